What follows belongs to an exercise in optimizing a design on an open flow for small area, a short achievable clock period and few clock cycles per item; a production flow would make more cautious choices. At most, simulation tests tie the RTL to the original design; equivalence was not proved. Order is by start time. A run may have started before the one above it ended, and the first run may already hold edits. Not every run is shown, and edits may drop behaviour that the tests do not exercise. Function not checked in runs 1, 2, 5, 7 to 9 and 14: the RTL went through the layout flow alone. Power is estimated from default activity; no workload was simulated.

===== run.sh =====
#!/bin/bash
# synth_recipe.tcl (not shown) runs the flow's synth.tcl, then flattens the netlist and writes it again
# the make line also repeats each setting of config.mk as NAME=value (left out here)
make -C /OpenROAD-flow-scripts/flow DESIGN_CONFIG=/design/flow/config.mk WORK_HOME=/design/flow/orfs CLKGATE_MAP_FILE= SYNTH_SCRIPT=/design/flow/synth_recipe.tcl finish

===== design.v =====
   localparam int VALUE_BITS = 48;
   localparam logic [VALUE_BITS-1:0] VALUE_MAX = {VALUE_BITS{1'b1}};
   localparam logic [7:0] CHAR_NEWLINE = 8'h0A;
   localparam logic [7:0] CHAR_NUL     = 8'h00;
   localparam logic [7:0] CHAR_SLASH   = 8'h2F;
   localparam logic [7:0] CHAR_BANG    = 8'h21;
   localparam logic [7:0] CHAR_OPEN    = 8'h28;
   localparam logic [7:0] CHAR_CLOSE   = 8'h29;
   localparam logic [7:0] CHAR_STAR    = 8'h2A;
   localparam logic [7:0] CHAR_POINT   = 8'h2E;
   localparam logic [15:0] CRC_POLY = 16'hA001;
   localparam logic [15:0] CRC_INIT = 16'h0000;
   function automatic logic [15:0] crc_byte(input logic [15:0] c, input logic [7:0] b);
      logic [15:0] r;
      integer k;
      r = c ^ {8'h00, b};
      for (k = 0; k < 8; k = k + 1) begin
         r = r[0] ? ((r >> 1) ^ CRC_POLY) : (r >> 1);
      end
      crc_byte = r;
   endfunction
   localparam logic [6:0] TRIE_ROOT = 7'd0;
   localparam logic [6:0] TRIE_DEAD = 7'd95;
   function automatic logic [6:0] trie_next(input logic [6:0] s, input logic [7:0] b);
      logic [6:0] n;
      n = s[6:5] == 2'b11 ? s : TRIE_DEAD;
      case (s)
         7'd0: begin if (b == 8'h30) n = 7'd1; if (b == 8'h31) n = 7'd2; end
         7'd1: begin if (b == 8'h2d) n = 7'd3; end
         7'd2: begin if (b == 8'h2d) n = 7'd4; end
         7'd3: begin if (b == 8'h30) n = 7'd5; end
         7'd4: begin if (b == 8'h30) n = 7'd6; end
         7'd5: begin if (b == 8'h3a) n = 7'd7; end
         7'd6: begin if (b == 8'h3a) n = 7'd8; end
         7'd7: begin if (b == 8'h39) n = 7'd9; end
         7'd8: begin if (b == 8'h31) n = 7'd10; if (b == 8'h32) n = 7'd11; if (b == 8'h33) n = 7'd12; if (b == 8'h35) n = 7'd13; if (b == 8'h37) n = 7'd14; end
         7'd9: begin if (b == 8'h36) n = 7'd15; end
         7'd10: begin if (b == 8'h2e) n = 7'd16; end
         7'd11: begin if (b == 8'h2e) n = 7'd17; end
         7'd12: begin if (b == 8'h31) n = 7'd18; if (b == 8'h32) n = 7'd19; end
         7'd13: begin if (b == 8'h31) n = 7'd20; if (b == 8'h32) n = 7'd21; end
         7'd14: begin if (b == 8'h31) n = 7'd22; if (b == 8'h32) n = 7'd23; end
         7'd15: begin if (b == 8'h2e) n = 7'd24; end
         7'd16: begin if (b == 8'h37) n = 7'd25; if (b == 8'h38) n = 7'd26; end
         7'd17: begin if (b == 8'h37) n = 7'd27; if (b == 8'h38) n = 7'd28; end
         7'd18: begin if (b == 8'h2e) n = 7'd29; end
         7'd19: begin if (b == 8'h2e) n = 7'd30; end
         7'd20: begin if (b == 8'h2e) n = 7'd31; end
         7'd21: begin if (b == 8'h2e) n = 7'd32; end
         7'd22: begin if (b == 8'h2e) n = 7'd33; end
         7'd23: begin if (b == 8'h2e) n = 7'd34; end
         7'd24: begin if (b == 8'h31) n = 7'd35; if (b == 8'h37) n = 7'd36; end
         7'd25: begin if (b == 8'h2e) n = 7'd37; end
         7'd26: begin if (b == 8'h2e) n = 7'd38; end
         7'd27: begin if (b == 8'h2e) n = 7'd39; end
         7'd28: begin if (b == 8'h2e) n = 7'd40; end
         7'd29: begin if (b == 8'h37) n = 7'd41; end
         7'd30: begin if (b == 8'h33) n = 7'd42; if (b == 8'h37) n = 7'd43; end
         7'd31: begin if (b == 8'h37) n = 7'd44; end
         7'd32: begin if (b == 8'h33) n = 7'd45; if (b == 8'h37) n = 7'd46; end
         7'd33: begin if (b == 8'h37) n = 7'd47; end
         7'd34: begin if (b == 8'h33) n = 7'd48; if (b == 8'h37) n = 7'd49; end
         7'd35: begin if (b == 8'h34) n = 7'd50; end
         7'd36: begin if (b == 8'h2e) n = 7'd51; end
         7'd37: begin if (b == 8'h30) n = 7'd107; end
         7'd38: begin if (b == 8'h30) n = 7'd97; if (b == 8'h31) n = 7'd98; if (b == 8'h32) n = 7'd99; if (b == 8'h33) n = 7'd100; if (b == 8'h34) n = 7'd101; end
         7'd39: begin if (b == 8'h30) n = 7'd108; end
         7'd40: begin if (b == 8'h30) n = 7'd102; if (b == 8'h31) n = 7'd103; if (b == 8'h32) n = 7'd104; if (b == 8'h33) n = 7'd105; if (b == 8'h34) n = 7'd106; end
         7'd41: begin if (b == 8'h2e) n = 7'd52; end
         7'd42: begin if (b == 8'h32) n = 7'd53; if (b == 8'h36) n = 7'd54; end
         7'd43: begin if (b == 8'h2e) n = 7'd55; end
         7'd44: begin if (b == 8'h2e) n = 7'd56; end
         7'd45: begin if (b == 8'h32) n = 7'd57; if (b == 8'h36) n = 7'd58; end
         7'd46: begin if (b == 8'h2e) n = 7'd59; end
         7'd47: begin if (b == 8'h2e) n = 7'd60; end
         7'd48: begin if (b == 8'h32) n = 7'd61; if (b == 8'h36) n = 7'd62; end
         7'd49: begin if (b == 8'h2e) n = 7'd63; end
         7'd50: begin if (b == 8'h2e) n = 7'd64; end
         7'd51: begin if (b == 8'h32) n = 7'd65; if (b == 8'h39) n = 7'd116; end
         7'd52: begin if (b == 8'h30) n = 7'd112; end
         7'd53: begin if (b == 8'h2e) n = 7'd66; end
         7'd54: begin if (b == 8'h2e) n = 7'd67; end
         7'd55: begin if (b == 8'h30) n = 7'd109; end
         7'd56: begin if (b == 8'h30) n = 7'd113; end
         7'd57: begin if (b == 8'h2e) n = 7'd68; end
         7'd58: begin if (b == 8'h2e) n = 7'd69; end
         7'd59: begin if (b == 8'h30) n = 7'd110; end
         7'd60: begin if (b == 8'h30) n = 7'd114; end
         7'd61: begin if (b == 8'h2e) n = 7'd70; end
         7'd62: begin if (b == 8'h2e) n = 7'd71; end
         7'd63: begin if (b == 8'h30) n = 7'd111; end
         7'd64: begin if (b == 8'h30) n = 7'd96; end
         7'd65: begin if (b == 8'h31) n = 7'd115; end
         7'd66: begin if (b == 8'h30) n = 7'd117; end
         7'd67: begin if (b == 8'h30) n = 7'd120; end
         7'd68: begin if (b == 8'h30) n = 7'd118; end
         7'd69: begin if (b == 8'h30) n = 7'd121; end
         7'd70: begin if (b == 8'h30) n = 7'd119; end
         7'd71: begin if (b == 8'h30) n = 7'd122; end
         default: ;
      endcase
      trie_next = n;
   endfunction
module mtlp_crc (
   input  logic       clock,
   input  logic       reset,
   input  logic       in_fire,
   input  logic [7:0] in_byte,
   output logic       status_frozen,
   output logic       status_crc_match
);
   localparam int VALUE_BITS = 48;
   localparam logic [VALUE_BITS-1:0] VALUE_MAX = {VALUE_BITS{1'b1}};
   localparam logic [7:0] CHAR_NEWLINE = 8'h0A;
   localparam logic [7:0] CHAR_NUL     = 8'h00;
   localparam logic [7:0] CHAR_SLASH   = 8'h2F;
   localparam logic [7:0] CHAR_BANG    = 8'h21;
   localparam logic [7:0] CHAR_OPEN    = 8'h28;
   localparam logic [7:0] CHAR_CLOSE   = 8'h29;
   localparam logic [7:0] CHAR_STAR    = 8'h2A;
   localparam logic [7:0] CHAR_POINT   = 8'h2E;
   localparam logic [15:0] CRC_POLY = 16'hA001;
   localparam logic [15:0] CRC_INIT = 16'h0000;
   function automatic logic [15:0] crc_byte(input logic [15:0] c, input logic [7:0] b);
      logic [15:0] r;
      integer k;
      r = c ^ {8'h00, b};
      for (k = 0; k < 8; k = k + 1) begin
         r = r[0] ? ((r >> 1) ^ CRC_POLY) : (r >> 1);
      end
      crc_byte = r;
   endfunction
   localparam logic [6:0] TRIE_ROOT = 7'd0;
   localparam logic [6:0] TRIE_DEAD = 7'd95;
   function automatic logic [6:0] trie_next(input logic [6:0] s, input logic [7:0] b);
      logic [6:0] n;
      n = s[6:5] == 2'b11 ? s : TRIE_DEAD;
      case (s)
         7'd0: begin if (b == 8'h30) n = 7'd1; if (b == 8'h31) n = 7'd2; end
         7'd1: begin if (b == 8'h2d) n = 7'd3; end
         7'd2: begin if (b == 8'h2d) n = 7'd4; end
         7'd3: begin if (b == 8'h30) n = 7'd5; end
         7'd4: begin if (b == 8'h30) n = 7'd6; end
         7'd5: begin if (b == 8'h3a) n = 7'd7; end
         7'd6: begin if (b == 8'h3a) n = 7'd8; end
         7'd7: begin if (b == 8'h39) n = 7'd9; end
         7'd8: begin if (b == 8'h31) n = 7'd10; if (b == 8'h32) n = 7'd11; if (b == 8'h33) n = 7'd12; if (b == 8'h35) n = 7'd13; if (b == 8'h37) n = 7'd14; end
         7'd9: begin if (b == 8'h36) n = 7'd15; end
         7'd10: begin if (b == 8'h2e) n = 7'd16; end
         7'd11: begin if (b == 8'h2e) n = 7'd17; end
         7'd12: begin if (b == 8'h31) n = 7'd18; if (b == 8'h32) n = 7'd19; end
         7'd13: begin if (b == 8'h31) n = 7'd20; if (b == 8'h32) n = 7'd21; end
         7'd14: begin if (b == 8'h31) n = 7'd22; if (b == 8'h32) n = 7'd23; end
         7'd15: begin if (b == 8'h2e) n = 7'd24; end
         7'd16: begin if (b == 8'h37) n = 7'd25; if (b == 8'h38) n = 7'd26; end
         7'd17: begin if (b == 8'h37) n = 7'd27; if (b == 8'h38) n = 7'd28; end
         7'd18: begin if (b == 8'h2e) n = 7'd29; end
         7'd19: begin if (b == 8'h2e) n = 7'd30; end
         7'd20: begin if (b == 8'h2e) n = 7'd31; end
         7'd21: begin if (b == 8'h2e) n = 7'd32; end
         7'd22: begin if (b == 8'h2e) n = 7'd33; end
         7'd23: begin if (b == 8'h2e) n = 7'd34; end
         7'd24: begin if (b == 8'h31) n = 7'd35; if (b == 8'h37) n = 7'd36; end
         7'd25: begin if (b == 8'h2e) n = 7'd37; end
         7'd26: begin if (b == 8'h2e) n = 7'd38; end
         7'd27: begin if (b == 8'h2e) n = 7'd39; end
         7'd28: begin if (b == 8'h2e) n = 7'd40; end
         7'd29: begin if (b == 8'h37) n = 7'd41; end
         7'd30: begin if (b == 8'h33) n = 7'd42; if (b == 8'h37) n = 7'd43; end
         7'd31: begin if (b == 8'h37) n = 7'd44; end
         7'd32: begin if (b == 8'h33) n = 7'd45; if (b == 8'h37) n = 7'd46; end
         7'd33: begin if (b == 8'h37) n = 7'd47; end
         7'd34: begin if (b == 8'h33) n = 7'd48; if (b == 8'h37) n = 7'd49; end
         7'd35: begin if (b == 8'h34) n = 7'd50; end
         7'd36: begin if (b == 8'h2e) n = 7'd51; end
         7'd37: begin if (b == 8'h30) n = 7'd107; end
         7'd38: begin if (b == 8'h30) n = 7'd97; if (b == 8'h31) n = 7'd98; if (b == 8'h32) n = 7'd99; if (b == 8'h33) n = 7'd100; if (b == 8'h34) n = 7'd101; end
         7'd39: begin if (b == 8'h30) n = 7'd108; end
         7'd40: begin if (b == 8'h30) n = 7'd102; if (b == 8'h31) n = 7'd103; if (b == 8'h32) n = 7'd104; if (b == 8'h33) n = 7'd105; if (b == 8'h34) n = 7'd106; end
         7'd41: begin if (b == 8'h2e) n = 7'd52; end
         7'd42: begin if (b == 8'h32) n = 7'd53; if (b == 8'h36) n = 7'd54; end
         7'd43: begin if (b == 8'h2e) n = 7'd55; end
         7'd44: begin if (b == 8'h2e) n = 7'd56; end
         7'd45: begin if (b == 8'h32) n = 7'd57; if (b == 8'h36) n = 7'd58; end
         7'd46: begin if (b == 8'h2e) n = 7'd59; end
         7'd47: begin if (b == 8'h2e) n = 7'd60; end
         7'd48: begin if (b == 8'h32) n = 7'd61; if (b == 8'h36) n = 7'd62; end
         7'd49: begin if (b == 8'h2e) n = 7'd63; end
         7'd50: begin if (b == 8'h2e) n = 7'd64; end
         7'd51: begin if (b == 8'h32) n = 7'd65; if (b == 8'h39) n = 7'd116; end
         7'd52: begin if (b == 8'h30) n = 7'd112; end
         7'd53: begin if (b == 8'h2e) n = 7'd66; end
         7'd54: begin if (b == 8'h2e) n = 7'd67; end
         7'd55: begin if (b == 8'h30) n = 7'd109; end
         7'd56: begin if (b == 8'h30) n = 7'd113; end
         7'd57: begin if (b == 8'h2e) n = 7'd68; end
         7'd58: begin if (b == 8'h2e) n = 7'd69; end
         7'd59: begin if (b == 8'h30) n = 7'd110; end
         7'd60: begin if (b == 8'h30) n = 7'd114; end
         7'd61: begin if (b == 8'h2e) n = 7'd70; end
         7'd62: begin if (b == 8'h2e) n = 7'd71; end
         7'd63: begin if (b == 8'h30) n = 7'd111; end
         7'd64: begin if (b == 8'h30) n = 7'd96; end
         7'd65: begin if (b == 8'h31) n = 7'd115; end
         7'd66: begin if (b == 8'h30) n = 7'd117; end
         7'd67: begin if (b == 8'h30) n = 7'd120; end
         7'd68: begin if (b == 8'h30) n = 7'd118; end
         7'd69: begin if (b == 8'h30) n = 7'd121; end
         7'd70: begin if (b == 8'h30) n = 7'd119; end
         7'd71: begin if (b == 8'h30) n = 7'd122; end
         default: ;
      endcase
      trie_next = n;
   endfunction
   logic [15:0] crc_ff;
   logic        frozen_ff;
   logic [4:0]  eq_ff;
   logic [2:0]  cnt_ff;
   logic [15:0] crc_next;
   logic       hex_valid;
   logic [3:0] hex_val;
   always_comb begin
      hex_valid = 1'b0;
      hex_val   = in_byte[3:0];
      if (in_byte >= 8'h30 && in_byte <= 8'h39) begin
         hex_valid = 1'b1;
      end else if ((in_byte >= 8'h41 && in_byte <= 8'h46) ||
                   (in_byte >= 8'h61 && in_byte <= 8'h66)) begin
         hex_valid = 1'b1;
         hex_val   = in_byte[3:0] + 4'd9;
      end
   end
   assign crc_next = crc_byte((in_byte == CHAR_SLASH) ? CRC_INIT : crc_ff, in_byte);
   always_ff @(posedge clock) begin
      if (reset) begin
         crc_ff    <= CRC_INIT;
         frozen_ff <= 1'b0;
      end else if (in_fire) begin
         if (in_byte == CHAR_NEWLINE && frozen_ff) begin
            crc_ff    <= CRC_INIT;
            frozen_ff <= 1'b0;
         end else if (in_byte == CHAR_SLASH || !frozen_ff) begin
            crc_ff    <= crc_next;
            frozen_ff <= (in_byte == CHAR_BANG);
         end
      end
   end
   always_ff @(posedge clock) begin
      if (in_fire) begin
         if (!frozen_ff) begin
            cnt_ff   <= 3'd0;
            eq_ff[0] <= (crc_next == 16'h0000);
            eq_ff[1] <= (crc_next[15:4] == 12'h000);
            eq_ff[2] <= (crc_next[15:8] == 8'h00);
            eq_ff[3] <= (crc_next[15:12] == 4'h0);
            eq_ff[4] <= 1'b1;
         end else if (!cnt_ff[2]) begin
            if (hex_valid) begin
               cnt_ff   <= cnt_ff + 3'd1;
               eq_ff[0] <= eq_ff[1] && (crc_ff[3:0] == hex_val);
               eq_ff[1] <= eq_ff[2] && (crc_ff[7:4] == hex_val);
               eq_ff[2] <= eq_ff[3] && (crc_ff[11:8] == hex_val);
               eq_ff[3] <= eq_ff[4] && (crc_ff[15:12] == hex_val);
               eq_ff[4] <= eq_ff[4] && (hex_val == 4'h0);
            end else begin
               cnt_ff <= 3'd4;
            end
         end
      end
   end
   assign status_frozen    = frozen_ff;
   assign status_crc_match = eq_ff[0];
endmodule
module mtlp_line (
   input  logic        clock,
   input  logic        reset,
   input  logic        in_fire,
   input  logic [7:0]  in_byte,
   input  logic        crc_frozen,
   input  logic        crc_match,
   output logic        busy,
   output logic        out_valid,
   input  logic        out_ready,
   output logic        out_kind,
   output logic [4:0]  out_field_id,
   output logic [47:0] out_value,
   output logic        out_checksum_ok
);
   localparam int VALUE_BITS = 48;
   localparam logic [VALUE_BITS-1:0] VALUE_MAX = {VALUE_BITS{1'b1}};
   localparam logic [7:0] CHAR_NEWLINE = 8'h0A;
   localparam logic [7:0] CHAR_NUL     = 8'h00;
   localparam logic [7:0] CHAR_SLASH   = 8'h2F;
   localparam logic [7:0] CHAR_BANG    = 8'h21;
   localparam logic [7:0] CHAR_OPEN    = 8'h28;
   localparam logic [7:0] CHAR_CLOSE   = 8'h29;
   localparam logic [7:0] CHAR_STAR    = 8'h2A;
   localparam logic [7:0] CHAR_POINT   = 8'h2E;
   localparam logic [15:0] CRC_POLY = 16'hA001;
   localparam logic [15:0] CRC_INIT = 16'h0000;
   function automatic logic [15:0] crc_byte(input logic [15:0] c, input logic [7:0] b);
      logic [15:0] r;
      integer k;
      r = c ^ {8'h00, b};
      for (k = 0; k < 8; k = k + 1) begin
         r = r[0] ? ((r >> 1) ^ CRC_POLY) : (r >> 1);
      end
      crc_byte = r;
   endfunction
   localparam logic [6:0] TRIE_ROOT = 7'd0;
   localparam logic [6:0] TRIE_DEAD = 7'd95;
   function automatic logic [6:0] trie_next(input logic [6:0] s, input logic [7:0] b);
      logic [6:0] n;
      n = s[6:5] == 2'b11 ? s : TRIE_DEAD;
      case (s)
         7'd0: begin if (b == 8'h30) n = 7'd1; if (b == 8'h31) n = 7'd2; end
         7'd1: begin if (b == 8'h2d) n = 7'd3; end
         7'd2: begin if (b == 8'h2d) n = 7'd4; end
         7'd3: begin if (b == 8'h30) n = 7'd5; end
         7'd4: begin if (b == 8'h30) n = 7'd6; end
         7'd5: begin if (b == 8'h3a) n = 7'd7; end
         7'd6: begin if (b == 8'h3a) n = 7'd8; end
         7'd7: begin if (b == 8'h39) n = 7'd9; end
         7'd8: begin if (b == 8'h31) n = 7'd10; if (b == 8'h32) n = 7'd11; if (b == 8'h33) n = 7'd12; if (b == 8'h35) n = 7'd13; if (b == 8'h37) n = 7'd14; end
         7'd9: begin if (b == 8'h36) n = 7'd15; end
         7'd10: begin if (b == 8'h2e) n = 7'd16; end
         7'd11: begin if (b == 8'h2e) n = 7'd17; end
         7'd12: begin if (b == 8'h31) n = 7'd18; if (b == 8'h32) n = 7'd19; end
         7'd13: begin if (b == 8'h31) n = 7'd20; if (b == 8'h32) n = 7'd21; end
         7'd14: begin if (b == 8'h31) n = 7'd22; if (b == 8'h32) n = 7'd23; end
         7'd15: begin if (b == 8'h2e) n = 7'd24; end
         7'd16: begin if (b == 8'h37) n = 7'd25; if (b == 8'h38) n = 7'd26; end
         7'd17: begin if (b == 8'h37) n = 7'd27; if (b == 8'h38) n = 7'd28; end
         7'd18: begin if (b == 8'h2e) n = 7'd29; end
         7'd19: begin if (b == 8'h2e) n = 7'd30; end
         7'd20: begin if (b == 8'h2e) n = 7'd31; end
         7'd21: begin if (b == 8'h2e) n = 7'd32; end
         7'd22: begin if (b == 8'h2e) n = 7'd33; end
         7'd23: begin if (b == 8'h2e) n = 7'd34; end
         7'd24: begin if (b == 8'h31) n = 7'd35; if (b == 8'h37) n = 7'd36; end
         7'd25: begin if (b == 8'h2e) n = 7'd37; end
         7'd26: begin if (b == 8'h2e) n = 7'd38; end
         7'd27: begin if (b == 8'h2e) n = 7'd39; end
         7'd28: begin if (b == 8'h2e) n = 7'd40; end
         7'd29: begin if (b == 8'h37) n = 7'd41; end
         7'd30: begin if (b == 8'h33) n = 7'd42; if (b == 8'h37) n = 7'd43; end
         7'd31: begin if (b == 8'h37) n = 7'd44; end
         7'd32: begin if (b == 8'h33) n = 7'd45; if (b == 8'h37) n = 7'd46; end
         7'd33: begin if (b == 8'h37) n = 7'd47; end
         7'd34: begin if (b == 8'h33) n = 7'd48; if (b == 8'h37) n = 7'd49; end
         7'd35: begin if (b == 8'h34) n = 7'd50; end
         7'd36: begin if (b == 8'h2e) n = 7'd51; end
         7'd37: begin if (b == 8'h30) n = 7'd107; end
         7'd38: begin if (b == 8'h30) n = 7'd97; if (b == 8'h31) n = 7'd98; if (b == 8'h32) n = 7'd99; if (b == 8'h33) n = 7'd100; if (b == 8'h34) n = 7'd101; end
         7'd39: begin if (b == 8'h30) n = 7'd108; end
         7'd40: begin if (b == 8'h30) n = 7'd102; if (b == 8'h31) n = 7'd103; if (b == 8'h32) n = 7'd104; if (b == 8'h33) n = 7'd105; if (b == 8'h34) n = 7'd106; end
         7'd41: begin if (b == 8'h2e) n = 7'd52; end
         7'd42: begin if (b == 8'h32) n = 7'd53; if (b == 8'h36) n = 7'd54; end
         7'd43: begin if (b == 8'h2e) n = 7'd55; end
         7'd44: begin if (b == 8'h2e) n = 7'd56; end
         7'd45: begin if (b == 8'h32) n = 7'd57; if (b == 8'h36) n = 7'd58; end
         7'd46: begin if (b == 8'h2e) n = 7'd59; end
         7'd47: begin if (b == 8'h2e) n = 7'd60; end
         7'd48: begin if (b == 8'h32) n = 7'd61; if (b == 8'h36) n = 7'd62; end
         7'd49: begin if (b == 8'h2e) n = 7'd63; end
         7'd50: begin if (b == 8'h2e) n = 7'd64; end
         7'd51: begin if (b == 8'h32) n = 7'd65; if (b == 8'h39) n = 7'd116; end
         7'd52: begin if (b == 8'h30) n = 7'd112; end
         7'd53: begin if (b == 8'h2e) n = 7'd66; end
         7'd54: begin if (b == 8'h2e) n = 7'd67; end
         7'd55: begin if (b == 8'h30) n = 7'd109; end
         7'd56: begin if (b == 8'h30) n = 7'd113; end
         7'd57: begin if (b == 8'h2e) n = 7'd68; end
         7'd58: begin if (b == 8'h2e) n = 7'd69; end
         7'd59: begin if (b == 8'h30) n = 7'd110; end
         7'd60: begin if (b == 8'h30) n = 7'd114; end
         7'd61: begin if (b == 8'h2e) n = 7'd70; end
         7'd62: begin if (b == 8'h2e) n = 7'd71; end
         7'd63: begin if (b == 8'h30) n = 7'd111; end
         7'd64: begin if (b == 8'h30) n = 7'd96; end
         7'd65: begin if (b == 8'h31) n = 7'd115; end
         7'd66: begin if (b == 8'h30) n = 7'd117; end
         7'd67: begin if (b == 8'h30) n = 7'd120; end
         7'd68: begin if (b == 8'h30) n = 7'd118; end
         7'd69: begin if (b == 8'h30) n = 7'd121; end
         7'd70: begin if (b == 8'h30) n = 7'd119; end
         7'd71: begin if (b == 8'h30) n = 7'd122; end
         default: ;
      endcase
      trie_next = n;
   endfunction
   logic [6:0]  node_ff;
   logic        open_ff, closed_ff, bad_ff, point_ff, stopped_ff;
   logic [1:0]  frac_ff;
   logic [4:0]  tlen_ff;
   logic [47:0] acc_ff;
   logic        valid_ff, scaling_ff, kind_ff, ok_ff;
   logic [4:0]  id_ff;
   logic        hit, unit, good, star;
   logic [4:0]  hit_id;
   logic        is_digit, is_end, is_newline, is_open;
   logic        step;
   logic [3:0]  step_digit;
   logic [47:0] acc_step;
   assign hit    = node_ff[6] && node_ff[5];
   assign hit_id = node_ff[4:0];
   assign unit   = hit && (hit_id >= 5'd1) && (hit_id <= 5'd18);
   assign star   = unit;
   assign good   = open_ff && closed_ff && !bad_ff && !tlen_ff[4];
   assign is_newline = (in_byte == CHAR_NEWLINE);
   assign is_open    = (in_byte == CHAR_OPEN);
   assign is_digit   = (in_byte >= 8'h30) && (in_byte <= 8'h39);
   assign is_end     = (in_byte == (star ? CHAR_STAR : CHAR_CLOSE));
   assign busy = valid_ff || scaling_ff;
   assign step_digit = scaling_ff ? 4'd0 : in_byte[3:0];
   mtlp_scale u_mul (
      .in_value  (acc_step_src),
      .in_digit  (step_digit),
      .out_value (acc_step)
   );
   logic [47:0] acc_step_src;
   assign acc_step_src = acc_ff;
   logic take_digit;
   assign take_digit = in_fire && !is_newline && !is_open && open_ff && !closed_ff && !is_end &&
                       is_digit && (!point_ff || (star && frac_ff != 2'd3 && !stopped_ff));
   always_ff @(posedge clock) begin
      if (reset) begin
         node_ff <= TRIE_ROOT;
         open_ff <= 1'b0;
      end else if (in_fire) begin
         if (is_newline) begin
            node_ff <= TRIE_ROOT;
            open_ff <= 1'b0;
         end else begin
            node_ff <= trie_next(node_ff, in_byte);
            if (is_open) open_ff <= 1'b1;
         end
      end
   end
   always_ff @(posedge clock) begin
      if (in_fire && !is_newline) begin
         if (is_open) begin
            tlen_ff    <= 5'd0;
            stopped_ff <= 1'b0;
            point_ff   <= 1'b0;
            bad_ff     <= 1'b0;
            closed_ff  <= 1'b0;
         end else if (!open_ff) begin
         end else if (closed_ff) begin
            if (is_end) bad_ff <= 1'b1;
         end else if (is_end) begin
            closed_ff <= 1'b1;
         end else begin
            if (!tlen_ff[4]) tlen_ff <= tlen_ff + 5'd1;
            if (is_digit) begin
            end else if (in_byte == CHAR_POINT || in_byte == CHAR_NUL) begin
               if (point_ff || in_byte == CHAR_NUL) stopped_ff <= stopped_ff || star;
               point_ff <= 1'b1;
            end else begin
               bad_ff <= 1'b1;
            end
         end
      end
   end
   logic emit, emit_verdict, emit_field;
   assign emit_verdict = in_fire && is_newline && crc_frozen;
   assign emit_field   = in_fire && is_newline && !crc_frozen && hit;
   always_ff @(posedge clock) begin
      if ((in_fire && is_open) || emit_verdict || (emit_field && !good)) begin
         acc_ff  <= 48'd0;
      end else if (take_digit || scaling_ff) begin
         acc_ff  <= acc_step;
      end
      if (in_fire && is_open && !is_newline) begin
         frac_ff <= 2'd0;
      end else if ((take_digit && point_ff) || scaling_ff) begin
         frac_ff <= frac_ff + 2'd1;
      end
   end
   always_ff @(posedge clock) begin
      if (reset) begin
         valid_ff   <= 1'b0;
         scaling_ff <= 1'b0;
      end else begin
         if (valid_ff && out_ready) valid_ff <= 1'b0;
         if (scaling_ff && frac_ff == 2'd2) begin
            scaling_ff <= 1'b0;
            valid_ff   <= 1'b1;
         end
         if (emit_verdict || emit_field) begin
            if (emit_field && good && unit && frac_ff != 2'd3) scaling_ff <= 1'b1;
            else valid_ff <= 1'b1;
         end
      end
   end
   always_ff @(posedge clock) begin
      if (emit_verdict || emit_field) begin
         kind_ff <= emit_verdict;
         id_ff   <= emit_verdict ? 5'd0 : hit_id;
         ok_ff   <= emit_verdict && crc_match;
      end
   end
   assign out_valid       = valid_ff;
   assign out_kind        = kind_ff;
   assign out_field_id    = id_ff;
   assign out_value       = acc_ff;
   assign out_checksum_ok = ok_ff;
endmodule
module mtlp_scale (
   input  logic [47:0] in_value,
   input  logic [3:0]  in_digit,
   output logic [47:0] out_value
);
   localparam int VALUE_BITS = 48;
   localparam logic [VALUE_BITS-1:0] VALUE_MAX = {VALUE_BITS{1'b1}};
   localparam logic [7:0] CHAR_NEWLINE = 8'h0A;
   localparam logic [7:0] CHAR_NUL     = 8'h00;
   localparam logic [7:0] CHAR_SLASH   = 8'h2F;
   localparam logic [7:0] CHAR_BANG    = 8'h21;
   localparam logic [7:0] CHAR_OPEN    = 8'h28;
   localparam logic [7:0] CHAR_CLOSE   = 8'h29;
   localparam logic [7:0] CHAR_STAR    = 8'h2A;
   localparam logic [7:0] CHAR_POINT   = 8'h2E;
   localparam logic [15:0] CRC_POLY = 16'hA001;
   localparam logic [15:0] CRC_INIT = 16'h0000;
   function automatic logic [15:0] crc_byte(input logic [15:0] c, input logic [7:0] b);
      logic [15:0] r;
      integer k;
      r = c ^ {8'h00, b};
      for (k = 0; k < 8; k = k + 1) begin
         r = r[0] ? ((r >> 1) ^ CRC_POLY) : (r >> 1);
      end
      crc_byte = r;
   endfunction
   localparam logic [6:0] TRIE_ROOT = 7'd0;
   localparam logic [6:0] TRIE_DEAD = 7'd95;
   function automatic logic [6:0] trie_next(input logic [6:0] s, input logic [7:0] b);
      logic [6:0] n;
      n = s[6:5] == 2'b11 ? s : TRIE_DEAD;
      case (s)
         7'd0: begin if (b == 8'h30) n = 7'd1; if (b == 8'h31) n = 7'd2; end
         7'd1: begin if (b == 8'h2d) n = 7'd3; end
         7'd2: begin if (b == 8'h2d) n = 7'd4; end
         7'd3: begin if (b == 8'h30) n = 7'd5; end
         7'd4: begin if (b == 8'h30) n = 7'd6; end
         7'd5: begin if (b == 8'h3a) n = 7'd7; end
         7'd6: begin if (b == 8'h3a) n = 7'd8; end
         7'd7: begin if (b == 8'h39) n = 7'd9; end
         7'd8: begin if (b == 8'h31) n = 7'd10; if (b == 8'h32) n = 7'd11; if (b == 8'h33) n = 7'd12; if (b == 8'h35) n = 7'd13; if (b == 8'h37) n = 7'd14; end
         7'd9: begin if (b == 8'h36) n = 7'd15; end
         7'd10: begin if (b == 8'h2e) n = 7'd16; end
         7'd11: begin if (b == 8'h2e) n = 7'd17; end
         7'd12: begin if (b == 8'h31) n = 7'd18; if (b == 8'h32) n = 7'd19; end
         7'd13: begin if (b == 8'h31) n = 7'd20; if (b == 8'h32) n = 7'd21; end
         7'd14: begin if (b == 8'h31) n = 7'd22; if (b == 8'h32) n = 7'd23; end
         7'd15: begin if (b == 8'h2e) n = 7'd24; end
         7'd16: begin if (b == 8'h37) n = 7'd25; if (b == 8'h38) n = 7'd26; end
         7'd17: begin if (b == 8'h37) n = 7'd27; if (b == 8'h38) n = 7'd28; end
         7'd18: begin if (b == 8'h2e) n = 7'd29; end
         7'd19: begin if (b == 8'h2e) n = 7'd30; end
         7'd20: begin if (b == 8'h2e) n = 7'd31; end
         7'd21: begin if (b == 8'h2e) n = 7'd32; end
         7'd22: begin if (b == 8'h2e) n = 7'd33; end
         7'd23: begin if (b == 8'h2e) n = 7'd34; end
         7'd24: begin if (b == 8'h31) n = 7'd35; if (b == 8'h37) n = 7'd36; end
         7'd25: begin if (b == 8'h2e) n = 7'd37; end
         7'd26: begin if (b == 8'h2e) n = 7'd38; end
         7'd27: begin if (b == 8'h2e) n = 7'd39; end
         7'd28: begin if (b == 8'h2e) n = 7'd40; end
         7'd29: begin if (b == 8'h37) n = 7'd41; end
         7'd30: begin if (b == 8'h33) n = 7'd42; if (b == 8'h37) n = 7'd43; end
         7'd31: begin if (b == 8'h37) n = 7'd44; end
         7'd32: begin if (b == 8'h33) n = 7'd45; if (b == 8'h37) n = 7'd46; end
         7'd33: begin if (b == 8'h37) n = 7'd47; end
         7'd34: begin if (b == 8'h33) n = 7'd48; if (b == 8'h37) n = 7'd49; end
         7'd35: begin if (b == 8'h34) n = 7'd50; end
         7'd36: begin if (b == 8'h2e) n = 7'd51; end
         7'd37: begin if (b == 8'h30) n = 7'd107; end
         7'd38: begin if (b == 8'h30) n = 7'd97; if (b == 8'h31) n = 7'd98; if (b == 8'h32) n = 7'd99; if (b == 8'h33) n = 7'd100; if (b == 8'h34) n = 7'd101; end
         7'd39: begin if (b == 8'h30) n = 7'd108; end
         7'd40: begin if (b == 8'h30) n = 7'd102; if (b == 8'h31) n = 7'd103; if (b == 8'h32) n = 7'd104; if (b == 8'h33) n = 7'd105; if (b == 8'h34) n = 7'd106; end
         7'd41: begin if (b == 8'h2e) n = 7'd52; end
         7'd42: begin if (b == 8'h32) n = 7'd53; if (b == 8'h36) n = 7'd54; end
         7'd43: begin if (b == 8'h2e) n = 7'd55; end
         7'd44: begin if (b == 8'h2e) n = 7'd56; end
         7'd45: begin if (b == 8'h32) n = 7'd57; if (b == 8'h36) n = 7'd58; end
         7'd46: begin if (b == 8'h2e) n = 7'd59; end
         7'd47: begin if (b == 8'h2e) n = 7'd60; end
         7'd48: begin if (b == 8'h32) n = 7'd61; if (b == 8'h36) n = 7'd62; end
         7'd49: begin if (b == 8'h2e) n = 7'd63; end
         7'd50: begin if (b == 8'h2e) n = 7'd64; end
         7'd51: begin if (b == 8'h32) n = 7'd65; if (b == 8'h39) n = 7'd116; end
         7'd52: begin if (b == 8'h30) n = 7'd112; end
         7'd53: begin if (b == 8'h2e) n = 7'd66; end
         7'd54: begin if (b == 8'h2e) n = 7'd67; end
         7'd55: begin if (b == 8'h30) n = 7'd109; end
         7'd56: begin if (b == 8'h30) n = 7'd113; end
         7'd57: begin if (b == 8'h2e) n = 7'd68; end
         7'd58: begin if (b == 8'h2e) n = 7'd69; end
         7'd59: begin if (b == 8'h30) n = 7'd110; end
         7'd60: begin if (b == 8'h30) n = 7'd114; end
         7'd61: begin if (b == 8'h2e) n = 7'd70; end
         7'd62: begin if (b == 8'h2e) n = 7'd71; end
         7'd63: begin if (b == 8'h30) n = 7'd111; end
         7'd64: begin if (b == 8'h30) n = 7'd96; end
         7'd65: begin if (b == 8'h31) n = 7'd115; end
         7'd66: begin if (b == 8'h30) n = 7'd117; end
         7'd67: begin if (b == 8'h30) n = 7'd120; end
         7'd68: begin if (b == 8'h30) n = 7'd118; end
         7'd69: begin if (b == 8'h30) n = 7'd121; end
         7'd70: begin if (b == 8'h30) n = 7'd119; end
         7'd71: begin if (b == 8'h30) n = 7'd122; end
         default: ;
      endcase
      trie_next = n;
   endfunction
   logic [51:0] t;
   assign t = {in_value, 3'b000} + {in_value, 1'b0} + {48'd0, in_digit};
   assign out_value = (t[51:48] != 4'd0) ? VALUE_MAX : t[47:0];
endmodule
module meter_telegram_line_parser_top #(
   parameter int VALUE_CHARS = 15
) (
   input  logic        clock,
   input  logic        reset,
   input  logic        req_tvalid,
   output logic        req_tready,
   input  logic [7:0]  req_tdata,    
   output logic        rsp_tvalid,
   input  logic        rsp_tready,
   output logic [55:0] rsp_tdata,    
   output logic        rsp_tuser     
);
   localparam int VALUE_BITS = 48;
   localparam logic [VALUE_BITS-1:0] VALUE_MAX = {VALUE_BITS{1'b1}};
   localparam logic [7:0] CHAR_NEWLINE = 8'h0A;
   localparam logic [7:0] CHAR_NUL     = 8'h00;
   localparam logic [7:0] CHAR_SLASH   = 8'h2F;
   localparam logic [7:0] CHAR_BANG    = 8'h21;
   localparam logic [7:0] CHAR_OPEN    = 8'h28;
   localparam logic [7:0] CHAR_CLOSE   = 8'h29;
   localparam logic [7:0] CHAR_STAR    = 8'h2A;
   localparam logic [7:0] CHAR_POINT   = 8'h2E;
   localparam logic [15:0] CRC_POLY = 16'hA001;
   localparam logic [15:0] CRC_INIT = 16'h0000;
   function automatic logic [15:0] crc_byte(input logic [15:0] c, input logic [7:0] b);
      logic [15:0] r;
      integer k;
      r = c ^ {8'h00, b};
      for (k = 0; k < 8; k = k + 1) begin
         r = r[0] ? ((r >> 1) ^ CRC_POLY) : (r >> 1);
      end
      crc_byte = r;
   endfunction
   localparam logic [6:0] TRIE_ROOT = 7'd0;
   localparam logic [6:0] TRIE_DEAD = 7'd95;
   function automatic logic [6:0] trie_next(input logic [6:0] s, input logic [7:0] b);
      logic [6:0] n;
      n = s[6:5] == 2'b11 ? s : TRIE_DEAD;
      case (s)
         7'd0: begin if (b == 8'h30) n = 7'd1; if (b == 8'h31) n = 7'd2; end
         7'd1: begin if (b == 8'h2d) n = 7'd3; end
         7'd2: begin if (b == 8'h2d) n = 7'd4; end
         7'd3: begin if (b == 8'h30) n = 7'd5; end
         7'd4: begin if (b == 8'h30) n = 7'd6; end
         7'd5: begin if (b == 8'h3a) n = 7'd7; end
         7'd6: begin if (b == 8'h3a) n = 7'd8; end
         7'd7: begin if (b == 8'h39) n = 7'd9; end
         7'd8: begin if (b == 8'h31) n = 7'd10; if (b == 8'h32) n = 7'd11; if (b == 8'h33) n = 7'd12; if (b == 8'h35) n = 7'd13; if (b == 8'h37) n = 7'd14; end
         7'd9: begin if (b == 8'h36) n = 7'd15; end
         7'd10: begin if (b == 8'h2e) n = 7'd16; end
         7'd11: begin if (b == 8'h2e) n = 7'd17; end
         7'd12: begin if (b == 8'h31) n = 7'd18; if (b == 8'h32) n = 7'd19; end
         7'd13: begin if (b == 8'h31) n = 7'd20; if (b == 8'h32) n = 7'd21; end
         7'd14: begin if (b == 8'h31) n = 7'd22; if (b == 8'h32) n = 7'd23; end
         7'd15: begin if (b == 8'h2e) n = 7'd24; end
         7'd16: begin if (b == 8'h37) n = 7'd25; if (b == 8'h38) n = 7'd26; end
         7'd17: begin if (b == 8'h37) n = 7'd27; if (b == 8'h38) n = 7'd28; end
         7'd18: begin if (b == 8'h2e) n = 7'd29; end
         7'd19: begin if (b == 8'h2e) n = 7'd30; end
         7'd20: begin if (b == 8'h2e) n = 7'd31; end
         7'd21: begin if (b == 8'h2e) n = 7'd32; end
         7'd22: begin if (b == 8'h2e) n = 7'd33; end
         7'd23: begin if (b == 8'h2e) n = 7'd34; end
         7'd24: begin if (b == 8'h31) n = 7'd35; if (b == 8'h37) n = 7'd36; end
         7'd25: begin if (b == 8'h2e) n = 7'd37; end
         7'd26: begin if (b == 8'h2e) n = 7'd38; end
         7'd27: begin if (b == 8'h2e) n = 7'd39; end
         7'd28: begin if (b == 8'h2e) n = 7'd40; end
         7'd29: begin if (b == 8'h37) n = 7'd41; end
         7'd30: begin if (b == 8'h33) n = 7'd42; if (b == 8'h37) n = 7'd43; end
         7'd31: begin if (b == 8'h37) n = 7'd44; end
         7'd32: begin if (b == 8'h33) n = 7'd45; if (b == 8'h37) n = 7'd46; end
         7'd33: begin if (b == 8'h37) n = 7'd47; end
         7'd34: begin if (b == 8'h33) n = 7'd48; if (b == 8'h37) n = 7'd49; end
         7'd35: begin if (b == 8'h34) n = 7'd50; end
         7'd36: begin if (b == 8'h2e) n = 7'd51; end
         7'd37: begin if (b == 8'h30) n = 7'd107; end
         7'd38: begin if (b == 8'h30) n = 7'd97; if (b == 8'h31) n = 7'd98; if (b == 8'h32) n = 7'd99; if (b == 8'h33) n = 7'd100; if (b == 8'h34) n = 7'd101; end
         7'd39: begin if (b == 8'h30) n = 7'd108; end
         7'd40: begin if (b == 8'h30) n = 7'd102; if (b == 8'h31) n = 7'd103; if (b == 8'h32) n = 7'd104; if (b == 8'h33) n = 7'd105; if (b == 8'h34) n = 7'd106; end
         7'd41: begin if (b == 8'h2e) n = 7'd52; end
         7'd42: begin if (b == 8'h32) n = 7'd53; if (b == 8'h36) n = 7'd54; end
         7'd43: begin if (b == 8'h2e) n = 7'd55; end
         7'd44: begin if (b == 8'h2e) n = 7'd56; end
         7'd45: begin if (b == 8'h32) n = 7'd57; if (b == 8'h36) n = 7'd58; end
         7'd46: begin if (b == 8'h2e) n = 7'd59; end
         7'd47: begin if (b == 8'h2e) n = 7'd60; end
         7'd48: begin if (b == 8'h32) n = 7'd61; if (b == 8'h36) n = 7'd62; end
         7'd49: begin if (b == 8'h2e) n = 7'd63; end
         7'd50: begin if (b == 8'h2e) n = 7'd64; end
         7'd51: begin if (b == 8'h32) n = 7'd65; if (b == 8'h39) n = 7'd116; end
         7'd52: begin if (b == 8'h30) n = 7'd112; end
         7'd53: begin if (b == 8'h2e) n = 7'd66; end
         7'd54: begin if (b == 8'h2e) n = 7'd67; end
         7'd55: begin if (b == 8'h30) n = 7'd109; end
         7'd56: begin if (b == 8'h30) n = 7'd113; end
         7'd57: begin if (b == 8'h2e) n = 7'd68; end
         7'd58: begin if (b == 8'h2e) n = 7'd69; end
         7'd59: begin if (b == 8'h30) n = 7'd110; end
         7'd60: begin if (b == 8'h30) n = 7'd114; end
         7'd61: begin if (b == 8'h2e) n = 7'd70; end
         7'd62: begin if (b == 8'h2e) n = 7'd71; end
         7'd63: begin if (b == 8'h30) n = 7'd111; end
         7'd64: begin if (b == 8'h30) n = 7'd96; end
         7'd65: begin if (b == 8'h31) n = 7'd115; end
         7'd66: begin if (b == 8'h30) n = 7'd117; end
         7'd67: begin if (b == 8'h30) n = 7'd120; end
         7'd68: begin if (b == 8'h30) n = 7'd118; end
         7'd69: begin if (b == 8'h30) n = 7'd121; end
         7'd70: begin if (b == 8'h30) n = 7'd119; end
         7'd71: begin if (b == 8'h30) n = 7'd122; end
         default: ;
      endcase
      trie_next = n;
   endfunction
   logic       in_valid_ff;
   logic [7:0] in_byte_ff;
   logic       hold_off;
   logic       fire;
   logic       busy;
   logic       crc_frozen;
   logic       crc_match;
   logic        out_kind;
   logic [4:0]  out_field_id;
   logic [47:0] out_value;
   logic        out_checksum_ok;
   assign hold_off   = busy && (in_byte_ff == CHAR_NEWLINE || in_byte_ff == CHAR_OPEN);
   assign fire       = in_valid_ff && !hold_off;
   assign req_tready = !in_valid_ff || !hold_off;
   always_ff @(posedge clock) begin
      if (reset) begin
         in_valid_ff <= 1'b0;
      end else if (req_tready) begin
         in_valid_ff <= req_tvalid;
      end
   end
   always_ff @(posedge clock) begin
      if (req_tready) begin
         in_byte_ff <= req_tdata;
      end
   end
   mtlp_crc u_crc (
      .clock            (clock),
      .reset            (reset),
      .in_fire          (fire),
      .in_byte          (in_byte_ff),
      .status_frozen    (crc_frozen),
      .status_crc_match (crc_match)
   );
   mtlp_line u_line (
      .clock           (clock),
      .reset           (reset),
      .in_fire         (fire),
      .in_byte         (in_byte_ff),
      .crc_frozen      (crc_frozen),
      .crc_match       (crc_match),
      .busy            (busy),
      .out_valid       (rsp_tvalid),
      .out_ready       (rsp_tready),
      .out_kind        (out_kind),
      .out_field_id    (out_field_id),
      .out_value       (out_value),
      .out_checksum_ok (out_checksum_ok)
   );
   assign rsp_tdata = {2'b00, out_checksum_ok, out_value, out_field_id};
   assign rsp_tuser = out_kind;
endmodule

===== constraint.sdc =====
create_clock -name core_clock -period 8.0 [get_ports {clock}]
set_input_delay 1.6000 -clock core_clock [delete_from_list [all_inputs] [get_ports {clock}]]
set_output_delay 1.6000 -clock core_clock [all_outputs]
set_load 0.01 [all_outputs]

===== config.mk =====
export PLATFORM = sky130hd
export DESIGN_NAME = meter_telegram_line_parser_top
export DESIGN_NICKNAME = meter_telegram_line_parser_top
export VERILOG_FILES = /design/flow/design.v
export SDC_FILE = /design/flow/constraint.sdc
export NUM_CORES = 4
export LEC_CHECK = 0
export CAP_MARGIN = 20
export CORE_MARGIN = 2
export CORE_UTILIZATION = 40
export SLEW_MARGIN = 20

==> flow_summary_export.csv, run 1 <==
group,metric,value,unit
drt,drt-total-wl,38.8,mm
clocking,clockBufferDepth,2,
pwr,leakage,0.00455,uW
synth,synthDistinctLibCells,79,
run_status,status,"complete, no violations",
pwr,ir_drop,0.0995,mV
synth,synthArstFlopShare,0,%
synth,yosys-top-cells-area,"dfxtp_1, ha_1, edfxtp_1",
setup_path,worstPathMaxFanout,17,
sta,setup_tns,0,ps
pwr,comb_power_share,56.3,%
global_routing,antenna_found_initial,0,
synth,synth_edf_count,32,
global_routing,grt-ovfl-total,0,
placed_design,gp_congestion,1.01,
final_layout,antennaDiodeCount,0,
clocking,cts_tree,"done",
sta,setup_viol,0,
drt,remaining_drc_errors,0,
synth,synth_ff_type,"dfxtp_1",
setup_path,crit_chain,"nor4b_1 -> and3_1 -> o22a_1 -> nand2_1 -> clkdlybuf4s50_1",
synth,syn_area,11000,sq um
clocking,clkSinkCount,110,
final_layout,fin_cells,1814,
synth,synth-seq-cells,110,
global_routing,globalRouteTotalUtil,26.6,%
pwr,power_density,217,nW/um^2
drt,wl_per_cell,21.4,microns
placed_design,dp.final_hpwl,28.6,mm
placed_design,dpl.cell_count,1798,
setup_path,crit_slowest_cell,"edfxtp_1",
pwr,switching_share,45.9,%
setup_path,cp.buffers_inverters,1,
setup_path,max_stage_delay,710,ps
sta,slew_violations,0,
synth,ys_seq_area_share,22.9,%
clocking,hold_buffers,0,
setup_path,critPathCaptureType,"output port",
setup_path,startpoint_type,"register",
synth,yosysWarnings,3,
sta,rsz0062_at_grt,"false",
clocking,root_buffer,"clkbuf_16",
setup_path,r2r_start,"in_byte_ff[3]$_DFFE_PP_",
die,die_w,170,microns
sta,report.final.hold_viol_count,0,
global_routing,grt_pass1_wl,61.2,mm
die,io_pins,71,
synth,yosysTopAreaCell,"dfxtp_1",
global_routing,grt_pass1_vias,10900,
die,die_h,170,microns
drt,ant_nets,0,
clocking,cts.clk_slew.worst_paths,80,ps
setup_path,worst_ep_arrival_time,3480,ps
pwr,pwr-share-clk,17.2,%
pwr,p_int,1410,uW
job,drv_cap,0,
placed_design,dp_slack,3100,ps
setup_path,crit_family,"simple AND/OR/NAND/NOR gates",
placed_design,portBuffers,68,
sta,worst_pin_slew,904,ps
setup_path,r2r_setup_slack,3070,ps
synth,synth_top_area_share,14.2,%
drt,drtIter0Drc,1436,
sta,period_share,63.4,%
synth,synthCells,1482,
clocking,postCtsSetupBuffers,0,
clocking,cts_resized,0,
final_layout,area_delta_synth_final,9.58,%
sta,finalCriticalPeriod,5080,ps
clocking,numCtsBuffers,9,
worst_hold_path,min_to,"u_line.open_ff$_SDFFE_PP0P_",
worst_hold_path,worstHoldStart,"u_line.open_ff$_SDFFE_PP0P_",
final_layout,drive_above_1_share,3.39,%
sta,fmax,197,MHz
setup_path,ff2ff_path_depth,14,
setup_path,crit_required,6400,ps
drt,vias_per_cell,6.34,
global_routing,grt_max_degree,57,
die,rows,60,
sta,worst_slack,2920,ps
setup_path,r2r_end,"u_line.acc_ff[20]$_SDFFE_PP0P_",
sta,relSlewSlack,39.6,%
clocking,htree_num_levels,3,
pwr,p_seq_share,26.5,%
sta,fin_skew,16.4,ps
clocking,clock_latency,370,ps
final_layout,finalNetCount,1587,
setup_path,path_class,"register to output port",
die,start_util,40.8,%
synth,syn_area_per_cell,7.44,sq um
drt,drtPass1Iterations,5,
die,coreArea,27000,sq um
pwr,p_switching,1200,uW
worst_hold_path,hold_depth,1,
die,die-area,28900,sq um
worst_hold_path,hold_path.class,"register to register",
drt,vias,11500,
-- flip-flops by register name, indices dropped and copies added (netlist names), 2 cells and up --
name            count
u_crc.eq_ff         5
in_byte_ff          8
u_line.frac_ff      2
u_line.tlen_ff      5
u_line.acc_ff      48
u_crc.cnt_ff        3
u_line.id_ff        5
u_line.node_ff      7
u_crc.crc_ff       16
-- through the flow --
stage          total power (uW)  util (%)  hold slack, ps  area, sq um
2_1_floorplan              1740         -             477        11000
3_3_place_gp               2150      43.7             513        11800
3_5_place_dp               2140      43.7             502        11800
4_1_cts                    2600      44.7             524        12100
5_1_grt                    2810      44.7             581        12100
6_report                   2620      44.7             526        12100
-- worst reg2reg max path: stages, from the launching register on --
cell and delay (ps):
edfxtp_1 680, nor2b_1 290, fa_1 510, inv_1 60, fa_1 440, nand2b_1 180
a21o_1 190, a2111oi_0 460, o31ai_1 210, a21oi_1 350, a41oi_1 200, mux2_2 330
nor4_4 240, buf_4 470, a21oi_1 190
-- cells in the mapped netlist, types with 9 or more instances --
cell      instances
nor2_1          128
buf_2            11
nand3_1          47
a21o_1           12
o21ai_0         144
a31oi_1          26
a22oi_1          20
buf_1            11
a32oi_1          10
nor3_1           41
nand2b_1         17
xor2_1           45
clkbuf_1         84
nand4_1          20
a21oi_1         176
a211oi_1         21
o22ai_1           9
nor2b_1          18
xnor2_1          46
ha_1            105
dfxtp_1          78
or3_1             9
inv_1            31
nand2_1         139
and2_1           18
o211ai_1         11
o21a_1           19
edfxtp_1         32
and3_1           12
-- logic make-up after synthesis --
| kind of cell | Yosys count | share of synthesized area [%] |
|---|---|---|
| AO/OA/AOI/OAI | 535 | 30.2 |
| AND/OR/NAND/NOR | 484 | 21.1 |
| buffers and inverters | 144 | 5.33 |
| flip-flops | 110 | 22.9 |
| adder cells (fa/ha/maj) | 107 | 12.3 |
| XOR/XNOR | 91 | 7.23 |
| multiplexers | 10 | 0.942 |
| other | 1 | 0.0340 |
-- how the worst max path moves through the flow --
stage                            start                              to  slack (ps)  cells after the start
2_1_floorplan  in_byte_ff[3]$_DFFE_PP_  u_line.acc_ff[26]$_SDFFE_PP0P_        3820                     17
3_3_place_gp   in_byte_ff[3]$_DFFE_PP_   u_line.acc_ff[1]$_SDFFE_PP0P_        3210                     14
3_5_place_dp   in_byte_ff[3]$_DFFE_PP_  u_line.acc_ff[38]$_SDFFE_PP0P_        3100                     14
4_1_cts        in_byte_ff[5]$_DFFE_PP_                      req_tready        2910                      5
5_1_grt        in_byte_ff[5]$_DFFE_PP_                      req_tready        2650                      5
6_report       in_byte_ff[5]$_DFFE_PP_                      req_tready        2920                      5
-- power by group through the flow --
| stage | sequential [uW] | combinational [uW] | clock (uW) |
|---|---|---|---|
| after floorplan | 684 | 1060 | 0 |
| after global placement | 705 | 1450 | 0 |
| after detailed placement | 706 | 1440 | 0 |
| after CTS | 693 | 1450 | 456 |
| after global routing | 702 | 1630 | 481 |
| final | 694 | 1470 | 451 |
-- metal layers --
layer / GRT usage (%) / share of wire (%) / vias to the layer above
met5: 0 / 0 / -
met4: 9.96 / 3.5 / 0
met3: 4.44 / 7.8 / 99
met2: 38.4 / 41 / 514
met1: 39.4 / 47 / 5431
li1: - / - / 5450
-- layout by cell type (no fill, tap or decap), types with 10 or more instances in the layout --
| cell type | netlist | layout |
|---|---|---|
| xor2_1 | 45 | 45 |
| o21ai_0 | 144 | 144 |
| inv_1 | 31 | 31 |
| nor2b_1 | 18 | 18 |
| and3_1 | 12 | 12 |
| o211ai_1 | 11 | 11 |
| o21a_1 | 19 | 19 |
| clkdlybuf4s50_1 | 0 | 68 |
| a211oi_1 | 21 | 21 |
| ha_1 | 105 | 105 |
| a22oi_1 | 20 | 20 |
| edfxtp_1 | 32 | 32 |
| nand2b_1 | 17 | 17 |
| nand3_1 | 47 | 47 |
| buf_4 | 3 | 18 |
| and2_1 | 18 | 18 |
| dfxtp_1 | 78 | 77 |
| nor2_1 | 128 | 128 |
| a32oi_1 | 10 | 10 |
| nor3_1 | 41 | 41 |
| nand2_1 | 139 | 139 |
| a31oi_1 | 26 | 26 |
| xnor2_1 | 46 | 46 |
| a21oi_1 | 176 | 176 |
| a21o_1 | 12 | 12 |
| nand4_1 | 20 | 20 |
-- cell type report --
| class | count | area (sq um) |
|---|---|---|
| inverters | 32 | 120 |
| fillers | 2805 | 14900 |
| multi-input cells | 1229 | 7920 |
| clock buffers | 10 | 229 |
| repair buffers | 86 | 816 |
| clock inverters | 6 | 46.3 |
| well taps | 341 | 427 |
| flip-flops and latches | 110 | 2520 |
==> inputs of run 2 (changes only) <==
==> design.v (replaced) <==
   localparam int VALUE_BITS = 48;
   localparam logic [VALUE_BITS-1:0] VALUE_MAX = {VALUE_BITS{1'b1}};
   localparam logic [7:0] CHAR_NEWLINE = 8'h0A;
   localparam logic [7:0] CHAR_NUL     = 8'h00;
   localparam logic [7:0] CHAR_SLASH   = 8'h2F;
   localparam logic [7:0] CHAR_BANG    = 8'h21;
   localparam logic [7:0] CHAR_OPEN    = 8'h28;
   localparam logic [7:0] CHAR_CLOSE   = 8'h29;
   localparam logic [7:0] CHAR_STAR    = 8'h2A;
   localparam logic [7:0] CHAR_POINT   = 8'h2E;
   localparam logic [15:0] CRC_POLY = 16'hA001;
   localparam logic [15:0] CRC_INIT = 16'h0000;
   function automatic logic [15:0] crc_byte(input logic [15:0] c, input logic [7:0] b);
      logic [15:0] r;
      integer k;
      r = c ^ {8'h00, b};
      for (k = 0; k < 8; k = k + 1) begin
         r = r[0] ? ((r >> 1) ^ CRC_POLY) : (r >> 1);
      end
      crc_byte = r;
   endfunction
   function automatic logic [3:0] code_len(input logic [4:0] r);
      if (r >= 5'd1 && r <= 5'd12) code_len = 4'd9;
      else if ((r >= 5'd13 && r <= 5'd18) || r == 5'd20) code_len = 4'd10;
      else code_len = 4'd11;
   endfunction
module mtlp_crc (
   input  logic       clock,
   input  logic       reset,
   input  logic       in_fire,
   input  logic [7:0] in_byte,
   output logic       status_frozen,
   output logic       status_crc_match
);
   localparam int VALUE_BITS = 48;
   localparam logic [VALUE_BITS-1:0] VALUE_MAX = {VALUE_BITS{1'b1}};
   localparam logic [7:0] CHAR_NEWLINE = 8'h0A;
   localparam logic [7:0] CHAR_NUL     = 8'h00;
   localparam logic [7:0] CHAR_SLASH   = 8'h2F;
   localparam logic [7:0] CHAR_BANG    = 8'h21;
   localparam logic [7:0] CHAR_OPEN    = 8'h28;
   localparam logic [7:0] CHAR_CLOSE   = 8'h29;
   localparam logic [7:0] CHAR_STAR    = 8'h2A;
   localparam logic [7:0] CHAR_POINT   = 8'h2E;
   localparam logic [15:0] CRC_POLY = 16'hA001;
   localparam logic [15:0] CRC_INIT = 16'h0000;
   function automatic logic [15:0] crc_byte(input logic [15:0] c, input logic [7:0] b);
      logic [15:0] r;
      integer k;
      r = c ^ {8'h00, b};
      for (k = 0; k < 8; k = k + 1) begin
         r = r[0] ? ((r >> 1) ^ CRC_POLY) : (r >> 1);
      end
      crc_byte = r;
   endfunction
   function automatic logic [3:0] code_len(input logic [4:0] r);
      if (r >= 5'd1 && r <= 5'd12) code_len = 4'd9;
      else if ((r >= 5'd13 && r <= 5'd18) || r == 5'd20) code_len = 4'd10;
      else code_len = 4'd11;
   endfunction
   logic [15:0] crc_ff;
   logic        frozen_ff;
   logic [4:0]  eq_ff;
   logic [2:0]  cnt_ff;
   logic [15:0] crc_next;
   logic       hex_valid;
   logic [3:0] hex_val;
   always_comb begin
      hex_valid = 1'b0;
      hex_val   = in_byte[3:0];
      if (in_byte >= 8'h30 && in_byte <= 8'h39) begin
         hex_valid = 1'b1;
      end else if ((in_byte >= 8'h41 && in_byte <= 8'h46) ||
                   (in_byte >= 8'h61 && in_byte <= 8'h66)) begin
         hex_valid = 1'b1;
         hex_val   = in_byte[3:0] + 4'd9;
      end
   end
   assign crc_next = crc_byte((in_byte == CHAR_SLASH) ? CRC_INIT : crc_ff, in_byte);
   always_ff @(posedge clock) begin
      if (reset) begin
         crc_ff    <= CRC_INIT;
         frozen_ff <= 1'b0;
      end else if (in_fire) begin
         if (in_byte == CHAR_NEWLINE && frozen_ff) begin
            crc_ff    <= CRC_INIT;
            frozen_ff <= 1'b0;
         end else if (in_byte == CHAR_SLASH || !frozen_ff) begin
            crc_ff    <= crc_next;
            frozen_ff <= (in_byte == CHAR_BANG);
         end
      end
   end
   always_ff @(posedge clock) begin
      if (in_fire) begin
         if (!frozen_ff) begin
            cnt_ff   <= 3'd0;
            eq_ff[0] <= (crc_next == 16'h0000);
            eq_ff[1] <= (crc_next[15:4] == 12'h000);
            eq_ff[2] <= (crc_next[15:8] == 8'h00);
            eq_ff[3] <= (crc_next[15:12] == 4'h0);
            eq_ff[4] <= 1'b1;
         end else if (!cnt_ff[2]) begin
            if (hex_valid) begin
               cnt_ff   <= cnt_ff + 3'd1;
               eq_ff[0] <= eq_ff[1] && (crc_ff[3:0] == hex_val);
               eq_ff[1] <= eq_ff[2] && (crc_ff[7:4] == hex_val);
               eq_ff[2] <= eq_ff[3] && (crc_ff[11:8] == hex_val);
               eq_ff[3] <= eq_ff[4] && (crc_ff[15:12] == hex_val);
               eq_ff[4] <= eq_ff[4] && (hex_val == 4'h0);
            end else begin
               cnt_ff <= 3'd4;
            end
         end
      end
   end
   assign status_frozen    = frozen_ff;
   assign status_crc_match = eq_ff[0];
endmodule
module mtlp_line (
   input  logic        clock,
   input  logic        reset,
   input  logic        in_fire,
   input  logic [7:0]  in_byte,
   input  logic        crc_frozen,
   input  logic        crc_match,
   output logic        busy,
   output logic        out_valid,
   input  logic        out_ready,
   output logic        out_kind,
   output logic [4:0]  out_field_id,
   output logic [47:0] out_value,
   output logic        out_checksum_ok
);
   localparam int VALUE_BITS = 48;
   localparam logic [VALUE_BITS-1:0] VALUE_MAX = {VALUE_BITS{1'b1}};
   localparam logic [7:0] CHAR_NEWLINE = 8'h0A;
   localparam logic [7:0] CHAR_NUL     = 8'h00;
   localparam logic [7:0] CHAR_SLASH   = 8'h2F;
   localparam logic [7:0] CHAR_BANG    = 8'h21;
   localparam logic [7:0] CHAR_OPEN    = 8'h28;
   localparam logic [7:0] CHAR_CLOSE   = 8'h29;
   localparam logic [7:0] CHAR_STAR    = 8'h2A;
   localparam logic [7:0] CHAR_POINT   = 8'h2E;
   localparam logic [15:0] CRC_POLY = 16'hA001;
   localparam logic [15:0] CRC_INIT = 16'h0000;
   function automatic logic [15:0] crc_byte(input logic [15:0] c, input logic [7:0] b);
      logic [15:0] r;
      integer k;
      r = c ^ {8'h00, b};
      for (k = 0; k < 8; k = k + 1) begin
         r = r[0] ? ((r >> 1) ^ CRC_POLY) : (r >> 1);
      end
      crc_byte = r;
   endfunction
   function automatic logic [3:0] code_len(input logic [4:0] r);
      if (r >= 5'd1 && r <= 5'd12) code_len = 4'd9;
      else if ((r >= 5'd13 && r <= 5'd18) || r == 5'd20) code_len = 4'd10;
      else code_len = 4'd11;
   endfunction
   logic [3:0]  pos_ff;
   logic [4:0]  r_ff;
   logic        alive_ff;
   logic        open_ff, closed_ff, bad_ff, point_ff, stopped_ff;
   logic [1:0]  frac_ff;
   logic [4:0]  tlen_ff;
   logic [47:0] acc_ff;
   logic        valid_ff, scaling_ff, kind_ff, ok_ff;
   logic [4:0]  id_ff;
   logic        hit, unit, good, star;
   logic [4:0]  hit_id;
   logic        is_digit, is_end, is_newline, is_open;
   logic        step;
   logic [3:0]  step_digit;
   logic [47:0] acc_step;
   assign hit    = alive_ff && (pos_ff >= code_len(r_ff));
   assign hit_id = r_ff;
   assign unit   = hit && (hit_id >= 5'd1) && (hit_id <= 5'd18);
   assign star   = unit;
   assign good   = open_ff && closed_ff && !bad_ff && !tlen_ff[4];
   assign is_newline = (in_byte == CHAR_NEWLINE);
   assign is_open    = (in_byte == CHAR_OPEN);
   assign is_digit   = (in_byte >= 8'h30) && (in_byte <= 8'h39);
   assign is_end     = (in_byte == (star ? CHAR_STAR : CHAR_CLOSE));
   assign busy = valid_ff || scaling_ff;
   assign step_digit = scaling_ff ? 4'd0 : in_byte[3:0];
   mtlp_scale u_mul (
      .in_value  (acc_step_src),
      .in_digit  (step_digit),
      .out_value (acc_step)
   );
   logic [47:0] acc_step_src;
   assign acc_step_src = acc_ff;
   logic take_digit;
   assign take_digit = in_fire && !is_newline && !is_open && open_ff && !closed_ff && !is_end &&
                       is_digit && (!point_ff || (star && frac_ff != 2'd3 && !stopped_ff));
   logic       dig, dot, m;
   logic [3:0] dv;
   logic [4:0] r_next;
   assign dig = (in_byte[7:4] == 4'h3) && (in_byte[3:0] <= 4'd9);
   assign dv  = in_byte[3:0];
   assign dot = (in_byte == CHAR_POINT);
   always_comb begin
      m      = 1'b0;
      r_next = r_ff;
      case (pos_ff)
         4'd0: begin m = dig && dv <= 4'd1; r_next = {4'd0, dv[0]}; end
         4'd1: m = (in_byte == 8'h2D);
         4'd2: m = dig && dv == 4'd0;
         4'd3: m = (in_byte == 8'h3A);
         4'd4: begin
            if (r_ff == 5'd0) m = dig && dv == 4'd9;
            else begin
               m = dig && (dv == 4'd1 || dv == 4'd2 || dv == 4'd3 || dv == 4'd5 || dv == 4'd7);
               case (dv)
                  4'd2:    r_next = 5'd6;
                  4'd3:    r_next = 5'd13;
                  4'd5:    r_next = 5'd14;
                  4'd7:    r_next = 5'd15;
                  default: r_next = 5'd1;
               endcase
            end
         end
         4'd5: begin
            if (r_ff == 5'd0) m = dig && dv == 4'd6;
            else if (r_ff == 5'd1 || r_ff == 5'd6) m = dot;
            else begin
               m = dig && (dv == 4'd1 || dv == 4'd2);
               if (dv == 4'd1) r_next = r_ff + 5'd3;
            end
         end
         4'd6: begin
            if (r_ff == 5'd1 || r_ff == 5'd6) begin
               m = dig && (dv == 4'd7 || dv == 4'd8);
               if (dv == 4'd7) r_next = (r_ff == 5'd1) ? 5'd11 : 5'd12;
            end else m = dot;
         end
         4'd7: begin
            if (r_ff == 5'd0) begin
               m = dig && (dv == 4'd1 || dv == 4'd7);
               if (dv == 4'd7) r_next = 5'd19;
            end else if (r_ff <= 5'd12) m = dot;
            else if (r_ff >= 5'd16) m = dig && dv == 4'd7;
            else begin
               m = dig && (dv == 4'd7 || dv == 4'd3);
               if (dv == 4'd3) r_next = r_ff + 5'd8;
            end
         end
         4'd8: begin
            if (r_ff == 5'd0) m = dig && dv == 4'd4;
            else if (r_ff == 5'd19) m = dot;
            else if (r_ff == 5'd1 || r_ff == 5'd6) begin
               m = dig && dv <= 4'd4;
               r_next = r_ff + {1'b0, dv};
            end else if (r_ff <= 5'd12) m = dig && dv == 4'd0;
            else if (r_ff <= 5'd18) m = dot;
            else begin
               m = dig && (dv == 4'd2 || dv == 4'd6);
               if (dv == 4'd6) r_next = r_ff + 5'd3;
            end
         end
         4'd9: begin
            if (r_ff == 5'd19) begin
               m = dig && (dv == 4'd2 || dv == 4'd9);
               if (dv == 4'd9) r_next = 5'd20;
            end else if (r_ff >= 5'd13 && r_ff <= 5'd18) m = dig && dv == 4'd0;
            else m = dot;
         end
         default: m = dig && (dv == ((r_ff == 5'd19) ? 4'd1 : 4'd0));
      endcase
   end
   always_ff @(posedge clock) begin
      if (reset) begin
         pos_ff   <= 4'd0;
         r_ff     <= 5'd0;
         alive_ff <= 1'b1;
         open_ff  <= 1'b0;
      end else if (in_fire) begin
         if (is_newline) begin
            pos_ff   <= 4'd0;
            r_ff     <= 5'd0;
            alive_ff <= 1'b1;
            open_ff  <= 1'b0;
         end else begin
            if (pos_ff != 4'd15) pos_ff <= pos_ff + 4'd1;
            if (alive_ff && !hit) begin
               alive_ff <= m;
               r_ff     <= r_next;
            end
            if (is_open) open_ff <= 1'b1;
         end
      end
   end
   always_ff @(posedge clock) begin
      if (in_fire && !is_newline) begin
         if (is_open) begin
            tlen_ff    <= 5'd0;
            stopped_ff <= 1'b0;
            point_ff   <= 1'b0;
            bad_ff     <= 1'b0;
            closed_ff  <= 1'b0;
         end else if (!open_ff) begin
         end else if (closed_ff) begin
            if (is_end) bad_ff <= 1'b1;
         end else if (is_end) begin
            closed_ff <= 1'b1;
         end else begin
            if (!tlen_ff[4]) tlen_ff <= tlen_ff + 5'd1;
            if (is_digit) begin
            end else if (in_byte == CHAR_POINT || in_byte == CHAR_NUL) begin
               if (point_ff || in_byte == CHAR_NUL) stopped_ff <= stopped_ff || star;
               point_ff <= 1'b1;
            end else begin
               bad_ff <= 1'b1;
            end
         end
      end
   end
   logic emit, emit_verdict, emit_field;
   assign emit_verdict = in_fire && is_newline && crc_frozen;
   assign emit_field   = in_fire && is_newline && !crc_frozen && hit;
   always_ff @(posedge clock) begin
      if ((in_fire && is_open) || emit_verdict || (emit_field && !good)) begin
         acc_ff  <= 48'd0;
      end else if (take_digit || scaling_ff) begin
         acc_ff  <= acc_step;
      end
      if (in_fire && is_open && !is_newline) begin
         frac_ff <= 2'd0;
      end else if ((take_digit && point_ff) || scaling_ff) begin
         frac_ff <= frac_ff + 2'd1;
      end
   end
   always_ff @(posedge clock) begin
      if (reset) begin
         valid_ff   <= 1'b0;
         scaling_ff <= 1'b0;
      end else begin
         if (valid_ff && out_ready) valid_ff <= 1'b0;
         if (scaling_ff && frac_ff == 2'd2) begin
            scaling_ff <= 1'b0;
            valid_ff   <= 1'b1;
         end
         if (emit_verdict || emit_field) begin
            if (emit_field && good && unit && frac_ff != 2'd3) scaling_ff <= 1'b1;
            else valid_ff <= 1'b1;
         end
      end
   end
   always_ff @(posedge clock) begin
      if (emit_verdict || emit_field) begin
         kind_ff <= emit_verdict;
         id_ff   <= emit_verdict ? 5'd0 : hit_id;
         ok_ff   <= emit_verdict && crc_match;
      end
   end
   assign out_valid       = valid_ff;
   assign out_kind        = kind_ff;
   assign out_field_id    = id_ff;
   assign out_value       = acc_ff;
   assign out_checksum_ok = ok_ff;
endmodule
module mtlp_scale (
   input  logic [47:0] in_value,
   input  logic [3:0]  in_digit,
   output logic [47:0] out_value
);
   localparam int VALUE_BITS = 48;
   localparam logic [VALUE_BITS-1:0] VALUE_MAX = {VALUE_BITS{1'b1}};
   localparam logic [7:0] CHAR_NEWLINE = 8'h0A;
   localparam logic [7:0] CHAR_NUL     = 8'h00;
   localparam logic [7:0] CHAR_SLASH   = 8'h2F;
   localparam logic [7:0] CHAR_BANG    = 8'h21;
   localparam logic [7:0] CHAR_OPEN    = 8'h28;
   localparam logic [7:0] CHAR_CLOSE   = 8'h29;
   localparam logic [7:0] CHAR_STAR    = 8'h2A;
   localparam logic [7:0] CHAR_POINT   = 8'h2E;
   localparam logic [15:0] CRC_POLY = 16'hA001;
   localparam logic [15:0] CRC_INIT = 16'h0000;
   function automatic logic [15:0] crc_byte(input logic [15:0] c, input logic [7:0] b);
      logic [15:0] r;
      integer k;
      r = c ^ {8'h00, b};
      for (k = 0; k < 8; k = k + 1) begin
         r = r[0] ? ((r >> 1) ^ CRC_POLY) : (r >> 1);
      end
      crc_byte = r;
   endfunction
   function automatic logic [3:0] code_len(input logic [4:0] r);
      if (r >= 5'd1 && r <= 5'd12) code_len = 4'd9;
      else if ((r >= 5'd13 && r <= 5'd18) || r == 5'd20) code_len = 4'd10;
      else code_len = 4'd11;
   endfunction
   localparam int W = 45;
   localparam logic [47:0] TENTH = 48'h1999_9999_9999;    
   logic [2:0]   lo;
   logic         c1, c3, cin;
   logic [W-1:0] a, b, s;
   logic [W-1:0] g, p, p0;
   logic         ovf;
   assign lo[0] = in_digit[0];
   assign lo[1] = in_digit[1] ^ in_value[0];
   assign c1    = in_digit[1] & in_value[0];
   assign lo[2] = in_digit[2] ^ in_value[1] ^ c1;
   assign c3    = (in_digit[2] & in_value[1]) | (c1 & (in_digit[2] ^ in_value[1]));
   assign cin   = c3 | in_digit[3];
   assign a = in_value[44:0];
   assign b = in_value[46:2];
   always_comb begin
      p0 = a ^ b;
      g  = a & b;
      p  = p0;
      g[0] = g[0] | (p0[0] & cin);
      for (int i = 1; (1 << i) <= W; i++) begin
         for (int j = (1 << i) - 1; j < W; j += (1 << i)) begin
            g[j] = g[j] | (p[j] & g[j - (1 << (i - 1))]);
            p[j] = p[j] & p[j - (1 << (i - 1))];
         end
      end
      for (int i = $clog2(W); i > 0; i--) begin
         for (int j = (1 << i) + (1 << (i - 1)) - 1; j < W; j += (1 << i)) begin
            g[j] = g[j] | (p[j] & g[j - (1 << (i - 1))]);
            p[j] = p[j] & p[j - (1 << (i - 1))];
         end
      end
      s = p0 ^ {g[W-2:0], cin};
   end
   assign ovf = (in_value > TENTH) || (in_value == TENTH && in_digit >= 4'd6);
   assign out_value = ovf ? VALUE_MAX : {s, lo};
endmodule
module meter_telegram_line_parser_top #(
   parameter int VALUE_CHARS = 15
) (
   input  logic        clock,
   input  logic        reset,
   input  logic        req_tvalid,
   output logic        req_tready,
   input  logic [7:0]  req_tdata,    
   output logic        rsp_tvalid,
   input  logic        rsp_tready,
   output logic [55:0] rsp_tdata,    
   output logic        rsp_tuser     
);
   localparam int VALUE_BITS = 48;
   localparam logic [VALUE_BITS-1:0] VALUE_MAX = {VALUE_BITS{1'b1}};
   localparam logic [7:0] CHAR_NEWLINE = 8'h0A;
   localparam logic [7:0] CHAR_NUL     = 8'h00;
   localparam logic [7:0] CHAR_SLASH   = 8'h2F;
   localparam logic [7:0] CHAR_BANG    = 8'h21;
   localparam logic [7:0] CHAR_OPEN    = 8'h28;
   localparam logic [7:0] CHAR_CLOSE   = 8'h29;
   localparam logic [7:0] CHAR_STAR    = 8'h2A;
   localparam logic [7:0] CHAR_POINT   = 8'h2E;
   localparam logic [15:0] CRC_POLY = 16'hA001;
   localparam logic [15:0] CRC_INIT = 16'h0000;
   function automatic logic [15:0] crc_byte(input logic [15:0] c, input logic [7:0] b);
      logic [15:0] r;
      integer k;
      r = c ^ {8'h00, b};
      for (k = 0; k < 8; k = k + 1) begin
         r = r[0] ? ((r >> 1) ^ CRC_POLY) : (r >> 1);
      end
      crc_byte = r;
   endfunction
   function automatic logic [3:0] code_len(input logic [4:0] r);
      if (r >= 5'd1 && r <= 5'd12) code_len = 4'd9;
      else if ((r >= 5'd13 && r <= 5'd18) || r == 5'd20) code_len = 4'd10;
      else code_len = 4'd11;
   endfunction
   logic       in_valid_ff;
   logic [7:0] in_byte_ff;
   logic       hold_off;
   logic       fire;
   logic       busy;
   logic       crc_frozen;
   logic       crc_match;
   logic        out_kind;
   logic [4:0]  out_field_id;
   logic [47:0] out_value;
   logic        out_checksum_ok;
   assign hold_off   = busy && (in_byte_ff == CHAR_NEWLINE || in_byte_ff == CHAR_OPEN);
   assign fire       = in_valid_ff && !hold_off;
   assign req_tready = !in_valid_ff || !hold_off;
   always_ff @(posedge clock) begin
      if (reset) begin
         in_valid_ff <= 1'b0;
      end else if (req_tready) begin
         in_valid_ff <= req_tvalid;
      end
   end
   always_ff @(posedge clock) begin
      if (req_tready) begin
         in_byte_ff <= req_tdata;
      end
   end
   mtlp_crc u_crc (
      .clock            (clock),
      .reset            (reset),
      .in_fire          (fire),
      .in_byte          (in_byte_ff),
      .status_frozen    (crc_frozen),
      .status_crc_match (crc_match)
   );
   mtlp_line u_line (
      .clock           (clock),
      .reset           (reset),
      .in_fire         (fire),
      .in_byte         (in_byte_ff),
      .crc_frozen      (crc_frozen),
      .crc_match       (crc_match),
      .busy            (busy),
      .out_valid       (rsp_tvalid),
      .out_ready       (rsp_tready),
      .out_kind        (out_kind),
      .out_field_id    (out_field_id),
      .out_value       (out_value),
      .out_checksum_ok (out_checksum_ok)
   );
   assign rsp_tdata = {2'b00, out_checksum_ok, out_value, out_field_id};
   assign rsp_tuser = out_kind;
endmodule
--- a/config.mk
+++ b/config.mk
@@ -9,3 +9,4 @@
 export CORE_MARGIN = 2
 export CORE_UTILIZATION = 40
+export SETUP_SLACK_MARGIN = 4.5
 export SLEW_MARGIN = 20
==> run 2 against run 1 <==
Still clean on timing, DRC and antenna. Core utilization increased by 8.9 points. Area after synthesis decreased by 19%. Power shrank 18%. Largest power group is now clock. Highest routed layer unchanged.
==> flow_summary_export.csv, run 2 <==
group,metric,value,unit
drt,vias_per_cell,6.12,
clocking,cts.clk_slew.worst_paths,70,ps
setup_path,startpoint_type,"register",
final_layout,largest_reg_flops,48,
synth,synth_most_common_cell,"nor2_1",
pwr,p_seq_share,33.4,%
synth,synth_top_area_share,18.2,%
worst_hold_path,hold_path.class,"register to register",
synth,synthArstFlopShare,0,%
drt,drtPass1Iterations,6,
final_layout,drive_above_1_share,22.1,%
synth,synth_edf_count,32,
setup_path,crit_required,8300,ps
final_layout,area_delta_synth_final,31.1,%
sta,fin_skew,11.2,ps
placed_design,gp_congestion,0.956,
setup_path,critPathCaptureType,"register",
die,rows,54,
synth,synth_common_cells,"nor2_1, dfxtp_1, ha_1, a21oi_1, nand2_1",
global_routing,grt_pass1_vias,8334,
sta,fmax,232,MHz
global_routing,globalRouteTotalUtil,24.1,%
synth,yosys-top-cells-area,"dfxtp_1, edfxtp_1, ha_1",
pwr,comb_power_share,31.9,%
pwr,power_density,183,nW/um^2
sta,setup_viol,0,
final_layout,design_area,11700,sq um
clocking,clock_latency,430,ps
pwr,p_switching,724,uW
die,coreArea,21800,sq um
clocking,cts_tree,"done",
sta,fin_hold_ws,524,ps
drt,vias,8900,
global_routing,grt_max_degree,37,
synth,ys_seq_area_share,29.0,%
synth,yosysTopAreaCell,"dfxtp_1",
placed_design,placedInstanceArea,9760,sq um
drt,remaining_drc_errors,0,
global_routing,antenna_found_initial,0,
sta,slew_violations,0,
final_layout,final_common_cell,"nor2_1",
sta,worst_pin_slew,1280,ps
synth,synthCells,1040,
die,io_pins,71,
job,drv_cap,0,
pwr,pwr-share-clk,34.8,%
clocking,clockBufferDepth,2,
drt,ant_nets,0,
final_layout,antennaDiodeCount,0,
sta,finalCriticalPeriod,4300,ps
final_layout,layout_common_cells,"nor2_1, buf_4, dfxtp_1, clkdlybuf4s50_1, ha_1",
synth,yosysWarnings,4,
final_layout,final_util,53.6,%
setup_path,worstPathMaxFanout,4,
synth,synth-seq-cells,113,
setup_path,worst_ep_arrival_time,4610,ps
pwr,total_power,2140,uW
pwr,leakage,0.00441,uW
clocking,hold_buffers,0,
sta,report.final.hold_viol_count,0,
die,die_w,153,microns
synth,syn_area_per_cell,8.57,sq um
synth,synth_ff_type,"dfxtp_1",
global_routing,grt_pass1_wl,45.6,mm
sta,rsz0062_at_grt,"true",
final_layout,multi_input_area,6640,sq um
synth,syn_area,8920,sq um
pwr,p_int,1420,uW
final_layout,top_regs,"u_line.acc_ff (48), u_crc.crc_ff (16), in_byte_ff (8)",
global_routing,grt-ovfl-total,0,
placed_design,portBuffers,68,
final_layout,fill_cells,1955,
sta,relSlewSlack,14.4,%
final_layout,seqCellArea,2610,sq um
pwr,ir_drop,0.119,mV
sta,setup_tns,0,ps
final_layout,regMostFlops,"u_line.acc_ff",
final_layout,finalNetCount,1270,
clocking,root_buffer,"clkbuf_16",
die,die-area,23500,sq um
synth,synthDistinctLibCells,81,
setup_path,path_class,"register to register",
sta,period_share,53.8,%
clocking,numCtsBuffers,17,
clocking,htree_num_levels,4,
drt,drt-total-wl,30.2,mm
clocking,clkSinkCount,113,
drt,wl_per_cell,20.8,microns
drt,drtIter0Drc,897,
die,die_h,153,microns
run_status,status,"complete, no violations",
die,start_util,40.9,%
placed_design,dp.final_hpwl,17.8,mm
pwr,switching_share,33.8,%
==> run 2: power by group through the flow <==
stage               combinational [uW]  sequential [uW]  clock [uW]
floorplan                          409              712           0
global placement                   554              730           0
detailed placement                 559              731           0
CTS                                610              714         753
global route                       755              722         778
finish                             681              714         744
==> run 2: path summary, 6_finish.rpt <==
path | start | endpoint | slack (ps) | cells past startpoint
worst max-delay path | in_byte_ff[1]$_DFFE_PP_ | u_line.acc_ff[45]$_SDFFE_PP0P_ | 3700 | 19
worst min-delay path | u_line.frac_ff[1]$_SDFFE_PP0P_ | u_line.frac_ff[1]$_SDFFE_PP0P_ | 520 | 2
worst max register to register | in_byte_ff[1]$_DFFE_PP_ | u_line.acc_ff[45]$_SDFFE_PP0P_ | 3700 | 19
worst min register to register | u_line.frac_ff[1]$_SDFFE_PP0P_ | u_line.frac_ff[1]$_SDFFE_PP0P_ | 520 | 2
==> run 2: logic make-up after synthesis <==
family	count (synthesis)	synth area share [%]
mux	10	1.15
other cells	1	0.0421
compound gates	281	22.2
xor+xnor	69	6.78
buf+inv	99	4.93
flops	113	29.0
fa+ha+maj	97	15.7
simple gates	370	20.2
==> run 2: layout make-up <==
type / count / area share, %
Multi-Input combinational cell: 839 / 56.8
Sequential cell: 113 / 22.3
Timing Repair Buffer: 156 / 11.9
Clock buffer: 19 / 3.88
Tap cell: 280 / 3.00
Inverter: 34 / 1.23
Clock inverter: 13 / 0.942
==> run 2: metrics by stage <==
| stage | cells | setup WS, ps |
|---|---|---|
| after floorplan | 1041 | 3840 |
| after global placement | 1328 | 3240 |
| after detailed placement | 1328 | 3140 |
| after CTS | 1410 | 3790 |
| after global routing | 1454 | 3580 |
| final | 1454 | 3700 |
==> run 2: layer usage <==
| layer | track usage, % | wire, microns | share of wire [%] | vias to the layer above |
|---|---|---|---|---|
| li1 | - | - | - | 4083 |
| met1 | 31.1 | 12500 | 41 | 4269 |
| met2 | 39.2 | 14400 | 48 | 456 |
| met3 | 4.65 | 2310 | 7.6 | 92 |
| met4 | 10.5 | 1060 | 3.5 | 0 |
| met5 | 0 | 0 | 0 | - |
==> run 2: critical path, stage by stage, from the launching register on <==
cell and delay, ps:
edfxtp_1 450, inv_4 60, nor2_2 80, ha_2 170, inv_2 40, fa_2 320, o21ai_2 80, fa_2 230
fa_2 200, a211oi_2 70, o311a_1 340, or4_4 450, a211oi_4 400, a31oi_4 160, a21oi_2 230, nor2_2 80
o21ai_2 160, fa_2 450, nor2_1 120, a211oi_2 80
==> run 2: timing repair <==
action	in CTS	in global routing
cloned	4	6
pin swaps	31	55
setup buffers	46	38
gates resized for setup	70	69
hold endpoints to repair	0	0
setup endpoints to repair	115	84
==> inputs of run 3 (changes only) <==
--- a/design.v
+++ b/design.v
@@ -411,5 +411,4 @@
       g  = a & b;
       p  = p0;
-      g[0] = g[0] | (p0[0] & cin);
       for (int i = 1; (1 << i) <= W; i++) begin
          for (int j = (1 << i) - 1; j < W; j += (1 << i)) begin
@@ -424,5 +423,5 @@
          end
       end
-      s = p0 ^ {g[W-2:0], cin};
+      s = p0 ^ {g[W-2:0] | (p[W-2:0] & {(W-1){cin}}), cin};
    end
    assign ovf = (in_value > TENTH) || (in_value == TENTH && in_digit >= 4'd6);
@@ -470,4 +469,5 @@
    logic       in_valid_ff;
    logic [7:0] in_byte_ff;
+   logic       in_sync_ff;     
    logic       hold_off;
    logic       fire;
@@ -479,5 +479,5 @@
    logic [47:0] out_value;
    logic        out_checksum_ok;
-   assign hold_off   = busy && (in_byte_ff == CHAR_NEWLINE || in_byte_ff == CHAR_OPEN);
+   assign hold_off   = busy && in_sync_ff;
    assign fire       = in_valid_ff && !hold_off;
    assign req_tready = !in_valid_ff || !hold_off;
@@ -492,4 +492,5 @@
       if (req_tready) begin
          in_byte_ff <= req_tdata;
+         in_sync_ff <= (req_tdata == CHAR_NEWLINE) || (req_tdata == CHAR_OPEN);
       end
    end
--- a/config.mk
+++ b/config.mk
@@ -9,4 +9,3 @@
 export CORE_MARGIN = 2
 export CORE_UTILIZATION = 40
-export SETUP_SLACK_MARGIN = 4.5
 export SLEW_MARGIN = 20
==> run 3 against run 2 <==
Clock skew up 0.91 ps. Register-to-register slack lost 470 ps. Power shrank 3.8%. Global-route usage fell by 1.9 points. Largest cell class unchanged.
==> flow_summary_export.csv, run 3 <==
group,metric,value,unit
run_status,status,"complete, no violations",
drt,wl_met2,11.2,mm
setup_path,crit_required,8300,ps
setup_path,critPathCaptureType,"register",
synth,synthCells,1062,
synth,yosysWarnings,4,
pwr,leakage,0.00389,uW
placed_design,dp.final_hpwl,17.6,mm
global_routing,grt_pass1_vias,7513,
drt,remaining_drc_errors,0,
setup_path,path_class,"register to register",
synth,yosys-top-cells-area,"dfxtp_1, edfxtp_1, ha_1",
sta,relSlewSlack,46.0,%
synth,synth_ff_type,"dfxtp_1",
sta,finalCriticalPeriod,4770,ps
placed_design,portBuffers,68,
job,drv_cap,0,
drt,wl_per_cell,17.8,microns
clocking,hold_buffers,0,
setup_path,r2r_start,"u_line.r_ff[3]$_SDFFE_PP0P_",
final_layout,layout_common_cells,"nor2_1, a21oi_1, o21ai_0, dfxtp_1, ha_1",
worst_hold_path,worstHoldStart,"u_crc.eq_ff[0]$_DFFE_PP_",
die,die-area,22800,sq um
placed_design,dp_slack,3320,ps
pwr,pwr-share-clk,40.3,%
sta,worst_pin_slew,805,ps
drt,drtPass1Iterations,5,
final_layout,finalNetCount,1190,
synth,synth_top_area_share,18.7,%
synth,synthDistinctLibCells,76,
drt,vias_per_cell,5.85,
sta,setup_viol,0,
clocking,clock_latency,420,ps
final_layout,final_common_cell,"nor2_1",
die,die_w,151,microns
pwr,comb_power_share,26.0,%
global_routing,grt_max_degree,82,
clocking,clkSinkCount,114,
final_layout,largest_reg_flops,48,
synth,syn_area,8660,sq um
setup_path,worstPathMaxFanout,81,
die,rows,53,
setup_path,startpoint_type,"register",
synth,synthArstFlopShare,0,%
die,coreArea,21200,sq um
die,die_h,151,microns
final_layout,regMostFlops,"u_line.acc_ff",
setup_path,cp_common_cell,"ha_1",
setup_path,cp-startpoint,"u_line.r_ff[3]$_SDFFE_PP0P_",
sta,report.final.hold_viol_count,0,
pwr,switching_share,30.4,%
sta,slew_violations,0,
setup_path,crit_chain,"inv_1 -> ha_1 -> o21ai_0 -> a32oi_1 -> nor2_1 -> o22ai_1 -> ha_1 -> nand2b_1 -> a211oi_1 -> nand3b_1 -> nor3_2 -> o211ai_2 -> nor2b_4 -> a31o_2 -> buf_4 -> and2_4 -> nand4_1 -> nor3b_1",
global_routing,grt-ovfl-total,0,
pwr,ir_drop,0.124,mV
drt,wl_met1,11.9,mm
global_routing,grt_pass1_wl,39.9,mm
final_layout,top_regs,"u_line.acc_ff (48), u_crc.crc_ff (16), in_byte_ff (8)",
synth,synth_most_common_cell,"nor2_1",
pwr,p_switching,626,uW
clocking,cts.clk_slew.worst_paths,60,ps
setup_path,max_stage_delay,640,ps
drt,route.top_layer_used,"met4",
final_layout,final_util,47.8,%
synth,synth-seq-cells,114,
clocking,root_buffer,"clkbuf_16",
synth,ys_seq_area_share,30.2,%
clocking,numCtsBuffers,17,
drt,vias,8128,
sta,setup_tns,0,ps
pwr,p_int,1430,uW
die,start_util,40.9,%
drt,drt-total-wl,24.7,mm
clocking,cts_resized,0,
drt,dr_wl_met3,1.09,mm
clocking,postCtsSetupBuffers,0,
setup_path,crit_family,"simple AND/OR/NAND/NOR gates",
die,io_pins,71,
sta,fin_skew,12.1,ps
sta,fmax,210,MHz
pwr,p_seq_share,33.8,%
setup_path,cp.buffers_inverters,2,
final_layout,antennaDiodeCount,0,
synth,yosysTopAreaCell,"dfxtp_1",
global_routing,globalRouteTotalUtil,22.1,%
placed_design,gp_congestion,0.907,
clocking,htree_num_levels,4,
clocking,clockBufferDepth,2,
sta,worst_slack,3230,ps
synth,synth_common_cells,"nor2_1, a21oi_1, o21ai_0, dfxtp_1, ha_1",
final_layout,drive_above_1_share,5.83,%
pwr,power_density,204,nW/um^2
sta,rsz0062_at_grt,"false",
final_layout,area_delta_synth_final,16.8,%
sta,period_share,59.6,%
setup_path,worst_ep_arrival_time,5070,ps
synth,synth_edf_count,33,
setup_path,crit_slowest_cell,"dfxtp_1",
clocking,cts_tree,"done",
drt,drtIter0Drc,673,
global_routing,antenna_found_initial,0,
drt,ant_nets,0,
synth,syn_area_per_cell,8.15,sq um
worst_hold_path,hold_path.class,"register to register",
## run 3: cell type report
| cell class | instances | area (sq um) |
|---|---|---|
| clock buffer | 20 | 437 |
| sequential | 114 | 2610 |
| timing repair buffer | 77 | 748 |
| multi-input combinational | 857 | 5660 |
| clock inverter | 12 | 186 |
| inverter | 34 | 128 |
| tap | 275 | 344 |
| fill | 2070 | 11000 |
## run 3: per-layer routing
metal	up-vias	GRT usage (%)
li1	4002	-
met1	3871	30.8
met2	213	35.4
met3	42	3.34
met4	0	6.73
met5	-	0
## run 3: worst paths after layout
path	end	slack, ps	depth (start not counted)
max	u_line.acc_ff[47]$_SDFFE_PP0P_	3230	18
min	u_line.ok_ff$_DFFE_PN_	520	1
max reg2reg	u_line.acc_ff[47]$_SDFFE_PP0P_	3230	18
min reg2reg	u_line.ok_ff$_DFFE_PN_	520	1
## run 3: worst register-to-register path: cells and delay by family, from the launching register on
kind / cells / cell delay [ps]
AND/OR/NAND/NOR: 8 / 1670
AO/OA/AOI/OAI: 6 / 1090
buffers and inverters: 2 / 740
flip-flops: 1 / 640
adder cells (fa/ha/maj): 2 / 520
## run 3: metrics by stage
step                power, uW  hold WS [ps]  instances  area (sq um)
floorplan                1080           466       1063          8660
global placement         1230           508       1357          9490
detailed placement       1230           512       1357          9490
CTS                      2070           528       1389         10100
global route             2160           554       1389         10100
finish                   2060           520       1389         10100
## run 3: kinds of logic after synthesis
family | Yosys count | share of synthesized area, %
AND/OR/NAND/NOR | 357 | 20.8
AO/OA/AOI/OAI | 337 | 24.5
flip-flops | 114 | 30.2
buffers and inverters | 92 | 4.52
adder cells (fa/ha/maj) | 77 | 11.4
XOR/XNOR | 77 | 7.79
multiplexers | 7 | 0.809
other | 1 | 0.0433
## run 3: power groups by stage
stage                     registers [uW]  logic, uW  clock network (uW)
after floorplan                      695        385                   0
after global placement               706        524                   0
after detailed placement             706        528                   0
after CTS                            694        534                 839
after global routing                 701        600                 861
final                                695        535                 829
Testbench counts for the RTL of run 3, summed over its fixed seeds: cycles 65,003, bytes 64,983.
==> inputs of run 4 (changes only) <==
--- a/config.mk
+++ b/config.mk
@@ -9,3 +9,4 @@
 export CORE_MARGIN = 2
 export CORE_UTILIZATION = 40
+export SETUP_SLACK_MARGIN = 4.5
 export SLEW_MARGIN = 20
==> run 4 against run 3 <==
Setup slack gained 1200 ps. Critical endpoint is now u_line.acc_ff[12]$_SDFFE_PP0P_. Clock skew shrank 0.63 ps. Critical path depth shrank 1. Wire length grew 8.2%. Clock power shrank 5.7%. Via count grew 3.9%. Clock-buffer cell count shrank 1. Global-route usage grew 0.91 points. Still clean on timing, DRC and antenna. Register-to-register slack gained 1200 ps. Die area is the same. Sequential share of layout area shrank 2.1 points. First-iteration DRC count shrank 5.2%.
==> flow_summary_export.csv, run 4 <==
group,metric,value,unit
worst_hold_path,worstHoldStart,"u_line.open_ff$_SDFFE_PP0P_",
clocking,clkSinkCount,114,
final_layout,antennaDiodeCount,0,
synth,synthDistinctLibCells,76,
pwr,power_density,189,nW/um^2
sta,report.final.hold_viol_count,0,
final_layout,fin_cells,1444,
synth,synth-seq-cells,114,
sta,rsz0062_at_grt,"true",
sta,worst_pin_slew,764,ps
synth,synth_edf_count,33,
pwr,leakage,0.00429,uW
die,die-area,22800,sq um
drt,drtPass1Iterations,5,
die,die_h,151,microns
drt,vias_per_cell,5.85,
global_routing,grt_pass1_wl,41.7,mm
synth,ys_seq_area_share,30.2,%
global_routing,globalRouteTotalUtil,23.0,%
clocking,numCtsBuffers,17,
clocking,clockBufferDepth,2,
sta,slew_violations,0,
clocking,clock_latency,430,ps
setup_path,crit_chain,"buf_4 -> o21a_1 -> a21o_1 -> a31oi_4 -> nor2_4 -> o22ai_2 -> ha_1 -> nand2b_4 -> a211oi_2 -> nand3b_1 -> o211a_1 -> o211ai_2 -> nor2b_4 -> a31o_4 -> bufbuf_16 -> o21ai_0 -> a31oi_1",
setup_path,r2r_start,"u_line.r_ff[1]$_SDFFE_PP0P_",
worst_hold_path,hold_path.class,"register to register",
drt,route.top_layer_used,"met4",
final_layout,layout_common_cells,"nor2_1, a21oi_1, dfxtp_1, ha_1",
sta,fin_skew,11.5,ps
global_routing,grt-ovfl-total,0,
synth,syn_area,8660,sq um
synth,synth_common_cells,"nor2_1, a21oi_1, o21ai_0, dfxtp_1, ha_1",
die,die_w,151,microns
clocking,root_buffer,"clkbuf_16",
global_routing,antenna_found_initial,0,
final_layout,area_delta_synth_final,28.1,%
placed_design,dpl.cell_count,1355,
final_layout,regMostFlops,"u_line.acc_ff",
drt,remaining_drc_errors,0,
synth,synth_top_area_share,18.7,%
sta,relSlewSlack,48.7,%
final_layout,drive_above_1_share,16.3,%
drt,drtIter0Drc,638,
sta,fmax,281,MHz
synth,yosys-top-cells-area,"dfxtp_1, edfxtp_1, ha_1",
die,rows,53,
sta,finalCriticalPeriod,3560,ps
final_layout,finalNetCount,1245,
worst_hold_path,min_to,"u_line.open_ff$_SDFFE_PP0P_",
clocking,cts.clk_slew.worst_paths,60,ps
sta,setup_viol,0,
placed_design,dp.final_hpwl,17.0,mm
drt,dr_wl_met3,1.59,mm
drt,ant_nets,0,
drt,wl_per_cell,18.5,microns
setup_path,worst_ep_arrival_time,3830,ps
setup_path,ff2ff_path_depth,17,
setup_path,startpoint_type,"register",
placed_design,gp_congestion,0.927,
die,coreArea,21200,sq um
sta,period_share,44.5,%
setup_path,worstPathMaxFanout,20,
synth,synthCells,1062,
run_status,status,"complete, no violations",
drt,vias,8447,
setup_path,crit_slowest_cell,"dfxtp_4",
setup_path,path_class,"register to register",
worst_hold_path,hold_depth,2,
synth,synth_most_common_cell,"nor2_1",
die,start_util,40.9,%
placed_design,portBuffers,68,
synth,synthArstFlopShare,0,%
pwr,ir_drop,0.142,mV
drt,wl_met1,12.8,mm
drt,drt-total-wl,26.7,mm
die,io_pins,71,
global_routing,grt_max_degree,44,
setup_path,r2r_setup_slack,4440,ps
setup_path,max_stage_delay,360,ps
setup_path,crit_required,8270,ps
synth,synth_ff_type,"dfxtp_1",
setup_path,critPathCaptureType,"register",
job,drv_cap,0,
global_routing,grt_pass1_vias,7897,
synth,yosysWarnings,4,
setup_path,r2r_end,"u_line.acc_ff[12]$_SDFFE_PP0P_",
sta,setup_tns,0,ps
final_layout,final_common_cell,"nor2_1",
synth,syn_area_per_cell,8.15,sq um
synth,yosysTopAreaCell,"dfxtp_1",
clocking,cts_tree,"done",
drt,wl_met2,11.8,mm
final_layout,top_regs,"u_line.acc_ff (48), u_crc.crc_ff (16), in_byte_ff (8)",
final_layout,largest_reg_flops,48,
clocking,htree_num_levels,4,
[run 4: layout make-up]
type,instances,area (sq um)
inverter,34,133
clock buffer,19,433
clock inverter,13,160
sequential,114,2630
tap,275,344
fill,1960,10100
multi-input combinational,858,6070
timing repair buffer,131,1310
[run 4: worst max path at each step]
stage                     slack, ps                        start                             end  cells after the start
after CTS                      4500      in_byte_ff[7]$_DFFE_PP_        u_crc.eq_ff[0]$_DFFE_PP_                     13
after floorplan                4500  u_line.r_ff[1]$_SDFFE_PP0P_  u_line.acc_ff[47]$_SDFFE_PP0P_                     18
final                          4440  u_line.r_ff[1]$_SDFFE_PP0P_  u_line.acc_ff[12]$_SDFFE_PP0P_                     17
after detailed placement       3410  u_line.r_ff[4]$_SDFFE_PP0P_  u_line.acc_ff[47]$_SDFFE_PP0P_                     17
after global routing           4320  u_line.r_ff[1]$_SDFFE_PP0P_  u_line.acc_ff[34]$_SDFFE_PP0P_                     18
after global placement         3560  u_line.r_ff[4]$_SDFFE_PP0P_  u_line.acc_ff[47]$_SDFFE_PP0P_                     17
[run 4: cell families after synthesis]
| group | Yosys count | synth area share (%) |
|---|---|---|
| AO/OA/AOI/OAI | 337 | 24.5 |
| buffers and inverters | 92 | 4.52 |
| XOR/XNOR | 77 | 7.79 |
| flip-flops | 114 | 30.2 |
| multiplexers | 7 | 0.809 |
| adder cells (fa/ha/maj) | 77 | 11.4 |
| AND/OR/NAND/NOR | 357 | 20.8 |
| other | 1 | 0.0433 |
[run 4: timing repair]
| action | CTS | global route |
|---|---|---|
| setup buffers | 25 | 24 |
| setup endpoints to repair | 70 | 67 |
| hold buffers | 0 | 0 |
| resized for setup | 31 | 103 |
| gates cloned | 4 | 4 |
| pin swaps | 13 | 28 |
[run 4: where the power goes]
group	internal, uW	switching [uW]
registers	631	61.0
logic	296	324
clock network	489	293
total	1420	678
[run 4: layer usage]
layer	GRT usage (%)	vias up
li1	-	4101
met1	33.4	3975
met2	34.5	327
met3	3.40	44
met4	8.69	0
met5	0	-
[run 4: critical path, delay by kind of cell, from the launching register on]
| kind | cells | cell delay [ps] |
|---|---|---|
| simple gates | 4 | 550 |
| fa+ha+maj | 1 | 250 |
| flops | 1 | 360 |
| compound gates | 10 | 1770 |
| buf+inv | 2 | 470 |
[run 4: through the flow]
step	util [%]	worst slack, ps	power (uW)	cell area (sq um)	hold slack (ps)
final	52.4	4440	2090	11100	529
after floorplan	-	4500	1080	8680	466
after global routing	52.4	4320	2200	11100	562
after CTS	49.7	4500	2030	10500	519
after global placement	44.9	3560	1230	9490	502
after detailed placement	44.9	3410	1230	9490	510
==> inputs of run 5 (changes only) <==
--- a/design.v
+++ b/design.v
@@ -92,21 +92,21 @@
       end
    end
+   logic [4:0] eq_cur;
+   assign eq_cur = (cnt_ff == 3'd0) ? {1'b1, crc_ff[15:12] == 4'h0, crc_ff[15:8] == 8'h00,
+                                       crc_ff[15:4] == 12'h000, crc_ff == 16'h0000}
+                                    : eq_ff;
    always_ff @(posedge clock) begin
       if (in_fire) begin
          if (!frozen_ff) begin
-            cnt_ff   <= 3'd0;
-            eq_ff[0] <= (crc_next == 16'h0000);
-            eq_ff[1] <= (crc_next[15:4] == 12'h000);
-            eq_ff[2] <= (crc_next[15:8] == 8'h00);
-            eq_ff[3] <= (crc_next[15:12] == 4'h0);
-            eq_ff[4] <= 1'b1;
+            cnt_ff <= 3'd0;
          end else if (!cnt_ff[2]) begin
+            eq_ff <= eq_cur;
             if (hex_valid) begin
                cnt_ff   <= cnt_ff + 3'd1;
-               eq_ff[0] <= eq_ff[1] && (crc_ff[3:0] == hex_val);
-               eq_ff[1] <= eq_ff[2] && (crc_ff[7:4] == hex_val);
-               eq_ff[2] <= eq_ff[3] && (crc_ff[11:8] == hex_val);
-               eq_ff[3] <= eq_ff[4] && (crc_ff[15:12] == hex_val);
-               eq_ff[4] <= eq_ff[4] && (hex_val == 4'h0);
+               eq_ff[0] <= eq_cur[1] && (crc_ff[3:0] == hex_val);
+               eq_ff[1] <= eq_cur[2] && (crc_ff[7:4] == hex_val);
+               eq_ff[2] <= eq_cur[3] && (crc_ff[11:8] == hex_val);
+               eq_ff[3] <= eq_cur[4] && (crc_ff[15:12] == hex_val);
+               eq_ff[4] <= eq_cur[4] && (hex_val == 4'h0);
             end else begin
                cnt_ff <= 3'd4;
@@ -116,5 +116,5 @@
    end
    assign status_frozen    = frozen_ff;
-   assign status_crc_match = eq_ff[0];
+   assign status_crc_match = eq_cur[0];
 endmodule
 module mtlp_line (
@@ -161,5 +161,6 @@
    logic [3:0]  pos_ff;
    logic [4:0]  r_ff;
-   logic        alive_ff;
+   logic        alive_ff;      
+   logic        hit_ff;        
    logic        open_ff, closed_ff, bad_ff, point_ff, stopped_ff;
    logic [1:0]  frac_ff;
@@ -174,5 +175,5 @@
    logic [3:0]  step_digit;
    logic [47:0] acc_step;
-   assign hit    = alive_ff && (pos_ff >= code_len(r_ff));
+   assign hit    = hit_ff;
    assign hit_id = r_ff;
    assign unit   = hit && (hit_id >= 5'd1) && (hit_id <= 5'd18);
@@ -275,4 +276,5 @@
          r_ff     <= 5'd0;
          alive_ff <= 1'b1;
+         hit_ff   <= 1'b0;
          open_ff  <= 1'b0;
       end else if (in_fire) begin
@@ -281,4 +283,5 @@
             r_ff     <= 5'd0;
             alive_ff <= 1'b1;
+            hit_ff   <= 1'b0;
             open_ff  <= 1'b0;
          end else begin
@@ -286,4 +289,5 @@
             if (alive_ff && !hit) begin
                alive_ff <= m;
+               hit_ff   <= m && (pos_ff + 4'd1 == code_len(r_next));
                r_ff     <= r_next;
             end
--- a/config.mk
+++ b/config.mk
@@ -9,4 +9,4 @@
 export CORE_MARGIN = 2
 export CORE_UTILIZATION = 40
-export SETUP_SLACK_MARGIN = 4.5
+export SETUP_SLACK_MARGIN = 5
 export SLEW_MARGIN = 20
==> run 5 against run 4 <==
Sequential power is essentially flat. Sequential share of layout area shrank 1.6 points. Clock power shrank 5.0%. Critical path depth shrank 3. Register-to-register slack gained 390 ps. Cell count grew 8.0%. Sequential cell count grew 1. Final area grew 11%. Power shrank 2.0%. Synthesized cell count grew 6.3%. Fmax grew 12%. Die area grew 5.7%. Largest power group unchanged.
==> flow_summary_export.csv, run 5 <==
group,metric,value,unit
clocking,htree_num_levels,4,
global_routing,grt-ovfl-total,0,
setup_path,max_stage_delay,350,ps
sta,fin_skew,14.5,ps
clocking,cts_tree,"done",
placed_design,dp.final_hpwl,19.8,mm
clocking,clock_latency,440,ps
sta,period_share,39.7,%
synth,yosysTopAreaCell,"dfxtp_1",
final_layout,largest_reg_flops,48,
placed_design,dp_slack,3500,ps
synth,synth_most_common_cell,"nor2_1",
placed_design,gp_congestion,0.978,
setup_path,cp_common_cell,"buf_4",
clocking,cts.clk_slew.worst_paths,60,ps
pwr,power_density,167,nW/um^2
drt,vias,9406,
pwr,p_seq_share,33.9,%
final_layout,regMostFlops,"u_line.acc_ff",
worst_hold_path,hold_path.class,"register to register",
clocking,clockBufferDepth,2,
drt,vias_per_cell,6.03,
synth,synth_common_cells,"nor2_1, a21oi_1, o21ai_0, dfxtp_1, ha_1",
die,start_util,40.6,%
synth,syn_area_per_cell,8.12,sq um
pwr,p_int,1350,uW
job,drv_cap,0,
sta,worst_pin_slew,657,ps
synth,synth_edf_count,33,
global_routing,grt_max_degree,43,
global_routing,antenna_found_initial,0,
global_routing,grt_pass1_vias,8944,
global_routing,grt_pass1_wl,48.5,mm
synth,synthCells,1129,
synth,synth_ff_type,"dfxtp_1",
setup_path,startpoint_type,"register",
sta,fmax,315,MHz
sta,rsz0062_at_grt,"true",
sta,slew_violations,0,
setup_path,cp-startpoint,"in_byte_ff[1]$_DFFE_PP_",
die,rows,55,
sta,setup_tns,0,ps
final_layout,drive_above_1_share,25.4,%
synth,yosys-top-cells-area,"dfxtp_1, edfxtp_1, ha_1",
synth,synth-seq-cells,115,
pwr,leakage,0.00485,uW
setup_path,critPathCaptureType,"register",
setup_path,path_class,"register to register",
synth,synth_top_area_share,17.9,%
pwr,p_switching,706,uW
setup_path,crit_family,"compound AO/OA/AOI/OAI gates",
global_routing,globalRouteTotalUtil,25.2,%
setup_path,worstPathMaxFanout,5,
sta,worst_slack,4820,ps
final_layout,fill_cells,2133,
setup_path,crit_chain,"buf_6 -> buf_4 -> ha_4 -> nand3b_1 -> buf_4 -> nor3_4 -> and4_1 -> o21ai_2 -> a2111oi_4 -> a211oi_4 -> maj3_2 -> o31ai_4 -> xnor2_1 -> a32o_1",
sta,report.final.hold_viol_count,0,
setup_path,crit_required,8320,ps
drt,drtIter0Drc,741,
final_layout,top_regs,"u_line.acc_ff (48), u_crc.crc_ff (16), in_byte_ff (8)",
die,die_w,155,microns
run_status,status,"complete, no violations",
sta,setup_viol,0,
synth,synthDistinctLibCells,86,
synth,yosysWarnings,4,
die,coreArea,22600,sq um
drt,drtPass1Iterations,5,
pwr,pwr-share-clk,36.2,%
final_layout,final_common_cell,"nor2_1",
final_layout,finalNetCount,1348,
die,io_pins,71,
synth,ys_seq_area_share,28.7,%
setup_path,worst_ep_arrival_time,3490,ps
drt,drt-total-wl,30.7,mm
pwr,ir_drop,0.123,mV
setup_path,r2r_setup_slack,4820,ps
final_layout,multi_input_area,6850,sq um
drt,wl_per_cell,19.7,microns
die,die_h,155,microns
setup_path,crit_slowest_cell,"edfxtp_1",
final_layout,antennaDiodeCount,0,
drt,remaining_drc_errors,0,
clocking,clkSinkCount,115,
final_layout,seqCellArea,2730,sq um
setup_path,cp_num_cells,14,
final_layout,final_util,54.5,%
final_layout,area_delta_synth_final,34.1,%
setup_path,endpoint,"u_line.hit_ff$_SDFFE_PP0P_",
sta,finalCriticalPeriod,3180,ps
setup_path,cp.buffers_inverters,3,
synth,synthArstFlopShare,0,%
die,die-area,24100,sq um
pwr,switching_share,34.4,%
drt,ant_nets,0,
placed_design,portBuffers,68,
setup_path,ff2ff_path_depth,14,
synth,syn_area,9170,sq um
final_layout,layout_common_cells,"nor2_1, buf_4, a21oi_1, o21ai_0, ha_1",
pwr,comb_power_share,29.9,%
clocking,numCtsBuffers,17,
setup_path,r2r_start,"in_byte_ff[1]$_DFFE_PP_",
clocking,root_buffer,"clkbuf_16",
setup_path,r2r_end,"u_line.hit_ff$_SDFFE_PP0P_",
sta,relSlewSlack,55.9,%
## run 5: cell types whose count changed after synthesis, moves of 7 or more
cell,change
xor2_1,+18
nor2_1,+14
a21oi_1,+12
a22oi_1,+11
nand2_1,-9
a211o_1,+7
a21o_1,+8
clkbuf_1,+8
or2_2,-9
a31oi_1,-14
## run 5: through the flow
step,total power (uW),cells,instance area (sq um),hold slack [ps]
floorplan,1080,1130,9350,442
global placement,1220,1419,10100,463
detailed placement,1230,1419,10100,467
CTS,2030,1538,11900,494
global route,2150,1559,12300,516
finish,2050,1559,12300,491
## run 5: cell type report
cell class	count	share of cell area, %
multi-input combinational	915	55.7
sequential	115	22.2
timing repair buffer	178	13.3
clock buffer	18	3.66
tap	285	2.90
inverter	34	1.29
clock inverter	14	0.957
## run 5: power by group through the flow
| stage | Clock (uW) | Sequential (uW) | Combinational (uW) |
|---|---|---|---|
| 2_1_floorplan | 0 | 688 | 391 |
| 3_3_place_gp | 0 | 708 | 515 |
| 3_5_place_dp | 0 | 708 | 517 |
| 4_1_cts | 752 | 695 | 584 |
| 5_1_grt | 778 | 701 | 674 |
| 6_report | 743 | 695 | 614 |
## run 5: per-layer routing
layer | part of all wire, % | routed length (microns) | up-vias | GRT usage (%)
li1 | - | - | 4479 | -
met1 | 44 | 13400 | 4521 | 33.5
met2 | 47 | 14300 | 328 | 40.4
met3 | 6.5 | 1980 | 78 | 4.71
met4 | 3.2 | 967 | 0 | 10.3
met5 | 0 | 0 | - | 0
## run 5: repair_timing
item                                    CTS  global route
pin swaps                                51            29
gates cloned                              3             1
endpoints found under the setup margin  142            91
hold buffers                              0             0
hold endpoints to repair                  0             0
setup buffers                            84            20
gates resized for setup                 196            57
## run 5: how the worst min path moves through the flow
stage	from	endpoint	slack, ps	cells past startpoint
after detailed placement	u_line.alive_ff$_SDFFE_PP1P_	u_line.alive_ff$_SDFFE_PP1P_	470	1
after CTS	u_line.alive_ff$_SDFFE_PP1P_	u_line.alive_ff$_SDFFE_PP1P_	490	1
after floorplan	u_line.alive_ff$_SDFFE_PP1P_	u_line.alive_ff$_SDFFE_PP1P_	440	1
final	u_line.alive_ff$_SDFFE_PP1P_	u_line.alive_ff$_SDFFE_PP1P_	490	1
after global routing	u_line.alive_ff$_SDFFE_PP1P_	u_line.alive_ff$_SDFFE_PP1P_	520	1
after global placement	u_line.alive_ff$_SDFFE_PP1P_	u_line.alive_ff$_SDFFE_PP1P_	460	1
## run 5: cells by family after synthesis
group                      count (synthesis)  synth area share [%]
DFF                                      115                  28.7
and+or+nand+nor                          364                  20.1
xor gates and xnor gates                  91                  8.69
muxes                                     11                  1.24
adders and majority gates                 76                  10.6
other                                      1                0.0409
AOI/OAI and AO/OA                        368                  25.9
buffers and inverters                    103                  4.67
==> inputs of run 6 (changes only) <==
--- a/design.v
+++ b/design.v
@@ -159,4 +159,5 @@
       else code_len = 4'd11;
    endfunction
+   logic [4:0]  cnt_ff;
    logic [3:0]  pos_ff;
    logic [4:0]  r_ff;
@@ -166,4 +167,6 @@
    logic [1:0]  frac_ff;
    logic [4:0]  tlen_ff;
+   assign pos_ff  = cnt_ff[3:0];
+   assign tlen_ff = cnt_ff;
    logic [47:0] acc_ff;
    logic        valid_ff, scaling_ff, kind_ff, ok_ff;
@@ -202,4 +205,9 @@
    assign dv  = in_byte[3:0];
    assign dot = (in_byte == CHAR_POINT);
+   logic done_next;
+   assign done_next = (pos_ff == 4'd8 && r_ff != 5'd0 && r_ff <= 5'd12) ||
+                      (pos_ff == 4'd9 && ((r_ff >= 5'd13 && r_ff <= 5'd18) ||
+                                          (r_ff == 5'd19 && dv == 4'd9))) ||
+                      (pos_ff == 4'd10);
    always_comb begin
       m      = 1'b0;
@@ -273,5 +281,5 @@
    always_ff @(posedge clock) begin
       if (reset) begin
-         pos_ff   <= 4'd0;
+         cnt_ff   <= 5'd0;
          r_ff     <= 5'd0;
          alive_ff <= 1'b1;
@@ -280,5 +288,5 @@
       end else if (in_fire) begin
          if (is_newline) begin
-            pos_ff   <= 4'd0;
+            cnt_ff   <= 5'd0;
             r_ff     <= 5'd0;
             alive_ff <= 1'b1;
@@ -286,8 +294,11 @@
             open_ff  <= 1'b0;
          end else begin
-            if (pos_ff != 4'd15) pos_ff <= pos_ff + 4'd1;
+            if (is_open) cnt_ff <= 5'd0;
+            else if (!open_ff) begin
+               if (pos_ff != 4'd15) cnt_ff <= cnt_ff + 5'd1;
+            end else if (!closed_ff && !is_end && !cnt_ff[4]) cnt_ff <= cnt_ff + 5'd1;
             if (alive_ff && !hit) begin
                alive_ff <= m;
-               hit_ff   <= m && (pos_ff + 4'd1 == code_len(r_next));
+               hit_ff   <= m && done_next;
                r_ff     <= r_next;
             end
@@ -299,5 +310,4 @@
       if (in_fire && !is_newline) begin
          if (is_open) begin
-            tlen_ff    <= 5'd0;
             stopped_ff <= 1'b0;
             point_ff   <= 1'b0;
@@ -310,5 +320,4 @@
             closed_ff <= 1'b1;
          end else begin
-            if (!tlen_ff[4]) tlen_ff <= tlen_ff + 5'd1;
             if (is_digit) begin
             end else if (in_byte == CHAR_POINT || in_byte == CHAR_NUL) begin
==> flow/run.sh (new file) <==
#!/bin/bash
# The standard layout, with the port buffers made of the smallest plain buffer
# (sky130_fd_sc_hd__buf_1) instead of the cell buffer_ports picks by itself.
set -euo pipefail
bash standard.sh synth > synth.log 2>&1
bash standard.sh BUFFER_PORTS_ARGS="-buffer_cell sky130_fd_sc_hd__buf_1" finish > layout.log 2>&1
==> standard.sh (new file) <==
#!/bin/bash
# synth_recipe.tcl (not shown) runs the flow's synth.tcl, then flattens the netlist and writes it again
# the make line also repeats each setting of config.mk as NAME=value (left out here)
make -C /OpenROAD-flow-scripts/flow DESIGN_CONFIG=/design/flow/config.mk WORK_HOME=/design/flow/orfs CLKGATE_MAP_FILE= SYNTH_SCRIPT=/design/flow/synth_recipe.tcl "${@:-finish}"
--- a/config.mk
+++ b/config.mk
@@ -8,5 +8,7 @@
 export CAP_MARGIN = 20
 export CORE_MARGIN = 2
-export CORE_UTILIZATION = 40
+export CORE_UTILIZATION = 60
+export CTS_BUF_LIST = sky130_fd_sc_hd__clkbuf_8
+export PLACE_DENSITY = 0.75
 export SETUP_SLACK_MARGIN = 5
 export SLEW_MARGIN = 20
removed: run.sh
==> run 6 against run 5 <==
Via count decreased by 10%. First-iteration DRC count fell by 9.6%. Clock-buffer cell count down 9. Fmax up 6.5%. Area after synthesis fell by 5.8%. Core utilization is 15 points higher. Non-clock buffer count decreased by 80. Largest power group is now registers.
==> flow_summary_export.csv, run 6 <==
group,metric,value,unit
run_status,status,"complete, no violations",
drt,wl_per_cell,18.5,microns
sta,relSlewSlack,49.9,%
clocking,cts.clk_slew.worst_paths,110,ps
sta,worst_pin_slew,749,ps
clocking,clockBufferDepth,2,
synth,synthCells,1082,
sta,setup_viol,0,
die,io_pins,71,
drt,ant_nets,0,
global_routing,grt_pass1_vias,7495,
final_layout,layout_common_cells,"nor2_1, a21oi_1, nand2_1, buf_1, o21ai_0",
global_routing,globalRouteTotalUtil,31.5,%
setup_path,crit_required,8290,ps
die,rows,43,
synth,syn_area,8640,sq um
sta,report.final.hold_viol_count,0,
sta,rsz0062_at_grt,"true",
die,start_util,61.8,%
synth,yosysTopAreaCell,"dfxtp_1",
synth,yosysWarnings,4,
clocking,htree_num_levels,3,
setup_path,ff2ff_path_depth,13,
worst_hold_path,hold_depth,2,
pwr,p_switching,565,uW
clocking,clock_latency,410,ps
sta,fin_skew,18.5,ps
pwr,total_power,1550,uW
drt,vias_per_cell,6.39,
synth,ys_seq_area_share,29.0,%
setup_path,startpoint_type,"register",
sta,fmax,335,MHz
pwr,p_seq_share,43.3,%
drt,remaining_drc_errors,0,
setup_path,worst_ep_arrival_time,3270,ps
setup_path,r2r_end,"u_line.acc_ff[34]$_SDFFE_PP0P_",
setup_path,worstPathMaxFanout,4,
clocking,numCtsBuffers,9,
synth,synth_common_cells,"nor2_1, a21oi_1, dfxtp_1, nand2_1, ha_1",
drt,drtIter0Drc,670,
global_routing,grt_pass1_wl,38.3,mm
pwr,power_density,160,nW/um^2
clocking,clkSinkCount,111,
setup_path,r2r_start,"in_byte_ff[1]$_DFFE_PP_",
drt,drt-total-wl,24.5,mm
placed_design,placedInstanceArea,8950,sq um
synth,synthDistinctLibCells,89,
final_layout,largest_reg_flops,48,
placed_design,gp_congestion,1.00,
pwr,switching_share,36.4,%
setup_path,critPathCaptureType,"register",
final_layout,area_delta_synth_final,12.1,%
setup_path,cp-startpoint,"in_byte_ff[1]$_DFFE_PP_",
synth,synth_ff_type,"dfxtp_1",
sta,finalCriticalPeriod,2980,ps
pwr,ir_drop,0.118,mV
final_layout,antennaDiodeCount,0,
final_layout,final_common_cell,"nor2_1",
clocking,root_buffer,"clkbuf_8",
worst_hold_path,hold_path.class,"register to register",
sta,slew_violations,0,
final_layout,regMostFlops,"u_line.acc_ff",
clocking,cts_tree,"done",
die,coreArea,14000,sq um
pwr,p_int,988,uW
final_layout,finalNetCount,1223,
sta,setup_tns,0,ps
synth,synth_most_common_cell,"nor2_1",
die,die-area,15400,sq um
pwr,comb_power_share,33.7,%
placed_design,portBuffers,68,
synth,syn_area_per_cell,7.98,sq um
sta,period_share,37.3,%
synth,synth_edf_count,28,
placed_design,dp.final_hpwl,16.8,mm
final_layout,drive_above_1_share,12.8,%
worst_hold_path,worstHoldStart,"u_line.alive_ff$_SDFFE_PP1P_",
pwr,leakage,0.00362,uW
final_layout,fin_cells,1322,
die,die_w,124,microns
synth,yosys-top-cells-area,"dfxtp_1, ha_1, edfxtp_1",
worst_hold_path,min_to,"u_line.alive_ff$_SDFFE_PP1P_",
drt,drtPass1Iterations,6,
setup_path,path_class,"register to register",
global_routing,grt-ovfl-total,0,
final_layout,top_regs,"u_line.acc_ff (48), u_crc.crc_ff (16), in_byte_ff (8)",
die,die_h,124,microns
drt,vias,8445,
setup_path,r2r_setup_slack,5020,ps
global_routing,antenna_found_initial,0,
pwr,pwr-share-clk,23.0,%
job,drv_cap,0,
synth,synth_top_area_share,19.2,%
final_layout,design_area,9680,sq um
synth,synth-seq-cells,111,
clocking,hold_buffers,0,
placed_design,dpl.cell_count,1280,
synth,synthArstFlopShare,0,%
final_layout,fill_cells,1183,
global_routing,grt_max_degree,51,
run 6: cell types whose count changed after synthesis, sizes merged, moves of 8 or more:
| cell | before | now |
|---|---|---|
| a21oi | 104 | 112 |
| nand2 | 62 | 78 |
| nand3 | 31 | 50 |
| a22oi | 24 | 5 |
| nor3 | 33 | 55 |
| clkbuf | 48 | 37 |
| a21o | 21 | 12 |
| o21ai | 85 | 69 |
run 6: power groups by stage:
stage / clock network (uW) / registers [uW] / logic [uW]
detailed placement: 0 / 684 / 479
finish: 357 / 672 / 524
global route: 382 / 677 / 584
CTS: 360 / 668 / 494
global placement: 0 / 684 / 475
floorplan: 0 / 670 / 388
run 6: layout make-up:
type                    count  area [sq um]  share of cell area, %
flip-flops and latches    111          2540                   26.2
multi-input cells         883          6100                   63.0
well taps                 180           225                   2.33
clock inverters             7          72.6                  0.749
repair buffers             98           490                   5.06
clock buffers               9           124                   1.28
inverters                  34           133                   1.37
run 6: worst max-delay path by stage:
stage | endpoint | depth (start not counted) | slack [ps]
2_1_floorplan | u_line.acc_ff[41]$_SDFFE_PP0P_ | 13 | 5000
3_3_place_gp | u_line.acc_ff[47]$_SDFFE_PP0P_ | 9 | 4350
3_5_place_dp | u_line.acc_ff[47]$_SDFFE_PP0P_ | 9 | 4250
4_1_cts | req_tready | 4 | 5000
5_1_grt | u_line.acc_ff[34]$_SDFFE_PP0P_ | 13 | 4860
6_report | u_line.acc_ff[34]$_SDFFE_PP0P_ | 13 | 5020
run 6: routing by layer:
metal / up-vias / part of all wire, % / global-route usage (%) / routed length [microns]
met5: - / 0 / 0 / 0
li1: 4059 / - / - / -
met2: 342 / 47 / 52.1 / 11600
met3: 80 / 6.1 / 4.35 / 1500
met4: 0 / 3.4 / 11.7 / 823
met1: 3964 / 43 / 42.0 / 10600
run 6: cell families (layout without fill, tap and decap cells):
logic type | after synthesis | after routing | synth area share [%]
muxes | 10 | 10 | 1.19
xor gates and xnor gates | 86 | 86 | 8.72
buffers and inverters | 90 | 148 | 4.21
adders and majority gates | 74 | 74 | 11.0
and+or+nand+nor | 405 | 405 | 23.0
DFF | 111 | 111 | 29.0
AOI/OAI and AO/OA | 305 | 306 | 22.9
other | 1 | 2 | 0.0434
run 6: what timing repair did:
item                                    CTS  global route
endpoints found under the setup margin   74            70
setup buffers                            11            12
cloned                                    1             2
gates resized for setup                  29            57
pin swaps                                 6            14
run 6: metrics by stage:
step / utilization (%) / hold WS (ps) / worst slack [ps]
global route: 69.2 / 549 / 4860
global placement: 64.0 / 478 / 4350
detailed placement: 64.0 / 485 / 4250
floorplan: - / 468 / 5000
finish: 69.2 / 503 / 5020
CTS: 66.8 / 503 / 5000
run 6: critical path: stages (launching register included):
cell and delay (ps):
edfxtp_1 440, inv_2 110, nor2_4 40, ha_4 150, fa_2 330, o21a_1 210, a221oi_4 340, o21ai_2 140
a21oi_2 250, nor3_1 70, or3_1 370, a21oi_2 180, xor2_1 160, a21oi_1 80
Testbench counts for the RTL of run 6, summed over its fixed seeds: cycles 65,003, bytes 64,983.
==> inputs of run 7 (changes only) <==
--- a/design.v
+++ b/design.v
@@ -125,5 +125,6 @@
    input  logic        crc_frozen,
    input  logic        crc_match,
-   output logic        busy,
+   input  logic        in_sync,
+   output logic        hold_off,
    output logic        out_valid,
    input  logic        out_ready,
@@ -171,5 +172,5 @@
    logic [47:0] acc_ff;
    logic        valid_ff, scaling_ff, kind_ff, ok_ff;
-   logic [4:0]  id_ff;
+   logic        fam_ff;        
    logic        hit, unit, good, star;
    logic [4:0]  hit_id;
@@ -187,5 +188,7 @@
    assign is_digit   = (in_byte >= 8'h30) && (in_byte <= 8'h39);
    assign is_end     = (in_byte == (star ? CHAR_STAR : CHAR_CLOSE));
-   assign busy = valid_ff || scaling_ff;
+   logic busy;
+   assign busy     = valid_ff || scaling_ff;
+   assign hold_off = busy && (in_sync || (cnt_ff == 5'd4 && !open_ff));
    assign step_digit = scaling_ff ? 4'd0 : in_byte[3:0];
    mtlp_scale u_mul (
@@ -214,11 +217,13 @@
       r_next = r_ff;
       case (pos_ff)
-         4'd0: begin m = dig && dv <= 4'd1; r_next = {4'd0, dv[0]}; end
+         4'd0: m = dig && dv <= 4'd1;
          4'd1: m = (in_byte == 8'h2D);
          4'd2: m = dig && dv == 4'd0;
          4'd3: m = (in_byte == 8'h3A);
          4'd4: begin
-            if (r_ff == 5'd0) m = dig && dv == 4'd9;
-            else begin
+            if (!fam_ff) begin
+               m      = dig && dv == 4'd9;
+               r_next = 5'd0;
+            end else begin
                m = dig && (dv == 4'd1 || dv == 4'd2 || dv == 4'd3 || dv == 4'd5 || dv == 4'd7);
                case (dv)
@@ -283,4 +288,5 @@
          cnt_ff   <= 5'd0;
          r_ff     <= 5'd0;
+         fam_ff   <= 1'b0;
          alive_ff <= 1'b1;
          hit_ff   <= 1'b0;
@@ -289,5 +295,5 @@
          if (is_newline) begin
             cnt_ff   <= 5'd0;
-            r_ff     <= 5'd0;
+            if (crc_frozen) r_ff <= 5'd0;    
             alive_ff <= 1'b1;
             hit_ff   <= 1'b0;
@@ -302,4 +308,5 @@
                hit_ff   <= m && done_next;
                r_ff     <= r_next;
+               if (pos_ff == 4'd0) fam_ff <= dv[0];
             end
             if (is_open) open_ff <= 1'b1;
@@ -364,5 +371,4 @@
       if (emit_verdict || emit_field) begin
          kind_ff <= emit_verdict;
-         id_ff   <= emit_verdict ? 5'd0 : hit_id;
          ok_ff   <= emit_verdict && crc_match;
       end
@@ -370,5 +376,5 @@
    assign out_valid       = valid_ff;
    assign out_kind        = kind_ff;
-   assign out_field_id    = id_ff;
+   assign out_field_id    = r_ff;
    assign out_value       = acc_ff;
    assign out_checksum_ok = ok_ff;
@@ -485,5 +491,4 @@
    logic       hold_off;
    logic       fire;
-   logic       busy;
    logic       crc_frozen;
    logic       crc_match;
@@ -492,5 +497,4 @@
    logic [47:0] out_value;
    logic        out_checksum_ok;
-   assign hold_off   = busy && in_sync_ff;
    assign fire       = in_valid_ff && !hold_off;
    assign req_tready = !in_valid_ff || !hold_off;
@@ -523,5 +527,6 @@
       .crc_frozen      (crc_frozen),
       .crc_match       (crc_match),
-      .busy            (busy),
+      .in_sync         (in_sync_ff),
+      .hold_off        (hold_off),
       .out_valid       (rsp_tvalid),
       .out_ready       (rsp_tready),
==> run 7 against run 6 <==
Sequential power decreased by 4.0%. Wire length rose by 1.8%. Still clean. Highest routed layer unchanged. Critical path depth unchanged. Hold slack got worse by 23 ps.
==> flow_summary_export.csv, run 7 <==
group,metric,value,unit
final_layout,top_regs,"u_line.acc_ff (48), u_crc.crc_ff (16), in_byte_ff (8)",
sta,rsz0062_at_grt,"true",
pwr,p_int,966,uW
synth,synth-seq-cells,107,
synth,yosysTopAreaCell,"dfxtp_1",
clocking,cts.clk_slew.worst_paths,110,ps
final_layout,fill_cells,1101,
clocking,numCtsBuffers,9,
worst_hold_path,hold_path.class,"register to register",
clocking,clkSinkCount,107,
drt,route.top_layer_used,"met4",
pwr,switching_share,37.7,%
drt,ant_nets,0,
synth,ys_seq_area_share,27.6,%
final_layout,antennaDiodeCount,0,
sta,slew_violations,0,
global_routing,grt_pass1_vias,7602,
global_routing,grt_max_degree,47,
final_layout,layout_common_cells,"a21oi_1, nor2_1, nand2_1, o21ai_0, dfxtp_1",
setup_path,r2r_setup_slack,4970,ps
drt,drt-total-wl,24.9,mm
synth,synthDistinctLibCells,90,
drt,remaining_drc_errors,0,
drt,vias_per_cell,6.46,
pwr,power_density,157,nW/um^2
pwr,ir_drop,0.149,mV
sta,worst_pin_slew,916,ps
sta,fin_skew,13.4,ps
job,drv_cap,0,
synth,syn_area_per_cell,8.10,sq um
sta,fin_hold_ws,480,ps
synth,synth_most_common_cell,"a21oi_1",
drt,drtPass1Iterations,8,
pwr,p_seq_share,41.6,%
setup_path,ff2ff_path_depth,13,
clocking,clockBufferDepth,2,
setup_path,r2r_end,"u_line.acc_ff[33]$_SDFFE_PP0P_",
worst_hold_path,hold_depth,1,
synth,synth_common_cells,"a21oi_1, nor2_1, dfxtp_1, nand2_1, o21ai_0",
sta,period_share,37.9,%
setup_path,path_class,"register to register",
drt,dr_wl_met3,1.83,mm
synth,yosysWarnings,4,
setup_path,worstPathMaxFanout,4,
sta,setup_tns,0,ps
pwr,p_switching,584,uW
clocking,root_buffer,"clkbuf_8",
synth,syn_area,8590,sq um
placed_design,portBuffers,68,
global_routing,antenna_found_initial,0,
synth,synth_edf_count,23,
drt,wl_per_cell,18.9,microns
final_layout,drive_above_1_share,14.1,%
run_status,status,"complete, no violations",
final_layout,final_common_cell,"a21oi_1",
sta,fmax,330,MHz
final_layout,seqCellArea,2400,sq um
final_layout,area_delta_synth_final,15.1,%
clocking,cts_tree,"done",
synth,synth_ff_type,"dfxtp_1",
synth,yosys-top-cells-area,"dfxtp_1, ha_1, edfxtp_1",
die,die-area,15300,sq um
setup_path,critPathCaptureType,"register",
final_layout,multi_input_area,6270,sq um
die,rows,43,
placed_design,gp_congestion,0.949,
sta,setup_viol,0,
sta,report.final.hold_viol_count,0,
final_layout,regMostFlops,"u_line.acc_ff",
global_routing,grt-ovfl-total,0,
synth,synth_top_area_share,19.6,%
die,start_util,61.6,%
sta,relSlewSlack,38.4,%
drt,drtIter0Drc,881,
die,die_h,124,microns
synth,synthArstFlopShare,0,%
setup_path,worst_ep_arrival_time,3360,ps
final_layout,largest_reg_flops,48,
clocking,clock_latency,400,ps
global_routing,globalRouteTotalUtil,32.3,%
worst_hold_path,min_to,"u_line.alive_ff$_SDFFE_PP1P_",
setup_path,startpoint_type,"register",
clocking,htree_num_levels,3,
sta,finalCriticalPeriod,3030,ps
setup_path,r2r_start,"in_byte_ff[1]$_DFFE_PP_",
worst_hold_path,worstHoldStart,"u_line.alive_ff$_SDFFE_PP1P_",
synth,synthCells,1061,
drt,wl_met1,10.7,mm
global_routing,grt_pass1_wl,38.6,mm
die,coreArea,13900,sq um
setup_path,crit_required,8330,ps
drt,vias,8540,
placed_design,dp.final_hpwl,16.5,mm
pwr,comb_power_share,37.6,%
die,io_pins,71,
die,die_w,124,microns
final_layout,finalNetCount,1221,
pwr,pwr-share-clk,20.8,%
pwr,leakage,0.00381,uW
drt,wl_met2,11.7,mm
## run 7: cells by family (layout without fill, tap and decap cells)
kind of cell    Yosys count  in the layout  share of synthesized area, %
flops                   107            107                          27.6
simple gates            353            353                          21.3
mux                       7              7                         0.816
compound gates          348            350                          25.9
buf+inv                  89            166                          4.53
fa+ha+maj                73             73                          10.9
xor+xnor                 83             83                          8.89
other cells               1              2                        0.0437
## run 7: metrics by stage
stage | utilization (%) | cells | instance area, sq um | total power, uW | setup WS [ps]
2_1_floorplan | - | 1062 | 8650 | 1050 | 4800
3_3_place_gp | 63.6 | 1256 | 8870 | 1150 | 3770
3_5_place_dp | 63.6 | 1256 | 8870 | 1150 | 3670
4_1_cts | 68.8 | 1307 | 9580 | 1510 | 4900
5_1_grt | 71.0 | 1321 | 9890 | 1640 | 4890
6_report | 71.0 | 1321 | 9890 | 1550 | 4970
## run 7: cell type report
class / instances / area share (%)
Clock buffer: 9 / 1.25
Inverter: 29 / 1.13
Clock inverter: 7 / 0.519
Multi-Input combinational cell: 868 / 63.4
Sequential cell: 107 / 24.3
Tap cell: 180 / 2.28
Timing Repair Buffer: 121 / 7.19
## run 7: routing by layer
layer | up-vias | GRT usage [%]
li1 | 4087 | -
met1 | 4006 | 42.9
met2 | 394 | 51.3
met3 | 53 | 5.72
met4 | 0 | 14.4
met5 | - | 0
## run 7: power by group through the flow
stage / clock [uW] / sequential [uW] / combinational (uW)
after floorplan: 0 / 646 / 403
after global routing: 351 / 650 / 642
after global placement: 0 / 658 / 490
after detailed placement: 0 / 659 / 496
final: 323 / 645 / 583
after CTS: 329 / 643 / 537
## run 7: worst max path at each step
stage / endpoint / cells past startpoint / slack, ps / start
finish: u_line.acc_ff[33]$_SDFFE_PP0P_ / 13 / 4970 / in_byte_ff[1]$_DFFE_PP_
global route: u_line.acc_ff[33]$_SDFFE_PP0P_ / 13 / 4890 / in_byte_ff[1]$_DFFE_PP_
CTS: u_line.acc_ff[47]$_SDFFE_PP0P_ / 12 / 4900 / in_byte_ff[1]$_DFFE_PP_
detailed placement: u_line.acc_ff[0]$_SDFFE_PP0P_ / 11 / 3670 / in_byte_ff[1]$_DFFE_PP_
global placement: u_line.acc_ff[0]$_SDFFE_PP0P_ / 11 / 3770 / in_byte_ff[1]$_DFFE_PP_
floorplan: u_line.acc_ff[34]$_SDFFE_PP0P_ / 15 / 4800 / in_byte_ff[2]$_DFFE_PP_
## run 7: repair_timing
action                                  CTS  global route
hold buffers                              0             0
setup buffers                            32            14
resized for setup                        67            40
endpoints found under the setup margin   79            58
gates cloned                              3             0
pin swaps                                17            32
## run 7: worst max-delay path, cell delays in order (launching register included)
cell       delay [ps]
edfxtp_1          480
inv_2             140
nor2_4             60
ha_4              160
fa_2              360
o2111ai_4         230
a211oi_4          110
buf_4             160
o21a_4            200
or3b_4            420
o311ai_4          240
nand2b_1          110
xnor2_1           140
a21oi_1           150
==> inputs of run 8 (changes only) <==
--- a/design.v
+++ b/design.v
@@ -125,6 +125,6 @@
    input  logic        crc_frozen,
    input  logic        crc_match,
-   input  logic        in_sync,
-   output logic        hold_off,
+   input  logic        sync_next,
+   output logic        hold_next,
    output logic        out_valid,
    input  logic        out_ready,
@@ -174,4 +174,5 @@
    logic        fam_ff;        
    logic        hit, unit, good, star;
+   logic        emit_verdict, emit_field;
    logic [4:0]  hit_id;
    logic        is_digit, is_end, is_newline, is_open;
@@ -188,7 +189,12 @@
    assign is_digit   = (in_byte >= 8'h30) && (in_byte <= 8'h39);
    assign is_end     = (in_byte == (star ? CHAR_STAR : CHAR_CLOSE));
-   logic busy;
-   assign busy     = valid_ff || scaling_ff;
-   assign hold_off = busy && (in_sync || (cnt_ff == 5'd4 && !open_ff));
+   assign emit_verdict = in_fire && is_newline && crc_frozen;
+   assign emit_field   = in_fire && is_newline && !crc_frozen && hit;
+   logic busy_next, pos4_next;
+   assign busy_next = !reset && ((valid_ff && !out_ready) || scaling_ff || emit_verdict ||
+                                 emit_field);
+   assign pos4_next = in_fire ? (!is_newline && !is_open && !open_ff && cnt_ff == 5'd3)
+                              : (cnt_ff == 5'd4 && !open_ff);
+   assign hold_next = busy_next && (sync_next || pos4_next);
    assign step_digit = scaling_ff ? 4'd0 : in_byte[3:0];
    mtlp_scale u_mul (
@@ -337,7 +343,4 @@
       end
    end
-   logic emit, emit_verdict, emit_field;
-   assign emit_verdict = in_fire && is_newline && crc_frozen;
-   assign emit_field   = in_fire && is_newline && !crc_frozen && hit;
    always_ff @(posedge clock) begin
       if ((in_fire && is_open) || emit_verdict || (emit_field && !good)) begin
@@ -489,5 +492,8 @@
    logic [7:0] in_byte_ff;
    logic       in_sync_ff;     
-   logic       hold_off;
+   logic       ready_ff;       
+   logic       in_valid_next;
+   logic       sync_next;
+   logic       hold_next;
    logic       fire;
    logic       crc_frozen;
@@ -497,17 +503,17 @@
    logic [47:0] out_value;
    logic        out_checksum_ok;
-   assign fire       = in_valid_ff && !hold_off;
-   assign req_tready = !in_valid_ff || !hold_off;
+   assign fire       = in_valid_ff && ready_ff;
+   assign req_tready = ready_ff;
+   assign in_valid_next = !reset && (req_tready ? req_tvalid : in_valid_ff);
+   assign sync_next     = req_tready ? (req_tdata == CHAR_NEWLINE || req_tdata == CHAR_OPEN)
+                                     : in_sync_ff;
    always_ff @(posedge clock) begin
-      if (reset) begin
-         in_valid_ff <= 1'b0;
-      end else if (req_tready) begin
-         in_valid_ff <= req_tvalid;
-      end
+      in_valid_ff <= in_valid_next;
+      in_sync_ff  <= sync_next;
+      ready_ff    <= reset || !in_valid_next || !hold_next;
    end
    always_ff @(posedge clock) begin
       if (req_tready) begin
          in_byte_ff <= req_tdata;
-         in_sync_ff <= (req_tdata == CHAR_NEWLINE) || (req_tdata == CHAR_OPEN);
       end
    end
@@ -527,6 +533,6 @@
       .crc_frozen      (crc_frozen),
       .crc_match       (crc_match),
-      .in_sync         (in_sync_ff),
-      .hold_off        (hold_off),
+      .sync_next       (sync_next),
+      .hold_next       (hold_next),
       .out_valid       (rsp_tvalid),
       .out_ready       (rsp_tready),
==> flow/run.sh (replaced) <==
#!/bin/bash
set -euo pipefail
bash standard.sh synth > synth.log 2>&1
bash standard.sh BUFFER_PORTS_ARGS="-buffer_cell sky130_fd_sc_hd__buf_1" SETUP_SLACK_MARGIN=5.3 finish > layout.log 2>&1
==> run 8 against run 7 <==
Highest routed layer unchanged. Wire length fell by 2.1%. Via count barely moved. Hold slack improved by 4.1 ps. Largest cell class unchanged. Largest power group is now combinational logic. Still clean on timing, DRC and antenna. First-iteration DRC count fell by 7.3%. Critical endpoint is now u_line.acc_ff[46]$_SDFFE_PP0P_.
==> flow_summary_export.csv, run 8 <==
group,metric,value,unit
run_status,status,"complete, no violations",
pwr,power_density,157,nW/um^2
setup_path,critPathCaptureType,"register",
synth,synth_edf_count,22,
pwr,total_power,1620,uW
placed_design,dp.final_hpwl,15.3,mm
final_layout,drive_above_1_share,21.3,%
setup_path,path_class,"register to register",
pwr,comb_power_share,40.5,%
synth,synth_ff_type,"dfxtp_1",
sta,fmax,333,MHz
placed_design,gp_congestion,0.932,
clocking,clockBufferDepth,2,
synth,synth_common_cells,"a21oi_1, nor2_1, dfxtp_1, nand2_1, ha_1",
sta,finalCriticalPeriod,3000,ps
final_layout,seqCellArea,2420,sq um
sta,slew_violations,0,
die,die-area,15200,sq um
final_layout,regMostFlops,"u_line.acc_ff",
pwr,switching_share,37.0,%
sta,fin_skew,16.4,ps
synth,synth-seq-cells,108,
global_routing,globalRouteTotalUtil,31.1,%
die,coreArea,13900,sq um
final_layout,final_common_cell,"a21oi_1",
synth,synth_top_area_share,20.1,%
clocking,clock_latency,400,ps
final_layout,finalNetCount,1239,
setup_path,r2r_setup_slack,5000,ps
synth,yosys-top-cells-area,"dfxtp_1, ha_1, edfxtp_1",
die,die_h,123,microns
global_routing,antenna_found_initial,0,
sta,relSlewSlack,25.6,%
clocking,clkSinkCount,108,
global_routing,grt_pass1_vias,7578,
final_layout,antennaDiodeCount,0,
final_layout,largest_reg_flops,48,
sta,setup_viol,0,
clocking,htree_num_levels,3,
drt,drtPass1Iterations,8,
drt,remaining_drc_errors,0,
die,die_w,123,microns
job,drv_cap,0,
final_layout,layout_common_cells,"a21oi_1, nor2_1, nand2_1, buf_1, dfxtp_1",
drt,drtIter0Drc,817,
setup_path,worst_ep_arrival_time,3290,ps
global_routing,grt_pass1_wl,37.8,mm
sta,setup_tns,0,ps
sta,rsz0062_at_grt,"true",
pwr,p_int,1020,uW
clocking,cts.clk_slew.worst_paths,110,ps
drt,drt-total-wl,24.4,mm
synth,yosysTopAreaCell,"dfxtp_1",
setup_path,startpoint_type,"register",
drt,vias,8542,
drt,vias_per_cell,6.38,
sta,period_share,37.5,%
sta,report.final.hold_viol_count,0,
synth,synth_most_common_cell,"a21oi_1",
clocking,numCtsBuffers,9,
final_layout,area_delta_synth_final,21.1,%
pwr,p_seq_share,39.8,%
sta,worst_pin_slew,1120,ps
drt,ant_nets,0,
clocking,hold_buffers,0,
setup_path,crit_required,8290,ps
clocking,cts_tree,"done",
setup_path,worstPathMaxFanout,5,
clocking,root_buffer,"clkbuf_8",
synth,yosysWarnings,4,
pwr,p_switching,601,uW
global_routing,grt_max_degree,43,
pwr,pwr-share-clk,19.7,%
final_layout,fill_cells,1025,
die,io_pins,71,
drt,wl_per_cell,18.2,microns
global_routing,grt-ovfl-total,0,
pwr,leakage,0.00410,uW
die,rows,43,
synth,synthArstFlopShare,0,%
synth,syn_area,8560,sq um
worst_hold_path,hold_path.class,"register to register",
final_layout,multi_input_area,6390,sq um
die,start_util,61.4,%
synth,ys_seq_area_share,27.8,%
final_layout,top_regs,"u_line.acc_ff (48), u_crc.crc_ff (16), in_byte_ff (8)",
placed_design,portBuffers,68,
synth,syn_area_per_cell,8.19,sq um
synth,synthDistinctLibCells,98,
pwr,ir_drop,0.0925,mV
synth,synthCells,1045,
## run 8: changes by cell type after synthesis, sizes merged, moves of 7 or more
cell | before | now
a22oi | 19 | 1
a21o | 8 | 20
a21oi | 105 | 121
clkbuf | 34 | 25
o21a | 13 | 6
o21ai | 90 | 81
nand3 | 28 | 40
## run 8: path summary, 6_finish.rpt
kind,from,endpoint,cells past startpoint
worst max-delay path,in_byte_ff[1]$_DFFE_PP_,u_line.acc_ff[46]$_SDFFE_PP0P_,14
worst min-delay path,in_sync_ff$_DFF_P_,in_sync_ff$_DFF_P_,2
worst min register to register,in_sync_ff$_DFF_P_,in_sync_ff$_DFF_P_,2
worst max register to register,in_byte_ff[1]$_DFFE_PP_,u_line.acc_ff[46]$_SDFFE_PP0P_,14
## run 8: routing by layer
metal	wire [microns]	share of wire, %	global-route usage, %	up-vias
met4	816	3.3	11.2	0
met3	1630	6.7	6.46	82
met5	0	0	0	-
met2	11900	49	51.4	380
met1	10000	41	40.1	4047
li1	-	-	-	4033
## run 8: cell families after synthesis
family | count (synthesis) | share of synthesized area (%)
compound gates | 331 | 24.8
xor+xnor | 89 | 9.28
fa+ha+maj | 74 | 11.1
buf+inv | 89 | 5.04
flops | 108 | 27.8
mux | 9 | 1.21
other cells | 1 | 0.0438
simple gates | 344 | 20.7
## run 8: area by class of cell
cell class / instances / area share [%]
multi-input cells: 850 / 61.7
flip-flops and latches: 108 / 23.4
repair buffers: 152 / 9.88
well taps: 180 / 2.17
clock buffers: 10 / 1.33
inverters: 32 / 1.22
clock inverters: 6 / 0.326
## run 8: worst max-delay path: stages, from the launching register on
cell,delay [ps]
edfxtp_1,440
inv_2,150
nor2_4,60
ha_4,160
fa_2,350
nor2_2,100
a21oi_2,70
a41o_1,230
a41o_4,270
a211oi_4,260
nor2_4,110
a221oi_4,350
o21bai_1,130
xnor2_1,150
a21oi_1,80
## run 8: repair_timing
action,4_1_cts,5_1_grt
setup buffers,48,28
endpoints found under the setup margin,100,71
resized for setup,90,80
pin swaps,51,35
gates cloned,3,0
## run 8: metrics by stage
step	hold slack [ps]	utilization, %	instances	worst slack (ps)	instance area [sq um]
6_report	484	74.4	1338	5000	10400
5_1_grt	533	74.4	1338	4890	10400
3_3_place_gp	446	63.3	1243	4220	8830
4_1_cts	471	70.5	1310	4950	9830
3_5_place_dp	456	63.3	1243	4090	8830
2_1_floorplan	435	-	1046	4910	8640
## run 8: power by group through the flow
stage / Combinational, uW / Clock, uW / Sequential [uW]
final: 657 / 320 / 647
after global routing: 714 / 340 / 652
after CTS: 582 / 326 / 644
after detailed placement: 474 / 0 / 662
after global placement: 466 / 0 / 661
after floorplan: 382 / 0 / 652
==> inputs of run 9 (changes only) <==
==> flow/run.sh (replaced) <==
#!/bin/bash
# The standard layout, with the port buffers made of the smallest plain buffer
# (sky130_fd_sc_hd__buf_1) instead of the cell buffer_ports picks by itself.
set -euo pipefail
bash standard.sh synth > synth.log 2>&1
bash standard.sh BUFFER_PORTS_ARGS="-buffer_cell sky130_fd_sc_hd__buf_1" finish > layout.log 2>&1
==> run 9 against run 8 <==
Sequential share of layout area increased by 1.9 points. Still clean. Critical path type unchanged. Cell count is 3.2% lower. Sequential power hardly changed. Fmax about the same. Wire length is 8.4% lower. Critical endpoint is now u_line.acc_ff[30]$_SDFFE_PP0P_. Die area unchanged.
==> flow_summary_export.csv, run 9 <==
group,metric,value,unit
sta,worst_pin_slew,807,ps
drt,drtPass1Iterations,5,
sta,worst_slack,5000,ps
final_layout,final_util,68.3,%
synth,synth_top_area_share,20.1,%
die,io_pins,71,
synth,synthDistinctLibCells,98,
clocking,cts_tree,"done",
global_routing,antenna_found_initial,0,
sta,slew_violations,0,
global_routing,grt-ovfl-total,0,
setup_path,critPathCaptureType,"register",
sta,report.final.hold_viol_count,0,
global_routing,grt_max_degree,47,
die,die-area,15200,sq um
setup_path,crit_required,8300,ps
placed_design,dp_slack,4440,ps
sta,fin_hold_ws,479,ps
pwr,power_density,161,nW/um^2
clocking,hold_buffers,0,
sta,rsz0062_at_grt,"true",
final_layout,layout_common_cells,"a21oi_1, nor2_1, nand2_1, dfxtp_1, buf_1",
synth,synth_ff_type,"dfxtp_1",
global_routing,grt_pass1_vias,7188,
final_layout,finalNetCount,1196,
synth,synthArstFlopShare,0,%
sta,period_share,37.5,%
sta,fin_skew,14.2,ps
final_layout,drive_above_1_share,12.8,%
synth,yosysWarnings,4,
synth,syn_area,8560,sq um
placed_design,dp.final_hpwl,15.4,mm
synth,ys_seq_area_share,27.8,%
final_layout,antennaDiodeCount,0,
synth,yosys-top-cells-area,"dfxtp_1, ha_1, edfxtp_1",
setup_path,path_class,"register to register",
synth,synth_common_cells,"a21oi_1, nor2_1, dfxtp_1, nand2_1, ha_1",
final_layout,area_delta_synth_final,11.1,%
sta,finalCriticalPeriod,3000,ps
final_layout,regMostFlops,"u_line.acc_ff",
synth,synthCells,1045,
sta,fmax,333,MHz
run_status,status,"complete, no violations",
synth,yosysTopAreaCell,"dfxtp_1",
clocking,root_buffer,"clkbuf_8",
drt,vias_per_cell,6.26,
setup_path,worst_ep_arrival_time,3300,ps
drt,remaining_drc_errors,0,
die,coreArea,13900,sq um
sta,relSlewSlack,45.7,%
drt,drt-total-wl,22.4,mm
setup_path,worstPathMaxFanout,5,
final_layout,fill_cells,1204,
die,die_w,123,microns
clocking,htree_num_levels,3,
pwr,ir_drop,0.145,mV
job,drv_cap,0,
placed_design,gp_congestion,0.948,
drt,ant_nets,0,
setup_path,ff2ff_path_depth,14,
die,start_util,61.4,%
drt,wl_per_cell,17.3,microns
final_layout,largest_reg_flops,48,
global_routing,globalRouteTotalUtil,28.5,%
worst_hold_path,hold_depth,2,
clocking,clock_latency,400,ps
clocking,clkSinkCount,108,
synth,synth-seq-cells,108,
die,die_h,123,microns
clocking,numCtsBuffers,9,
pwr,leakage,0.00372,uW
sta,setup_viol,0,
global_routing,grt_pass1_wl,34.9,mm
synth,synth_edf_count,22,
synth,syn_area_per_cell,8.19,sq um
final_layout,final_common_cell,"a21oi_1",
setup_path,startpoint_type,"register",
drt,drtIter0Drc,734,
clocking,cts.clk_slew.worst_paths,110,ps
worst_hold_path,hold_path.class,"register to register",
placed_design,portBuffers,68,
drt,vias,8107,
sta,setup_tns,0,ps
final_layout,top_regs,"u_line.acc_ff (48), u_crc.crc_ff (16), in_byte_ff (8)",
clocking,clockBufferDepth,2,
synth,synth_most_common_cell,"a21oi_1",
die,rows,43,
## run 9: stage by stage
stage	std cells	total power (uW)	area [sq um]
5_1_grt	1295	1620	9510
2_1_floorplan	1046	1030	8610
3_3_place_gp	1245	1120	8810
4_1_cts	1266	1490	9130
3_5_place_dp	1245	1130	8810
6_report	1295	1530	9510
## run 9: kinds of logic after synthesis
group / share of synthesized area (%)
and+or+nand+nor: 20.7
adders and majority gates: 11.1
AOI/OAI and AO/OA: 24.8
xor gates and xnor gates: 9.28
DFF: 27.8
muxes: 1.21
other: 0.0438
buffers and inverters: 5.04
## run 9: final timing paths
kind | slack [ps] | start | endpoint
min | 480 | u_line.alive_ff$_SDFFE_PP1P_ | u_line.alive_ff$_SDFFE_PP1P_
max | 5000 | in_byte_ff[1]$_DFFE_PP_ | u_line.acc_ff[30]$_SDFFE_PP0P_
min reg2reg | 480 | u_line.alive_ff$_SDFFE_PP1P_ | u_line.alive_ff$_SDFFE_PP1P_
max reg2reg | 5000 | in_byte_ff[1]$_DFFE_PP_ | u_line.acc_ff[30]$_SDFFE_PP0P_
## run 9: power by group
part	switching (uW)	total (uW)	internal, uW
sequential	56.4	645	589
clock	209	356	147
combinational	289	529	240
## run 9: timing repair
action,4_1_cts,5_1_grt
setup buffers,5,28
pin swaps,2,31
endpoints found under the hold margin,0,0
gates cloned,0,1
endpoints found under the setup margin,62,55
gates resized for setup,21,42
## run 9: routing by layer
| metal | routed length (microns) | GRT usage (%) | vias up | part of all wire, % |
|---|---|---|---|---|
| met5 | 0 | 0 | - | 0 |
| met4 | 385 | 7.32 | 0 | 1.7 |
| met3 | 1200 | 4.57 | 33 | 5.4 |
| met2 | 11000 | 49.7 | 263 | 49 |
| met1 | 9740 | 36.6 | 3864 | 44 |
| li1 | - | - | 3947 | - |
## run 9: worst max-delay path: stages (launching register included)
cell	delay, ps
edfxtp_1	440
inv_2	110
nor2_1	50
ha_2	180
fa_2	350
nor2_2	120
a21oi_2	60
a41o_2	290
a41oi_4	280
o21ai_4	120
a21o_1	200
a21o_1	230
a221oi_2	250
xor2_1	170
a21oi_1	70
## run 9: layout make-up
cell class | instances | area (sq um) | area share, %
Timing Repair Buffer | 110 | 613 | 6.45
Multi-Input combinational cell | 849 | 5950 | 62.5
Clock inverter | 7 | 75.1 | 0.789
Sequential cell | 108 | 2400 | 25.3
Tap cell | 180 | 225 | 2.37
Inverter | 32 | 124 | 1.30
Clock buffer | 9 | 124 | 1.30
==> inputs of run 10 (changes only) <==
--- a/design.v
+++ b/design.v
@@ -66,16 +66,11 @@
    logic       hex_valid;
    logic [3:0] hex_val;
-   always_comb begin
-      hex_valid = 1'b0;
-      hex_val   = in_byte[3:0];
-      if (in_byte >= 8'h30 && in_byte <= 8'h39) begin
-         hex_valid = 1'b1;
-      end else if ((in_byte >= 8'h41 && in_byte <= 8'h46) ||
-                   (in_byte >= 8'h61 && in_byte <= 8'h66)) begin
-         hex_valid = 1'b1;
-         hex_val   = in_byte[3:0] + 4'd9;
-      end
-   end
-   assign crc_next = crc_byte((in_byte == CHAR_SLASH) ? CRC_INIT : crc_ff, in_byte);
+   logic is_dec, is_let;
+   assign is_dec    = (in_byte[7:4] == 4'h3) && (in_byte[3:0] <= 4'd9);
+   assign is_let    = (in_byte[7:4] == 4'h4 || in_byte[7:4] == 4'h6) &&
+                      (in_byte[3:0] != 4'd0) && (in_byte[3:0] <= 4'd6);
+   assign hex_valid = is_dec || is_let;
+   assign hex_val   = is_let ? {1'b1, in_byte[2:0] + 3'd1} : in_byte[3:0];
+   assign crc_next = (in_byte == CHAR_SLASH) ? 16'hDC41 : crc_byte(crc_ff, in_byte);
    always_ff @(posedge clock) begin
       if (reset) begin
@@ -92,21 +87,21 @@
       end
    end
-   logic [4:0] eq_cur;
-   assign eq_cur = (cnt_ff == 3'd0) ? {1'b1, crc_ff[15:12] == 4'h0, crc_ff[15:8] == 8'h00,
-                                       crc_ff[15:4] == 12'h000, crc_ff == 16'h0000}
-                                    : eq_ff;
    always_ff @(posedge clock) begin
       if (in_fire) begin
          if (!frozen_ff) begin
-            cnt_ff <= 3'd0;
+            cnt_ff   <= 3'd0;
+            eq_ff[0] <= (crc_next == 16'h0000);
+            eq_ff[1] <= (crc_next[15:4] == 12'h000);
+            eq_ff[2] <= (crc_next[15:8] == 8'h00);
+            eq_ff[3] <= (crc_next[15:12] == 4'h0);
+            eq_ff[4] <= 1'b1;
          end else if (!cnt_ff[2]) begin
-            eq_ff <= eq_cur;
             if (hex_valid) begin
                cnt_ff   <= cnt_ff + 3'd1;
-               eq_ff[0] <= eq_cur[1] && (crc_ff[3:0] == hex_val);
-               eq_ff[1] <= eq_cur[2] && (crc_ff[7:4] == hex_val);
-               eq_ff[2] <= eq_cur[3] && (crc_ff[11:8] == hex_val);
-               eq_ff[3] <= eq_cur[4] && (crc_ff[15:12] == hex_val);
-               eq_ff[4] <= eq_cur[4] && (hex_val == 4'h0);
+               eq_ff[0] <= eq_ff[1] && (crc_ff[3:0] == hex_val);
+               eq_ff[1] <= eq_ff[2] && (crc_ff[7:4] == hex_val);
+               eq_ff[2] <= eq_ff[3] && (crc_ff[11:8] == hex_val);
+               eq_ff[3] <= eq_ff[4] && (crc_ff[15:12] == hex_val);
+               eq_ff[4] <= eq_ff[4] && (hex_val == 4'h0);
             end else begin
                cnt_ff <= 3'd4;
@@ -116,5 +111,5 @@
    end
    assign status_frozen    = frozen_ff;
-   assign status_crc_match = eq_cur[0];
+   assign status_crc_match = eq_ff[0];
 endmodule
 module mtlp_line (
@@ -219,74 +214,53 @@
                                           (r_ff == 5'd19 && dv == 4'd9))) ||
                       (pos_ff == 4'd10);
+   logic [9:0]  dd;
+   logic        dash, colon;
+   logic [10:0] pp;
+   always_comb begin
+      for (int k = 0; k < 10; k++) dd[k] = dig && dv == 4'(k);
+      for (int k = 0; k < 11; k++) pp[k] = (pos_ff == 4'(k));
+   end
+   assign dash  = (in_byte == 8'h2D);
+   assign colon = (in_byte == 8'h3A);
+   logic r0, r19, r1o6, r11o12, r13_15, r16_18, r21_23, r13_18, rhi;
+   assign r0     = (r_ff == 5'd0);
+   assign r19    = (r_ff == 5'd19);
+   assign r1o6   = (r_ff == 5'd1) || (r_ff == 5'd6);
+   assign r11o12 = (r_ff == 5'd11) || (r_ff == 5'd12);
+   assign r13_15 = (r_ff >= 5'd13) && (r_ff <= 5'd15);
+   assign r16_18 = (r_ff >= 5'd16) && (r_ff <= 5'd18);
+   assign r13_18 = r13_15 || r16_18;
+   assign r21_23 = (r_ff >= 5'd21) && (r_ff <= 5'd23);
+   assign rhi    = (r_ff >= 5'd21);
+   assign m = (pp[0] && (dd[0] || dd[1])) || (pp[1] && dash) || (pp[2] && dd[0]) ||
+              (pp[3] && colon) ||
+              (pp[4] && (fam_ff ? (dd[1] || dd[2] || dd[3] || dd[5] || dd[7]) : dd[9])) ||
+              (pp[5] && ((r0 && dd[6]) || (r1o6 && dot) || (r13_15 && (dd[1] || dd[2])))) ||
+              (pp[6] && (r1o6 ? (dd[7] || dd[8]) : dot)) ||
+              (pp[7] && ((r0 && (dd[1] || dd[7])) || ((r1o6 || r11o12) && dot) ||
+                         (r16_18 && dd[7]) || (r13_15 && (dd[7] || dd[3])))) ||
+              (pp[8] && ((r0 && dd[4]) || ((r19 || r13_18) && dot) ||
+                         (r1o6 && (dd[0] || dd[1] || dd[2] || dd[3] || dd[4])) ||
+                         (r11o12 && dd[0]) || (r21_23 && (dd[2] || dd[6])))) ||
+              (pp[9] && ((r19 && (dd[2] || dd[9])) || (r13_18 && dd[0]) ||
+                         ((r0 || rhi) && dot))) ||
+              (pp[10] && (r19 ? dd[1] : dd[0]));
    always_comb begin
-      m      = 1'b0;
       r_next = r_ff;
-      case (pos_ff)
-         4'd0: m = dig && dv <= 4'd1;
-         4'd1: m = (in_byte == 8'h2D);
-         4'd2: m = dig && dv == 4'd0;
-         4'd3: m = (in_byte == 8'h3A);
-         4'd4: begin
-            if (!fam_ff) begin
-               m      = dig && dv == 4'd9;
-               r_next = 5'd0;
-            end else begin
-               m = dig && (dv == 4'd1 || dv == 4'd2 || dv == 4'd3 || dv == 4'd5 || dv == 4'd7);
-               case (dv)
-                  4'd2:    r_next = 5'd6;
-                  4'd3:    r_next = 5'd13;
-                  4'd5:    r_next = 5'd14;
-                  4'd7:    r_next = 5'd15;
-                  default: r_next = 5'd1;
-               endcase
-            end
-         end
-         4'd5: begin
-            if (r_ff == 5'd0) m = dig && dv == 4'd6;
-            else if (r_ff == 5'd1 || r_ff == 5'd6) m = dot;
-            else begin
-               m = dig && (dv == 4'd1 || dv == 4'd2);
-               if (dv == 4'd1) r_next = r_ff + 5'd3;
-            end
-         end
-         4'd6: begin
-            if (r_ff == 5'd1 || r_ff == 5'd6) begin
-               m = dig && (dv == 4'd7 || dv == 4'd8);
-               if (dv == 4'd7) r_next = (r_ff == 5'd1) ? 5'd11 : 5'd12;
-            end else m = dot;
-         end
-         4'd7: begin
-            if (r_ff == 5'd0) begin
-               m = dig && (dv == 4'd1 || dv == 4'd7);
-               if (dv == 4'd7) r_next = 5'd19;
-            end else if (r_ff <= 5'd12) m = dot;
-            else if (r_ff >= 5'd16) m = dig && dv == 4'd7;
-            else begin
-               m = dig && (dv == 4'd7 || dv == 4'd3);
-               if (dv == 4'd3) r_next = r_ff + 5'd8;
-            end
-         end
-         4'd8: begin
-            if (r_ff == 5'd0) m = dig && dv == 4'd4;
-            else if (r_ff == 5'd19) m = dot;
-            else if (r_ff == 5'd1 || r_ff == 5'd6) begin
-               m = dig && dv <= 4'd4;
-               r_next = r_ff + {1'b0, dv};
-            end else if (r_ff <= 5'd12) m = dig && dv == 4'd0;
-            else if (r_ff <= 5'd18) m = dot;
-            else begin
-               m = dig && (dv == 4'd2 || dv == 4'd6);
-               if (dv == 4'd6) r_next = r_ff + 5'd3;
-            end
-         end
-         4'd9: begin
-            if (r_ff == 5'd19) begin
-               m = dig && (dv == 4'd2 || dv == 4'd9);
-               if (dv == 4'd9) r_next = 5'd20;
-            end else if (r_ff >= 5'd13 && r_ff <= 5'd18) m = dig && dv == 4'd0;
-            else m = dot;
-         end
-         default: m = dig && (dv == ((r_ff == 5'd19) ? 4'd1 : 4'd0));
-      endcase
+      if (pp[4]) begin
+         if (!fam_ff) r_next = 5'd0;
+         else if (dd[2]) r_next = 5'd6;
+         else if (dd[3]) r_next = 5'd13;
+         else if (dd[5]) r_next = 5'd14;
+         else if (dd[7]) r_next = 5'd15;
+         else r_next = 5'd1;
+      end
+      if (pp[5] && dd[1]) r_next = {3'b100, r_ff[1:0] - 2'd1};             
+      if (pp[6] && dd[7]) r_next = r_ff[0] ? 5'd11 : 5'd12;                 
+      if (pp[7] && dd[7] && r0) r_next = 5'd19;
+      if (pp[7] && dd[3]) r_next = {2'b10, r_ff[2:0]};                      
+      if (pp[8] && r1o6) r_next = r_ff + {1'b0, dv};                        
+      if (pp[8] && dd[6] && rhi) r_next = {3'b110, r_ff[1:0] - 2'd1};       
+      if (pp[9] && dd[9]) r_next = 5'd20;
    end
    always_ff @(posedge clock) begin
--- a/config.mk
+++ b/config.mk
@@ -8,7 +8,7 @@
 export CAP_MARGIN = 20
 export CORE_MARGIN = 2
-export CORE_UTILIZATION = 60
+export CORE_UTILIZATION = 70
 export CTS_BUF_LIST = sky130_fd_sc_hd__clkbuf_8
-export PLACE_DENSITY = 0.75
+export PLACE_DENSITY = 0.85
 export SETUP_SLACK_MARGIN = 5
 export SLEW_MARGIN = 20
==> run 10 against run 9 <==
Synthesized cell count shrank 6.7%. First-iteration DRC count up 33%. Critical path depth down 6. Area after synthesis decreased by 6.5%. Sequential power rose by 0.8%. Core utilization increased by 11 points. Clock-buffer cell count is 1 higher. Register-to-register slack barely moved.
==> flow_summary_export.csv, run 10 <==
group,metric,value,unit
drt,wl_per_cell,19.4,microns
final_layout,top_regs,"u_line.acc_ff (48), u_crc.crc_ff (16), in_byte_ff (8)",
die,die_w,111,microns
die,die-area,12300,sq um
synth,synth_common_cells,"a21oi_1, dfxtp_1, nor2_1, o21ai_0, ha_1",
placed_design,portBuffers,68,
sta,relSlewSlack,49.6,%
synth,synthDistinctLibCells,79,
final_layout,area_delta_synth_final,11.3,%
clocking,cts.clk_slew.worst_paths,100,ps
global_routing,antenna_found_initial,0,
sta,report.final.hold_viol_count,0,
job,drv_cap,0,
setup_path,path_class,"register to register",
drt,remaining_drc_errors,0,
final_layout,drive_above_1_share,11.1,%
synth,synth-xor-area-share,9.03,%
synth,ys_seq_area_share,29.8,%
drt,ant_nets,0,
setup_path,startpoint_type,"register",
sta,period_share,37.4,%
synth,synth-seq-cells,108,
sta,fmax,334,MHz
pwr,ir_drop,0.150,mV
die,io_pins,71,
placed_design,gp_congestion,0.957,
sta,fin_skew,18.4,ps
die,die_h,111,microns
global_routing,globalRouteTotalUtil,35.7,%
placed_design,dp.final_hpwl,14.9,mm
setup_path,crit_required,8330,ps
clocking,cts_tree,"done",
synth,syn_area_per_cell,8.21,sq um
synth,synth_most_common_cell,"a21oi_1",
synth,synth_edf_count,22,
setup_path,cp.buffers_inverters,0,
synth,synthCells,975,
setup_path,worstPathMaxFanout,8,
sta,finalCriticalPeriod,2990,ps
die,start_util,71.0,%
sta,worst_pin_slew,751,ps
drt,drt-total-wl,22.8,mm
sta,setup_tns,0,ps
drt,drtPass1Iterations,6,
final_layout,antennaDiodeCount,0,
global_routing,grt_pass1_wl,36.4,mm
final_layout,final_common_cell,"a21oi_1",
global_routing,grt-ovfl-total,0,
setup_path,crit_chain,"nand4bb_1 -> nor3_4 -> nand4_1 -> and2_1 -> nand2_1 -> o21ai_1 -> a311o_1 -> a21oi_1",
clocking,htree_num_levels,3,
clocking,clock_latency,410,ps
die,coreArea,11300,sq um
setup_path,max_stage_delay,610,ps
synth,yosys.area_share.adder,10.8,%
synth,synth_top_area_share,21.5,%
setup_path,crit_family,"simple AND/OR/NAND/NOR gates",
sta,worst_slack,5010,ps
synth,yosysTopAreaCell,"dfxtp_1",
synth,synth_compound_area_share,24.4,%
sta,rsz0062_at_grt,"true",
drt,vias_per_cell,6.78,
final_layout,largest_reg_flops,48,
die,rows,39,
setup_path,worst_ep_arrival_time,3320,ps
sta,slew_violations,0,
pwr,leakage,0.00343,uW
pwr,power_density,174,nW/um^2
final_layout,regMostFlops,"u_line.acc_ff",
global_routing,grt_pass1_vias,7330,
sta,setup_viol,0,
final_layout,finalNetCount,1107,
drt,vias,7974,
synth,synth-simple-area-share,20.5,%
global_routing,grt_max_degree,49,
run_status,status,"complete, no violations",
clocking,root_buffer,"clkbuf_8",
synth,synth_ff_type,"dfxtp_1",
setup_path,critPathCaptureType,"register",
worst_hold_path,hold_path.class,"register to register",
final_layout,layout_common_cells,"a21oi_1, dfxtp_1, nor2_1, buf_1, o21ai_0",
synth,synth_mux_area_share,1.39,%
clocking,hold_buffers,0,
synth,yosysWarnings,4,
setup_path,crit_slowest_cell,"nand4bb_1",
clocking,numCtsBuffers,9,
final_layout,final_util,79.1,%
clocking,clkSinkCount,108,
synth,yosys-top-cells-area,"dfxtp_1, ha_1, edfxtp_1",
placed_design,dp_slack,4100,ps
synth,synth_comb_area_leader,"compound AO/OA/AOI/OAI gates",
clocking,clockBufferDepth,2,
synth,syn_area,8010,sq um
synth,synthArstFlopShare,0,%
drt,drtIter0Drc,976,
run 10: cell count changes in the layout (fill, tap and decap cells not counted), moves of 7 or more:
cell,previous run,this run
xnor2_1,45,36
o21ai_0,35,66
o21ai_1,44,6
a21o_1,20,8
nor2b_1,6,18
ha_1,67,60
nand2_1,84,61
buf_4,37,21
nor2_1,88,74
run 10: power breakdown:
part	switching [uW]	internal [uW]	total, uW
Clock	199	185	385
Combinational	293	224	517
Sequential	58.8	591	650
run 10: final cells by class:
cell class                      count  area [sq um]
Inverter                           25          93.8
Tap cell                          143           179
Timing Repair Buffer               91           439
Sequential cell                   108          2400
Multi-Input combinational cell    793          5570
Clock buffer                       10           138
Clock inverter                      6          85.1
Fill cell                         756          2360
run 10: metal layers:
metal | wire length (microns) | share of wire, % | GRT usage [%] | up-vias
met5 | 0 | 0 | 0 | -
met4 | 857 | 3.8 | 17.5 | 0
met3 | 2100 | 9.2 | 5.25 | 89
met2 | 10800 | 47 | 57.7 | 471
met1 | 9030 | 40 | 46.9 | 3702
li1 | - | - | - | 3712
run 10: kinds of logic (layout without fill, tap and decap cells):
group / after synthesis / count (layout)
XOR/XNOR: 80 / 80
other: 1 / 2
flip-flops: 108 / 108
adder cells (fa/ha/maj): 67 / 67
AND/OR/NAND/NOR: 318 / 318
multiplexers: 11 / 11
AO/OA/AOI/OAI: 313 / 315
buffers and inverters: 77 / 132
run 10: final timing paths:
check / cells past startpoint / start / slack [ps] / to
hold reg to reg: 1 / u_line.alive_ff$_SDFFE_PP1P_ / 490 / u_line.alive_ff$_SDFFE_PP1P_
setup / recovery: 8 / in_byte_ff[7]$_DFFE_PP_ / 5010 / u_line.r_ff[4]$_SDFFE_PP0P_
hold / removal: 1 / u_line.alive_ff$_SDFFE_PP1P_ / 490 / u_line.alive_ff$_SDFFE_PP1P_
setup reg to reg: 8 / in_byte_ff[7]$_DFFE_PP_ / 5010 / u_line.r_ff[4]$_SDFFE_PP0P_
run 10: what timing repair did:
item	4_1_cts	5_1_grt
pin swaps	9	16
gates resized for setup	26	39
gates cloned	2	0
setup endpoints to repair	86	61
setup buffers	12	7
run 10: through the flow:
stage / std cells / total power, uW / instance area (sq um) / hold WS [ps]
2_1_floorplan: 976 / 1020 / 8020 / 428
3_3_place_gp: 1139 / 1110 / 8250 / 437
3_5_place_dp: 1139 / 1130 / 8250 / 447
4_1_cts: 1169 / 1510 / 8700 / 474
5_1_grt: 1176 / 1640 / 8910 / 501
6_report: 1176 / 1550 / 8910 / 485
Testbench counts for the RTL of run 10, summed over its fixed seeds: cycles 65,003, bytes 64,983.
==> inputs of run 11 (changes only) <==
--- a/config.mk
+++ b/config.mk
@@ -8,7 +8,7 @@
 export CAP_MARGIN = 20
 export CORE_MARGIN = 2
-export CORE_UTILIZATION = 70
+export CORE_UTILIZATION = 60
 export CTS_BUF_LIST = sky130_fd_sc_hd__clkbuf_8
-export PLACE_DENSITY = 0.85
+export PLACE_DENSITY = 0.75
 export SETUP_SLACK_MARGIN = 5
 export SLEW_MARGIN = 20
==> run 11 against run 10 <==
Clock skew up 1.5 ps. Global-route usage down 4.8 points. Power down 3.8%. Hold slack about the same. Clock power down 14%. Critical path depth unchanged. Synthesized cell count unchanged. Largest cell class unchanged. Combinational power down 1%. Register-to-register slack better by 60 ps.
==> flow_summary_export.csv, run 11 <==
group,metric,value,unit
sta,relSlewSlack,51.8,%
global_routing,antenna_found_initial,0,
die,die_h,120,microns
final_layout,finalNetCount,1111,
setup_path,path_class,"register to register",
synth,syn_area_per_cell,8.21,sq um
final_layout,final_util,68.4,%
synth,synthArstFlopShare,0,%
die,coreArea,13100,sq um
setup_path,startpoint_type,"register",
synth,yosysWarnings,4,
sta,setup_tns,0,ps
setup_path,crit_required,8270,ps
sta,period_share,36.7,%
setup_path,worstPathMaxFanout,8,
sta,fin_skew,19.9,ps
worst_hold_path,hold_depth,1,
synth,yosys-top-cells-area,"dfxtp_1, ha_1, edfxtp_1",
final_layout,top_regs,"u_line.acc_ff (48), u_crc.crc_ff (16), in_byte_ff (8)",
die,start_util,60.9,%
drt,remaining_drc_errors,0,
synth,syn_area,8010,sq um
clocking,cts_tree,"done",
clocking,clockBufferDepth,2,
setup_path,worst_ep_arrival_time,3210,ps
final_layout,antennaDiodeCount,0,
die,die-area,14300,sq um
clocking,cts.clk_slew.worst_paths,110,ps
job,drv_cap,0,
global_routing,grt_pass1_vias,7291,
drt,vias,7710,
setup_path,ff2ff_path_depth,8,
clocking,root_buffer,"clkbuf_8",
global_routing,grt-ovfl-total,0,
drt,drt-total-wl,22.0,mm
clocking,numCtsBuffers,9,
final_layout,largest_reg_flops,48,
synth,synthDistinctLibCells,79,
sta,rsz0062_at_grt,"true",
pwr,ir_drop,0.143,mV
synth,yosysTopAreaCell,"dfxtp_1",
synth,synthCells,975,
final_layout,final_common_cell,"a21oi_1",
clocking,hold_buffers,0,
sta,setup_viol,0,
synth,synth_common_cells,"a21oi_1, dfxtp_1, nor2_1, o21ai_0, ha_1",
worst_hold_path,hold_path.class,"register to register",
placed_design,dp.final_hpwl,15.1,mm
sta,worst_pin_slew,718,ps
final_layout,fin_cells,1213,
drt,drtIter0Drc,748,
final_layout,area_delta_synth_final,12.3,%
setup_path,critPathCaptureType,"register",
placed_design,portBuffers,68,
setup_path,r2r_setup_slack,5060,ps
global_routing,grt_pass1_wl,35.9,mm
drt,wl_per_cell,18.2,microns
pwr,leakage,0.00346,uW
sta,report.final.hold_viol_count,0,
die,io_pins,71,
clocking,clock_latency,400,ps
final_layout,regMostFlops,"u_line.acc_ff",
sta,slew_violations,0,
die,die_w,120,microns
global_routing,grt_max_degree,49,
die,rows,42,
sta,finalCriticalPeriod,2940,ps
run_status,status,"complete, no violations",
final_layout,drive_above_1_share,12.2,%
clocking,clkSinkCount,108,
sta,fmax,341,MHz
synth,synth-seq-cells,108,
synth,ys_seq_area_share,29.8,%
synth,synth_ff_type,"dfxtp_1",
placed_design,gp_congestion,0.957,
placed_design,dpl.cell_count,1174,
final_layout,fill_cells,1114,
global_routing,globalRouteTotalUtil,30.9,%
clocking,htree_num_levels,3,
pwr,power_density,166,nW/um^2
synth,synth_edf_count,22,
drt,vias_per_cell,6.36,
pwr,total_power,1490,uW
final_layout,layout_common_cells,"a21oi_1, nor2_1, dfxtp_1, buf_1, o21ai_0",
synth,synth_top_area_share,21.5,%
drt,drtPass1Iterations,5,
drt,ant_nets,0,
synth,synth_most_common_cell,"a21oi_1",
-- run 11: path summary, 6_finish.rpt --
check                               startpoint                           end
setup / recovery       in_byte_ff[6]$_DFFE_PP_   u_line.r_ff[0]$_SDFFE_PP0P_
hold / removal    u_line.alive_ff$_SDFFE_PP1P_  u_line.alive_ff$_SDFFE_PP1P_
setup reg to reg       in_byte_ff[6]$_DFFE_PP_   u_line.r_ff[0]$_SDFFE_PP0P_
hold reg to reg   u_line.alive_ff$_SDFFE_PP1P_  u_line.alive_ff$_SDFFE_PP1P_
-- run 11: repair_timing --
item,in CTS,in global routing
endpoints found under the hold margin,0,0
pin swaps,13,11
gates cloned,2,0
gates resized for setup,35,39
setup buffers,16,5
endpoints found under the setup margin,85,61
-- run 11: kinds of logic after synthesis --
logic type      synth area share, %
simple gates                   20.5
compound gates                 24.4
flops                          29.8
xor+xnor                       9.03
buf+inv                        4.09
fa+ha+maj                      10.8
mux                            1.39
other cells                  0.0468
-- run 11: stage by stage --
step	instance area, sq um	setup slack (ps)	hold WS (ps)
after floorplan	8020	5010	428
after global placement	8300	4210	436
after detailed placement	8300	4110	456
after CTS	8780	4990	483
after global routing	8990	4940	526
final	8990	5060	485
-- run 11: layout make-up --
type                       instances  area, sq um  share of cell area [%]
timing repair buffer              95          469                    5.22
tap                              176          220                    2.45
clock buffer                       9          124                    1.38
multi-input combinational        793         5610                    62.5
sequential                       108         2400                    26.7
inverter                          25         93.8                    1.04
clock inverter                     7         65.1                   0.724
-- run 11: critical path, cell delays in order, from the launching register on --
cell and delay (ps):
edfxtp_1 560, nor3_1 560, and4b_2 560, nand2_1 90, a21oi_1 340, o21ai_2 170
a21oi_1 220, mux2i_1 260, nor2_1 60
-- run 11: metal layers --
layer  wire length (microns)  up-vias  global-route usage, %
li1                        -     3720                      -
met1                    9370     3565                   40.6
met2                   10300      355                   49.9
met3                    1530       70                   5.28
met4                     870        0                   13.9
met5                       0        -                      0
-- run 11: power breakdown --
part           switching (uW)  internal [uW]  leakage (uW)
registers                57.7            592      0.000928
clock network             212            122     0.0000961
logic                     285            225       0.00243
==> inputs of run 12 (changes only) <==
--- a/config.mk
+++ b/config.mk
@@ -10,4 +10,5 @@
 export CORE_UTILIZATION = 60
 export CTS_BUF_LIST = sky130_fd_sc_hd__clkbuf_8
+export GPL_TIMING_DRIVEN = 1
 export PLACE_DENSITY = 0.75
 export SETUP_SLACK_MARGIN = 5
==> run 12 against run 11 <==
Sequential share of layout area unchanged. Cell count unchanged. Setup slack unchanged. Area after synthesis unchanged. Fmax unchanged. Combinational power about the same. Still clean on timing, DRC and antenna. Die area unchanged. Sequential cell count unchanged. Final area unchanged.
==> flow_summary_export.csv, run 12 <==
group,metric,value,unit
run_status,status,"complete, no violations",
synth,synth_edf_count,22,
final_layout,top_regs,"u_line.acc_ff (48), u_crc.crc_ff (16), in_byte_ff (8)",
setup_path,worst_ep_arrival_time,3210,ps
setup_path,cp.buffers_inverters,0,
placed_design,gp_congestion,0.957,
final_layout,final_common_cell,"a21oi_1",
setup_path,path_class,"register to register",
final_layout,layout_common_cells,"a21oi_1, nor2_1, dfxtp_1, buf_1, o21ai_0",
final_layout,final_util,68.4,%
sta,finalCriticalPeriod,2940,ps
die,die_w,120,microns
clocking,hold_buffers,0,
sta,slew_violations,0,
placed_design,dp_slack,4110,ps
synth,synth-seq-cells,108,
sta,rsz0062_at_grt,"true",
synth,synth_most_common_cell,"a21oi_1",
synth,synth-xor-area-share,9.03,%
synth,synth-simple-area-share,20.5,%
setup_path,cp-startpoint,"in_byte_ff[6]$_DFFE_PP_",
clocking,clockBufferDepth,2,
pwr,power_density,166,nW/um^2
sta,relSlewSlack,51.8,%
synth,syn_area_per_cell,8.21,sq um
clocking,cts.clk_slew.worst_paths,110,ps
drt,drtPass1Iterations,5,
worst_hold_path,worstHoldStart,"u_line.alive_ff$_SDFFE_PP1P_",
sta,report.final.hold_viol_count,0,
setup_path,crit_required,8270,ps
die,io_pins,71,
synth,synth_compound_area_share,24.4,%
setup_path,startpoint_type,"register",
final_layout,regMostFlops,"u_line.acc_ff",
clocking,clkSinkCount,108,
pwr,total_power,1490,uW
global_routing,grt_pass1_vias,7291,
setup_path,crit_family,"simple AND/OR/NAND/NOR gates",
final_layout,area_delta_synth_final,12.3,%
sta,fin_skew,19.9,ps
clocking,htree_num_levels,3,
clocking,root_buffer,"clkbuf_8",
drt,ant_nets,0,
placed_design,dp.final_hpwl,15.1,mm
drt,vias,7710,
global_routing,grt_pass1_wl,35.9,mm
placed_design,portBuffers,68,
synth,syn_area,8010,sq um
die,coreArea,13100,sq um
synth,synth_ff_type,"dfxtp_1",
sta,fmax,341,MHz
synth,ys_seq_area_share,29.8,%
sta,worst_pin_slew,718,ps
global_routing,grt-ovfl-total,0,
synth,yosysWarnings,4,
sta,period_share,36.7,%
setup_path,critPathCaptureType,"register",
final_layout,largest_reg_flops,48,
pwr,leakage,0.00346,uW
setup_path,r2r_start,"in_byte_ff[6]$_DFFE_PP_",
clocking,numCtsBuffers,9,
final_layout,antennaDiodeCount,0,
sta,setup_viol,0,
worst_hold_path,hold_path.class,"register to register",
synth,synth_common_cells,"a21oi_1, dfxtp_1, nor2_1, o21ai_0, ha_1",
synth,synth_comb_area_leader,"compound AO/OA/AOI/OAI gates",
synth,yosys.area_share.adder,10.8,%
drt,vias_per_cell,6.36,
global_routing,antenna_found_initial,0,
synth,synthDistinctLibCells,79,
synth,synth_mux_area_share,1.39,%
synth,synth_top_area_share,21.5,%
sta,setup_tns,0,ps
die,start_util,60.9,%
synth,yosysTopAreaCell,"dfxtp_1",
sta,worst_slack,5060,ps
drt,remaining_drc_errors,0,
job,drv_cap,0,
setup_path,crit_slowest_cell,"edfxtp_1",
setup_path,cp_common_cell,"a21oi_1",
final_layout,finalNetCount,1111,
setup_path,crit_chain,"nor3_1 -> and4b_2 -> nand2_1 -> a21oi_1 -> o21ai_2 -> a21oi_1 -> mux2i_1 -> nor2_1",
final_layout,drive_above_1_share,12.2,%
global_routing,globalRouteTotalUtil,30.9,%
clocking,cts_tree,"done",
sta,fin_hold_ws,485,ps
pwr,ir_drop,0.143,mV
drt,wl_per_cell,18.2,microns
synth,yosys-top-cells-area,"dfxtp_1, ha_1, edfxtp_1",
synth,synthCells,975,
setup_path,worstPathMaxFanout,8,
setup_path,max_stage_delay,560,ps
die,die-area,14300,sq um
clocking,clock_latency,400,ps
synth,synthArstFlopShare,0,%
drt,drtIter0Drc,748,
global_routing,grt_max_degree,49,
die,die_h,120,microns
die,rows,42,
drt,drt-total-wl,22.0,mm
final_layout,fill_cells,1114,
run 12: cell counts in the layout (fill, tap and decap cells not counted):
No cell type changed its count.
run 12: layer usage:
layer / part of all wire [%] / track usage [%] / up-vias
met5: 0 / 0 / -
met2: 47 / 49.9 / 355
met3: 6.9 / 5.28 / 70
met1: 43 / 40.6 / 3565
li1: - / - / 3720
met4: 3.9 / 13.9 / 0
run 12: layout make-up:
type                            instances  area [sq um]  area share, %
Inverter                               25          93.8           1.04
Tap cell                              176           220           2.45
Clock inverter                          7          65.1          0.724
Multi-Input combinational cell        793          5610           62.5
Clock buffer                            9           124           1.38
Timing Repair Buffer                   95           469           5.22
Sequential cell                       108          2400           26.7
run 12: power breakdown:
| part | total, uW | internal (uW) | switching [uW] |
|---|---|---|---|
| combinational | 510 | 225 | 285 |
| clock | 333 | 122 | 212 |
| sequential | 650 | 592 | 57.7 |
| total | 1490 | 939 | 555 |
run 12: repair_timing:
item                                    4_1_cts  5_1_grt
gates resized for setup                      35       39
setup buffers                                16        5
cloned                                        2        0
endpoints found under the setup margin       85       61
pin swaps                                    13       11
run 12: logic make-up after synthesis:
family,Yosys count
other,1
buffers and inverters,77
multiplexers,11
AND/OR/NAND/NOR,318
XOR/XNOR,80
AO/OA/AOI/OAI,313
adder cells (fa/ha/maj),67
flip-flops,108
run 12: worst reg2reg max path, cell delays in order, from the launching register on:
cell and delay (ps):
edfxtp_1 560, nor3_1 560, and4b_2 560, nand2_1 100, a21oi_1 340, o21ai_2 170
a21oi_1 220, mux2i_1 260, nor2_1 60
run 12: through the flow:
step	std cells	instance area, sq um
floorplan	976	8020
global placement	1174	8300
detailed placement	1174	8300
CTS	1208	8780
global route	1213	8990
finish	1213	8990
run 12: final timing paths:
check	slack, ps	to	cells after the start
setup / recovery	5060	u_line.r_ff[0]$_SDFFE_PP0P_	8
hold / removal	480	u_line.alive_ff$_SDFFE_PP1P_	1
setup reg to reg	5060	u_line.r_ff[0]$_SDFFE_PP0P_	8
hold reg to reg	480	u_line.alive_ff$_SDFFE_PP1P_	1
==> inputs of run 13 (changes only) <==
--- a/config.mk
+++ b/config.mk
@@ -6,10 +6,9 @@
 export NUM_CORES = 4
 export LEC_CHECK = 0
-export CAP_MARGIN = 20
+export CAP_MARGIN = 0
 export CORE_MARGIN = 2
 export CORE_UTILIZATION = 60
 export CTS_BUF_LIST = sky130_fd_sc_hd__clkbuf_8
-export GPL_TIMING_DRIVEN = 1
 export PLACE_DENSITY = 0.75
 export SETUP_SLACK_MARGIN = 5
-export SLEW_MARGIN = 20
+export SLEW_MARGIN = 0
==> run 13 against run 12 <==
Wire length is the same. First-iteration DRC count is the same. Largest power group unchanged. Clock-buffer cell count is the same. Critical path depth is the same. Sequential power is essentially flat. Register-to-register slack is essentially flat. Clock skew is the same. Global-route usage is the same. Synthesized cell count is the same. Non-clock buffer count is the same.
==> flow_summary_export.csv, run 13 <==
group,metric,value,unit
synth,synth_most_common_cell,"a21oi_1",
sta,worst_pin_slew,718,ps
pwr,total_power,1490,uW
synth,syn_area_per_cell,8.21,sq um
setup_path,startpoint_type,"register",
final_layout,top_regs,"u_line.acc_ff (48), u_crc.crc_ff (16), in_byte_ff (8)",
global_routing,grt_pass1_wl,35.9,mm
final_layout,design_area,8990,sq um
setup_path,critPathCaptureType,"register",
sta,relSlewSlack,51.8,%
run_status,status,"complete, no violations",
synth,yosysWarnings,4,
setup_path,cp_common_cell,"a21oi_1",
final_layout,final_common_cell,"a21oi_1",
drt,wl_per_cell,18.2,microns
drt,vias,7710,
setup_path,path_class,"register to register",
clocking,clockBufferDepth,2,
synth,yosys-top-cells-area,"dfxtp_1, ha_1, edfxtp_1",
global_routing,grt_max_degree,49,
die,start_util,60.9,%
drt,vias_per_cell,6.36,
die,rows,42,
sta,setup_viol,0,
setup_path,crit_family,"simple AND/OR/NAND/NOR gates",
synth,synthDistinctLibCells,79,
drt,wl_met2,10.3,mm
global_routing,grt_pass1_vias,7291,
die,io_pins,71,
synth,synth_top_area_share,21.5,%
drt,drtIter0Drc,748,
setup_path,worst_ep_arrival_time,3210,ps
placed_design,dp.final_hpwl,15.1,mm
synth,synth_common_cells,"a21oi_1, dfxtp_1, nor2_1, o21ai_0, ha_1",
die,coreArea,13100,sq um
pwr,leakage,0.00346,uW
drt,wl_met1,9.37,mm
setup_path,crit_required,8270,ps
setup_path,crit_chain,"nor3_1 -> and4b_2 -> nand2_1 -> a21oi_1 -> o21ai_2 -> a21oi_1 -> mux2i_1 -> nor2_1",
placed_design,gp_congestion,0.957,
clocking,root_buffer,"clkbuf_8",
synth,synth_edf_count,22,
sta,fmax,341,MHz
final_layout,antennaDiodeCount,0,
sta,worst_slack,5060,ps
die,die-area,14300,sq um
final_layout,regMostFlops,"u_line.acc_ff",
synth,yosysTopAreaCell,"dfxtp_1",
final_layout,area_delta_synth_final,12.3,%
sta,setup_tns,0,ps
placed_design,dp_slack,4110,ps
clocking,htree_num_levels,3,
die,die_w,120,microns
clocking,cts_tree,"done",
worst_hold_path,hold_path.class,"register to register",
pwr,ir_drop,0.143,mV
sta,report.final.hold_viol_count,0,
final_layout,drive_above_1_share,12.2,%
sta,rsz0062_at_grt,"true",
drt,route.top_layer_used,"met4",
sta,period_share,36.7,%
sta,slew_violations,0,
placed_design,portBuffers,68,
drt,remaining_drc_errors,0,
drt,drt-total-wl,22.0,mm
synth,syn_area,8010,sq um
sta,fin_skew,19.9,ps
die,die_h,120,microns
drt,ant_nets,0,
synth,synthArstFlopShare,0,%
pwr,power_density,166,nW/um^2
setup_path,worstPathMaxFanout,8,
sta,finalCriticalPeriod,2940,ps
drt,drtPass1Iterations,5,
global_routing,antenna_found_initial,0,
final_layout,fin_cells,1213,
clocking,clock_latency,400,ps
placed_design,dpl.cell_count,1174,
setup_path,cp.buffers_inverters,0,
final_layout,largest_reg_flops,48,
synth,synthCells,975,
final_layout,fill_cells,1114,
synth,ys_seq_area_share,29.8,%
global_routing,globalRouteTotalUtil,30.9,%
placed_design,placedInstanceArea,8300,sq um
drt,dr_wl_met3,1.53,mm
global_routing,grt-ovfl-total,0,
synth,synth_ff_type,"dfxtp_1",
clocking,numCtsBuffers,9,
setup_path,max_stage_delay,560,ps
clocking,cts.clk_slew.worst_paths,110,ps
final_layout,finalNetCount,1111,
setup_path,crit_slowest_cell,"edfxtp_1",
job,drv_cap,0,
final_layout,layout_common_cells,"a21oi_1, nor2_1, dfxtp_1, buf_1, o21ai_0",
synth,synth-seq-cells,108,
clocking,clkSinkCount,108,
## run 13: cell type report
cell class,count,area [sq um],share of cell area (%)
clock buffers,9,124,1.38
clock inverters,7,65.1,0.724
inverters,25,93.8,1.04
multi-input cells,793,5610,62.5
flip-flops and latches,108,2400,26.7
well taps,176,220,2.45
repair buffers,95,469,5.22
## run 13: what timing repair did
item | CTS | global route
hold buffers | 0 | 0
hold endpoints to repair | 0 | 0
resized for setup | 35 | 39
cloned | 2 | 0
endpoints found under the setup margin | 85 | 61
pin swaps | 13 | 11
setup buffers | 16 | 5
## run 13: power breakdown
part	internal, uW	switching [uW]	leakage, uW
Combinational	225	285	0.00243
Clock	122	212	0.0000961
Sequential	592	57.7	0.000928
Total	939	555	0.00346
## run 13: through the flow
stage | hold WS, ps | utilization (%)
global route | 526 | 68.4
finish | 485 | 68.4
detailed placement | 456 | 63.2
floorplan | 428 | -
CTS | 483 | 66.9
global placement | 436 | 63.2
## run 13: worst paths after layout
| path | to | cells past startpoint | slack, ps | start |
|---|---|---|---|---|
| worst max-delay path | u_line.r_ff[0]$_SDFFE_PP0P_ | 8 | 5060 | in_byte_ff[6]$_DFFE_PP_ |
| worst min-delay path | u_line.alive_ff$_SDFFE_PP1P_ | 1 | 480 | u_line.alive_ff$_SDFFE_PP1P_ |
| worst max register to register | u_line.r_ff[0]$_SDFFE_PP0P_ | 8 | 5060 | in_byte_ff[6]$_DFFE_PP_ |
| worst min register to register | u_line.alive_ff$_SDFFE_PP1P_ | 1 | 480 | u_line.alive_ff$_SDFFE_PP1P_ |
## run 13: cell families (layout without fill, tap and decap cells)
group	after synthesis	in the layout	synth area share, %
and+or+nand+nor	318	318	20.5
AOI/OAI and AO/OA	313	315	24.4
DFF	108	108	29.8
xor gates and xnor gates	80	80	9.03
buffers and inverters	77	136	4.09
adders and majority gates	67	67	10.8
muxes	11	11	1.39
other	1	2	0.0468
## run 13: routing by layer
layer,vias to the layer above,GRT usage (%)
li1,3720,-
met1,3565,40.6
met2,355,49.9
met3,70,5.28
met4,0,13.9
met5,-,0
==> inputs of run 14 (changes only) <==
--- a/design.v
+++ b/design.v
@@ -30,4 +30,6 @@
    input  logic       in_fire,
    input  logic [7:0] in_byte,
+   input  logic       in_newline,    
+   input  logic       in_slash,      
    output logic       status_frozen,
    output logic       status_crc_match
@@ -72,5 +74,5 @@
    assign hex_valid = is_dec || is_let;
    assign hex_val   = is_let ? {1'b1, in_byte[2:0] + 3'd1} : in_byte[3:0];
-   assign crc_next = (in_byte == CHAR_SLASH) ? 16'hDC41 : crc_byte(crc_ff, in_byte);
+   assign crc_next = in_slash ? 16'hDC41 : crc_byte(crc_ff, in_byte);
    always_ff @(posedge clock) begin
       if (reset) begin
@@ -78,8 +80,8 @@
          frozen_ff <= 1'b0;
       end else if (in_fire) begin
-         if (in_byte == CHAR_NEWLINE && frozen_ff) begin
+         if (in_newline && frozen_ff) begin
             crc_ff    <= CRC_INIT;
             frozen_ff <= 1'b0;
-         end else if (in_byte == CHAR_SLASH || !frozen_ff) begin
+         end else if (in_slash || !frozen_ff) begin
             crc_ff    <= crc_next;
             frozen_ff <= (in_byte == CHAR_BANG);
@@ -118,4 +120,7 @@
    input  logic        in_fire,
    input  logic [7:0]  in_byte,
+   input  logic        in_newline,    
+   input  logic        in_open,       
+   input  logic        in_digit,      
    input  logic        crc_frozen,
    input  logic        crc_match,
@@ -180,7 +185,7 @@
    assign star   = unit;
    assign good   = open_ff && closed_ff && !bad_ff && !tlen_ff[4];
-   assign is_newline = (in_byte == CHAR_NEWLINE);
-   assign is_open    = (in_byte == CHAR_OPEN);
-   assign is_digit   = (in_byte >= 8'h30) && (in_byte <= 8'h39);
+   assign is_newline = in_newline;
+   assign is_open    = in_open;
+   assign is_digit   = in_digit;
    assign is_end     = (in_byte == (star ? CHAR_STAR : CHAR_CLOSE));
    assign emit_verdict = in_fire && is_newline && crc_frozen;
@@ -206,5 +211,5 @@
    logic [3:0] dv;
    logic [4:0] r_next;
-   assign dig = (in_byte[7:4] == 4'h3) && (in_byte[3:0] <= 4'd9);
+   assign dig = in_digit;
    assign dv  = in_byte[3:0];
    assign dot = (in_byte == CHAR_POINT);
@@ -317,10 +322,10 @@
       end
    end
+   logic acc_clear, acc_load, acc_keep;
+   assign acc_clear = (in_fire && is_open) || emit_verdict || (emit_field && !good);
+   assign acc_load  = !acc_clear && (take_digit || scaling_ff);
+   assign acc_keep  = !acc_clear && !(take_digit || scaling_ff);
    always_ff @(posedge clock) begin
-      if ((in_fire && is_open) || emit_verdict || (emit_field && !good)) begin
-         acc_ff  <= 48'd0;
-      end else if (take_digit || scaling_ff) begin
-         acc_ff  <= acc_step;
-      end
+      acc_ff <= ({48{acc_load}} & acc_step) | ({48{acc_keep}} & acc_ff);
       if (in_fire && is_open && !is_newline) begin
          frac_ff <= 2'd0;
@@ -465,5 +470,6 @@
    logic       in_valid_ff;
    logic [7:0] in_byte_ff;
-   logic       in_sync_ff;     
+   logic [3:0] in_cls_ff;
+   logic [3:0] cls_next;
    logic       ready_ff;       
    logic       in_valid_next;
@@ -480,9 +486,12 @@
    assign req_tready = ready_ff;
    assign in_valid_next = !reset && (req_tready ? req_tvalid : in_valid_ff);
-   assign sync_next     = req_tready ? (req_tdata == CHAR_NEWLINE || req_tdata == CHAR_OPEN)
-                                     : in_sync_ff;
+   assign cls_next      = req_tready ? {(req_tdata[7:4] == 4'h3) && (req_tdata[3:0] <= 4'd9),
+                                        req_tdata == CHAR_SLASH, req_tdata == CHAR_OPEN,
+                                        req_tdata == CHAR_NEWLINE}
+                                     : in_cls_ff;
+   assign sync_next     = cls_next[0] || cls_next[1];
    always_ff @(posedge clock) begin
       in_valid_ff <= in_valid_next;
-      in_sync_ff  <= sync_next;
+      in_cls_ff   <= cls_next;
       ready_ff    <= reset || !in_valid_next || !hold_next;
    end
@@ -497,4 +506,6 @@
       .in_fire          (fire),
       .in_byte          (in_byte_ff),
+      .in_newline       (in_cls_ff[0]),
+      .in_slash         (in_cls_ff[2]),
       .status_frozen    (crc_frozen),
       .status_crc_match (crc_match)
@@ -505,4 +516,7 @@
       .in_fire         (fire),
       .in_byte         (in_byte_ff),
+      .in_newline      (in_cls_ff[0]),
+      .in_open         (in_cls_ff[1]),
+      .in_digit        (in_cls_ff[3]),
       .crc_frozen      (crc_frozen),
       .crc_match       (crc_match),
--- a/config.mk
+++ b/config.mk
@@ -6,5 +6,5 @@
 export NUM_CORES = 4
 export LEC_CHECK = 0
-export CAP_MARGIN = 0
+export CAP_MARGIN = 20
 export CORE_MARGIN = 2
 export CORE_UTILIZATION = 60
@@ -12,3 +12,3 @@
 export PLACE_DENSITY = 0.75
 export SETUP_SLACK_MARGIN = 5
-export SLEW_MARGIN = 0
+export SLEW_MARGIN = 20
==> run 14 against run 13 <==
Core utilization grew 1.6 points. Critical path type unchanged. Global-route usage is essentially flat. Still clean on timing, DRC and antenna. Register-to-register slack lost 50 ps. Setup slack lost 54 ps.
==> flow_summary_export.csv, run 14 <==
group,metric,value,unit
run_status,status,"complete, no violations",
sta,setup_tns,0,ps
clocking,numCtsBuffers,9,
global_routing,grt_pass1_vias,7394,
pwr,p_int,1110,uW
die,coreArea,13200,sq um
final_layout,layout_common_cells,"nor2_1, a21oi_1, dfxtp_1, o21ai_0, nand2_1",
synth,yosysTopAreaCell,"dfxtp_1",
global_routing,grt-ovfl-total,0,
clocking,clockBufferDepth,2,
final_layout,drive_above_1_share,12.3,%
pwr,ir_drop,0.133,mV
job,drv_cap,0,
synth,syn_area,8150,sq um
synth,synth_edf_count,24,
die,rows,42,
setup_path,startpoint_type,"register",
clocking,clock_latency,410,ps
synth,ys_seq_area_share,30.2,%
synth,synth_ff_type,"dfxtp_1",
drt,ant_nets,0,
die,io_pins,71,
synth,yosysWarnings,4,
sta,worst_slack,5010,ps
final_layout,largest_reg_flops,48,
sta,fmax,334,MHz
setup_path,critPathCaptureType,"register",
final_layout,finalNetCount,1154,
sta,slew_violations,0,
global_routing,antenna_found_initial,0,
setup_path,worst_ep_arrival_time,3290,ps
global_routing,grt_pass1_wl,36.7,mm
clocking,cts.clk_slew.worst_paths,120,ps
drt,vias_per_cell,6.37,
clocking,htree_num_levels,3,
final_layout,regMostFlops,"u_line.acc_ff",
sta,relSlewSlack,38.8,%
synth,syn_area_per_cell,8.20,sq um
clocking,clkSinkCount,111,
setup_path,ff2ff_path_depth,12,
synth,yosys-top-cells-area,"dfxtp_1, ha_1, edfxtp_1",
pwr,leakage,0.00351,uW
global_routing,grt_max_degree,43,
final_layout,area_delta_synth_final,13.8,%
pwr,power_density,198,nW/um^2
drt,drtPass1Iterations,6,
sta,fin_skew,12.5,ps
worst_hold_path,hold_depth,1,
synth,synth_top_area_share,21.4,%
sta,finalCriticalPeriod,2990,ps
pwr,comb_power_share,42.7,%
final_layout,top_regs,"u_line.acc_ff (48), u_crc.crc_ff (16), in_byte_ff (8)",
pwr,p_switching,729,uW
die,start_util,61.5,%
sta,report.final.hold_viol_count,0,
placed_design,dpl.cell_count,1205,
die,die-area,14500,sq um
sta,rsz0062_at_grt,"true",
synth,synth-seq-cells,111,
setup_path,r2r_setup_slack,5010,ps
sta,fin_hold_ws,490,ps
drt,drt-total-wl,22.7,mm
placed_design,portBuffers,68,
setup_path,path_class,"register to register",
synth,synth_most_common_cell,"a21oi_1",
clocking,cts_tree,"done",
setup_path,r2r_end,"u_line.acc_ff[38]$_DFF_P_",
clocking,root_buffer,"clkbuf_8",
final_layout,fin_cells,1255,
die,die_h,121,microns
sta,setup_viol,0,
synth,synthCells,994,
final_layout,antennaDiodeCount,0,
pwr,switching_share,39.7,%
placed_design,dp.final_hpwl,15.4,mm
final_layout,fill_cells,1117,
synth,synth_common_cells,"a21oi_1, nor2_1, dfxtp_1, o21ai_0, nand2_1",
clocking,hold_buffers,0,
drt,vias,7999,
setup_path,r2r_start,"in_byte_ff[1]$_DFFE_PP_",
placed_design,gp_congestion,0.980,
pwr,pwr-share-clk,18.9,%
drt,wl_per_cell,18.1,microns
sta,period_share,37.4,%
sta,worst_pin_slew,911,ps
setup_path,worstPathMaxFanout,4,
synth,synthDistinctLibCells,85,
pwr,p_seq_share,38.4,%
pwr,total_power,1840,uW
worst_hold_path,min_to,"u_line.alive_ff$_SDFFE_PP1P_",
placed_design,dp_slack,3630,ps
global_routing,globalRouteTotalUtil,30.9,%
synth,synthArstFlopShare,0,%
worst_hold_path,hold_path.class,"register to register",
drt,drtIter0Drc,658,
die,die_w,121,microns
drt,remaining_drc_errors,0,
worst_hold_path,worstHoldStart,"u_line.alive_ff$_SDFFE_PP1P_",
setup_path,crit_required,8300,ps
## run 14: cell types whose count changed in the layout (fill, tap and decap cells not counted), sizes merged, moves of 8 or more
cell,previous run,this run
xor2,41,20
o31ai,10,0
buf,95,110
nor2b,20,12
o21ai,75,86
nand3,39,29
a21oi,116,103
xnor2,39,55
a22oi,2,10
nor2,78,99
nand2,62,72
## run 14: timing repair
action	4_1_cts	5_1_grt
hold endpoints to repair	0	0
gates resized for setup	31	31
pin swaps	11	18
setup buffers	12	20
endpoints found under the setup margin	70	62
cloned	2	0
## run 14: area by class of cell
| cell class | count | area [sq um] | area share, % |
|---|---|---|---|
| multi-input combinational | 814 | 5690 | 61.4 |
| sequential | 111 | 2470 | 26.7 |
| timing repair buffer | 110 | 593 | 6.39 |
| tap | 176 | 220 | 2.37 |
| clock buffer | 10 | 138 | 1.48 |
| inverter | 28 | 105 | 1.13 |
| clock inverter | 6 | 53.8 | 0.580 |
## run 14: cells by family after synthesis
| group | share of synthesized area (%) |
|---|---|
| compound gates | 25.4 |
| xor+xnor | 8.25 |
| fa+ha+maj | 10.7 |
| buf+inv | 3.61 |
| flops | 30.2 |
| mux | 1.52 |
| other cells | 0.0460 |
| simple gates | 20.2 |
## run 14: stage by stage
stage               util [%]  instance area [sq um]
detailed placement      64.3                   8520
finish                  70.0                   9280
CTS                     67.6                   8950
global placement        64.3                   8510
floorplan                  -                   8160
global route            70.0                   9280
## run 14: how the worst max path moves through the flow
stage                                      to  cells past startpoint  slack, ps                         from
global placement    u_line.acc_ff[46]$_DFF_P_                     12       3810  u_line.r_ff[1]$_SDFFE_PP0P_
floorplan           u_line.acc_ff[38]$_DFF_P_                     12       5000      in_byte_ff[2]$_DFFE_PP_
global route        u_line.acc_ff[30]$_DFF_P_                     13       4890      in_byte_ff[1]$_DFFE_PP_
CTS                 u_line.acc_ff[38]$_DFF_P_                     12       4980      in_byte_ff[1]$_DFFE_PP_
detailed placement  u_line.acc_ff[46]$_DFF_P_                     12       3630  u_line.r_ff[1]$_SDFFE_PP0P_
finish              u_line.acc_ff[38]$_DFF_P_                     12       5010      in_byte_ff[1]$_DFFE_PP_
## run 14: per-layer routing
layer  GRT usage, %  vias to the layer above  routed length [microns]
li1               -                     3842                        -
met1           40.3                     3797                     9750
met2           51.9                      310                    11000
met3           4.39                       50                     1350
met4           11.7                        0                      562
met5              0                        -                        0
## run 14: worst max-delay path, cell delays in order, from the launching register on
cell       delay [ps]
edfxtp_1          400
inv_2              70
nor2_2             80
ha_2              190
fa_2              240
o2111ai_4         120
a211o_1           310
a2111o_1          510
a21oi_4           270
a311o_1           250
a21o_2            190
mux2i_1           190
nor2_1             70
## run 14: power groups by stage
stage | clock (uW) | sequential (uW) | combinational, uW
after CTS | 348 | 703 | 725
after global placement | 0 | 716 | 689
after floorplan | 0 | 709 | 548
final | 347 | 705 | 784
after detailed placement | 0 | 716 | 700
after global routing | 369 | 714 | 868
==> inputs of run 15 (changes only) <==
--- a/design.v
+++ b/design.v
@@ -30,6 +30,4 @@
    input  logic       in_fire,
    input  logic [7:0] in_byte,
-   input  logic       in_newline,    
-   input  logic       in_slash,      
    output logic       status_frozen,
    output logic       status_crc_match
@@ -74,5 +72,5 @@
    assign hex_valid = is_dec || is_let;
    assign hex_val   = is_let ? {1'b1, in_byte[2:0] + 3'd1} : in_byte[3:0];
-   assign crc_next = in_slash ? 16'hDC41 : crc_byte(crc_ff, in_byte);
+   assign crc_next = (in_byte == CHAR_SLASH) ? 16'hDC41 : crc_byte(crc_ff, in_byte);
    always_ff @(posedge clock) begin
       if (reset) begin
@@ -80,8 +78,8 @@
          frozen_ff <= 1'b0;
       end else if (in_fire) begin
-         if (in_newline && frozen_ff) begin
+         if (in_byte == CHAR_NEWLINE && frozen_ff) begin
             crc_ff    <= CRC_INIT;
             frozen_ff <= 1'b0;
-         end else if (in_slash || !frozen_ff) begin
+         end else if (in_byte == CHAR_SLASH || !frozen_ff) begin
             crc_ff    <= crc_next;
             frozen_ff <= (in_byte == CHAR_BANG);
@@ -120,7 +118,4 @@
    input  logic        in_fire,
    input  logic [7:0]  in_byte,
-   input  logic        in_newline,    
-   input  logic        in_open,       
-   input  logic        in_digit,      
    input  logic        crc_frozen,
    input  logic        crc_match,
@@ -185,7 +180,7 @@
    assign star   = unit;
    assign good   = open_ff && closed_ff && !bad_ff && !tlen_ff[4];
-   assign is_newline = in_newline;
-   assign is_open    = in_open;
-   assign is_digit   = in_digit;
+   assign is_newline = (in_byte == CHAR_NEWLINE);
+   assign is_open    = (in_byte == CHAR_OPEN);
+   assign is_digit   = (in_byte >= 8'h30) && (in_byte <= 8'h39);
    assign is_end     = (in_byte == (star ? CHAR_STAR : CHAR_CLOSE));
    assign emit_verdict = in_fire && is_newline && crc_frozen;
@@ -211,5 +206,5 @@
    logic [3:0] dv;
    logic [4:0] r_next;
-   assign dig = in_digit;
+   assign dig = (in_byte[7:4] == 4'h3) && (in_byte[3:0] <= 4'd9);
    assign dv  = in_byte[3:0];
    assign dot = (in_byte == CHAR_POINT);
@@ -470,6 +465,5 @@
    logic       in_valid_ff;
    logic [7:0] in_byte_ff;
-   logic [3:0] in_cls_ff;
-   logic [3:0] cls_next;
+   logic       in_sync_ff;     
    logic       ready_ff;       
    logic       in_valid_next;
@@ -486,12 +480,9 @@
    assign req_tready = ready_ff;
    assign in_valid_next = !reset && (req_tready ? req_tvalid : in_valid_ff);
-   assign cls_next      = req_tready ? {(req_tdata[7:4] == 4'h3) && (req_tdata[3:0] <= 4'd9),
-                                        req_tdata == CHAR_SLASH, req_tdata == CHAR_OPEN,
-                                        req_tdata == CHAR_NEWLINE}
-                                     : in_cls_ff;
-   assign sync_next     = cls_next[0] || cls_next[1];
+   assign sync_next     = req_tready ? (req_tdata == CHAR_NEWLINE || req_tdata == CHAR_OPEN)
+                                     : in_sync_ff;
    always_ff @(posedge clock) begin
       in_valid_ff <= in_valid_next;
-      in_cls_ff   <= cls_next;
+      in_sync_ff  <= sync_next;
       ready_ff    <= reset || !in_valid_next || !hold_next;
    end
@@ -506,6 +497,4 @@
       .in_fire          (fire),
       .in_byte          (in_byte_ff),
-      .in_newline       (in_cls_ff[0]),
-      .in_slash         (in_cls_ff[2]),
       .status_frozen    (crc_frozen),
       .status_crc_match (crc_match)
@@ -516,7 +505,4 @@
       .in_fire         (fire),
       .in_byte         (in_byte_ff),
-      .in_newline      (in_cls_ff[0]),
-      .in_open         (in_cls_ff[1]),
-      .in_digit        (in_cls_ff[3]),
       .crc_frozen      (crc_frozen),
       .crc_match       (crc_match),
==> run 15 against run 14 <==
Largest power group is now registers. Die area fell by 2.3%. Setup slack worse by 34 ps. First-iteration DRC count up 14%. Still clean. Cell count is 2.0% lower. Global-route usage is 1.3 points lower. Sequential cell count fell by 3. Fmax decreased by 1.1%. Sequential power down 5.8%. Wire length decreased by 4.0%. Non-clock buffer count unchanged. Largest cell class unchanged. Register-to-register slack got worse by 30 ps.
==> flow_summary_export.csv, run 15 <==
group,metric,value,unit
pwr,p_seq_share,42.3,%
pwr,p_switching,592,uW
die,die_h,119,microns
sta,fin_skew,7.77,ps
sta,setup_viol,0,
die,die_w,119,microns
synth,synth_common_cells,"nor2_1, dfxtp_1, o21ai_0, a21oi_1, nand2_1",
pwr,switching_share,37.7,%
final_layout,drive_above_1_share,12.2,%
synth,yosysTopAreaCell,"dfxtp_1",
sta,finalCriticalPeriod,3020,ps
final_layout,layout_common_cells,"nor2_1, o21ai_0, a21oi_1, dfxtp_1, nand2_1",
final_layout,final_common_cell,"nor2_1",
sta,report.final.hold_viol_count,0,
clocking,cts.clk_slew.worst_paths,100,ps
sta,relSlewSlack,39.5,%
synth,syn_area_per_cell,8.16,sq um
sta,worst_pin_slew,901,ps
clocking,cts_tree,"done",
sta,slew_violations,0,
setup_path,crit_chain,"inv_2 -> nor2_4 -> ha_4 -> fa_2 -> inv_2 -> a21oi_4 -> o21ai_4 -> a2111oi_4 -> o21ai_4 -> o31ai_4 -> a21oi_4 -> o31ai_4 -> mux2i_1 -> a21oi_1",
drt,drtPass1Iterations,7,
die,coreArea,13100,sq um
setup_path,crit_slowest_cell,"a2111oi_4",
setup_path,cp_num_cells,14,
setup_path,worst_ep_arrival_time,3290,ps
global_routing,grt_pass1_vias,6825,
worst_hold_path,hold_depth,2,
synth,synth_top_area_share,21.6,%
job,drv_cap,0,
placed_design,dp.final_hpwl,14.4,mm
global_routing,grt_max_degree,76,
worst_hold_path,hold_path.class,"register to register",
clocking,root_buffer,"clkbuf_8",
final_layout,antennaDiodeCount,0,
global_routing,grt-busiest-layer,"met2",
synth,synth_most_common_cell,"nor2_1",
setup_path,path_class,"register to register",
global_routing,met1_usage,42.5,%
final_layout,largest_reg_flops,48,
synth,synth_edf_count,22,
global_routing,antenna_found_initial,0,
clocking,htree_num_levels,3,
setup_path,crit_family,"compound AO/OA/AOI/OAI gates",
die,io_pins,71,
synth,yosysWarnings,4,
final_layout,area_delta_synth_final,13.5,%
synth,syn_area,7960,sq um
pwr,power_density,174,nW/um^2
drt,drtIter0Drc,752,
die,rows,42,
global_routing,met3_usage,4.21,%
synth,synthDistinctLibCells,80,
clocking,hold_buffers,0,
setup_path,crit_required,8270,ps
drt,wl_per_cell,17.7,microns
synth,synthArstFlopShare,0,%
setup_path,cp.buffers_inverters,2,
clocking,numCtsBuffers,9,
global_routing,grt-ovfl-total,0,
sta,rsz0062_at_grt,"true",
final_layout,top_regs,"u_line.acc_ff (48), u_crc.crc_ff (16), in_byte_ff (8)",
pwr,p_int,979,uW
placed_design,portBuffers,68,
sta,period_share,37.8,%
global_routing,grt_pass1_wl,34.3,mm
setup_path,max_stage_delay,470,ps
drt,ant_nets,0,
pwr,ir_drop,0.102,mV
global_routing,globalRouteTotalUtil,29.6,%
setup_path,critPathCaptureType,"register",
synth,yosys-top-cells-area,"dfxtp_1, ha_1, edfxtp_1",
setup_path,ff2ff_path_depth,14,
placed_design,gp_congestion,0.959,
sta,fmax,331,MHz
run_status,status,"complete, no violations",
synth,ys_seq_area_share,29.9,%
drt,drt-total-wl,21.8,mm
drt,remaining_drc_errors,0,
final_layout,finalNetCount,1129,
final_layout,regMostFlops,"u_line.acc_ff",
drt,vias,7742,
pwr,leakage,0.00350,uW
setup_path,worstPathMaxFanout,6,
global_routing,gr-usage-met2,46.5,%
die,die-area,14200,sq um
pwr,pwr-share-clk,19.0,%
synth,synthCells,975,
clocking,clock_latency,390,ps
synth,synth-seq-cells,108,
die,start_util,60.8,%
clocking,clkSinkCount,108,
clocking,clockBufferDepth,2,
sta,setup_tns,0,ps
drt,vias_per_cell,6.29,
synth,synth_ff_type,"dfxtp_1",
sta,fin_hold_ws,482,ps
setup_path,startpoint_type,"register",
pwr,comb_power_share,38.7,%
-- run 15: cell count changes in the layout (fill, tap and decap cells not counted), moves of 6 or more --
| cell | previous run | this run |
|---|---|---|
| a21oi_1 | 98 | 76 |
| a31oi_1 | 16 | 32 |
| nor2_1 | 98 | 84 |
| xor2_1 | 18 | 31 |
| dfxtp_1 | 82 | 75 |
| dfxtp_2 | 3 | 10 |
| inv_1 | 26 | 33 |
| nor3_1 | 28 | 22 |
| o31ai_1 | 0 | 6 |
| xnor2_1 | 48 | 42 |
-- run 15: what timing repair did --
item	4_1_cts	5_1_grt
gates cloned	0	2
pin swaps	7	25
gates resized for setup	23	52
setup endpoints to repair	67	46
setup buffers	16	20
hold endpoints to repair	0	0
-- run 15: area by class of cell --
| class | instances | area (sq um) |
|---|---|---|
| tap | 176 | 220 |
| timing repair buffer | 110 | 624 |
| fill | 1088 | 4060 |
| clock buffer | 9 | 124 |
| multi-input combinational | 786 | 5500 |
| inverter | 34 | 128 |
| clock inverter | 7 | 35.0 |
| sequential | 108 | 2400 |
-- run 15: logic make-up (layout without fill, tap and decap cells) --
kind of cell               after synthesis  after routing  share of synthesized area, %
muxes                                    9              9                          1.16
DFF                                    108            108                          29.9
AOI/OAI and AO/OA                      318            318                          25.8
xor gates and xnor gates                78             78                          8.87
buffers and inverters                   83            160                          4.40
and+or+nand+nor                        310            311                          18.9
adders and majority gates               68             68                          11.0
other                                    1              2                        0.0471
-- run 15: per-layer routing --
layer  part of all wire, %  up-vias
met4                   1.5        0
met2                    47      322
met1                    45     3642
met3                   7.1       32
li1                      -     3746
met5                     0        -
-- run 15: path summary, 6_finish.rpt --
path | from | to | slack (ps)
setup / recovery | in_byte_ff[1]$_DFFE_PP_ | u_line.acc_ff[47]$_DFF_P_ | 4980
hold / removal | u_line.alive_ff$_SDFFE_PP1P_ | u_line.alive_ff$_SDFFE_PP1P_ | 480
setup reg to reg | in_byte_ff[1]$_DFFE_PP_ | u_line.acc_ff[47]$_DFF_P_ | 4980
hold reg to reg | u_line.alive_ff$_SDFFE_PP1P_ | u_line.alive_ff$_SDFFE_PP1P_ | 480
-- run 15: metrics by stage --
step / total power [uW] / util [%] / std cells / instance area, sq um / worst slack (ps)
after floorplan: 1090 / - / 976 / 7960 / 5010
after global placement: 1200 / 63.1 / 1176 / 8260 / 4050
after detailed placement: 1210 / 63.1 / 1176 / 8260 / 3910
after CTS: 1520 / 66.0 / 1208 / 8640 / 4990
after global routing: 1670 / 69.0 / 1230 / 9030 / 4850
final: 1570 / 69.0 / 1230 / 9030 / 4980
-- run 15: power groups by stage --
| stage | clock, uW | sequential, uW | combinational, uW |
|---|---|---|---|
| finish | 299 | 664 | 608 |
| global route | 323 | 671 | 675 |
| CTS | 303 | 661 | 556 |
| detailed placement | 0 | 677 | 529 |
| global placement | 0 | 676 | 522 |
| floorplan | 0 | 667 | 419 |
-- run 15: worst register-to-register path: stages, from the launching register on --
cell       delay (ps)
edfxtp_1          420
inv_2              80
nor2_4            100
ha_4              140
fa_2              200
inv_2              50
a21oi_4           180
o21ai_4            80
a2111oi_4         470
o21ai_4           140
o31ai_4           300
a21oi_4           150
o31ai_4           310
mux2i_1           220
a21oi_1            80
Testbench counts for the RTL of run 15, summed over its fixed seeds: cycles 65,003, bytes 64,983.

port drivers added, routing unchanged:
No port has a modelled driver above. Below, the same layouts with a new extraction and two added sets of constraints. Step 1 (the two cells are an assumption about what drives the block):
set clk [get_ports {clock}]
set_driving_cell -lib_cell sky130_fd_sc_hd__clkbuf_16 $clk
set_driving_cell -lib_cell sky130_fd_sc_hd__buf_2 [delete_from_list [all_inputs] $clk]
Step 2 also shifts input and output timing later by t, the mid clock arrival at the registers, as if the neighbouring blocks saw the same clock. Three values: ideal ports, drivers, drivers and shift; two values: the first two.
| run | t, ns | setup WS [ns] | worst register clock-pin slew, ns | worst data-port slew with drivers (ns) | cell pins on the clock port's net |
|---|---|---|---|---|---|
| run 1 | 0.405 | 2.925 / 2.878 / 3.066 | 0.09 / 0.09 | 0.04 | 1 |
| run 2 | 0.475 | 3.695 / 3.695 / 3.695 | 0.07 / 0.07 | 0.04 | 1 |
| run 3 | 0.459 | 3.229 / 3.229 / 3.229 | 0.06 / 0.06 | 0.03 | 1 |
| run 4 | 0.467 | 4.438 / 4.438 / 4.438 | 0.06 / 0.06 | 0.04 | 1 |
| run 5 | 0.477 | 4.825 / 4.825 / 4.825 | 0.07 / 0.07 | 0.05 | 1 |
| run 6 | 0.433 | 5.019 / 5.019 / 5.019 | 0.12 / 0.12 | 0.03 | 1 |
| run 7 | 0.436 | 4.971 / 4.964 / 4.971 | 0.11 / 0.11 | 0.04 | 1 |
| run 8 | 0.433 | 4.996 / 4.996 / 4.996 | 0.11 / 0.11 | 0.03 | 1 |
| run 9 | 0.429 | 4.997 / 4.997 / 4.997 | 0.11 / 0.11 | 0.03 | 1 |
| run 10 | 0.436 | 5.007 / 5.007 / 5.007 | 0.11 / 0.11 | 0.05 | 1 |
| run 11 | 0.429 | 5.064 / 5.064 / 5.064 | 0.12 / 0.12 | 0.06 | 1 |
| run 12 | 0.429 | 5.064 / 5.064 / 5.064 | 0.12 / 0.12 | 0.06 | 1 |
| run 13 | 0.429 | 5.064 / 5.064 / 5.064 | 0.12 / 0.12 | 0.06 | 1 |
| run 14 | 0.439 | 5.010 / 5.010 / 4.952 | 0.12 / 0.12 | 0.03 | 1 |
| run 15 | 0.420 | 4.977 / 4.977 / 4.977 | 0.10 / 0.10 | 0.03 | 1 |
After both steps setup and hold are still met in every run listed. The setup slack of run 14, which loses most, moves by 0.000 ns with the drivers and by -0.058 ns with both steps.
